From an optimization exercise on the open Yosys and OpenROAD flow, aimed at small area; shortcuts taken in it are not production practice. Where RTL was checked, it was by simulation tests only, not by an equivalence proof against the original. Order is by start time. A run may have started before the one above it ended, and the first run may already hold edits. The series may have gaps, and a smaller design here may also do less where the tests do not look. Function not checked in runs 9, 10 and 33: the RTL went through the layout flow alone. No activity file was given, so power comes from the tool's default toggle rates.

<file path="flow/config.mk">
export PLATFORM = sky130hd
export DESIGN_NAME = cpu_top
export DESIGN_NICKNAME = cpu_top
export VERILOG_FILES = /design/flow/design.v
export SDC_FILE = /design/flow/constraint.sdc
export NUM_CORES = 4
export LEC_CHECK = 0
export ABC_AREA = 1
export CAP_MARGIN = 20
export CORE_MARGIN = 2
export CORE_UTILIZATION = 55
export SLEW_MARGIN = 20
</file>
<file path="flow/constraint.sdc">
create_clock -name core_clock -period 5.5 [get_ports {clk}]
set_input_delay 1.1000 -clock core_clock [delete_from_list [all_inputs] [get_ports {clk}]]
set_output_delay 1.1000 -clock core_clock [all_outputs]
set_load 0.01 [all_outputs]
</file>
<file path="flow/design.v">
module cpu_top (
    input  logic        clk,
    input  logic        rst_n,
    input  logic [15:0] i_imem_data,
    input  logic [15:0] i_dmem_rdata,
    output logic [10:0] o_imem_addr,
    output logic [10:0] o_dmem_addr,
    output logic        o_dmem_we,
    output logic [15:0] o_dmem_wdata,
    output logic        o_io_stall
);
    logic [2:0]  st_q;
    logic [10:0] pc_q;
    logic [15:0] a_q;           
    logic [15:0] x_q;           
    logic [15:0] regs [16];
    logic [15:0] vld_q;
    wire [15:0] ir = i_imem_data;
    wire [2:0]  op = ir[15:13];
    wire [3:0]  rs = ir[12:9];
    wire [3:0]  rt = ir[8:5];
    wire [3:0]  rd = ir[4:1];
    wire        fb = ir[0];
    logic [2:0] last;
    always_comb begin
        case (op)
            3'd0:    last = 3'd5;
            3'd1:    last = fb ? 3'd6 : 3'd5;
            3'd2:    last = 3'd7;
            3'd3:    last = 3'd6;
            default: last = 3'd4;
        endcase
    end
    wire is_last = (st_q == last);
    always_ff @(posedge clk or negedge rst_n) begin
        if (!rst_n)         st_q <= 3'd0;
        else if (st_q == 3'd0) st_q <= 3'd2;
        else if (is_last)   st_q <= 3'd1;
        else                st_q <= st_q + 3'd1;
    end
    assign o_io_stall = (st_q != 3'd1);
    wire [3:0]  ridx  = (st_q == 3'd2) ? rs : rt;
    wire [15:0] rdata = vld_q[ridx] ? regs[ridx] : 16'd0;
    always_ff @(posedge clk) begin
        if (st_q == 3'd2) a_q <= rdata;
    end
    wire        sub  = (op == 3'd0) ? fb : 1'b1;
    wire [15:0] sum  = a_q + (rdata ^ {16{sub}}) + {15'd0, sub};
    wire        lt   = (a_q[15] != rdata[15]) ? a_q[15] : sum[15];
    wire        eq   = (sum == 16'd0);
    wire [10:0] addr = a_q[10:0] + {{6{ir[4]}}, ir[4:0]};
    logic [3:0] dig;
    always_comb begin
        case (st_q[1:0])
            2'd3:    dig = rdata[15:12];
            2'd0:    dig = rdata[11:8];
            2'd1:    dig = rdata[7:4];
            default: dig = rdata[3:0];
        endcase
    end
    wire [15:0] acc_in = (st_q == 3'd3) ? 16'd0 : {x_q[11:0], 4'd0};
    wire [15:0] mstep  = acc_in + (a_q & {16{dig[0]}}) + ({a_q[14:0], 1'b0} & {16{dig[1]}})
                       + ({a_q[13:0], 2'b0} & {16{dig[2]}}) + ({a_q[12:0], 3'b0} & {16{dig[3]}});
    always_ff @(posedge clk) begin
        x_q <= mstep;
    end
    logic        we;
    logic [15:0] wdata;
    wire  [3:0]  widx = (op == 3'd2) ? rt : rd;
    always_comb begin
        we    = 1'b0;
        wdata = sum;
        case (op)
            3'd0: we = (st_q == 3'd3);
            3'd1: begin
                we    = fb ? (st_q == 3'd6) : (st_q == 3'd3);
                wdata = fb ? mstep : {15'd0, lt};
            end
            3'd2: begin
                we    = (st_q == 3'd4);
                wdata = i_dmem_rdata;
            end
            default: ;
        endcase
    end
    always_ff @(posedge clk) begin
        if (we) regs[widx] <= wdata;
    end
    always_ff @(posedge clk or negedge rst_n) begin
        if (!rst_n)  vld_q <= 16'd0;
        else if (we) vld_q[widx] <= 1'b1;
    end
    wire        taken = (op == 3'd4) && eq;
    wire [10:0] pinc  = pc_q + (taken ? {{6{ir[4]}}, ir[4:0]} : 11'd0) + 11'd1;
    always_ff @(posedge clk or negedge rst_n) begin
        if (!rst_n) pc_q <= 11'd0;
        else if (st_q != 3'd0 && is_last) pc_q <= (op == 3'd5) ? ir[11:1] : pinc;
    end
    assign o_imem_addr  = pc_q;
    assign o_dmem_addr  = addr;
    assign o_dmem_we    = (st_q == 3'd5) && (op == 3'd3);
    assign o_dmem_wdata = rdata;
endmodule
</file>
<file path="flow/run.sh">
#!/bin/bash
# synth_recipe.tcl (not shown) runs the flow's synth.tcl, then flattens the netlist and writes it again
# the make line also repeats each setting of config.mk as NAME=value (left out here)
make -C /OpenROAD-flow-scripts/flow DESIGN_CONFIG=/design/flow/config.mk WORK_HOME=/design/flow/orfs CLKGATE_MAP_FILE= SYNTH_SCRIPT=/design/flow/synth_recipe.tcl finish
</file>
==> results of run 1 <==
==> layout make-up <==
cell class	count	area (um2)
fill	1912	6330
inverter	181	703
clock buffer	39	891
sequential	314	9160
multi-input combinational	1209	8060
timing repair buffer	464	4630
tap	396	495
clock inverter	20	234
==> layer usage <==
metal	vias up	part of all wire, %	routed length [um]
met1	7256	39	23000
met4	0	4.5	2630
met2	790	47	27600
li1	6797	-	-
met3	171	8.6	5020
met5	-	0	0
==> metrics by stage <==
stage	setup WS, ns	instance area [um2]	TNS (ns)	hold slack, ns
2_1_floorplan	-0.917	17200	-97.03	0.442
3_3_place_gp	-2.12	20400	-338.48	0.458
3_5_place_dp	-2.22	20500	-342.79	0.463
4_1_cts	-0.868	23500	-92.70	0.479
5_1_grt	-1.45	24200	-175.67	0.497
6_report	-1.14	24200	-132.81	0.479
==> critical path: cells and delay by family <==
kind,cells,cell delay (ns)
adder cells (fa/ha/maj),4,1.81
buffers and inverters,13,1.56
AO/OA/AOI/OAI,12,1.89
AND/OR/NAND/NOR,9,0.68
==> registers in the layout, indices dropped and copies added (netlist names) <==
signal / cells
x_q: 12
vld_q: 16
st_q: 3
regs: 256
pc_q: 11
a_q: 16
==> repair_timing <==
| item | 4_1_cts | 5_1_grt |
|---|---|---|
| resized for setup | 236 | 111 |
| gates cloned | 17 | 3 |
| pin swaps | 113 | 80 |
| setup buffers | 93 | 21 |
| endpoints found under the setup margin | 210 | 192 |
| hold buffers | 0 | 0 |
==> worst max-delay path by stage <==
stage                                from           end  slack [ns]  cells after the start
after floorplan            i_imem_data[9]   regs[0][15]       -0.92                     35
after global placement     i_imem_data[9]  regs[10][14]       -2.12                     40
after detailed placement   i_imem_data[9]       pc_q[9]       -2.22                     46
after CTS                         st_q[0]      pc_q[10]       -0.87                     48
after global routing              st_q[0]      pc_q[10]       -1.45                     52
final                     i_imem_data[10]   regs[8][13]       -1.14                     38
==> synth_stat cells (all sizes together) <==
master,instances
a211oi,2
a21boi,1
a21o,3
a21oi,48
a22oi,2
a31o,1
a31oi,16
a32o,1
and2,3
and3,1
buf,48
clkbuf,15
clkinv,4
dfrtp,30
dfxtp,12
edfxtp,272
fa,40
ha,58
inv,177
nand2,514
nand3,236
nand3b,4
nand4,11
nor2,123
nor3,12
nor4,1
o2111ai,1
o211ai,11
o21a,4
o21ai,36
o21bai,20
o221ai,3
o31ai,1
or2,2
xnor2,18
xnor3,1
xor2,28
==> kinds of logic (layout without fill, tap and decap cells) <==
| group | count (synthesis) | after routing | synth area share, % |
|---|---|---|---|
| buf+inv | 244 | 704 | 6.15 |
| fa+ha+maj | 98 | 98 | 9.00 |
| xor+xnor | 47 | 47 | 2.51 |
| compound gates | 150 | 151 | 5.54 |
| simple gates | 907 | 913 | 22.8 |
| flops | 314 | 314 | 54.0 |
==> results.toml, run 1 <==
[status]
status = "finished with violations"
violations = "negative setup slack"

[floorplan]
rows = 64
start_util_pct = 55.6
die-height_um = 180
dieArea_mm2 = 0.0322
coreArea_mm2 = 0.0305
ios = 74
die_w_um = 180

[clock_network]
cts.clk_slew.worst_paths_ns = 0.06
clock_latency_ns = 0.54
cts_tree = "built"
htree_levels = 2
cts_sinks = 314
cts_buffer_depth = 3
cts_buffers = 35
cts_root_buf = "clkbuf_16"

[final_layout]
diodes = 0
layout-drive-gt1-share_pct = 31.3
instances_no_fill = 2623
nNetsFinal = 2337
final_util_pct = 79.2
final_common_cell = "nand2_1"
mostFrequentLayoutCells = "nand2_1 (457), buf_4 (273), edfxtp_1 (272)"
syn_to_final_growth_pct = 42.6

[timing]
setup_slack_ns = -1.14
period_share_pct = 121
finalClockSkew_ns = 0.0165
rsz0062_at_grt = "yes"
worst_slew_pin_slew_ns = 1.04
relSlewSlack_pct = 30.2
drv_slew = 0
hold_viol = 0
min_period_ns = 6.64
fmax_ghz = 0.151
finalSetupViolCount = 189

[logic_synthesis]
ys_seq_area_share_pct = 54.0
synth_nets = 1892
yosysTopAreaCell = "edfxtp_1"
yosys.area.top_type_share_pct = 48.2
synth.cell_area_mm2 = 0.0170
synth_area_leaders = "edfxtp_1 (48%), nand2_1 (11%), nand3_1 (6.9%)"
synth-seq-cells = 314
synth_cell_type_count = 51
syn_avg_cell_area_um2 = 9.63
syn-instance-count = 1760
yosysWarnings = 1

[grt]
globalRouteMet2Util_pct = 56.8
grt_max_degree = 31
antenna_found_initial = 0
grt-ovfl-total = 0
gr-usage-all-layers_pct = 35.1
grt_pass1_wl_mm = 85.8
grt_busiest_layer = "met2"
grtUsageMet1_pct = 47.0
use_met3_pct = 5.65
grt_pass1_vias = 14797

[worst_setup_path]
max_stage_delay_ns = 0.55
worst-r2r-setup-slack_ns = -1.12
r2r-end = "regs[8][13]"
cp.required_ns = 5.91
rr_startpoint = "st_q[1]"
crit_type = "in -> reg"
endpoint_kind = "flip-flop"
reg2regPathDepth = 41
crit_fanout = 9
cp-start-kind = "input port"
crit_slowest_cell = "fa_1"
cp.arrival_ns = 7.04

[min_path]
min_path_cells = 1
hold_path_class = "reg -> reg"
min_from = "vld_q[3]"
holdPathEnd = "vld_q[3]"

[place]
gp_congestion = 0.963
port_buffers = 73
hpwl_mm = 35.9
dp.cells = 2443

[drt]
vias_per_cell = 5.72
antenna_left = 0
drtIter0Drc = 1465
vias = 15014
drc = 0
drt_first_pass_iters = 6
post_drt_wl_per_cell_um = 22.2
drt-total-wl_mm = 58.3

[flow_run]
cap_violations = 0
Power of run 1 is left out: the tool's default activity adds up to more than one toggle a clock period on the data nets, which glitch-free logic cannot reach.
==> run 2: changes to the inputs <==
==> flow/design.v (replaced) <==
module cpu_top (
    input  logic        clk,
    input  logic        rst_n,
    input  logic [15:0] i_imem_data,
    input  logic [15:0] i_dmem_rdata,
    output logic [10:0] o_imem_addr,
    output logic [10:0] o_dmem_addr,
    output logic        o_dmem_we,
    output logic [15:0] o_dmem_wdata,
    output logic        o_io_stall
);
    logic [2:0]  st_q;
    logic [3:0]  t_q;
    logic [10:0] pc_q;
    logic [15:0] a_q;
    logic [15:0] r_q;
    logic [15:0] x_q;
    logic [3:0]  pidx_q;
    logic        pend_q;
    logic [15:0] ring [16];
    logic [15:0] vr_q;
    wire [15:0] ir = i_imem_data;
    wire [2:0]  op = ir[15:13];
    wire [3:0]  rs = ir[12:9];
    wire [3:0]  rt = ir[8:5];
    wire [3:0]  rd = ir[4:1];
    wire        fb = ir[0];
    wire is_alu = (op == 3'd0) || (op == 3'd1 && !fb);    
    wire is_mul = (op == 3'd1) && fb;
    wire is_ls  = (op == 3'd2) || (op == 3'd3);
    wire is_lw  = (op == 3'd2);
    logic [2:0] last;
    always_comb begin
        case (op)
            3'd0:    last = 3'd5;
            3'd1:    last = fb ? 3'd6 : 3'd5;
            3'd2:    last = 3'd7;
            3'd3:    last = 3'd6;
            default: last = 3'd4;
        endcase
    end
    wire is_last = (st_q == last);
    always_ff @(posedge clk or negedge rst_n) begin
        if (!rst_n)            st_q <= 3'd0;
        else if (st_q == 3'd0) st_q <= 3'd2;
        else if (is_last)      st_q <= 3'd1;
        else                   st_q <= st_q + 3'd1;
    end
    always_ff @(posedge clk or negedge rst_n) begin
        if (!rst_n) t_q <= 4'd0;
        else        t_q <= t_q + 4'd1;
    end
    assign o_io_stall = (st_q != 3'd1);
    wire [3:0] ridx = (st_q == 3'd2) ? rs : rt;
    wire [3:0] slot = ridx + t_q;
    wire       fwd  = pend_q && (ridx == pidx_q);
    logic [15:0] rdata;
    always_comb begin
        rdata = fwd ? x_q : 16'd0;
        for (int s = 0; s < 16; s++)
            rdata = rdata | (ring[s] & {16{vr_q[s] && !fwd && (slot == 4'(s))}});
    end
    always_ff @(posedge clk) begin
        if (st_q == 3'd2) a_q <= rdata;
        r_q <= rdata;
    end
    wire         sub = (op == 3'd0) ? fb : 1'b1;
    logic [15:0] acc;
    logic [4:0]  dig;
    logic        cin;
    logic [15:0] msrc;
    always_comb begin
        msrc = (st_q == 3'd4) ? (a_q & {16{r_q[15]}}) : x_q;
        if (is_mul) begin
            acc = {msrc[10:0], 5'd0};
            case (st_q)
                3'd4:    dig = r_q[14:10];
                3'd5:    dig = r_q[9:5];
                default: dig = r_q[4:0];
            endcase
            cin = 1'b0;
        end else if (is_ls) begin
            acc = {{11{ir[4]}}, ir[4:0]};
            dig = 5'd1;
            cin = 1'b0;
        end else begin
            acc = r_q ^ {16{sub}};
            dig = 5'd1;
            cin = sub;
        end
    end
    wire [15:0] tree = acc + (a_q & {16{dig[0]}})
                     + ({a_q[14:0], 1'b0} & {16{dig[1]}})
                     + ({a_q[13:0], 2'b0} & {16{dig[2]}})
                     + ({a_q[12:0], 3'b0} & {16{dig[3]}})
                     + ({a_q[11:0], 4'b0} & {16{dig[4]}})
                     + {15'd0, cin};
    wire lt = (a_q[15] != r_q[15]) ? a_q[15] : tree[15];
    wire eq = (tree == 16'd0);
    wire prod_alu = is_alu && (st_q == 3'd4);
    wire addr_ls  = is_ls  && (st_q == 3'd4);
    wire prod_lw  = is_lw  && (st_q == 3'd6);
    wire step_mul = is_mul && (st_q == 3'd4 || st_q == 3'd5 || st_q == 3'd6);
    wire prod_mul = is_mul && (st_q == 3'd6);
    wire produce  = prod_alu || prod_lw || prod_mul;
    always_ff @(posedge clk) begin
        if (prod_alu && op == 3'd1)            x_q <= {15'd0, lt};
        else if (prod_lw)                      x_q <= i_dmem_rdata;
        else if (prod_alu || addr_ls || step_mul) x_q <= tree;
    end
    always_ff @(posedge clk) begin
        if (produce) pidx_q <= is_lw ? rt : rd;
    end
    wire [3:0] wslot  = pidx_q + t_q + 4'd1;
    wire       commit = pend_q && (wslot[1:0] == 2'd0);
    always_ff @(posedge clk or negedge rst_n) begin
        if (!rst_n)       pend_q <= 1'b0;
        else if (produce) pend_q <= 1'b1;
        else if (commit)  pend_q <= 1'b0;
    end
    always_ff @(posedge clk) begin
        for (int s = 0; s < 16; s++) begin
            if (s % 4 == 0 && commit && wslot[3:2] == 2'(s / 4))
                ring[s] <= x_q;
            else
                ring[s] <= ring[(s + 15) % 16];
        end
    end
    always_ff @(posedge clk or negedge rst_n) begin
        if (!rst_n) vr_q <= 16'd0;
        else begin
            for (int s = 0; s < 16; s++) begin
                if (s % 4 == 0 && commit && wslot[3:2] == 2'(s / 4))
                    vr_q[s] <= 1'b1;
                else
                    vr_q[s] <= vr_q[(s + 15) % 16];
            end
        end
    end
    wire        taken = (op == 3'd4) && eq;
    wire [10:0] pinc  = pc_q + (taken ? {{6{ir[4]}}, ir[4:0]} : 11'd0) + 11'd1;
    always_ff @(posedge clk or negedge rst_n) begin
        if (!rst_n)       pc_q <= 11'd0;
        else if (is_last) pc_q <= (op == 3'd5) ? ir[11:1] : pinc;
    end
    assign o_imem_addr  = pc_q;
    assign o_dmem_addr  = x_q[10:0];
    assign o_dmem_we    = (st_q == 3'd5) && (op == 3'd3);
    assign o_dmem_wdata = r_q;
endmodule
==> run 2 against run 1 <==
The layout still fails its checks (negative setup slack). Area after synthesis decreased by 11%. Worst setup slack gained 0.17 ns. Clock-buffer cell count up 12. Non-clock buffer count shrank 151. Cell count shrank 8.2%. Critical path type unchanged. Largest cell class unchanged.
==> results.toml, run 2 <==
[status]
status = "finished with violations"
violations = "negative setup slack"

[logic_synthesis]
synthTopCellsByCount = "nand2_1 (384), dfxtp_1 (287), inv_1 (255)"
synth-edff-count = 21
synth-async-reset-ratio_pct = 10.2
yosysTopAreaCell = "dfxtp_1"
ys_seq_area_share_pct = 48.1
synth_area_leaders = "dfxtp_1 (38%), nand2_1 (9.6%), fa_1 (7.0%)"
synth_most_common_cell = "nand2_1"
synth_nets = 1879
yosys.area.top_type_share_pct = 38.1
synth.cell_area_mm2 = 0.0151
synth-main-ff-cell = "dfxtp_1"
syn-instance-count = 1755
syn_avg_cell_area_um2 = 8.60
yosysWarnings = 2
synth-seq-cells = 343
synth_cell_type_count = 49

[drt]
drtIter0Drc = 1008
antenna_left = 0
vias_per_cell = 5.40
drt_first_pass_iters = 5
post_drt_wl_per_cell_um = 18.7
drt-total-wl_mm = 45.1
vias = 12992
drc = 0

[place]
gp_congestion = 0.974
pre_cts_ws_ns = -2.37
hpwl_mm = 31.7
port_buffers = 73

[clock_network]
cts_sinks = 343
clock_latency_ns = 0.52
cts_buffer_depth = 3
cts.clk_slew.worst_paths_ns = 0.06
htree_levels = 2
cts_tree = "built"
cts_buffers = 35
cts_root_buf = "clkbuf_16"

[worst_setup_path]
cp_common_cell = "inv_1"
max_stage_delay_ns = 0.51
crit_slowest_cell = "fa_1"
critPathBufInv = 14
crit_type = "in -> reg"
worst-r2r-setup-slack_ns = -0.92
cp-start-kind = "input port"
endpoint_kind = "flip-flop"
cp.required_ns = 5.91
startpoint = "i_imem_data[15]"
rr_startpoint = "st_q[0]"
crit_family = "adder cells"
cp.arrival_ns = 6.87
crit_fanout = 5

[min_path]
hold_path_class = "reg -> reg"
min_from = "ring[8][6]"

[timing]
min_period_ns = 6.47
drv_slew = 0
hold_slack_ns = 0.343
period_share_pct = 118
relSlewSlack_pct = 42.8
fmax_ghz = 0.155
worst_slew_pin_slew_ns = 0.858
finalClockSkew_ns = 0.0198
rsz0062_at_grt = "yes"
hold_viol = 0
setup_slack_ns = -0.966
finalSetupViolCount = 10

[grt]
grt_busiest_layer = "met2"
antenna_found_initial = 0
grt-ovfl-total = 0
grt_max_degree = 36
grt_pass1_vias = 12619
grtUsageMet1_pct = 42.6
gr-usage-all-layers_pct = 31.2
use_met3_pct = 4.57
globalRouteMet2Util_pct = 52.1
grt_pass1_wl_mm = 69.3

[floorplan]
die_w_um = 170
rows = 60
die-height_um = 170
coreArea_mm2 = 0.0270
dieArea_mm2 = 0.0288
ios = 74
start_util_pct = 56.0

[final_layout]
diodes = 0
mostFrequentLayoutCells = "nand2_1 (365), dfxtp_1 (287), inv_1 (237)"
top_register = "ring"
syn_to_final_growth_pct = 30.8
multi_input_area_mm2 = 0.00724
layout-drive-gt1-share_pct = 22.9
nNetsFinal = 2165
final_common_cell = "nand2_1"
largest_register_ffs = 256
num-fill-cells = 2078
seqCellArea_mm2 = 0.00725

[power_and_ir_drop]
leakagePower_nw = 8.90
max-vdd-ir-drop_uv = 462
powerDensity_mw_per_mm2 = 556

[flow_run]
cap_violations = 0
==> run 2: changes by cell type in the layout (fill, tap and decap cells not counted), sizes merged, moves of 29 or more <==
cell / previous run / this run
nand4: 11 / 47
nand2: 519 / 392
o21ai: 37 / 136
buf: 390 / 243
nand3: 237 / 74
o22ai: 0 / 29
edfxtp: 272 / 21
inv: 180 / 264
dfxtp: 12 / 287
==> run 2: routing by layer <==
layer | share of wire, % | vias up
met5 | 0 | -
met4 | 2.4 | 0
met3 | 6.3 | 76
met2 | 47 | 462
met1 | 44 | 6218
li1 | - | 6236
==> run 2: metrics by stage <==
stage	instance area [um2]	std cells	util [%]	setup TNS [ns]	total power, W
after CTS	19000	2382	70.7	-8.16	0.0105
final	19700	2408	73.2	-7.08	0.0110
after global placement	17500	2291	64.9	-22.98	0.00783
after global routing	19700	2408	73.2	-10.43	0.0116
after detailed placement	17500	2291	64.9	-24.35	0.00788
after floorplan	15300	1755	-	-6.22	0.00586
==> run 2: report_power, final <==
part / leakage [nW] / internal [W] / total, W / switching [W]
combinational: 5.35 / 0.00224 / 0.00491 / 0.00267
sequential: 2.98 / 0.00329 / 0.00372 / 0.000430
clock: 0.572 / 0.00138 / 0.00235 / 0.000967
==> run 2: cell type report <==
| cell class | count | area share, % |
|---|---|---|
| Tap cell | 341 | 2.16 |
| Inverter | 263 | 5.22 |
| Clock buffer | 51 | 5.31 |
| Timing Repair Buffer | 313 | 13.3 |
| Clock inverter | 12 | 0.552 |
| Multi-Input combinational cell | 1085 | 36.7 |
| Sequential cell | 343 | 36.8 |
==> run 2: worst paths after layout <==
check,endpoint,depth (start not counted)
max in group asynchronous,st_q[0],1
max reg2reg,pc_q[9],33
min in group asynchronous,vr_q[5],1
min reg2reg,ring[9][6],0
min,ring[9][6],0
max,pc_q[9],38
==> run 2: timing repair <==
action / 4_1_cts / 5_1_grt
hold buffers: 0 / 0
cloned: 0 / 1
setup buffers: 28 / 27
gates resized for setup: 73 / 123
pin swaps: 46 / 80
endpoints found under the setup margin: 12 / 14
==> run 2: worst register-to-register path: cells and delay by family (launching register included) <==
family / cells / cell delay [ns]
flip-flops: 1 / 0.44
buffers and inverters: 8 / 1.03
AND/OR/NAND/NOR: 13 / 1.65
AO/OA/AOI/OAI: 6 / 0.79
adder cells (fa/ha/maj): 6 / 2.40
==> run 2: logic make-up after synthesis <==
group	synth area share (%)
compound gates	11.2
xor+xnor	2.22
fa+ha+maj	10.1
buf+inv	8.82
flops	48.1
simple gates	19.6
==> run 3: changes to the inputs <==
--- a/flow/design.v
+++ b/flow/design.v
@@ -96,7 +96,7 @@
                      + ({a_q[11:0], 4'b0} & {16{dig[4]}})
                      + {15'd0, cin};
     wire lt = (a_q[15] != r_q[15]) ? a_q[15] : tree[15];
-    wire eq = (tree == 16'd0);
+    wire eq = (a_q == r_q);
     wire prod_alu = is_alu && (st_q == 3'd4);
     wire addr_ls  = is_ls  && (st_q == 3'd4);
     wire prod_lw  = is_lw  && (st_q == 3'd6);
==> run 3 against run 2 <==
Now clean on timing, DRC and antenna. Non-clock buffer count is 144 lower. Maximum frequency is 23% higher. Sequential cell count stayed put. Critical path depth is 14 lower. Largest cell class unchanged. Highest routed layer unchanged.
==> results.toml, run 3 <==
[logic_synthesis]
synth_comb_area_leader = "simple AND/OR/NAND/NOR gates"
synth-xor-area-share_pct = 1.62
synth_cell_type_count = 48
yosys.area_share.simple_pct = 27.1
synth-seq-cells = 343
synth_most_common_cell = "nand2_1"
yosys.area_share.adder_pct = 9.72
synth-edff-count = 21
synth-main-ff-cell = "dfxtp_1"
synth_area_leaders = "dfxtp_1 (37%), nand3_1 (10%), nand2_1 (8.8%)"
ys_seq_area_share_pct = 46.2
yosysWarnings = 2
yosys.area.top_type_share_pct = 36.6
syn_avg_cell_area_um2 = 8.12
muxShareOfSynthArea_pct = 0
synthTopCellsByCount = "nand2_1 (367), nand3_1 (323), dfxtp_1 (287)"
synth-async-reset-ratio_pct = 10.2
syn-instance-count = 1931
synth.cell_area_mm2 = 0.0157
synth_compound_area_share_pct = 7.52
yosysTopAreaCell = "dfxtp_1"
synth_nets = 2055

[timing]
hold_slack_ns = 0.344
setup_slack_ns = 0.250
relSlewSlack_pct = 35.6
rsz0062_at_grt = "yes"
worst_slew_pin_slew_ns = 0.961
min_period_ns = 5.25
finalSetupViolCount = 0
drv_slew = 0
finalClockSkew_ns = 0.0103
hold_viol = 0
period_share_pct = 95.5
fmax_ghz = 0.190

[worst_setup_path]
endpoint_kind = "flip-flop"
max_stage_delay_ns = 0.55
crit_type = "in -> reg"
worstPathCellList = "clkdlybuf4s50_1 -> inv_1 -> nand3_1 -> nor2_4 -> buf_4 -> nand2_1 -> buf_4 -> nor2_1 -> fa_1 -> fa_1 -> inv_1 -> fa_1 -> inv_1 -> ha_1 -> a21oi_1 -> nand2_1 -> nand2_1 -> nand2_1 -> nand2_1 -> nand2_1 -> a21oi_1 -> xor2_1 -> o21ai_0 -> o21ai_0"
crit_fanout = 5
cp-start-kind = "input port"
cp.arrival_ns = 5.64
cp.required_ns = 5.89
cp_common_cell = "nand2_1"
crit_slowest_cell = "fa_1"

[grt]
gr-usage-all-layers_pct = 31.9
grt_pass1_wl_mm = 74.2
grtUsageMet1_pct = 41.1
grt_max_degree = 40
grt_pass1_vias = 13361
grt-ovfl-total = 0
use_met3_pct = 7.15
grt_busiest_layer = "met2"
globalRouteMet2Util_pct = 52.7
antenna_found_initial = 0

[power_and_ir_drop]
powerDensity_mw_per_mm2 = 588
leakagePower_nw = 8.54
max-vdd-ir-drop_uv = 372

[floorplan]
ios = 74
start_util_pct = 56.2
die_w_um = 173
coreArea_mm2 = 0.0279
rows = 61
die-height_um = 173
dieArea_mm2 = 0.0299

[place]
dp.cells = 2403
port_buffers = 73
pre_cts_ws_ns = -0.225
placed_area_mm2 = 0.0173
hpwl_mm = 33.9
gp_congestion = 0.990

[clock_network]
cts_root_buf = "clkbuf_16"
htree_levels = 2
cts_sinks = 343
cts_tree = "built"
clock_latency_ns = 0.51
cts_hold_buf = 0
cts_buffers = 36
post_cts_buffers = 0
cts_buffer_depth = 3
cts.clk_slew.worst_paths_ns = 0.07

[final_layout]
design_area_mm2 = 0.0186
seqCellArea_mm2 = 0.00725
nNetsFinal = 2187
final_util_pct = 66.5
mostFrequentLayoutCells = "nand2_1 (367), nand3_1 (323), dfxtp_1 (287)"
layout-drive-gt1-share_pct = 9.56
diodes = 0
top_register = "ring"
multi_input_area_mm2 = 0.00723
largest_register_ffs = 256
syn_to_final_growth_pct = 18.4
num-fill-cells = 2454
final_common_cell = "nand2_1"
instances_no_fill = 2469

[flow_run]
cap_violations = 0

[min_path]
hold_path_class = "reg -> reg"

[drt]
drt-total-wl_mm = 48.0
drc = 0
post_drt_wl_per_cell_um = 19.5
drtIter0Drc = 1299
antenna_left = 0
drt_first_pass_iters = 6
vias_per_cell = 5.57
vias = 13745

[status]
status = "timing/DRC/antenna clean"
run 3: cell count changes in the layout (fill, tap and decap cells not counted), sizes merged, moves of 8 or more:
cell / change
nand2: -20
nor3: -12
buf: -146
a22oi: -11
nand4: -24
nand3: +252
nor2: +76
a22o: -20
o22ai: -20
o211ai: -8
inv: -41
run 3: path summary, 6_finish.rpt:
| kind | start | end | slack (ns) | cells after the start |
|---|---|---|---|---|
| worst max-delay path | i_imem_data[15] | x_q[12] | 0.25 | 24 |
| worst min-delay path | ring[9][13] | ring[10][13] | 0.34 | 0 |
| worst max register to register | st_q[0] | x_q[12] | 0.38 | 25 |
| worst min register to register | ring[9][13] | ring[10][13] | 0.34 | 0 |
| max in group asynchronous | rst_n | pc_q[0] | 4.27 | 1 |
| min in group asynchronous | rst_n | vr_q[7] | 0.68 | 1 |
run 3: final cells by class:
type,instances,area share [%]
Multi-Input combinational cell,1292,38.9
Clock buffer,54,5.99
Tap cell,378,2.55
Clock inverter,12,1.02
Timing Repair Buffer,169,7.99
Inverter,221,4.47
Sequential cell,343,39.0
run 3: repair_timing:
item / in CTS / in global routing
gates resized for setup: 0 / 4
endpoints found under the hold margin: 0 / 0
setup endpoints to repair: 0 / 4
run 3: cell families after synthesis:
logic type	after synthesis
AND/OR/NAND/NOR	955
flip-flops	343
buffers and inverters	296
AO/OA/AOI/OAI	218
adder cells (fa/ha/maj)	90
XOR/XNOR	29
run 3: stage by stage:
stage / setup TNS (ns) / power (W)
after floorplan: 0 / 0.00643
after global routing: -0.00885 / 0.0116
after global placement: -0.434 / 0.00820
after detailed placement: -1.34 / 0.00826
after CTS: 0 / 0.0109
final: 0 / 0.0109
run 3: report_power, final:
group / internal (W) / switching [W] / total, W
sequential: 0.00341 / 0.000652 / 0.00406
combinational: 0.00158 / 0.00268 / 0.00426
clock: 0.00160 / 0.00101 / 0.00261
run 3: worst max-delay path, delay by kind of cell:
family                     cells  cell delay, ns
buffers and inverters          6            1.02
xor gates and xnor gates       1            0.10
AOI/OAI and AO/OA              4            0.55
adders and majority gates      4            1.77
and+or+nand+nor                9            1.09
run 3: metal layers:
layer	share of wire (%)	up-vias
met5	0	-
met4	3.5	0
met3	8.5	108
met2	47	557
met1	41	6532
li1	-	6548
==> run 4: changes to the inputs <==
--- a/flow/config.mk
+++ b/flow/config.mk
@@ -9,4 +9,5 @@
 export CAP_MARGIN = 20
 export CORE_MARGIN = 2
 export CORE_UTILIZATION = 55
+export GPL_TIMING_DRIVEN = 0
 export SLEW_MARGIN = 20
==> run 4 against run 3 <==
Cell count decreased by 0.41%. Non-clock buffer count decreased by 13. Hold slack got worse by 0.0015 ns. Sequential power about the same. Combinational power decreased by 4%. First-iteration DRC count decreased by 4.1%. Critical path depth increased by 1.
==> results.toml, run 4 <==
[status]
status = "timing/DRC/antenna clean"

[clock_network]
cts_sinks = 343
cts_root_buf = "clkbuf_16"
clock_latency_ns = 0.53
cts_buffers = 36
cts.clk_slew.worst_paths_ns = 0.06
cts_buffer_depth = 3
htree_levels = 2
cts_tree = "built"
cts_hold_buf = 0

[worst_setup_path]
endpoint_kind = "flip-flop"
worst-r2r-setup-slack_ns = 0.26
critPathBufInv = 5
max_stage_delay_ns = 0.54
crit_family = "adder cells"
crit_fanout = 10
crit_type = "reg -> reg"
crit_cells = 25
rr_startpoint = "st_q[0]"
reg2regPathDepth = 25
r2r-end = "x_q[9]"
cp-start-kind = "flip-flop"
cp.arrival_ns = 5.62
crit_slowest_cell = "fa_1"
cp_common_cell = "nand2_1"
cp.required_ns = 5.87

[timing]
rsz0062_at_grt = "no"
worst_slew_pin_slew_ns = 0.889
min_period_ns = 5.24
relSlewSlack_pct = 40.5
period_share_pct = 95.3
finalClockSkew_ns = 0.0271
tns_ns = 0
drv_slew = 0
setup_slack_ns = 0.257
hold_viol = 0
fmax_ghz = 0.191
hold_slack_ns = 0.342
finalSetupViolCount = 0

[logic_synthesis]
synth_area_leaders = "dfxtp_1 (37%), nand3_1 (10%), nand2_1 (8.8%)"
synth-main-ff-cell = "dfxtp_1"
synth_cell_type_count = 48
syn-instance-count = 1931
synth-edff-count = 21
yosysTopAreaCell = "dfxtp_1"
synth-async-reset-ratio_pct = 10.2
syn_avg_cell_area_um2 = 8.12
synth_nets = 2055
synth_most_common_cell = "nand2_1"
yosys.area.top_type_share_pct = 36.6
ys_seq_area_share_pct = 46.2
synthTopCellsByCount = "nand2_1 (367), nand3_1 (323), dfxtp_1 (287)"
synth-seq-cells = 343
synth.cell_area_mm2 = 0.0157
yosysWarnings = 2

[min_path]
min_path_cells = 0
hold_path_class = "reg -> reg"
min_from = "ring[8][12]"
holdPathEnd = "ring[9][12]"

[power_and_ir_drop]
max-vdd-ir-drop_uv = 399
power_w = 0.0106
powerDensity_mw_per_mm2 = 579
leakagePower_nw = 8.35

[floorplan]
ios = 74
start_util_pct = 56.2
rows = 61
die_w_um = 173
dieArea_mm2 = 0.0299
coreArea_mm2 = 0.0279
die-height_um = 173

[grt]
grt_max_degree = 31
grt_pass1_wl_mm = 73.5
grt-ovfl-total = 0
antenna_found_initial = 1
gr-usage-all-layers_pct = 31.9
grt_pass1_vias = 13337

[place]
hpwl_mm = 37.7
pre_cts_ws_ns = -1.33
gp_congestion = 0.941
port_buffers = 73

[flow_run]
cap_violations = 0

[drt]
drt_first_pass_iters = 5
drtIter0Drc = 1246
vias_per_cell = 5.52
antenna_left = 0
post_drt_wl_per_cell_um = 19.6
vias = 13575
drc = 0
drt-total-wl_mm = 48.2

[final_layout]
mostFrequentLayoutCells = "nand2_1 (365), nand3_1 (322), dfxtp_1 (287)"
final_common_cell = "nand2_1"
syn_to_final_growth_pct = 16.7
top_register = "ring"
nNetsFinal = 2175
largest_register_ffs = 256
final_util_pct = 65.5
layout-drive-gt1-share_pct = 8.28
-- run 4: cell types whose count changed in the layout (fill, tap and decap cells not counted), moves of 3 or more --
cell             previous run  this run
diode_2                     0         4
clkbuf_2                    0         3
buf_2                       1        19
nor2_1                    190       185
buf_6                       0         4
dlymetal6s2s_1              0         3
clkdlybuf4s50_1            72        68
clkbuf_1                    7        40
buf_4                      93        27
inv_1                     211       208
nor2_2                      8        12
-- run 4: area by class of cell --
cell class              count  area, um2
plain buffers              73        404
multi-input cells        1292       7300
fillers                  2467       9630
repair buffers             83        816
clock buffers              55       1060
flip-flops and latches    343       7250
clock inverters             9        146
well taps                 378        473
inverters                 221        835
diodes                      4       10.0
repair inverters            1       7.51
-- run 4: layer usage --
metal | GRT usage (%) | vias to the layer above | routed length, um
met5 | 0 | - | 0
met4 | 13.7 | 0 | 2250
met3 | 5.39 | 153 | 3420
met2 | 54.9 | 505 | 23000
li1 | - | 6530 | -
met1 | 39.7 | 6387 | 19500
-- run 4: report_power, final --
group | internal (W) | leakage (nW) | total [W] | switching, W
registers | 0.00341 | 2.99 | 0.00405 | 0.000639
logic | 0.00140 | 4.77 | 0.00408 | 0.00269
clock network | 0.00149 | 0.590 | 0.00247 | 0.000986
-- run 4: repair_timing --
item                       in CTS  in global routing
pin swaps                       3                  1
gates cloned                    0                  1
setup buffers                   4                  5
setup endpoints to repair      11                  8
resized for setup              26                 24
-- run 4: metrics by stage --
| stage | cells | cell area (um2) |
|---|---|---|
| final | 2459 | 18300 |
| after global routing | 2455 | 18300 |
| after CTS | 2449 | 18200 |
| after detailed placement | 2383 | 16900 |
| after global placement | 2382 | 16900 |
| after floorplan | 1931 | 15700 |
-- run 4: worst register-to-register path, delay by kind of cell, from the launching register on --
| kind | cells | cell delay [ns] |
|---|---|---|
| and+or+nand+nor | 12 | 1.28 |
| AOI/OAI and AO/OA | 2 | 0.35 |
| DFF | 1 | 0.44 |
| buffers and inverters | 5 | 0.64 |
| adders and majority gates | 5 | 2.12 |
| xor gates and xnor gates | 1 | 0.28 |
-- run 4: how the worst max path moves through the flow --
stage	startpoint	to
3_5_place_dp	i_imem_data[15]	x_q[12]
3_3_place_gp	i_imem_data[13]	x_q[12]
6_report	st_q[0]	x_q[9]
2_1_floorplan	i_imem_data[15]	x_q[13]
5_1_grt	st_q[1]	x_q[13]
4_1_cts	i_imem_data[15]	x_q[8]
-- run 4: cells by family after synthesis --
kind of cell             Yosys count  synth area share (%)
AO/OA/AOI/OAI                    218                  7.52
XOR/XNOR                          29                  1.62
adder cells (fa/ha/maj)           90                  9.72
buffers and inverters            296                  7.78
flip-flops                       343                  46.2
AND/OR/NAND/NOR                  955                  27.1
==> run 5: changes to the inputs <==
--- a/flow/config.mk
+++ b/flow/config.mk
@@ -8,6 +8,6 @@
 export ABC_AREA = 1
 export CAP_MARGIN = 20
 export CORE_MARGIN = 2
-export CORE_UTILIZATION = 55
+export CORE_UTILIZATION = 70
 export GPL_TIMING_DRIVEN = 0
 export SLEW_MARGIN = 20
==> run 5 against run 4 <==
Critical path depth decreased by 1. Register-to-register slack improved by 0.09 ns. Sequential share of layout area increased by 0.49 points. Synthesized cell count unchanged. Still clean. Worst setup slack improved by 0.021 ns. First-iteration DRC count increased by 49%.
==> results.toml, run 5 <==
[drt]
post_drt_wl_per_cell_um = 22.4
drc = 0
drt-total-wl_mm = 52.8
vias = 15066
vias_per_cell = 6.41
antenna_left = 0
drtIter0Drc = 1857
drt_first_pass_iters = 8

[logic_synthesis]
yosys.area.top_type_share_pct = 36.6
yosys.area_share.adder_pct = 9.72
synth.cell_area_mm2 = 0.0157
yosysWarnings = 2
syn-instance-count = 1931
synth_cell_type_count = 48
synth_nets = 2055
synth_comb_area_leader = "simple AND/OR/NAND/NOR gates"
yosysTopAreaCell = "dfxtp_1"
synthTopCellsByCount = "nand2_1 (367), nand3_1 (323), dfxtp_1 (287)"
synth_most_common_cell = "nand2_1"
synth-xor-area-share_pct = 1.62
syn_avg_cell_area_um2 = 8.12
ys_seq_area_share_pct = 46.2
yosys.area_share.simple_pct = 27.1
muxShareOfSynthArea_pct = 0
synth-async-reset-ratio_pct = 10.2
synth-edff-count = 21
synth-main-ff-cell = "dfxtp_1"
synth_compound_area_share_pct = 7.52
synth_area_leaders = "dfxtp_1 (37%), nand3_1 (10%), nand2_1 (8.8%)"
synth-seq-cells = 343

[final_layout]
design_area_mm2 = 0.0181
layout-drive-gt1-share_pct = 8.55
num-fill-cells = 1259
top_register = "ring"
nNetsFinal = 2169
syn_to_final_growth_pct = 15.3
final_common_cell = "nand2_1"
instances_no_fill = 2350
mostFrequentLayoutCells = "nand2_1 (362), nand3_1 (322), dfxtp_1 (287)"
largest_register_ffs = 256

[grt]
grt_pass1_vias = 14914
grt-ovfl-total = 0
grt_max_degree = 29
grt_pass1_wl_mm = 80.9
antenna_found_initial = 3
gr-usage-all-layers_pct = 43.9

[power_and_ir_drop]
max-vdd-ir-drop_uv = 545
leakagePower_nw = 8.29
powerDensity_mw_per_mm2 = 591

[place]
dp.cells = 2285
gp_congestion = 0.983
hpwl_mm = 36.8
placed_area_mm2 = 0.0168
port_buffers = 73
pre_cts_ws_ns = -1.13

[clock_network]
cts_tree = "built"
cts.clk_slew.worst_paths_ns = 0.07
htree_levels = 1
clock_latency_ns = 0.56
cts_root_buf = "clkbuf_16"
cts_buffers = 31
cts_sinks = 343
cts_buffer_depth = 3

[worst_setup_path]
endpoint_kind = "flip-flop"
worst-r2r-setup-slack_ns = 0.35
cp.required_ns = 5.92
max_stage_delay_ns = 0.64
startpoint = "i_imem_data[4]"
worstPathCellList = "clkdlybuf4s50_1 -> nor2_1 -> nor2_4 -> clkinv_2 -> o22ai_1 -> fa_1 -> fa_1 -> inv_1 -> fa_1 -> inv_1 -> ha_4 -> nand3_1 -> nand2_1 -> nand2_1 -> nand2_1 -> nand2_1 -> nand2_1 -> nand3_1 -> nand2_1 -> nand3_1 -> nand3_1 -> nand3_1 -> nand2_2 -> o21ai_0"
crit_fanout = 9
cp.arrival_ns = 5.65
cp-start-kind = "input port"
endpoint = "x_q[13]"
crit_type = "in -> reg"
rr_startpoint = "st_q[0]"
cp_common_cell = "nand2_1"
crit_slowest_cell = "clkdlybuf4s50_1"
reg2regPathDepth = 26
r2r-end = "x_q[13]"

[timing]
finalSetupViolCount = 0
drv_slew = 0
min_period_ns = 5.22
setup_slack_ns = 0.278
relSlewSlack_pct = 37.7
period_share_pct = 94.9
worst_slew_pin_slew_ns = 0.930
hold_viol = 0
fmax_ghz = 0.191
tns_ns = 0
finalClockSkew_ns = 0.0215

[min_path]
min_from = "ring[10][7]"
hold_path_class = "reg -> reg"

[floorplan]
die_w_um = 154
ios = 74
die-height_um = 154
dieArea_mm2 = 0.0236
start_util_pct = 71.7
rows = 54
coreArea_mm2 = 0.0219

[flow_run]
cap_violations = 0

[status]
status = "timing/DRC/antenna clean"
[run 5: layout make-up]
| type | count | area [um2] | share of cell area [%] |
|---|---|---|---|
| diodes | 1 | 2.50 | 0.0138 |
| clock buffers | 46 | 955 | 5.28 |
| clock inverters | 11 | 141 | 0.782 |
| repair buffers | 83 | 816 | 4.51 |
| inverters | 221 | 835 | 4.61 |
| multi-input cells | 1292 | 7320 | 40.5 |
| well taps | 280 | 350 | 1.94 |
| plain buffers | 73 | 410 | 2.27 |
| flip-flops and latches | 343 | 7250 | 40.1 |
[run 5: per-stage QoR]
| step | power [W] | hold slack (ns) | util (%) |
|---|---|---|---|
| finish | 0.0107 | 0.346 | 82.6 |
| global route | 0.0111 | 0.347 | 82.6 |
| CTS | 0.0104 | 0.348 | 82.1 |
| detailed placement | 0.00799 | 0.336 | 76.7 |
| global placement | 0.00781 | 0.331 | 76.6 |
| floorplan | 0.00643 | 0.331 | - |
[run 5: power by group]
group / switching (W) / leakage (nW) / internal [W]
clock: 0.000971 / 0.541 / 0.00134
combinational: 0.00284 / 4.76 / 0.00141
sequential: 0.000707 / 2.99 / 0.00341
total: 0.00452 / 8.29 / 0.00617
[run 5: cell families (layout without fill, tap and decap cells)]
logic type                 Yosys count  after routing
other                                0              1
xor gates and xnor gates            29             29
and+or+nand+nor                    955            955
adders and majority gates           90             90
AOI/OAI and AO/OA                  218            218
buffers and inverters              296            434
DFF                                343            343
[run 5: how the worst min path moves through the flow]
stage / end / slack [ns] / cells past startpoint
final: ring[11][7] / 0.35 / 0
after global routing: ring[9][4] / 0.35 / 0
after CTS: ring[11][7] / 0.35 / 0
after detailed placement: ring[5][0] / 0.34 / 0
after global placement: ring[13][4] / 0.33 / 0
after floorplan: ring[13][10] / 0.33 / 0
[run 5: worst max-delay path, delay by kind of cell]
| family | cells | cell delay (ns) |
|---|---|---|
| buf+inv | 4 | 0.94 |
| simple gates | 14 | 1.53 |
| compound gates | 2 | 0.31 |
| fa+ha+maj | 4 | 1.76 |
[run 5: repair_timing]
action / CTS / global route
setup buffers: 8 / 1
hold buffers: 0 / 0
pin swaps: 3 / 1
resized for setup: 27 / 32
setup endpoints to repair: 9 / 8
[run 5: layer usage]
metal | track usage, % | up-vias | wire (um)
met3 | 8.74 | 355 | 5840
met4 | 28.1 | 4 | 4050
met2 | 72.1 | 1190 | 24300
met5 | 0 | - | 27
li1 | - | 6506 | -
met1 | 53.1 | 7011 | 18600
==> run 6: changes to the inputs <==
--- a/flow/config.mk
+++ b/flow/config.mk
@@ -8,6 +8,8 @@
 export ABC_AREA = 1
 export CAP_MARGIN = 20
 export CORE_MARGIN = 2
-export CORE_UTILIZATION = 70
+export CORE_UTILIZATION = 55
+export CTS_BUF_LIST = sky130_fd_sc_hd__clkbuf_4 sky130_fd_sc_hd__clkbuf_8
+export CTS_CLUSTER_SIZE = 30
 export GPL_TIMING_DRIVEN = 0
 export SLEW_MARGIN = 20
==> run 6 against run 5 <==
Still clean. Worst setup slack lost 0.037 ns. Synthesized cell count is the same. Clock power shrank 4%. Sequential cell count is the same. Via count shrank 9.8%. Die area grew 27%. Wire length shrank 9.6%. Area after synthesis is the same. Hold slack lost 0.035 ns. Clock skew grew 0.035 ns. Sequential share of layout area shrank 0.26 points. Sequential power shrank 1%. Critical path type is now reg -> reg. Largest cell class unchanged.
==> results.toml, run 6 <==
[status]
status = "timing/DRC/antenna clean"

[place]
port_buffers = 73
hpwl_mm = 37.7
dp.cells = 2383
gp_congestion = 0.941

[final_layout]
final_common_cell = "nand2_1"
instances_no_fill = 2483
syn_to_final_growth_pct = 16.0
mostFrequentLayoutCells = "nand2_1 (364), nand3_1 (322), dfxtp_1 (287)"
layout-drive-gt1-share_pct = 9.80
num-fill-cells = 2480
nNetsFinal = 2190
top_register = "ring"
multi_input_area_mm2 = 0.00730
largest_register_ffs = 256
seqCellArea_mm2 = 0.00725

[power_and_ir_drop]
powerDensity_mw_per_mm2 = 567
seq_power_share_pct = 39.2
power_frac_comb_pct = 39.5
p_sw_share_pct = 41.5
power_switching_w = 0.00429
power_frac_clock_pct = 21.4
max-vdd-ir-drop_uv = 374
p_int_w = 0.00604
leakagePower_nw = 8.34

[timing]
hold_viol = 0
finalSetupViolCount = 0
rsz0062_at_grt = "no"
relSlewSlack_pct = 40.0
period_share_pct = 95.6
drv_slew = 0
tns_ns = 0
hold_slack_ns = 0.312
worst_slew_pin_slew_ns = 0.897
finalClockSkew_ns = 0.0569
min_period_ns = 5.26
fmax_ghz = 0.190

[logic_synthesis]
synth_area_leaders = "dfxtp_1 (37%), nand3_1 (10%), nand2_1 (8.8%)"
ys_seq_area_share_pct = 46.2
synth_compound_area_share_pct = 7.52
synth_comb_area_leader = "simple AND/OR/NAND/NOR gates"
syn_avg_cell_area_um2 = 8.12
yosysTopAreaCell = "dfxtp_1"
synth_cell_type_count = 48
synth-main-ff-cell = "dfxtp_1"
yosysWarnings = 2
synth.cell_area_mm2 = 0.0157
synth_most_common_cell = "nand2_1"
synth_nets = 2055
synthTopCellsByCount = "nand2_1 (367), nand3_1 (323), dfxtp_1 (287)"
synth-edff-count = 21
muxShareOfSynthArea_pct = 0
synth-seq-cells = 343
synth-async-reset-ratio_pct = 10.2
syn-instance-count = 1931
yosys.area_share.adder_pct = 9.72
yosys.area_share.simple_pct = 27.1
yosys.area.top_type_share_pct = 36.6
synth-xor-area-share_pct = 1.62

[drt]
vias = 13593
antenna_left = 0
drt-total-wl_mm = 47.7
vias_per_cell = 5.47
drc = 0
post_drt_wl_per_cell_um = 19.2
drtIter0Drc = 1162
drt_first_pass_iters = 6

[worst_setup_path]
endpoint_kind = "flip-flop"
cp.arrival_ns = 5.70
max_stage_delay_ns = 0.54
crit_type = "reg -> reg"
cp.required_ns = 5.94
cp_common_cell = "nand2_1"
crit_slowest_cell = "fa_1"
cp-start-kind = "flip-flop"
crit_fanout = 10

[floorplan]
dieArea_mm2 = 0.0299
coreArea_mm2 = 0.0279
die_w_um = 173
die-height_um = 173
start_util_pct = 56.2
ios = 74
rows = 61

[clock_network]
cts_root_buf = "clkbuf_8"
htree_levels = 2
cts_buffer_depth = 3
cts_tree = "built"
cts_sinks = 343
cts_buffers = 53
cts_hold_buf = 0
cts.clk_slew.worst_paths_ns = 0.06
clock_latency_ns = 0.61

[grt]
grt_pass1_wl_mm = 73.1
grt-ovfl-total = 0
gr-usage-all-layers_pct = 31.7
grt_max_degree = 31
antenna_found_initial = 0
grt_pass1_vias = 13379

[min_path]
hold_path_class = "in -> async"

[flow_run]
cap_violations = 0
-- run 6: cell counts after synthesis --
Identical to the previous run, type by type.
-- run 6: critical path, delay by kind of cell, from the launching register on --
kind / cells / cell delay [ns]
flip-flops: 1 / 0.43
AND/OR/NAND/NOR: 17 / 1.82
AO/OA/AOI/OAI: 1 / 0.08
adder cells (fa/ha/maj): 5 / 2.12
buffers and inverters: 5 / 0.65
-- run 6: final timing paths --
| kind | from | endpoint | slack [ns] | cells past startpoint |
|---|---|---|---|---|
| worst max-delay path | st_q[0] | x_q[13] | 0.24 | 28 |
| worst min-delay path | rst_n | vr_q[4] | 0.31 | 1 |
| worst max register to register | st_q[0] | x_q[13] | 0.24 | 28 |
| worst min register to register | ring[1][12] | ring[2][12] | 0.32 | 0 |
| max in group asynchronous | rst_n | pc_q[6] | 4.74 | 2 |
| min in group core_clock | ring[1][12] | ring[2][12] | 0.32 | 0 |
-- run 6: logic make-up (layout without fill, tap and decap cells) --
family	after synthesis	count (layout)
buffers and inverters	296	467
other	0	3
XOR/XNOR	29	29
AND/OR/NAND/NOR	955	955
flip-flops	343	343
adder cells (fa/ha/maj)	90	90
AO/OA/AOI/OAI	218	218
-- run 6: cell type report --
cell class / instances / area share [%]
Multi-Input combinational cell: 1292 / 40.1
Sequential cell: 343 / 39.8
Clock buffer: 80 / 5.40
Inverter: 221 / 4.58
Timing Repair Buffer: 82 / 4.48
Tap cell: 378 / 2.60
Buffer: 73 / 2.23
Clock inverter: 11 / 0.715
Antenna cell: 3 / 0.0412
-- run 6: through the flow --
stage	worst slack (ns)	utilization, %	area (um2)	power [W]
detailed placement	-1.33	60.5	16900	0.00803
floorplan	0.380	-	15700	0.00643
finish	0.241	65.2	18200	0.0103
global route	0.00899	65.1	18200	0.0110
CTS	0.00219	64.7	18100	0.0103
global placement	-1.26	60.5	16900	0.00792
-- run 6: routing by layer --
metal  track usage, %  vias up  part of all wire (%)
met5                0        -                     0
met4             14.1        0                   4.4
met3             5.61      132                   7.5
met2             54.1      504                    48
met1             39.4     6393                    40
li1                 -     6564                     -
-- run 6: power groups by stage --
stage	combinational, W	clock (W)	sequential, W
6_report	0.00408	0.00221	0.00405
5_1_grt	0.00450	0.00234	0.00412
4_1_cts	0.00401	0.00224	0.00402
3_5_place_dp	0.00396	0	0.00407
3_3_place_gp	0.00390	0	0.00403
2_1_floorplan	0.00259	0	0.00384
-- run 6: repair_timing --
item / 4_1_cts / 5_1_grt
pin swaps: 1 / 2
hold endpoints to repair: 0 / 0
resized for setup: 21 / 31
setup endpoints to repair: 9 / 8
setup buffers: 2 / 6
==> run 7: changes to the inputs <==
==> flow/flow/run.sh (new file) <==
#!/bin/bash
# Standard layout, with synthesis mapping combinational logic by the ABC
# script in flow/abc_area.script instead of ORFS's area script.
set -euo pipefail
cp -r "$FLOW_HOME/scripts" scripts_own
cp flow/abc_area.script scripts_own/abc_area.script
bash standard.sh finish SCRIPTS_DIR="$PWD/scripts_own" > standard.log 2>&1
==> flow/flow/abc_area.script (new file) <==
strash
&get -n
&st
&dch
&nf
&put
topo
==> flow/standard.sh (new file) <==
#!/bin/bash
# synth_recipe.tcl (not shown) runs the flow's synth.tcl, then flattens the netlist and writes it again
# the make line also repeats each setting of config.mk as NAME=value (left out here)
make -C /OpenROAD-flow-scripts/flow DESIGN_CONFIG=/design/flow/config.mk WORK_HOME=/design/flow/orfs CLKGATE_MAP_FILE= SYNTH_SCRIPT=/design/flow/synth_recipe.tcl "${@:-finish}"
--- a/flow/config.mk
+++ b/flow/config.mk
@@ -9,7 +9,5 @@
 export CAP_MARGIN = 20
 export CORE_MARGIN = 2
 export CORE_UTILIZATION = 55
-export CTS_BUF_LIST = sky130_fd_sc_hd__clkbuf_4 sky130_fd_sc_hd__clkbuf_8
-export CTS_CLUSTER_SIZE = 30
 export GPL_TIMING_DRIVEN = 0
 export SLEW_MARGIN = 20
removed: flow/run.sh
==> run 7 against run 6 <==
Hold slack gained 0.020 ns. Clock skew shrank 0.030 ns. Maximum frequency shrank 1.4%. Register-to-register slack lost 0.06 ns. Clock power grew 4%. Utilization grew 2.4 points. Sequential power shrank 7.4%. Via count shrank 20%. Final area shrank 6.2%. Sequential cell count is the same. Combinational power shrank 32%. Critical path depth shrank 11. Critical endpoint is now x_q[0]. Largest power group is now registers. Highest routed layer unchanged.
==> results.toml, run 7 <==
[worst_setup_path]
crit_type = "in -> reg"
reg2regPathDepth = 18
rr_startpoint = "st_q[1]"
crit_fanout = 12
cp.required_ns = 5.76
startpoint = "i_imem_data[15]"
endpoint_kind = "flip-flop"
cp-start-kind = "input port"
cp.arrival_ns = 5.60

[logic_synthesis]
synth_area_leaders = "dfxtp_1 (40%), fa_1 (7.5%), dfrtp_1 (6.2%)"
syn-instance-count = 1267
synth-main-ff-cell = "dfxtp_1"
synth-async-reset-ratio_pct = 10.2
synth_cell_type_count = 56
synth-edff-count = 21
ys_seq_area_share_pct = 51.1
yosysTopAreaCell = "dfxtp_1"
yosysWarnings = 2
syn_avg_cell_area_um2 = 11.2
synthTopCellsByCount = "dfxtp_1 (287), nand2_1 (93), clkinv_1 (84)"
synth-seq-cells = 343
synth.cell_area_mm2 = 0.0142
synth_nets = 1391
synth_most_common_cell = "dfxtp_1"
yosys.area.top_type_share_pct = 40.5

[power_and_ir_drop]
leakagePower_nw = 6.77
powerDensity_mw_per_mm2 = 516
p_int_w = 0.00563
max-vdd-ir-drop_uv = 440
power_frac_comb_pct = 31.4
seq_power_share_pct = 42.6
power_frac_clock_pct = 26.0
power_switching_w = 0.00317
p_sw_share_pct = 36.1
power_w = 0.00880

[place]
gp_congestion = 0.903
hpwl_mm = 26.5
pre_cts_ws_ns = -1.57
dp.cells = 1679
port_buffers = 73

[grt]
antenna_found_initial = 0
grt-ovfl-total = 0
grt_pass1_vias = 10623
grt_max_degree = 30
grt_pass1_wl_mm = 61.0
gr-usage-all-layers_pct = 30.0

[drt]
drt_first_pass_iters = 5
vias = 10914
post_drt_wl_per_cell_um = 23.0
drtIter0Drc = 989
vias_per_cell = 6.18
antenna_left = 0
drc = 0
drt-total-wl_mm = 40.6

[final_layout]
largest_register_ffs = 256
diodes = 0
top_register = "ring"
layout-drive-gt1-share_pct = 11.2
nNetsFinal = 1537
syn_to_final_growth_pct = 20.2
instances_no_fill = 1767
final_common_cell = "dfxtp_1"
mostFrequentLayoutCells = "dfxtp_1 (287), nand2_1 (93), clkinv_1 (83)"

[flow_run]
cap_violations = 0

[floorplan]
rows = 58
die_w_um = 165
ios = 74
dieArea_mm2 = 0.0271
die-height_um = 165
start_util_pct = 56.2
coreArea_mm2 = 0.0253

[clock_network]
cts_tree = "built"
cts_sinks = 343
htree_levels = 2
cts_root_buf = "clkbuf_16"
cts_buffers = 36
cts_buffer_depth = 3
cts.clk_slew.worst_paths_ns = 0.07
clock_latency_ns = 0.54

[timing]
min_period_ns = 5.34
fmax_ghz = 0.187
worst_slew_pin_slew_ns = 1.15
hold_viol = 0
drv_slew = 0
rsz0062_at_grt = "yes"
relSlewSlack_pct = 23.1
setup_slack_ns = 0.164
finalClockSkew_ns = 0.0266
finalSetupViolCount = 0
period_share_pct = 97.0

[min_path]
min_from = "ring[5][8]"
hold_path_class = "reg -> reg"
min_path_cells = 0

[status]
status = "timing/DRC/antenna clean"
## run 7: worst paths after layout
check | endpoint | slack [ns]
worst max-delay path | x_q[0] | 0.16
worst min-delay path | ring[6][8] | 0.33
worst max register to register | x_q[0] | 0.18
worst min register to register | ring[6][8] | 0.33
max in group asynchronous | st_q[2] | 4.64
min in group asynchronous | vr_q[10] | 0.40
## run 7: metrics by stage
step | area, um2 | utilization, % | TNS, ns | hold slack (ns)
floorplan | 14300 | - | 0 | 0.324
global placement | 15400 | 61.0 | -26.41 | 0.332
detailed placement | 15500 | 61.6 | -15.62 | 0.329
CTS | 16900 | 66.9 | -0.0343 | 0.337
global route | 17100 | 67.6 | -0.0618 | 0.350
finish | 17100 | 67.6 | 0 | 0.332
## run 7: critical path: stages
cell and delay (ns):
buf_2 0.21, nand4bb_4 0.35, buf_4 0.21, buf_4 0.15, nor3_1 0.34, fa_1 0.49
fa_1 0.55, clkinv_1 0.07, fa_1 0.48, clkinv_1 0.06, ha_1 0.34, a21oi_1 0.16
o21ai_0 0.14, a221o_1 0.47, o21a_1 0.16, a211oi_1 0.20, o22ai_1 0.11
## run 7: what timing repair did
| item | in CTS | in global routing |
|---|---|---|
| hold buffers | 0 | 0 |
| setup buffers | 10 | 13 |
| cloned | 1 | 2 |
| pin swaps | 7 | 13 |
| endpoints found under the setup margin | 19 | 39 |
| resized for setup | 43 | 34 |
## run 7: cell type report
cell class	count	area (um2)
clock inverter	14	151
inverter	84	319
timing repair buffer	106	990
tap	330	413
buffer	11	82.6
multi-input combinational	831	6880
clock buffer	48	976
sequential	343	7250
fill	1956	8190
## run 7: cells by family (layout without fill, tap and decap cells)
logic type | Yosys count | after routing | synth area share (%)
AO/OA/AOI/OAI | 276 | 276 | 14.3
flip-flops | 343 | 343 | 51.1
XOR/XNOR | 48 | 48 | 2.96
buffers and inverters | 95 | 263 | 2.80
AND/OR/NAND/NOR | 345 | 347 | 12.7
multiplexers | 70 | 70 | 5.51
adder cells (fa/ha/maj) | 90 | 90 | 10.7
## run 7: per-layer routing
layer / track usage [%] / routed length (um) / vias to the layer above
li1: - / - / 4969
met1: 39.9 / 17200 / 5372
met2: 49.5 / 19000 / 470
met3: 4.04 / 3010 / 103
met4: 12.9 / 1480 / 0
met5: 0 / 0 / -
## run 7: power by group through the flow
stage	Combinational, W	Clock, W	Sequential (W)
floorplan	0.00182	0	0.00354
finish	0.00276	0.00229	0.00375
global placement	0.00258	0	0.00375
detailed placement	0.00264	0	0.00376
global route	0.00305	0.00241	0.00381
CTS	0.00270	0.00233	0.00372
==> run 8: changes to the inputs <==
==> flow/flow/abc_area.script (replaced) <==
strash
&get -n
&st
&dch
&nf
&put
topo
stime -c
buffer -c
upsize -c
dnsize -c
==> run 8 against run 7 <==
Worst setup slack worse by 0.00096 ns. Critical path depth is 2 higher. Die area rose by 2.7%. Sequential power is essentially flat. Maximum frequency is essentially flat. Sequential cell count is the same. First-iteration DRC count up 29%. Utilization up 0.11 points. Area after synthesis rose by 2.7%. Final area increased by 3.4%. Synthesized cell count rose by 5.7%. Hold slack improved by 0.0041 ns. Critical path type is now reg -> reg. Critical endpoint unchanged.
==> results.toml, run 8 <==
[status]
status = "timing/DRC/antenna clean"

[final_layout]
multi_input_area_mm2 = 0.00709
mostFrequentLayoutCells = "dfxtp_1 (287), nand2_1 (88), inv_1 (83)"
layout-drive-gt1-share_pct = 19.0
largest_register_ffs = 256
num-fill-cells = 2045
final_common_cell = "dfxtp_1"
seqCellArea_mm2 = 0.00725
nNetsFinal = 1598
final_util_pct = 67.7
top_register = "ring"
diodes = 0
syn_to_final_growth_pct = 20.9
instances_no_fill = 1834

[timing]
drv_slew = 0
hold_slack_ns = 0.336
finalSetupViolCount = 0
tns_ns = 0
setup_slack_ns = 0.163
fmax_ghz = 0.187
finalClockSkew_ns = 0.0291
period_share_pct = 97.0
hold_viol = 0
min_period_ns = 5.34
worst_slew_pin_slew_ns = 1.04
relSlewSlack_pct = 29.4

[grt]
grt-ovfl-total = 0
grt_pass1_wl_mm = 63.8
antenna_found_initial = 0
grt_pass1_vias = 10897
grt_max_degree = 21
gr-usage-all-layers_pct = 29.9

[logic_synthesis]
syn-instance-count = 1339
yosysWarnings = 2
yosysTopAreaCell = "dfxtp_1"
synth_nets = 1463
synthTopCellsByCount = "dfxtp_1 (287), nand2_1 (93), inv_1 (83)"
yosys.area.top_type_share_pct = 39.4
synth_cell_type_count = 72
synth-edff-count = 21
synth_area_leaders = "dfxtp_1 (39%), fa_1 (7.3%), dfrtp_1 (6.0%)"
ys_seq_area_share_pct = 49.7
synth_most_common_cell = "dfxtp_1"
synth.cell_area_mm2 = 0.0146
synth-main-ff-cell = "dfxtp_1"
synth-async-reset-ratio_pct = 10.2
synth-seq-cells = 343
syn_avg_cell_area_um2 = 10.9

[worst_setup_path]
worstPathCellList = "inv_1 -> ha_4 -> and2_4 -> buf_6 -> a221oi_4 -> nor2_4 -> and2_1 -> fa_1 -> inv_1 -> fa_1 -> fa_2 -> xor2_2 -> xnor2_1 -> or4_4 -> and4_4 -> o22a_1 -> o21a_2 -> a211oi_2 -> o22ai_2"
cp.arrival_ns = 5.54
max_stage_delay_ns = 0.54
crit_family = "adder cells"
worst-r2r-setup-slack_ns = 0.16
r2r-end = "x_q[0]"
endpoint_kind = "flip-flop"
cp.required_ns = 5.70
cp-start-kind = "flip-flop"
rr_startpoint = "st_q[1]"
crit_slowest_cell = "fa_1"
endpoint = "x_q[0]"
crit_fanout = 10
critPathBufInv = 3
startpoint = "st_q[1]"
crit_type = "reg -> reg"
reg2regPathDepth = 19
crit_cells = 19

[drt]
drt-total-wl_mm = 42.2
vias_per_cell = 6.08
drc = 0
antenna_left = 0
drtIter0Drc = 1275
post_drt_wl_per_cell_um = 23.0
drt_first_pass_iters = 8
vias = 11154

[power_and_ir_drop]
powerDensity_mw_per_mm2 = 519
max-vdd-ir-drop_uv = 597
leakagePower_nw = 7.35

[clock_network]
cts_buffer_depth = 3
cts_tree = "built"
cts.clk_slew.worst_paths_ns = 0.06
cts_buffers = 34
htree_levels = 2
cts_sinks = 343
clock_latency_ns = 0.52
cts_hold_buf = 0
cts_root_buf = "clkbuf_16"

[floorplan]
die-height_um = 167
die_w_um = 167
dieArea_mm2 = 0.0278
ios = 74
rows = 59
start_util_pct = 56.0
coreArea_mm2 = 0.0261

[min_path]
hold_path_class = "reg -> reg"
min_path_cells = 0

[place]
gp_congestion = 0.956
pre_cts_ws_ns = -1.52
port_buffers = 72
dp.cells = 1749
hpwl_mm = 29.7

[flow_run]
cap_violations = 0
-- run 8: logic make-up after synthesis --
| group | after synthesis | synth area share, % |
|---|---|---|
| mux | 70 | 5.36 |
| fa+ha+maj | 90 | 10.4 |
| buf+inv | 167 | 5.08 |
| compound gates | 276 | 14.0 |
| simple gates | 345 | 12.5 |
| flops | 343 | 49.7 |
| xor+xnor | 48 | 2.88 |
-- run 8: what timing repair did --
item	CTS	global route
pin swaps	11	26
cloned	0	1
setup endpoints to repair	12	7
gates resized for setup	59	69
setup buffers	5	19
-- run 8: cell type report --
type                    count  share of cell area (%)
flip-flops and latches    343                    41.1
multi-input cells         829                    40.2
clock buffers              51                    5.77
repair buffers            100                    5.45
plain buffers              82                    2.82
well taps                 335                    2.38
inverters                  84                    1.79
clock inverters            10                   0.468
-- run 8: worst register-to-register path: cells and delay by family (launching register included) --
family / cells / cell delay (ns)
fa+ha+maj: 4 / 1.60
compound gates: 5 / 1.24
simple gates: 5 / 1.15
flops: 1 / 0.41
buf+inv: 3 / 0.33
xor+xnor: 2 / 0.31
-- run 8: metal layers --
| layer | vias to the layer above | track usage, % | share of wire [%] |
|---|---|---|---|
| met5 | - | 0 | 0 |
| met2 | 530 | 48.5 | 46 |
| met1 | 5422 | 41.1 | 42 |
| met4 | 0 | 10.4 | 3.5 |
| li1 | 5103 | - | - |
| met3 | 99 | 4.42 | 8.2 |
-- run 8: stage by stage --
stage          instance area (um2)  total power, W
6_report                     17600         0.00916
2_1_floorplan                14600         0.00543
3_3_place_gp                 15700         0.00646
5_1_grt                      17600         0.00968
4_1_cts                      17200         0.00889
3_5_place_dp                 15800         0.00652
-- run 8: where the power goes --
| group | internal, W | leakage, nW | switching [W] |
|---|---|---|---|
| clock | 0.00129 | 0.540 | 0.000964 |
| sequential | 0.00316 | 2.97 | 0.000569 |
| combinational | 0.00141 | 3.84 | 0.00177 |
| total | 0.00586 | 7.35 | 0.00330 |
-- run 8: worst min-delay path by stage --
stage / start / endpoint
after detailed placement: ring[8][4] / ring[9][4]
after CTS: ring[0][6] / ring[1][6]
final: ring[0][6] / ring[1][6]
after floorplan: ring[9][2] / ring[10][2]
after global placement: ring[13][3] / ring[14][3]
after global routing: ring[4][15] / ring[5][15]
==> run 9: changes to the inputs <==
--- a/flow/design.v
+++ b/flow/design.v
@@ -18,7 +18,7 @@
     logic [3:0]  pidx_q;
     logic        pend_q;
     logic [15:0] ring [16];
-    logic [15:0] vr_q;
+    logic        clr_q;
     wire [15:0] ir = i_imem_data;
     wire [2:0]  op = ir[15:13];
     wire [3:0]  rs = ir[12:9];
@@ -58,20 +58,26 @@
     always_comb begin
         rdata = fwd ? x_q : 16'd0;
         for (int s = 0; s < 16; s++)
-            rdata = rdata | (ring[s] & {16{vr_q[s] && !fwd && (slot == 4'(s))}});
+            rdata = rdata | (ring[s] & {16{!clr_q && !fwd && (slot == 4'(s))}});
     end
     always_ff @(posedge clk) begin
         if (st_q == 3'd2) a_q <= rdata;
         r_q <= rdata;
     end
-    wire         sub = (op == 3'd0) ? fb : 1'b1;
+    logic mul_q, ls_q, sub_q, slt_q;
+    always_ff @(posedge clk) begin
+        mul_q <= is_mul;
+        ls_q  <= is_ls;
+        sub_q <= (op == 3'd0) ? fb : 1'b1;
+        slt_q <= (op == 3'd1) && !fb;
+    end
     logic [15:0] acc;
     logic [4:0]  dig;
     logic        cin;
     logic [15:0] msrc;
     always_comb begin
         msrc = (st_q == 3'd4) ? (a_q & {16{r_q[15]}}) : x_q;
-        if (is_mul) begin
+        if (mul_q) begin
             acc = {msrc[10:0], 5'd0};
             case (st_q)
                 3'd4:    dig = r_q[14:10];
@@ -79,14 +85,14 @@
                 default: dig = r_q[4:0];
             endcase
             cin = 1'b0;
-        end else if (is_ls) begin
+        end else if (ls_q) begin
             acc = {{11{ir[4]}}, ir[4:0]};
             dig = 5'd1;
             cin = 1'b0;
         end else begin
-            acc = r_q ^ {16{sub}};
+            acc = r_q ^ {16{sub_q}};
             dig = 5'd1;
-            cin = sub;
+            cin = sub_q;
         end
     end
     wire [15:0] tree = acc + (a_q & {16{dig[0]}})
@@ -104,7 +110,7 @@
     wire prod_mul = is_mul && (st_q == 3'd6);
     wire produce  = prod_alu || prod_lw || prod_mul;
     always_ff @(posedge clk) begin
-        if (prod_alu && op == 3'd1)            x_q <= {15'd0, lt};
+        if (prod_alu && slt_q)                 x_q <= {15'd0, lt};
         else if (prod_lw)                      x_q <= i_dmem_rdata;
         else if (prod_alu || addr_ls || step_mul) x_q <= tree;
     end
@@ -118,23 +124,17 @@
         else if (produce) pend_q <= 1'b1;
         else if (commit)  pend_q <= 1'b0;
     end
+    always_ff @(posedge clk or negedge rst_n) begin
+        if (!rst_n)             clr_q <= 1'b1;
+        else if (st_q == 3'd4)  clr_q <= 1'b0;
+    end
+    wire [15:0] wval = x_q & {16{!clr_q}};
     always_ff @(posedge clk) begin
         for (int s = 0; s < 16; s++) begin
-            if (s % 4 == 0 && commit && wslot[3:2] == 2'(s / 4))
-                ring[s] <= x_q;
+            if (s % 4 == 0 && (clr_q || (commit && wslot[3:2] == 2'(s / 4))))
+                ring[s] <= wval;
             else
                 ring[s] <= ring[(s + 15) % 16];
-        end
-    end
-    always_ff @(posedge clk or negedge rst_n) begin
-        if (!rst_n) vr_q <= 16'd0;
-        else begin
-            for (int s = 0; s < 16; s++) begin
-                if (s % 4 == 0 && commit && wslot[3:2] == 2'(s / 4))
-                    vr_q[s] <= 1'b1;
-                else
-                    vr_q[s] <= vr_q[(s + 15) % 16];
-            end
         end
     end
     wire        taken = (op == 3'd4) && eq;
==> flow/flow/run.sh (replaced) <==
#!/bin/bash
# Layout flow: ORFS through standard.sh, with
#  - synthesis mapping combinational logic with the ABC script in
#    flow/abc_area.script (ORFS's synthesis is otherwise unchanged: same
#    yosys passes, same flip-flop mapping and register names),
#  - the make variables listed in flow/extra.txt (one NAME=VALUE per line).
# Each tool's full output stays in orfs/logs; make's output is in standard.log.
set -euo pipefail
cp -r "$FLOW_HOME/scripts" scripts_own
cp flow/abc_area.script scripts_own/abc_area.script
args=("SCRIPTS_DIR=$PWD/scripts_own")
if [[ -f flow/extra.txt ]]; then
  while IFS= read -r line; do
    [[ -z "$line" || "$line" == \#* ]] && continue
    args+=("$line")
  done < flow/extra.txt
fi
printf '%s\n' "${args[@]}" > make_args.log
bash standard.sh finish "${args[@]}" > standard.log 2>&1
==> flow/flow/abc_area.script (replaced) <==
strash
&get -n
&st
&dch
&nf
&put
topo
==> flow/flow/extra.txt (new file) <==
BUFFER_PORTS_ARGS=-buffer_cell sky130_fd_sc_hd__buf_1
CTS_ARGS=-sink_clustering_enable -repair_clock_nets -dont_use_dummy_load
==> run 9 against run 8 <==
Still clean. Maximum frequency grew 0.76%. Critical path depth shrank 6. Total power grew 7.9%. Clock-buffer cell count shrank 15. Hold slack lost 0.046 ns. Sequential cell count shrank 11. Synthesized cell count grew 6.3%. Sequential power grew 3%. Critical path type unchanged. Critical endpoint is now a_q[11]. Largest power group is now combinational logic. Highest routed layer unchanged.
==> results.toml, run 9 <==
[power_and_ir_drop]
powerDensity_mw_per_mm2 = 596
max-vdd-ir-drop_uv = 558
seq_power_share_pct = 39.1
power_switching_w = 0.00396
p_sw_share_pct = 40.0
power_frac_comb_pct = 40.7
power_frac_clock_pct = 20.2
p_int_w = 0.00593
leakagePower_nw = 6.37

[clock_network]
cts_buffer_depth = 3
cts_root_buf = "clkbuf_16"
htree_levels = 2
cts_sinks = 332
cts_tree = "built"
cts_hold_buf = 0
cts_buffers = 36
clock_latency_ns = 0.53
cts.clk_slew.worst_paths_ns = 0.06

[min_path]
holdPathEnd = "ring[2][2]"
min_path_cells = 0
min_from = "ring[1][2]"
hold_path_class = "reg -> reg"

[logic_synthesis]
ys_seq_area_share_pct = 49.4
syn_avg_cell_area_um2 = 9.89
yosysTopAreaCell = "dfxtp_1"
syn-instance-count = 1424
synth.cell_area_mm2 = 0.0141
synth-async-reset-ratio_pct = 6.02
synth-edff-count = 21
synth-main-ff-cell = "dfxtp_1"
synth_area_leaders = "dfxtp_1 (41%), fa_1 (7.5%), nand2_1 (6.8%)"
yosys.area.top_type_share_pct = 41.4
synth-seq-cells = 332
yosysWarnings = 2
synth_most_common_cell = "dfxtp_1"
synth_nets = 1548
synth_cell_type_count = 57
synthTopCellsByCount = "dfxtp_1 (291), nand2_1 (254), o21ai_0 (119)"

[timing]
relSlewSlack_pct = 32.1
finalClockSkew_ns = 0.0690
period_share_pct = 96.3
rsz0062_at_grt = "yes"
drv_slew = 0
hold_viol = 0
fmax_ghz = 0.189
finalSetupViolCount = 0
setup_slack_ns = 0.203
worst_slew_pin_slew_ns = 1.01
min_period_ns = 5.30

[place]
hpwl_mm = 29.3
pre_cts_ws_ns = -1.22
port_buffers = 73
gp_congestion = 0.891

[drt]
drt_first_pass_iters = 7
drt-total-wl_mm = 40.7
vias = 11460
post_drt_wl_per_cell_um = 21.2
antenna_left = 0
vias_per_cell = 5.96
drc = 0
drtIter0Drc = 1201

[final_layout]
largest_register_ffs = 256
diodes = 0
syn_to_final_growth_pct = 17.7
mostFrequentLayoutCells = "dfxtp_1 (290), nand2_1 (253), o21ai_0 (116)"
nNetsFinal = 1718
num-fill-cells = 2121
final_util_pct = 65.9
final_common_cell = "dfxtp_1"
layout-drive-gt1-share_pct = 10.3
top_register = "ring"

[floorplan]
die-height_um = 164
start_util_pct = 55.9
coreArea_mm2 = 0.0252
die_w_um = 164
ios = 74
rows = 58
dieArea_mm2 = 0.0269

[worst_setup_path]
crit_type = "reg -> reg"
reg2regPathDepth = 13
max_stage_delay_ns = 0.75
rr_startpoint = "st_q[0]"
r2r-end = "a_q[11]"
cp_common_cell = "ha_1"
startpoint = "st_q[0]"
cp.arrival_ns = 5.56
cp-start-kind = "flip-flop"
worst-r2r-setup-slack_ns = 0.20
crit_slowest_cell = "fa_1"
endpoint_kind = "flip-flop"
cp.required_ns = 5.76
crit_fanout = 24
worstPathCellList = "inv_2 -> ha_1 -> nand2b_1 -> clkinv_2 -> o21a_1 -> ha_1 -> fa_1 -> nand2_1 -> a311oi_2 -> and2_0 -> a222oi_1 -> nand4_1 -> or2_0"

[flow_run]
cap_violations = 0

[grt]
grt_pass1_vias = 11275
grt_max_degree = 28
grt-ovfl-total = 0
gr-usage-all-layers_pct = 30.8
grt_pass1_wl_mm = 62.9
antenna_found_initial = 0

[status]
status = "timing/DRC/antenna clean"
run 9: cell types whose count changed after synthesis, moves of 20 or more:
cell	before	now
inv_1	83	0
a222oi_1	69	28
xor2_1	12	32
mux2_2	65	0
nand2_1	93	254
clkinv_1	0	92
o21ai_0	43	119
clkbuf_1	37	0
buf_2	22	0
and2_1	31	0
and3_1	40	4
and2_0	0	56
run 9: kinds of logic after synthesis:
kind of cell    after synthesis  synth area share, %
buf+inv                     103                 3.04
fa+ha+maj                    90                 10.8
xor+xnor                     56                 3.48
simple gates                507                 17.6
mux                           9                0.648
compound gates              327                 15.0
flops                       332                 49.4
run 9: final cells by class:
type,count,area (um2),share of cell area (%)
Buffer,11,82.6,0.498
Sequential cell,332,6960,42.0
Clock buffer,36,901,5.43
Timing Repair Buffer,132,847,5.11
Tap cell,330,413,2.49
Inverter,92,347,2.09
Multi-Input combinational cell,989,7030,42.4
run 9: per-layer routing:
layer  vias to the layer above  GRT usage, %  part of all wire (%)
li1                       5357             -                     -
met1                      5553          41.4                    44
met2                       441          49.6                    45
met3                       109          5.18                   7.3
met4                         0          12.6                   3.9
met5                         -             0                     0
run 9: power groups by stage:
stage | Sequential (W) | Clock (W) | Combinational, W
after floorplan | 0.00361 | 0 | 0.00249
final | 0.00386 | 0.00200 | 0.00402
after detailed placement | 0.00386 | 0 | 0.00370
after CTS | 0.00383 | 0.00204 | 0.00379
after global placement | 0.00385 | 0 | 0.00344
after global routing | 0.00393 | 0.00213 | 0.00445
run 9: through the flow:
stage          cell area (um2)  TNS (ns)  power, W  hold slack (ns)  cells
5_1_grt                  16600   -0.0702    0.0105            0.291   1922
3_3_place_gp             14800   -101.31   0.00729            0.331   1827
4_1_cts                  16300         0   0.00966            0.285   1910
2_1_floorplan            14100         0   0.00610            0.330   1424
3_5_place_dp             15300     -7.40   0.00757            0.335   1860
6_report                 16600         0   0.00988            0.291   1922
run 9: critical path: cells and delay by family (launching register included):
| family | cells | cell delay (ns) |
|---|---|---|
| simple gates | 5 | 1.71 |
| fa+ha+maj | 3 | 1.30 |
| compound gates | 3 | 1.16 |
| buf+inv | 2 | 0.49 |
| flops | 1 | 0.40 |
run 9: how the worst max path moves through the flow:
| stage | endpoint | slack (ns) | cells past startpoint |
|---|---|---|---|
| floorplan | x_q[0] | 0.29 | 19 |
| global placement | a_q[8] | -3.07 | 14 |
| detailed placement | x_q[0] | -1.22 | 19 |
| CTS | x_q[0] | 0.03 | 22 |
| global route | a_q[11] | -0.07 | 13 |
| finish | a_q[11] | 0.20 | 13 |
run 9: repair_timing:
action | in CTS | in global routing
setup endpoints to repair | 36 | 22
gates cloned | 1 | 0
pin swaps | 4 | 7
setup buffers | 13 | 12
hold endpoints to repair | 0 | 0
resized for setup | 25 | 26
==> run 10: changes to the inputs <==
==> flow/flow/extra.txt (replaced) <==
BUFFER_PORTS_ARGS=-buffer_cell sky130_fd_sc_hd__buf_1
CTS_ARGS=-sink_clustering_enable -repair_clock_nets -dont_use_dummy_load -sink_clustering_size 25 -sink_clustering_max_diameter 200 -buf_list {sky130_fd_sc_hd__clkbuf_8 sky130_fd_sc_hd__clkbuf_16}
==> run 10 against run 9 <==
Synthesized cell count is the same. Largest power group unchanged. Highest routed layer unchanged. Global-route usage decreased by 0.51 points. Clock skew decreased by 0.0077 ns. Sequential cell count stayed put. Hold slack better by 0.0081 ns.
==> results.toml, run 10 <==
[grt]
antenna_found_initial = 0
grt_max_degree = 28
gr-usage-all-layers_pct = 30.3
grt_pass1_vias = 11084
grt_pass1_wl_mm = 62.3
grt-ovfl-total = 0

[power_and_ir_drop]
max-vdd-ir-drop_uv = 544
powerDensity_mw_per_mm2 = 566
leakagePower_nw = 6.09
power_w = 0.00905

[final_layout]
design_area_mm2 = 0.0160
top_register = "ring"
nNetsFinal = 1694
num-fill-cells = 2180
instances_no_fill = 1898
largest_register_ffs = 256
diodes = 0
syn_to_final_growth_pct = 13.5
final_util_pct = 63.5
mostFrequentLayoutCells = "dfxtp_1 (289), nand2_1 (253), o21ai_0 (116)"
final_common_cell = "dfxtp_1"
layout-drive-gt1-share_pct = 8.48

[worst_setup_path]
crit_type = "reg -> reg"
r2r-end = "x_q[0]"
cp.arrival_ns = 5.58
endpoint_kind = "flip-flop"
crit_slowest_cell = "fa_1"
crit_cells = 23
critPathBufInv = 4
cp-start-kind = "flip-flop"
reg2regPathDepth = 23
max_stage_delay_ns = 0.52
cp.required_ns = 5.75
crit_fanout = 7
worst-r2r-setup-slack_ns = 0.16
rr_startpoint = "st_q[1]"
cp_common_cell = "fa_1"
worstPathCellList = "clkinv_1 -> ha_2 -> and2_4 -> a32oi_2 -> o211ai_1 -> buf_4 -> buf_4 -> nand2_1 -> fa_1 -> clkinv_1 -> fa_1 -> ha_1 -> ha_1 -> fa_1 -> nand3_1 -> nand2_2 -> a21oi_4 -> o21ai_1 -> a21o_1 -> a21oi_2 -> xnor2_1 -> o211ai_1 -> o21ai_0"
crit_family = "adder cells"

[logic_synthesis]
yosysTopAreaCell = "dfxtp_1"
synth-async-reset-ratio_pct = 6.02
synth.cell_area_mm2 = 0.0141
synth_cell_type_count = 57
ys_seq_area_share_pct = 49.4
yosys.area.top_type_share_pct = 41.4
synth-main-ff-cell = "dfxtp_1"
yosysWarnings = 2
syn_avg_cell_area_um2 = 9.89
synth_nets = 1548
syn-instance-count = 1424
synth_area_leaders = "dfxtp_1 (41%), fa_1 (7.5%), nand2_1 (6.8%)"
synthTopCellsByCount = "dfxtp_1 (291), nand2_1 (254), o21ai_0 (119)"
synth-seq-cells = 332
synth_most_common_cell = "dfxtp_1"
synth-edff-count = 21

[place]
placed_area_mm2 = 0.0153
dp.cells = 1860
hpwl_mm = 29.3
port_buffers = 73
gp_congestion = 0.891

[floorplan]
die-height_um = 164
dieArea_mm2 = 0.0269
coreArea_mm2 = 0.0252
start_util_pct = 55.9
rows = 58
ios = 74
die_w_um = 164

[min_path]
holdPathEnd = "ring[7][10]"
min_from = "ring[6][10]"
min_path_cells = 0
hold_path_class = "reg -> reg"

[timing]
relSlewSlack_pct = 32.4
drv_slew = 0
worst_slew_pin_slew_ns = 1.01
hold_viol = 0
finalClockSkew_ns = 0.0613
fmax_ghz = 0.187
period_share_pct = 97.0
hold_slack_ns = 0.299
min_period_ns = 5.34
finalSetupViolCount = 0
rsz0062_at_grt = "yes"

[clock_network]
clock_latency_ns = 0.52
htree_levels = 1
cts_hold_buf = 0
cts_buffer_depth = 3
cts_root_buf = "clkbuf_16"
cts.clk_slew.worst_paths_ns = 0.11
cts_sinks = 332
cts_buffers = 17
cts_tree = "built"

[drt]
drtIter0Drc = 1178
vias = 11366
drt_first_pass_iters = 5
antenna_left = 0
drc = 0
post_drt_wl_per_cell_um = 21.1
vias_per_cell = 5.99
drt-total-wl_mm = 40.1

[flow_run]
cap_violations = 0

[status]
status = "timing/DRC/antenna clean"
run 10: cell count changes in the layout (fill, tap and decap cells not counted), moves of 2 or more:
cell,previous run,this run
a21oi_2,1,3
a21oi_4,8,6
buf_4,49,45
clkbuf_16,36,17
clkinv_1,89,91
ha_1,31,33
ha_4,4,1
inv_2,2,0
run 10: metal layers:
metal / wire [um] / vias up / GRT usage (%)
met2: 18200 / 453 / 49.6
met3: 3090 / 88 / 3.81
met5: 0 / - / 0
met1: 17600 / 5526 / 41.7
li1: - / 5299 / -
met4: 1170 / 0 / 10.1
run 10: per-stage QoR:
step           TNS (ns)  setup slack, ns
6_report              0            0.165
5_1_grt         -0.0904          -0.0904
4_1_cts               0           0.0295
3_5_place_dp      -7.40            -1.22
3_3_place_gp    -101.31            -3.07
2_1_floorplan         0            0.286
run 10: report_power, final:
part	switching (W)	total [W]	internal [W]
Sequential	0.000662	0.00384	0.00318
Combinational	0.00238	0.00390	0.00153
Clock	0.000744	0.00130	0.000557
run 10: kinds of logic (layout without fill, tap and decap cells):
group,count (synthesis),count (layout),synth area share (%)
and+or+nand+nor,507,507,17.6
adders and majority gates,90,90,10.8
AOI/OAI and AO/OA,327,327,15.0
DFF,332,332,49.4
muxes,9,9,0.648
xor gates and xnor gates,56,56,3.48
buffers and inverters,103,247,3.04
run 10: worst max path at each step:
stage	startpoint	end	slack (ns)
2_1_floorplan	st_q[2]	x_q[0]	0.29
6_report	st_q[1]	x_q[0]	0.16
3_3_place_gp	st_q[0]	a_q[8]	-3.07
4_1_cts	st_q[1]	x_q[0]	0.03
5_1_grt	st_q[1]	x_q[0]	-0.09
3_5_place_dp	st_q[2]	x_q[0]	-1.22
run 10: cell type report:
type	instances	area, um2	share of cell area (%)
buffer	11	82.6	0.516
tap	330	413	2.58
timing repair buffer	127	797	4.98
inverter	92	347	2.17
multi-input combinational	989	6960	43.5
sequential	332	6970	43.5
clock buffer	17	425	2.66
run 10: worst reg2reg max path: cells and delay by family, from the launching register on:
kind                       cells  cell delay (ns)
and+or+nand+nor                4             0.51
xor gates and xnor gates       1             0.13
adders and majority gates      6             2.11
DFF                            1             0.42
AOI/OAI and AO/OA              8             1.42
buffers and inverters          4             0.47
run 10: timing repair:
action / CTS / global route
setup endpoints to repair: 39 / 15
gates resized for setup: 24 / 16
setup buffers: 15 / 5
endpoints found under the hold margin: 0 / 0
cloned: 1 / 0
pin swaps: 4 / 4
==> run 11: changes to the inputs <==
--- a/flow/design.v
+++ b/flow/design.v
@@ -71,43 +71,42 @@
         sub_q <= (op == 3'd0) ? fb : 1'b1;
         slt_q <= (op == 3'd1) && !fb;
     end
+    logic [4:0] win;
+    always_comb begin
+        case (st_q)
+            3'd4:    win = r_q[15:11];
+            3'd5:    win = r_q[11:7];
+            3'd6:    win = r_q[7:3];
+            default: win = {r_q[3:0], 1'b0};
+        endcase
+    end
+    wire one_lo = mul_q ? (win[1] ^ win[0]) : 1'b1;
+    wire two_lo = mul_q && ((win[2] && !win[1] && !win[0]) || (!win[2] && win[1] && win[0]));
+    wire neg_lo = mul_q && win[2];
+    wire one_hi = mul_q && (win[3] ^ win[2]);
+    wire two_hi = mul_q && ((win[4] && !win[3] && !win[2]) || (!win[4] && win[3] && win[2]));
+    wire neg_hi = mul_q && win[4];
+    wire [15:0] a_sh  = {a_q[14:0], 1'b0};
+    wire [15:0] pp_lo = ((a_q & {16{one_lo}}) | (a_sh & {16{two_lo}})) ^ {16{neg_lo}};
+    wire [15:0] pp_hi = ((a_q & {16{one_hi}}) | (a_sh & {16{two_hi}})) ^ {16{neg_hi}};
     logic [15:0] acc;
-    logic [4:0]  dig;
-    logic        cin;
-    logic [15:0] msrc;
     always_comb begin
-        msrc = (st_q == 3'd4) ? (a_q & {16{r_q[15]}}) : x_q;
-        if (mul_q) begin
-            acc = {msrc[10:0], 5'd0};
-            case (st_q)
-                3'd4:    dig = r_q[14:10];
-                3'd5:    dig = r_q[9:5];
-                default: dig = r_q[4:0];
-            endcase
-            cin = 1'b0;
-        end else if (ls_q) begin
+        if (mul_q)
+            acc = {((st_q == 3'd4) ? 12'd0 : x_q[11:0]), 1'b0, neg_hi, 1'b0, neg_lo};
+        else if (ls_q)
             acc = {{11{ir[4]}}, ir[4:0]};
-            dig = 5'd1;
-            cin = 1'b0;
-        end else begin
+        else
             acc = r_q ^ {16{sub_q}};
-            dig = 5'd1;
-            cin = sub_q;
-        end
     end
-    wire [15:0] tree = acc + (a_q & {16{dig[0]}})
-                     + ({a_q[14:0], 1'b0} & {16{dig[1]}})
-                     + ({a_q[13:0], 2'b0} & {16{dig[2]}})
-                     + ({a_q[12:0], 3'b0} & {16{dig[3]}})
-                     + ({a_q[11:0], 4'b0} & {16{dig[4]}})
-                     + {15'd0, cin};
+    wire        cin  = !mul_q && !ls_q && sub_q;
+    wire [15:0] tree = acc + pp_lo + {pp_hi[13:0], 1'b0, cin};
     wire lt = (a_q[15] != r_q[15]) ? a_q[15] : tree[15];
     wire eq = (a_q == r_q);
     wire prod_alu = is_alu && (st_q == 3'd4);
     wire addr_ls  = is_ls  && (st_q == 3'd4);
     wire prod_lw  = is_lw  && (st_q == 3'd6);
-    wire step_mul = is_mul && (st_q == 3'd4 || st_q == 3'd5 || st_q == 3'd6);
-    wire prod_mul = is_mul && (st_q == 3'd6);
+    wire step_mul = is_mul && (st_q == 3'd4 || st_q == 3'd5 || st_q == 3'd6 || st_q == 3'd1);
+    wire prod_mul = is_mul && (st_q == 3'd1);
     wire produce  = prod_alu || prod_lw || prod_mul;
     always_ff @(posedge clk) begin
         if (prod_alu && slt_q)                 x_q <= {15'd0, lt};
@@ -117,18 +116,20 @@
     always_ff @(posedge clk) begin
         if (produce) pidx_q <= is_lw ? rt : rd;
     end
-    wire [3:0] wslot  = pidx_q + t_q + 4'd1;
-    wire       commit = pend_q && (wslot[1:0] == 2'd0);
+    wire [3:0]  widx   = prod_mul ? rd : pidx_q;
+    wire [3:0]  wslot  = widx + t_q + 4'd1;
+    wire        commit = (pend_q || prod_mul) && (wslot[1:0] == 2'd0);
+    wire [15:0] wres   = prod_mul ? tree : x_q;
     always_ff @(posedge clk or negedge rst_n) begin
         if (!rst_n)       pend_q <= 1'b0;
-        else if (produce) pend_q <= 1'b1;
+        else if (produce) pend_q <= !(prod_mul && commit);
         else if (commit)  pend_q <= 1'b0;
     end
     always_ff @(posedge clk or negedge rst_n) begin
         if (!rst_n)             clr_q <= 1'b1;
         else if (st_q == 3'd4)  clr_q <= 1'b0;
     end
-    wire [15:0] wval = x_q & {16{!clr_q}};
+    wire [15:0] wval = wres & {16{!clr_q}};
     always_ff @(posedge clk) begin
         for (int s = 0; s < 16; s++) begin
             if (s % 4 == 0 && (clr_q || (commit && wslot[3:2] == 2'(s / 4))))
==> flow/flow/extra.txt (replaced) <==
BUFFER_PORTS_ARGS=-buffer_cell sky130_fd_sc_hd__buf_1
CTS_ARGS=-sink_clustering_enable -repair_clock_nets -dont_use_dummy_load
==> run 11 against run 10 <==
Still clean on timing, DRC and antenna. Cell count shrank 1.2%. Clock power grew 52%. Final area shrank 1.0%. Synthesized cell count shrank 1.7%. Die area shrank 4.0%. Wire length shrank 1.6%. Sequential share of layout area grew 0.42 points. Critical path depth shrank 6. Combinational power shrank 14%. Maximum frequency grew 0.70%. Hold slack gained 0.024 ns. Global-route usage grew 0.24 points. Critical path type unchanged. Largest cell class unchanged. Highest routed layer unchanged.
==> results.toml, run 11 <==
[clock_network]
cts_root_buf = "clkbuf_16"
cts_tree = "built"
clock_latency_ns = 0.52
cts.clk_slew.worst_paths_ns = 0.06
cts_sinks = 332
cts_buffer_depth = 3
htree_levels = 2
cts_hold_buf = 0
cts_buffers = 35

[power_and_ir_drop]
powerDensity_mw_per_mm2 = 563
leakagePower_nw = 6.17
max-vdd-ir-drop_uv = 339

[drt]
drtIter0Drc = 1018
drc = 0
drt-total-wl_mm = 39.4
wl_met1_mm = 17.2
vias = 11092
wl_met3_mm = 2.78
highest_layer = "met4"
met2WireLength_mm = 18.1
post_drt_wl_per_cell_um = 21.0
antenna_left = 0
vias_per_cell = 5.92
drt_first_pass_iters = 6

[logic_synthesis]
synth_area_leaders = "dfxtp_1 (43%), nand2_1 (6.4%), edfxtp_1 (4.7%)"
synth-edff-count = 21
yosysWarnings = 2
synth_compound_area_share_pct = 16.7
synth_comb_area_leader = "simple AND/OR/NAND/NOR gates"
yosys.area_share.simple_pct = 17.4
syn-instance-count = 1400
synthTopCellsByCount = "dfxtp_1 (291), nand2_1 (232), o21ai_0 (125)"
synth.cell_area_mm2 = 0.0135
syn_avg_cell_area_um2 = 9.65
synth-seq-cells = 332
synth-xor-area-share_pct = 5.67
synth-async-reset-ratio_pct = 6.02
muxShareOfSynthArea_pct = 0.861
synth-main-ff-cell = "dfxtp_1"
yosys.area.top_type_share_pct = 43.1
synth_cell_type_count = 55
yosysTopAreaCell = "dfxtp_1"
synth_nets = 1487
ys_seq_area_share_pct = 51.5
yosys.area_share.adder_pct = 5.85
synth_most_common_cell = "dfxtp_1"

[timing]
drv_slew = 0
period_share_pct = 96.3
worst_slew_pin_slew_ns = 1.03
relSlewSlack_pct = 31.3
fmax_ghz = 0.189
finalSetupViolCount = 0
min_period_ns = 5.30
hold_viol = 0
hold_slack_ns = 0.323
finalClockSkew_ns = 0.0483

[grt]
grt_pass1_wl_mm = 61.1
grt_max_degree = 36
gr-usage-all-layers_pct = 30.5
antenna_found_initial = 0
grt-ovfl-total = 0
grt_pass1_vias = 10781

[place]
gp_congestion = 0.856
hpwl_mm = 28.5
port_buffers = 73
placed_area_mm2 = 0.0147

[final_layout]
largest_register_ffs = 256
design_area_mm2 = 0.0158
top_register = "ring"
layout-drive-gt1-share_pct = 9.22
mostFrequentLayoutCells = "dfxtp_1 (291), nand2_1 (230), o21ai_0 (122)"
nNetsFinal = 1640
final_common_cell = "dfxtp_1"
syn_to_final_growth_pct = 17.1
diodes = 0

[worst_setup_path]
worstPathCellList = "clkinv_1 -> ha_2 -> nand2b_1 -> mux2_1 -> ha_1 -> fa_1 -> nor2_2 -> nor4b_2 -> buf_4 -> buf_2 -> a32oi_1 -> o2111ai_1 -> a2111oi_0 -> nand4_1 -> a2111oi_0 -> nand4_1 -> buf_4"
cp.arrival_ns = 5.53
crit_slowest_cell = "fa_1"
crit_type = "reg -> reg"
endpoint_kind = "flip-flop"
crit_family = "adder cells"
cp-start-kind = "flip-flop"
crit_fanout = 8
cp.required_ns = 5.73
critPathBufInv = 4
max_stage_delay_ns = 0.70

[floorplan]
die-height_um = 161
dieArea_mm2 = 0.0258
ios = 74
die_w_um = 161
coreArea_mm2 = 0.0242
rows = 57
start_util_pct = 55.7

[min_path]
hold_path_class = "reg -> reg"

[flow_run]
cap_violations = 0

[status]
status = "timing/DRC/antenna clean"
## run 11: cell count changes after synthesis, sizes merged, moves of 16 or more
cell     change
fa          -36
xor2        +22
and3        +50
nand3       +26
nand2       -22
a222oi      -28
a2111oi     +29
clkinv      -41
and2        -31
and4b       -16
## run 11: timing repair
item	4_1_cts	5_1_grt
endpoints found under the setup margin	96	63
pin swaps	4	8
hold endpoints to repair	0	0
gates resized for setup	23	30
setup buffers	7	5
## run 11: worst paths after layout
path	startpoint	to	slack [ns]	depth (start not counted)
max	st_q[0]	a_q[12]	0.20	17
min	ring[4][7]	ring[5][7]	0.32	0
max reg2reg	st_q[0]	a_q[12]	0.20	17
min reg2reg	ring[4][7]	ring[5][7]	0.32	0
max in group asynchronous	rst_n	st_q[2]	4.55	1
min in group asynchronous	rst_n	t_q[1]	0.58	1
## run 11: layout make-up
type	instances	area, um2
inverter	51	196
sequential	332	6960
fill	2035	8420
multi-input combinational	1006	6590
timing repair buffer	116	717
tap	324	405
clock buffer	35	876
buffer	11	82.6
## run 11: routing by layer
layer / track usage [%] / vias up
met5: 0 / -
met4: 10.3 / 0
met3: 5.58 / 93
met2: 49.8 / 349
met1: 41.2 / 5301
li1: - / 5349
## run 11: metrics by stage
step           TNS (ns)  worst slack, ns  total power (W)  cells  util (%)
2_1_floorplan         0            0.296          0.00543   1400         -
3_3_place_gp    -259.98            -4.82          0.00651   1797      58.5
3_5_place_dp     -55.54            -1.27          0.00669   1828      60.5
4_1_cts               0          0.00920          0.00878   1870      64.8
5_1_grt          -0.126           -0.126          0.00942   1875      65.3
6_report              0            0.201          0.00892   1875      65.3
## run 11: cells by family after synthesis
logic type | count (synthesis)
DFF | 332
muxes | 11
xor gates and xnor gates | 86
AOI/OAI and AO/OA | 354
and+or+nand+nor | 502
buffers and inverters | 62
adders and majority gates | 53
## run 11: worst reg2reg max path, delay by kind of cell (launching register included)
kind,cells,cell delay [ns]
adders and majority gates,3,1.23
AOI/OAI and AO/OA,4,1.19
and+or+nand+nor,5,1.04
muxes,1,0.44
DFF,1,0.41
buffers and inverters,4,0.73
## run 11: power by group
| group | switching (W) | internal (W) |
|---|---|---|
| combinational | 0.00210 | 0.00125 |
| clock | 0.000851 | 0.00112 |
| sequential | 0.000543 | 0.00306 |
==> run 12: changes to the inputs <==
==> flow/flow/extra.txt (replaced) <==
BUFFER_PORTS_ARGS=-buffer_cell sky130_fd_sc_hd__buf_1
CTS_ARGS=-sink_clustering_enable -repair_clock_nets -dont_use_dummy_load -sink_clustering_size 22 -sink_clustering_max_diameter 200 -buf_list {sky130_fd_sc_hd__clkbuf_8 sky130_fd_sc_hd__clkbuf_16}
--- a/flow/config.mk
+++ b/flow/config.mk
@@ -6,8 +6,8 @@
 export NUM_CORES = 4
 export LEC_CHECK = 0
 export ABC_AREA = 1
-export CAP_MARGIN = 20
+export CAP_MARGIN = 10
 export CORE_MARGIN = 2
 export CORE_UTILIZATION = 55
 export GPL_TIMING_DRIVEN = 0
-export SLEW_MARGIN = 20
+export SLEW_MARGIN = 10
==> run 12 against run 11 <==
Sequential share of layout area grew 1.0 points. Total power shrank 6.0%. Synthesized cell count is the same. Hold slack lost 0.030 ns. Utilization shrank 1.5 points. Critical path type unchanged. Highest routed layer unchanged.
==> results.toml, run 12 <==
[timing]
finalSetupViolCount = 0
period_share_pct = 95.8
min_period_ns = 5.27
hold_viol = 0
relSlewSlack_pct = 25.5
setup_slack_ns = 0.229
worst_slew_pin_slew_ns = 1.11
finalClockSkew_ns = 0.0645
drv_slew = 0
hold_slack_ns = 0.293
fmax_ghz = 0.190

[drt]
drtIter0Drc = 867
drt-total-wl_mm = 39.2
antenna_left = 0
vias_per_cell = 5.92
drt_first_pass_iters = 5
drc = 0
post_drt_wl_per_cell_um = 21.1
vias = 10993

[power_and_ir_drop]
power_w = 0.00838
power_switching_w = 0.00341
leakagePower_nw = 5.96
powerDensity_mw_per_mm2 = 542
p_int_w = 0.00498
power_frac_clock_pct = 16.3
p_sw_share_pct = 40.7
power_frac_comb_pct = 40.9
seq_power_share_pct = 42.8
max-vdd-ir-drop_uv = 272

[logic_synthesis]
synthTopCellsByCount = "dfxtp_1 (291), nand2_1 (232), o21ai_0 (125)"
yosysTopAreaCell = "dfxtp_1"
synth_nets = 1487
syn_avg_cell_area_um2 = 9.65
synth-main-ff-cell = "dfxtp_1"
ys_seq_area_share_pct = 51.5
synth_cell_type_count = 55
synth.cell_area_mm2 = 0.0135
synth-xor-area-share_pct = 5.67
synth-async-reset-ratio_pct = 6.02
synth_comb_area_leader = "simple AND/OR/NAND/NOR gates"
yosys.area.top_type_share_pct = 43.1
synth_area_leaders = "dfxtp_1 (43%), nand2_1 (6.4%), edfxtp_1 (4.7%)"
yosys.area_share.adder_pct = 5.85
muxShareOfSynthArea_pct = 0.861
synth-seq-cells = 332
synth-edff-count = 21
syn-instance-count = 1400
synth_compound_area_share_pct = 16.7
synth_most_common_cell = "dfxtp_1"
yosys.area_share.simple_pct = 17.4
yosysWarnings = 2

[worst_setup_path]
endpoint_kind = "flip-flop"
crit_fanout = 14
worst-r2r-setup-slack_ns = 0.23
rr_startpoint = "st_q[0]"
cp.required_ns = 5.74
crit_type = "reg -> reg"
cp.arrival_ns = 5.51
r2r-end = "x_q[0]"
reg2regPathDepth = 23
cp-start-kind = "flip-flop"

[final_layout]
seqCellArea_mm2 = 0.00696
nNetsFinal = 1622
top_register = "ring"
mostFrequentLayoutCells = "dfxtp_1 (291), nand2_1 (230), o21ai_0 (122)"
syn_to_final_growth_pct = 14.4
design_area_mm2 = 0.0155
final_common_cell = "dfxtp_1"
num-fill-cells = 2103
largest_register_ffs = 256
diodes = 0
multi_input_area_mm2 = 0.00661
final_util_pct = 63.8
layout-drive-gt1-share_pct = 8.22

[flow_run]
cap_violations = 0

[min_path]
min_from = "ring[1][3]"
min_path_cells = 0
holdPathEnd = "ring[2][3]"
hold_path_class = "reg -> reg"

[clock_network]
cts_hold_buf = 0
clock_latency_ns = 0.51
cts_root_buf = "clkbuf_16"
cts_buffers = 19
cts_tree = "built"
cts.clk_slew.worst_paths_ns = 0.10
cts_buffer_depth = 3
cts_sinks = 332
htree_levels = 1

[place]
hpwl_mm = 28.2
gp_congestion = 0.856
port_buffers = 73
placed_area_mm2 = 0.0147
pre_cts_ws_ns = -1.27

[grt]
use_met3_pct = 3.69
antenna_found_initial = 0
globalRouteMet2Util_pct = 49.1
grtUsageMet1_pct = 41.6
grt-ovfl-total = 0
gr-usage-all-layers_pct = 29.9
grt_busiest_layer = "met2"
grt_pass1_vias = 10513
grt_pass1_wl_mm = 60.1
grt_max_degree = 35

[floorplan]
start_util_pct = 55.7
ios = 74
dieArea_mm2 = 0.0258
die_w_um = 161
coreArea_mm2 = 0.0242
die-height_um = 161
rows = 57

[status]
status = "timing/DRC/antenna clean"
## run 12: cell families after synthesis
family	count (synthesis)
muxes	11
AOI/OAI and AO/OA	354
DFF	332
buffers and inverters	62
adders and majority gates	53
and+or+nand+nor	502
xor gates and xnor gates	86
## run 12: repair_timing
action,in CTS,in global routing
resized for setup,23,29
setup buffers,5,8
endpoints found under the setup margin,97,68
pin swaps,2,7
## run 12: power by group through the flow
stage,logic [W],clock network (W),registers (W)
detailed placement,0.00307,0,0.00362
global placement,0.00291,0,0.00360
finish,0.00343,0.00136,0.00359
CTS,0.00321,0.00139,0.00357
floorplan,0.00199,0,0.00344
global route,0.00372,0.00147,0.00365
## run 12: how the worst max path moves through the flow
stage	from	slack [ns]	endpoint
after floorplan	st_q[0]	0.30	ring[12][13]
after global placement	st_q[0]	-4.82	a_q[3]
after detailed placement	st_q[0]	-1.27	ring[4][15]
after CTS	st_q[0]	-0.03	ring[4][15]
after global routing	st_q[0]	-0.01	ring[0][13]
final	st_q[0]	0.23	x_q[0]
## run 12: stage by stage
stage	TNS, ns	std cells
4_1_cts	-0.0255	1849
2_1_floorplan	0	1400
3_3_place_gp	-259.98	1797
6_report	0	1857
5_1_grt	-0.0172	1857
3_5_place_dp	-62.08	1825
## run 12: cell type report
cell class | instances | area share [%]
Clock buffer | 19 | 3.07
Sequential cell | 332 | 45.0
Timing Repair Buffer | 114 | 4.75
Buffer | 11 | 0.534
Inverter | 51 | 1.29
Tap cell | 324 | 2.62
Multi-Input combinational cell | 1006 | 42.7
## run 12: worst max-delay path: stages (launching register included)
cell and delay [ns]:
dfrtp_2 0.43, clkinvlp_4 0.16, ha_2 0.24, and2_4 0.21, a32o_1 0.22, a221o_2 0.38, or2_1 0.30, and3_4 0.26
a22oi_1 0.23, xnor2_1 0.12, fa_1 0.53, clkinv_1 0.07, ha_1 0.33, nand3_1 0.10, nand2_1 0.12, a21oi_2 0.20
o21bai_1 0.10, a21oi_2 0.19, o31ai_2 0.10, xor2_2 0.18, buf_4 0.17, buf_4 0.14, a21oi_1 0.11, o22ai_1 0.09
## run 12: per-layer routing
metal	vias up	share of wire (%)
met4	0	2.9
li1	5311	-
met3	77	5.8
met2	351	46
met5	-	0
met1	5254	45
==> run 13: changes to the inputs <==
==> flow/flow/abc_area.script (replaced) <==
strash
dc2
&get -n
&st
&dch
&nf -R 1000
&put
topo
==> run 13 against run 12 <==
The layout now fails its checks (negative setup slack). Non-clock buffer count up 62. Final area about the same. Global-route usage grew 2.5 points. Via count shrank 3.6%. Sequential power up 3%. Maximum frequency down 5.7%. Synthesized cell count shrank 13%. Die area fell by 5.2%. Total power is 9.0% higher. Combinational power grew 19%. Critical path type unchanged.
==> results.toml, run 13 <==
[status]
status = "finished with violations"
violations = "negative setup slack"

[logic_synthesis]
synth_cell_type_count = 52
synth_area_leaders = "dfxtp_1 (46%), a222oi_1 (5.7%), edfxtp_1 (4.9%)"
synthTopCellsByCount = "dfxtp_1 (291), nand2_1 (124), o21ai_0 (110)"
syn-instance-count = 1214
yosys.area.top_type_share_pct = 45.5
synth-main-ff-cell = "dfxtp_1"
synth_nets = 1301
synth_most_common_cell = "dfxtp_1"
syn_avg_cell_area_um2 = 10.5
synth.cell_area_mm2 = 0.0128
synth-async-reset-ratio_pct = 6.02
yosysWarnings = 2
synth-edff-count = 21
yosysTopAreaCell = "dfxtp_1"
synth-seq-cells = 332
ys_seq_area_share_pct = 54.4

[drt]
drt-total-wl_mm = 39.7
drtIter0Drc = 1274
drt_first_pass_iters = 6
antenna_left = 0
vias_per_cell = 6.25
post_drt_wl_per_cell_um = 23.4
drc = 0
vias = 10594

[power_and_ir_drop]
leakagePower_nw = 5.87
max-vdd-ir-drop_uv = 362
powerDensity_mw_per_mm2 = 591

[floorplan]
start_util_pct = 56.3
ios = 74
die-height_um = 157
die_w_um = 157
rows = 55
coreArea_mm2 = 0.0227
dieArea_mm2 = 0.0245

[timing]
setup_slack_ns = -0.0897
period_share_pct = 102
finalClockSkew_ns = 0.0563
fmax_ghz = 0.179
hold_slack_ns = 0.302
finalSetupViolCount = 6
rsz0062_at_grt = "yes"
min_period_ns = 5.59
hold_viol = 0
drv_slew = 0
relSlewSlack_pct = 25.0
worst_slew_pin_slew_ns = 1.12

[place]
gp_congestion = 0.882
hpwl_mm = 27.2
dp.cells = 1596
port_buffers = 73

[clock_network]
cts_root_buf = "clkbuf_16"
clock_latency_ns = 0.52
cts_sinks = 332
cts_buffers = 19
cts_tree = "built"
cts_hold_buf = 0
cts.clk_slew.worst_paths_ns = 0.09
htree_levels = 1
cts_buffer_depth = 3

[grt]
gr-usage-all-layers_pct = 32.4
grt_max_degree = 30
grt_pass1_wl_mm = 60.3
grt-ovfl-total = 0
grt_pass1_vias = 10243
antenna_found_initial = 0

[flow_run]
cap_violations = 0

[final_layout]
layout-drive-gt1-share_pct = 16.8
diodes = 0
final_common_cell = "dfxtp_1"
num-fill-cells = 1728
largest_register_ffs = 256
syn_to_final_growth_pct = 20.8
top_register = "ring"
instances_no_fill = 1694
mostFrequentLayoutCells = "dfxtp_1 (291), nand2_1 (121), o21ai_0 (88)"
nNetsFinal = 1498
final_util_pct = 68.1

[min_path]
hold_path_class = "reg -> reg"

[worst_setup_path]
crit_type = "reg -> reg"
cp-start-kind = "flip-flop"
crit_fanout = 8
cp.required_ns = 5.73
endpoint_kind = "flip-flop"
cp.arrival_ns = 5.82
## run 13: cell types whose count changed in the layout (fill, tap and decap cells not counted), sizes merged, moves of 27 or more
cell / previous run / this run
a2111oi: 33 / 1
a222oi: 0 / 73
and3: 54 / 4
buf: 124 / 186
nand2: 232 / 124
nand3: 59 / 17
nor2: 61 / 88
## run 13: routing by layer
metal / routed length (um) / GRT usage (%) / vias to the layer above / share of wire [%]
li1: - / - / 4897 / -
met1: 16900 / 45.2 / 5158 / 43
met2: 18500 / 52.0 / 459 / 47
met3: 3250 / 5.26 / 80 / 8.2
met4: 1020 / 10.2 / 0 / 2.6
met5: 0 / 0 / - / 0
## run 13: repair_timing
item	in CTS	in global routing
pin swaps	34	49
resized for setup	65	63
endpoints found under the setup margin	40	96
cloned	0	1
setup buffers	60	20
## run 13: area by class of cell
cell class / instances / area (um2) / area share [%]
Sequential cell: 332 / 6960 / 45.0
Multi-Input combinational cell: 827 / 6120 / 39.6
Timing Repair Buffer: 176 / 1280 / 8.31
Clock buffer: 19 / 475 / 3.08
Tap cell: 285 / 357 / 2.31
Inverter: 44 / 180 / 1.17
Buffer: 11 / 82.6 / 0.534
## run 13: worst paths after layout
kind | start | end | slack (ns) | cells past startpoint
max in group asynchronous | rst_n | st_q[1] | 4.59 | 1
worst min-delay path | ring[9][3] | ring[10][3] | 0.30 | 0
worst max-delay path | st_q[0] | x_q[0] | -0.09 | 27
worst min register to register | ring[9][3] | ring[10][3] | 0.30 | 0
worst max register to register | st_q[0] | x_q[0] | -0.09 | 27
min in group asynchronous | rst_n | t_q[3] | 0.53 | 1
## run 13: power breakdown
part / internal (W) / switching, W / leakage (nW)
Clock: 0.000618 / 0.000744 / 0.234
Combinational: 0.00181 / 0.00226 / 2.84
Sequential: 0.00312 / 0.000593 / 2.80
Total: 0.00554 / 0.00359 / 5.87
## run 13: cell families (layout without fill, tap and decap cells)
logic type,Yosys count,count (layout),synth area share [%]
AOI/OAI and AO/OA,376,376,20.1
xor gates and xnor gates,87,87,5.96
muxes,8,8,0.655
adders and majority gates,53,53,6.18
buffers and inverters,55,250,1.94
DFF,332,332,54.4
and+or+nand+nor,303,303,10.8
## run 13: critical path: stages (launching register included)
cell	delay, ns
dfrtp_2	0.47
clkinv_4	0.11
ha_4	0.17
and2_4	0.20
nor3_4	0.28
a21oi_4	0.10
or3_4	0.39
mux2i_4	0.18
buf_4	0.15
buf_6	0.09
a22oi_2	0.06
xor2_2	0.20
fa_1	0.58
ha_4	0.23
a21oi_2	0.18
o21bai_2	0.08
a21oi_2	0.15
o21bai_1	0.09
a21oi_2	0.16
o21bai_1	0.10
a21oi_2	0.16
o21bai_1	0.09
a21oi_2	0.15
o21bai_1	0.10
a21oi_2	0.27
xnor2_4	0.13
o211ai_1	0.25
o21ai_1	0.14
## run 13: through the flow
step / cell area, um2 / setup slack, ns / total power (W) / TNS, ns
floorplan: 12800 / 0.0144 / 0.00545 / 0
global placement: 13400 / -1.73 / 0.00649 / -120.82
detailed placement: 13900 / -1.20 / 0.00670 / -26.05
CTS: 15100 / -0.00820 / 0.00863 / -0.00820
global route: 15500 / -0.307 / 0.00962 / -2.87
finish: 15500 / -0.0897 / 0.00914 / -0.267
==> run 14: changes to the inputs <==
--- a/flow/design.v
+++ b/flow/design.v
@@ -74,18 +74,21 @@
     logic [4:0] win;
     always_comb begin
         case (st_q)
-            3'd4:    win = r_q[15:11];
-            3'd5:    win = r_q[11:7];
-            3'd6:    win = r_q[7:3];
+            3'd3:    win = rdata[15:11];
+            3'd4:    win = r_q[11:7];
+            3'd5:    win = r_q[7:3];
             default: win = {r_q[3:0], 1'b0};
         endcase
     end
-    wire one_lo = mul_q ? (win[1] ^ win[0]) : 1'b1;
-    wire two_lo = mul_q && ((win[2] && !win[1] && !win[0]) || (!win[2] && win[1] && win[0]));
-    wire neg_lo = mul_q && win[2];
-    wire one_hi = mul_q && (win[3] ^ win[2]);
-    wire two_hi = mul_q && ((win[4] && !win[3] && !win[2]) || (!win[4] && win[3] && win[2]));
-    wire neg_hi = mul_q && win[4];
+    logic one_lo, two_lo, neg_lo, one_hi, two_hi, neg_hi;
+    always_ff @(posedge clk) begin
+        one_lo <= is_mul ? (win[1] ^ win[0]) : 1'b1;
+        two_lo <= is_mul && ((win[2] && !win[1] && !win[0]) || (!win[2] && win[1] && win[0]));
+        neg_lo <= is_mul && win[2];
+        one_hi <= is_mul && (win[3] ^ win[2]);
+        two_hi <= is_mul && ((win[4] && !win[3] && !win[2]) || (!win[4] && win[3] && win[2]));
+        neg_hi <= is_mul && win[4];
+    end
     wire [15:0] a_sh  = {a_q[14:0], 1'b0};
     wire [15:0] pp_lo = ((a_q & {16{one_lo}}) | (a_sh & {16{two_lo}})) ^ {16{neg_lo}};
     wire [15:0] pp_hi = ((a_q & {16{one_hi}}) | (a_sh & {16{two_hi}})) ^ {16{neg_hi}};
==> flow/flow/abc_area.script (replaced) <==
strash
&get -n
&st
&dch
&nf
&put
topo
--- a/flow/config.mk
+++ b/flow/config.mk
@@ -6,8 +6,8 @@
 export NUM_CORES = 4
 export LEC_CHECK = 0
 export ABC_AREA = 1
-export CAP_MARGIN = 10
+export CAP_MARGIN = 0
 export CORE_MARGIN = 2
 export CORE_UTILIZATION = 55
 export GPL_TIMING_DRIVEN = 0
-export SLEW_MARGIN = 10
+export SLEW_MARGIN = 0
==> run 14 against run 13 <==
Combinational power is 9.6% lower. Synthesized cell count is 6.3% higher. Cell count is 2.6% higher. Non-clock buffer count is 70 lower. Now clean on timing, DRC and antenna. Total power is 2.6% lower. Area after synthesis is 4.0% higher. Maximum frequency is 7.4% higher. Global-route usage is 2.4 points lower.
==> results.toml, run 14 <==
[status]
status = "timing/DRC/antenna clean"

[final_layout]
final_common_cell = "dfxtp_1"
diodes = 0
layout-drive-gt1-share_pct = 7.54
syn_to_final_growth_pct = 13.6
mostFrequentLayoutCells = "dfxtp_1 (296), nand2_1 (177), o21ai_0 (112)"
largest_register_ffs = 256
nNetsFinal = 1509
top_register = "ring"

[place]
pre_cts_ws_ns = -0.755
gp_congestion = 0.868
port_buffers = 73
hpwl_mm = 27.7

[floorplan]
die-height_um = 160
ios = 74
coreArea_mm2 = 0.0236
die_w_um = 160
dieArea_mm2 = 0.0254
start_util_pct = 56.3
rows = 56

[worst_setup_path]
worst-r2r-setup-slack_ns = 0.30
r2r-end = "a_q[6]"
cp-start-kind = "flip-flop"
cp.arrival_ns = 5.44
startpoint = "st_q[0]"
cp.required_ns = 5.74
crit_fanout = 20
endpoint_kind = "flip-flop"
rr_startpoint = "st_q[0]"
crit_type = "reg -> reg"
endpoint = "a_q[6]"
reg2regPathDepth = 18

[grt]
antenna_found_initial = 0
grt_pass1_wl_mm = 59.7
grt-ovfl-total = 0
gr-usage-all-layers_pct = 30.1
grt_pass1_vias = 10275
grt_max_degree = 38

[min_path]
hold_path_class = "reg -> reg"

[drt]
drc = 0
vias = 10672
drt-total-wl_mm = 39.6
antenna_left = 0
drt_first_pass_iters = 6
vias_per_cell = 6.14
post_drt_wl_per_cell_um = 22.8
drtIter0Drc = 1199

[clock_network]
cts_sinks = 338
cts_buffers = 19
cts_root_buf = "clkbuf_16"
cts_hold_buf = 0
cts.clk_slew.worst_paths_ns = 0.10
cts_buffer_depth = 3
htree_levels = 1
cts_tree = "built"
clock_latency_ns = 0.52

[logic_synthesis]
synth_most_common_cell = "dfxtp_1"
synth-main-ff-cell = "dfxtp_1"
syn_avg_cell_area_um2 = 10.3
yosys.area.top_type_share_pct = 44.7
synth_cell_type_count = 55
yosysTopAreaCell = "dfxtp_1"
synth_nets = 1379
ys_seq_area_share_pct = 53.2
synth.cell_area_mm2 = 0.0133
yosysWarnings = 2
synth-async-reset-ratio_pct = 5.92
synth-edff-count = 21
synthTopCellsByCount = "dfxtp_1 (297), nand2_1 (178), o21ai_0 (112)"
synth-seq-cells = 338
syn-instance-count = 1291
synth_area_leaders = "dfxtp_1 (45%), nand2_1 (5.0%), edfxtp_1 (4.7%)"

[timing]
drv_slew = 0
worst_slew_pin_slew_ns = 1.17
tns_ns = 0
fmax_ghz = 0.192
rsz0062_at_grt = "no"
period_share_pct = 94.6
finalSetupViolCount = 0
finalClockSkew_ns = 0.0478
hold_slack_ns = 0.309
min_period_ns = 5.20
hold_viol = 0
setup_slack_ns = 0.297
relSlewSlack_pct = 21.5

[power_and_ir_drop]
powerDensity_mw_per_mm2 = 589
max-vdd-ir-drop_uv = 341
power_w = 0.00890
leakagePower_nw = 5.58

[flow_run]
cap_violations = 0
-- run 14: cell types whose count changed after synthesis, sizes merged, moves of 8 or more --
cell,delta
and4,-15
a31oi,+19
nor2,-35
a22o,-11
nand4,+9
o21bai,-11
o21a,+10
a222oi,-33
o211ai,+13
a221o,+26
nor4,+8
nand2,+54
clkinv,+13
-- run 14: worst min path at each step --
stage	start	end	slack [ns]	depth (start not counted)
finish	ring[13][12]	ring[14][12]	0.31	0
global route	ring[13][12]	ring[14][12]	0.32	0
CTS	ring[13][12]	ring[14][12]	0.31	0
detailed placement	ring[2][13]	ring[3][13]	0.33	0
global placement	ring[2][13]	ring[3][13]	0.32	0
floorplan	ring[2][11]	ring[3][11]	0.32	0
-- run 14: timing repair --
item / in CTS / in global routing
gates cloned: 0 / 3
setup endpoints to repair: 53 / 47
pin swaps: 5 / 5
resized for setup: 19 / 14
setup buffers: 6 / 4
-- run 14: power breakdown --
part           internal [W]  switching [W]  total, W  leakage, nW
Sequential          0.00325       0.000600   0.00385         2.86
Combinational       0.00139        0.00230   0.00368         2.49
Clock              0.000618       0.000756   0.00137        0.234
-- run 14: worst max-delay path: stages (launching register included) --
cell	delay, ns
dfrtp_2	0.45
clkinv_1	0.07
ha_2	0.27
nand2b_4	0.12
clkinv_8	0.14
mux2_2	0.40
ha_1	0.24
fa_2	0.60
or2_4	0.19
nor4_1	0.11
and2_4	0.29
a222oi_1	0.26
nand3_1	0.12
a221o_1	0.26
a221o_1	0.27
a221o_1	0.26
a221o_1	0.26
a221o_1	0.25
a221o_1	0.34
-- run 14: logic make-up (layout without fill, tap and decap cells) --
logic type / count (synthesis) / count (layout) / share of synthesized area, %
AOI/OAI and AO/OA: 386 / 387 / 19.6
xor gates and xnor gates: 87 / 87 / 5.73
adders and majority gates: 54 / 54 / 6.04
buffers and inverters: 68 / 193 / 2.23
DFF: 338 / 338 / 53.2
muxes: 14 / 14 / 1.12
and+or+nand+nor: 344 / 346 / 12.1
-- run 14: cell type report --
cell class / instances / area (um2)
Timing Repair Buffer: 106 / 604
Tap cell: 319 / 399
Buffer: 11 / 82.6
Sequential cell: 338 / 7080
Inverter: 57 / 226
Multi-Input combinational cell: 888 / 6240
Clock buffer: 19 / 475
Fill cell: 2024 / 8500
-- run 14: per-stage QoR --
stage,instances,instance area (um2),util [%]
2_1_floorplan,1291,13300,-
3_3_place_gp,1683,14000,59.4
3_5_place_dp,1706,14400,61.0
4_1_cts,1731,15000,63.5
5_1_grt,1738,15100,64.0
6_report,1738,15100,64.0
-- run 14: layer usage --
layer	vias up	part of all wire (%)	wire (um)	global-route usage [%]
met3	82	8.4	3320	5.31
li1	4997	-	-	-
met4	0	3.2	1270	10.4
met5	-	0	0	0
met1	5119	42	16800	40.9
met2	474	46	18200	48.5
==> run 15: changes to the inputs <==
--- a/flow/config.mk
+++ b/flow/config.mk
@@ -6,8 +6,8 @@
 export NUM_CORES = 4
 export LEC_CHECK = 0
 export ABC_AREA = 1
-export CAP_MARGIN = 0
+export CAP_MARGIN = 10
 export CORE_MARGIN = 2
 export CORE_UTILIZATION = 55
 export GPL_TIMING_DRIVEN = 0
-export SLEW_MARGIN = 0
+export SLEW_MARGIN = 10
==> run 15 against run 14 <==
Still clean on timing, DRC and antenna. Sequential share of layout area grew 0.081 points. Wire length shrank 2.3%. Sequential cell count is the same. Register-to-register slack lost 0.09 ns. Combinational power shrank 2%. Worst setup slack lost 0.094 ns. Sequential power is essentially flat. Total power shrank 0.65%. Critical endpoint unchanged. Largest cell class unchanged. Highest routed layer unchanged.
==> results.toml, run 15 <==
[status]
status = "timing/DRC/antenna clean"

[grt]
grt_max_degree = 38
grt-ovfl-total = 0
antenna_found_initial = 0
gr-usage-all-layers_pct = 30.3
grt_pass1_vias = 10199
grt_pass1_wl_mm = 59.7

[flow_run]
cap_violations = 0

[worst_setup_path]
worst-r2r-setup-slack_ns = 0.20
r2r-end = "a_q[6]"
cp-start-kind = "flip-flop"
crit_fanout = 20
cp.arrival_ns = 5.53
crit_type = "reg -> reg"
worstPathCellList = "clkinv_1 -> ha_2 -> nand2b_4 -> clkinv_8 -> mux2_2 -> ha_1 -> fa_2 -> xor2_4 -> or3b_4 -> nor4_2 -> buf_4 -> buf_4 -> buf_4 -> a221o_1 -> a221o_1 -> a221o_1 -> a221o_1 -> a221o_1 -> a221o_1"
cp.required_ns = 5.74
max_stage_delay_ns = 0.45
cp_common_cell = "a221o_1"
crit_slowest_cell = "dfrtp_2"
rr_startpoint = "st_q[0]"
reg2regPathDepth = 19
endpoint_kind = "flip-flop"

[timing]
drv_slew = 0
finalClockSkew_ns = 0.0305
setup_slack_ns = 0.203
finalSetupViolCount = 0
period_share_pct = 96.3
relSlewSlack_pct = 24.4
rsz0062_at_grt = "no"
min_period_ns = 5.30
hold_viol = 0
tns_ns = 0
fmax_ghz = 0.189
worst_slew_pin_slew_ns = 1.13
hold_slack_ns = 0.313

[clock_network]
clock_latency_ns = 0.52
cts_tree = "built"
cts.clk_slew.worst_paths_ns = 0.10
cts_buffer_depth = 3
cts_buffers = 19
htree_levels = 1
cts_root_buf = "clkbuf_16"
cts_hold_buf = 0
cts_sinks = 338

[logic_synthesis]
yosys.area.top_type_share_pct = 44.7
synth.cell_area_mm2 = 0.0133
synth-seq-cells = 338
muxShareOfSynthArea_pct = 1.12
yosysTopAreaCell = "dfxtp_1"
synth-async-reset-ratio_pct = 5.92
synth_area_leaders = "dfxtp_1 (45%), nand2_1 (5.0%), edfxtp_1 (4.7%)"
yosys.area_share.simple_pct = 12.1
synth_compound_area_share_pct = 19.6
synth-edff-count = 21
syn_avg_cell_area_um2 = 10.3
yosys.area_share.adder_pct = 6.04
yosysWarnings = 2
synth_most_common_cell = "dfxtp_1"
ys_seq_area_share_pct = 53.2
synth_comb_area_leader = "compound AO/OA/AOI/OAI gates"
synthTopCellsByCount = "dfxtp_1 (297), nand2_1 (178), o21ai_0 (112)"
synth_cell_type_count = 55
synth-main-ff-cell = "dfxtp_1"
synth-xor-area-share_pct = 5.73
synth_nets = 1379
syn-instance-count = 1291

[final_layout]
nNetsFinal = 1509
final_common_cell = "dfxtp_1"
top_register = "ring"
mostFrequentLayoutCells = "dfxtp_1 (296), nand2_1 (178), o21ai_0 (112)"
final_util_pct = 63.9
diodes = 0
largest_register_ffs = 256
syn_to_final_growth_pct = 13.4
layout-drive-gt1-share_pct = 7.26

[min_path]
holdPathEnd = "ring[7][12]"
hold_path_class = "reg -> reg"
min_path_cells = 0
min_from = "ring[6][12]"

[floorplan]
start_util_pct = 56.3
dieArea_mm2 = 0.0254
die_w_um = 160
die-height_um = 160
coreArea_mm2 = 0.0236
ios = 74
rows = 56

[drt]
vias = 10468
drc = 0
drt-total-wl_mm = 38.7
wl_met1_mm = 16.9
drt_first_pass_iters = 6
wl_met3_mm = 2.96
highest_layer = "met4"
met2WireLength_mm = 17.5
vias_per_cell = 6.02
post_drt_wl_per_cell_um = 22.3
drtIter0Drc = 1147
antenna_left = 0

[power_and_ir_drop]
p_sw_share_pct = 40.9
power_w = 0.00885
p_int_w = 0.00523
power_frac_clock_pct = 15.6
max-vdd-ir-drop_uv = 436
seq_power_share_pct = 43.5
leakagePower_nw = 5.58
power_frac_comb_pct = 40.9
powerDensity_mw_per_mm2 = 586
power_switching_w = 0.00362

[place]
pre_cts_ws_ns = -0.734
port_buffers = 73
gp_congestion = 0.868
hpwl_mm = 28.2
## run 15: cell count changes in the layout (fill, tap and decap cells not counted), moves of 2 or more
cell | before | now
buf_8 | 3 | 5
buf_12 | 2 | 0
buf_4 | 30 | 28
buf_16 | 0 | 2
nor4_4 | 5 | 3
buf_2 | 0 | 2
## run 15: worst max-delay path, delay by kind of cell, from the launching register on
kind	cells	cell delay [ns]
AOI/OAI and AO/OA	6	1.73
adders and majority gates	3	0.92
xor gates and xnor gates	1	0.22
muxes	1	0.40
and+or+nand+nor	3	0.49
DFF	1	0.45
buffers and inverters	5	0.81
## run 15: layout make-up
class                   count  area, um2
plain buffers              11       82.6
clock buffers              19        475
fillers                  2013       8530
inverters                  57        226
multi-input cells         886       6180
flip-flops and latches    338       7080
well taps                 319        399
repair buffers            108        644
## run 15: power by group through the flow
stage / registers (W) / logic [W] / clock network (W)
2_1_floorplan: 0.00369 / 0.00228 / 0
3_5_place_dp: 0.00388 / 0.00347 / 0
3_3_place_gp: 0.00386 / 0.00330 / 0
5_1_grt: 0.00393 / 0.00397 / 0.00150
4_1_cts: 0.00383 / 0.00353 / 0.00140
6_report: 0.00384 / 0.00362 / 0.00138
## run 15: metal layers
metal,track usage [%],vias to the layer above
met1,42.0,5001
met3,5.08,79
met5,0,-
met4,10.9,0
li1,-,5001
met2,48.0,387
## run 15: worst max-delay path by stage
| stage | from | slack (ns) | end |
|---|---|---|---|
| floorplan | st_q[0] | 0.13 | two_hi |
| global placement | st_q[0] | -3.15 | a_q[6] |
| detailed placement | st_q[0] | -0.73 | a_q[6] |
| CTS | st_q[0] | 0.07 | a_q[6] |
| global route | st_q[0] | 0.003 | a_q[6] |
| finish | st_q[0] | 0.20 | a_q[6] |
## run 15: metrics by stage
stage               cells  area, um2
floorplan            1291      13300
global placement     1683      14000
detailed placement   1712      14500
CTS                  1732      15000
global route         1738      15100
finish               1738      15100
## run 15: repair_timing
| item | 4_1_cts | 5_1_grt |
|---|---|---|
| setup endpoints to repair | 26 | 24 |
| pin swaps | 1 | 4 |
| setup buffers | 1 | 5 |
| endpoints found under the hold margin | 0 | 0 |
| gates resized for setup | 15 | 9 |
| cloned | 0 | 1 |
## run 15: logic make-up after synthesis
group,count (synthesis)
flops,338
mux,14
fa+ha+maj,54
simple gates,344
compound gates,386
xor+xnor,87
buf+inv,68
==> run 16: changes to the inputs <==
==> flow/flow/abc_area.script (replaced) <==
strash
dc2
&get -n
&st
&dch
&nf -R 1000
&put
topo
--- a/flow/config.mk
+++ b/flow/config.mk
@@ -8,6 +8,6 @@
 export ABC_AREA = 1
 export CAP_MARGIN = 10
 export CORE_MARGIN = 2
-export CORE_UTILIZATION = 55
+export CORE_UTILIZATION = 65
 export GPL_TIMING_DRIVEN = 0
 export SLEW_MARGIN = 10
==> run 16 against run 15 <==
Still clean on timing, DRC and antenna. Non-clock buffer count rose by 1. Sequential share of layout area rose by 1.5 points. Combinational power fell by 5%. Clock power barely moved. Critical path depth fell by 4. Maximum frequency rose by 2.6%. Via count rose by 0.96%. Sequential power rose by 2%. Total power fell by 1.2%. Clock skew rose by 0.016 ns. Largest power group unchanged.
==> results.toml, run 16 <==
[timing]
relSlewSlack_pct = 24.7
finalSetupViolCount = 0
rsz0062_at_grt = "no"
hold_slack_ns = 0.305
tns_ns = 0
period_share_pct = 93.9
fmax_ghz = 0.194
setup_slack_ns = 0.337
worst_slew_pin_slew_ns = 1.12
finalClockSkew_ns = 0.0463
min_period_ns = 5.16
hold_viol = 0
drv_slew = 0

[min_path]
min_path_cells = 0
hold_path_class = "reg -> reg"
min_from = "ring[14][3]"
holdPathEnd = "ring[15][3]"

[flow_run]
cap_violations = 0

[worst_setup_path]
crit_family = "simple AND/OR/NAND/NOR gates"
crit_fanout = 15
worstPathCellList = "buf_1 -> nand4b_1 -> nor2_2 -> mux2i_1 -> ha_1 -> clkinv_1 -> a21oi_1 -> clkinv_1 -> a21oi_1 -> xnor2_1 -> xnor2_1 -> nor3_1 -> nor2_2 -> buf_8 -> o21ai_0"
rr_startpoint = "st_q[0]"
critPathBufInv = 4
max_stage_delay_ns = 0.70
crit_type = "in -> reg"
cp.arrival_ns = 5.58
endpoint_kind = "flip-flop"
cp-start-kind = "input port"
reg2regPathDepth = 21
worst-r2r-setup-slack_ns = 0.38
r2r-end = "two_hi"
crit_slowest_cell = "nor2_2"
cp.required_ns = 5.92

[status]
status = "timing/DRC/antenna clean"

[clock_network]
htree_levels = 1
cts_root_buf = "clkbuf_16"
cts_buffer_depth = 3
cts_buffers = 19
clock_latency_ns = 0.52
cts_sinks = 338
cts.clk_slew.worst_paths_ns = 0.08
cts_tree = "built"

[logic_synthesis]
synth_nets = 1319
ys_seq_area_share_pct = 54.6
yosys.area.top_type_share_pct = 45.9
synth-async-reset-ratio_pct = 5.92
synth-edff-count = 21
synth-seq-cells = 338
synth_area_leaders = "dfxtp_1 (46%), a222oi_1 (5.7%), edfxtp_1 (4.9%)"
synth-main-ff-cell = "dfxtp_1"
yosysWarnings = 2
yosysTopAreaCell = "dfxtp_1"
synth_cell_type_count = 50
synthTopCellsByCount = "dfxtp_1 (297), o21ai_0 (106), nand2_1 (97)"
synth.cell_area_mm2 = 0.0130
syn-instance-count = 1231
synth_most_common_cell = "dfxtp_1"
syn_avg_cell_area_um2 = 10.5

[floorplan]
rows = 51
start_util_pct = 66.4
dieArea_mm2 = 0.0211
coreArea_mm2 = 0.0195
die-height_um = 145
ios = 74
die_w_um = 145

[final_layout]
nNetsFinal = 1449
final_common_cell = "dfxtp_1"
diodes = 0
mostFrequentLayoutCells = "dfxtp_1 (294), o21ai_0 (102), nand2_1 (97)"
layout-drive-gt1-share_pct = 7.65
syn_to_final_growth_pct = 12.8
top_register = "ring"
largest_register_ffs = 256
final_util_pct = 74.9

[grt]
grt_pass1_wl_mm = 57.5
grt-ovfl-total = 0
antenna_found_initial = 0
grt_max_degree = 24
grt_pass1_vias = 10005
gr-usage-all-layers_pct = 34.9

[power_and_ir_drop]
seq_power_share_pct = 44.8
power_frac_comb_pct = 39.5
leakagePower_nw = 5.45
power_switching_w = 0.00352
p_int_w = 0.00522
power_frac_clock_pct = 15.7
powerDensity_mw_per_mm2 = 598
p_sw_share_pct = 40.2
max-vdd-ir-drop_uv = 388

[place]
gp_congestion = 0.983
hpwl_mm = 27.0
port_buffers = 73
pre_cts_ws_ns = -0.695

[drt]
antenna_left = 0
vias_per_cell = 6.51
post_drt_wl_per_cell_um = 23.3
vias = 10568
drc = 0
drt_first_pass_iters = 9
drt-total-wl_mm = 37.8
drtIter0Drc = 1435
## run 16: how the worst max path moves through the flow
stage	from	end	slack [ns]	cells past startpoint
after floorplan	st_q[0]	two_hi	0.04	19
after global placement	st_q[0]	two_hi	-2.89	19
after detailed placement	i_imem_data[4]	ring[8][15]	-0.69	22
after CTS	sub_q	ring[8][14]	0.005	22
after global routing	st_q[0]	x_q[15]	0.007	26
final	i_imem_data[13]	ring[0][12]	0.34	15
## run 16: per-stage QoR
| stage | std cells | power [W] | area [um2] |
|---|---|---|---|
| 2_1_floorplan | 1231 | 0.00585 | 13000 |
| 3_3_place_gp | 1569 | 0.00693 | 13600 |
| 3_5_place_dp | 1595 | 0.00716 | 14000 |
| 4_1_cts | 1614 | 0.00855 | 14500 |
| 5_1_grt | 1624 | 0.00919 | 14600 |
| 6_report | 1624 | 0.00874 | 14600 |
## run 16: metal layers
metal / GRT usage, % / up-vias / wire length, um
li1: - / 4790 / -
met1: 48.5 / 4981 / 15000
met2: 55.3 / 675 / 17200
met3: 5.97 / 122 / 4230
met4: 13.0 / 0 / 1370
met5: 0 / - / 0
## run 16: kinds of logic after synthesis
family	share of synthesized area [%]
adders and majority gates	6.20
AOI/OAI and AO/OA	20.4
muxes	0.985
DFF	54.6
and+or+nand+nor	9.41
xor gates and xnor gates	5.74
buffers and inverters	2.61
## run 16: what timing repair did
item,4_1_cts,5_1_grt
pin swaps,0,3
resized for setup,6,14
hold buffers,0,0
endpoints found under the setup margin,19,25
setup buffers,0,10
## run 16: power groups by stage
| stage | logic, W | clock network, W | registers [W] |
|---|---|---|---|
| finish | 0.00345 | 0.00137 | 0.00392 |
| global route | 0.00374 | 0.00147 | 0.00398 |
| CTS | 0.00329 | 0.00138 | 0.00389 |
| detailed placement | 0.00322 | 0 | 0.00394 |
| global placement | 0.00302 | 0 | 0.00392 |
| floorplan | 0.00212 | 0 | 0.00373 |
## run 16: cell type report
cell class / count / area [um2]
tap: 265 / 332
sequential: 338 / 7080
inverter: 68 / 259
clock buffer: 19 / 475
buffer: 11 / 82.6
timing repair buffer: 109 / 718
multi-input combinational: 814 / 5670
fill: 1406 / 4910
==> run 17: changes to the inputs <==
--- a/flow/config.mk
+++ b/flow/config.mk
@@ -8,6 +8,6 @@
 export ABC_AREA = 1
 export CAP_MARGIN = 10
 export CORE_MARGIN = 2
-export CORE_UTILIZATION = 65
+export CORE_UTILIZATION = 55
 export GPL_TIMING_DRIVEN = 0
 export SLEW_MARGIN = 10
==> run 17 against run 16 <==
Highest routed layer unchanged. Clock-buffer cell count unchanged. Die area increased by 18%. Largest power group unchanged. Still clean on timing, DRC and antenna. Global-route usage fell by 3.3 points. Area after synthesis unchanged.
==> results.toml, run 17 <==
[status]
status = "timing/DRC/antenna clean"

[worst_setup_path]
crit_slowest_cell = "fa_1"
crit_fanout = 6
endpoint_kind = "flip-flop"
endpoint = "ring[12][15]"
crit_type = "reg -> reg"
rr_startpoint = "st_q[1]"
worstPathCellList = "clkinv_1 -> ha_1 -> and2_0 -> nor2_4 -> a21oi_1 -> fa_1 -> clkinv_1 -> ha_1 -> clkinv_1 -> o21bai_1 -> a21oi_1 -> o21bai_1 -> a21oi_1 -> o21bai_1 -> a21oi_1 -> o21bai_1 -> a21oi_1 -> o21bai_1 -> a21o_1 -> a21oi_1 -> xnor2_2 -> o21ai_1 -> o21ai_0"
critPathBufInv = 3
worst-r2r-setup-slack_ns = 0.38
r2r-end = "ring[12][15]"
cp-start-kind = "flip-flop"
crit_family = "compound AO/OA/AOI/OAI gates"
cp.required_ns = 5.88
crit_cells = 23
max_stage_delay_ns = 0.56
cp.arrival_ns = 5.50
startpoint = "st_q[1]"
reg2regPathDepth = 23
cp_common_cell = "a21oi_1"

[logic_synthesis]
yosysWarnings = 2
syn-instance-count = 1231
synth_area_leaders = "dfxtp_1 (46%), a222oi_1 (5.7%), edfxtp_1 (4.9%)"
synth_most_common_cell = "dfxtp_1"
synth-seq-cells = 338
yosysTopAreaCell = "dfxtp_1"
synth_cell_type_count = 50
synth-edff-count = 21
synth.cell_area_mm2 = 0.0130
syn_avg_cell_area_um2 = 10.5
yosys.area.top_type_share_pct = 45.9
synthTopCellsByCount = "dfxtp_1 (297), o21ai_0 (106), nand2_1 (97)"
synth_nets = 1319
synth-async-reset-ratio_pct = 5.92
ys_seq_area_share_pct = 54.6
synth-main-ff-cell = "dfxtp_1"

[grt]
grt_pass1_wl_mm = 58.7
grt-ovfl-total = 0
grt_max_degree = 26
gr-usage-all-layers_pct = 31.6
grt_pass1_vias = 9890
antenna_found_initial = 0

[final_layout]
largest_register_ffs = 256
syn_to_final_growth_pct = 13.0
layout-drive-gt1-share_pct = 7.10
top_register = "ring"
final_util_pct = 62.8
seqCellArea_mm2 = 0.00708
final_common_cell = "dfxtp_1"
diodes = 0
mostFrequentLayoutCells = "dfxtp_1 (294), o21ai_0 (103), nand2_1 (97)"
instances_no_fill = 1671
nNetsFinal = 1442
num-fill-cells = 1997
multi_input_area_mm2 = 0.00565

[timing]
hold_slack_ns = 0.317
hold_viol = 0
fmax_ghz = 0.195
relSlewSlack_pct = 21.6
period_share_pct = 93.1
drv_slew = 0
finalSetupViolCount = 0
tns_ns = 0
min_period_ns = 5.12
worst_slew_pin_slew_ns = 1.18
finalClockSkew_ns = 0.0431
rsz0062_at_grt = "no"

[clock_network]
cts_root_buf = "clkbuf_16"
cts_tree = "built"
cts.clk_slew.worst_paths_ns = 0.09
clock_latency_ns = 0.51
cts_sinks = 338
cts_buffers = 19
cts_buffer_depth = 3
htree_levels = 1

[power_and_ir_drop]
leakagePower_nw = 5.41
power_switching_w = 0.00355
p_int_w = 0.00518
power_frac_comb_pct = 39.2
seq_power_share_pct = 45.0
power_w = 0.00873
powerDensity_mw_per_mm2 = 596
power_frac_clock_pct = 15.8
p_sw_share_pct = 40.6
max-vdd-ir-drop_uv = 307

[floorplan]
dieArea_mm2 = 0.0248
rows = 56
coreArea_mm2 = 0.0233
die-height_um = 157
start_util_pct = 55.5
die_w_um = 157
ios = 74

[drt]
drtIter0Drc = 1227
vias = 10381
drt_first_pass_iters = 8
antenna_left = 0
post_drt_wl_per_cell_um = 23.5
vias_per_cell = 6.21
drt-total-wl_mm = 39.3
drc = 0

[place]
dp.cells = 1650
hpwl_mm = 28.3
gp_congestion = 0.900
port_buffers = 73

[flow_run]
cap_violations = 0

[min_path]
hold_path_class = "reg -> reg"
[run 17: cell type report]
| cell class | instances | share of cell area (%) |
|---|---|---|
| buffer | 11 | 0.564 |
| inverter | 68 | 1.77 |
| sequential | 338 | 48.4 |
| clock buffer | 19 | 3.25 |
| multi-input combinational | 814 | 38.6 |
| timing repair buffer | 102 | 4.78 |
| tap | 319 | 2.73 |
[run 17: power groups by stage]
stage	Sequential (W)	Combinational, W	Clock (W)
4_1_cts	0.00390	0.00336	0.00140
6_report	0.00393	0.00342	0.00138
2_1_floorplan	0.00373	0.00212	0
5_1_grt	0.00400	0.00376	0.00148
3_3_place_gp	0.00395	0.00310	0
3_5_place_dp	0.00395	0.00331	0
[run 17: cells by family after synthesis]
group           after synthesis  share of synthesized area, %
xor+xnor                     85                          5.74
simple gates                272                          9.41
buf+inv                      79                          2.61
fa+ha+maj                    54                          6.20
mux                          12                         0.985
compound gates              391                          20.4
flops                       338                          54.6
[run 17: metal layers]
metal	global-route usage, %	vias up	routed length [um]
li1	-	4791	-
met1	43.7	5038	16900
met2	50.4	471	17800
met3	5.15	81	3380
met4	11.1	0	1150
met5	0	-	0
[run 17: stage by stage]
stage	cell area (um2)	setup WS (ns)
6_report	14600	0.380
5_1_grt	14600	0.00693
4_1_cts	14600	0.0830
3_5_place_dp	14100	-0.516
3_3_place_gp	13600	-3.13
2_1_floorplan	13000	0.0374
[run 17: timing repair]
action,4_1_cts,5_1_grt
setup buffers,2,0
gates resized for setup,5,9
pin swaps,1,1
hold buffers,0,0
cloned,0,0
setup endpoints to repair,24,10
[run 17: worst min path at each step]
| stage | endpoint | cells past startpoint | from | slack, ns |
|---|---|---|---|---|
| after floorplan | ring[2][9] | 0 | ring[1][9] | 0.33 |
| after global placement | ring[7][15] | 0 | ring[6][15] | 0.33 |
| after detailed placement | ring[3][1] | 0 | ring[2][1] | 0.34 |
| after CTS | ring[5][9] | 0 | ring[4][9] | 0.31 |
| after global routing | ring[1][9] | 0 | ring[0][9] | 0.32 |
| final | ring[5][9] | 0 | ring[4][9] | 0.32 |
==> run 18: changes to the inputs <==
==> flow/flow/extra.txt (replaced) <==
BUFFER_PORTS_ARGS=-buffer_cell sky130_fd_sc_hd__buf_1
CTS_ARGS=-sink_clustering_enable -repair_clock_nets -dont_use_dummy_load -sink_clustering_size 27 -sink_clustering_max_diameter 200 -buf_list {sky130_fd_sc_hd__clkbuf_8 sky130_fd_sc_hd__clkbuf_16}
==> run 18 against run 17 <==
Maximum frequency is 1.3% lower. Non-clock buffer count stayed put. Critical path depth is 5 lower. Worst setup slack worse by 0.067 ns. Wire length is 0.57% lower. Cell count is 0.18% lower. Sequential power hardly changed. Clock power is 8% lower. First-iteration DRC count is 6.0% higher. Total power is 1.3% lower. Sequential cell count stayed put. Highest routed layer unchanged.
==> results.toml, run 18 <==
[status]
status = "timing/DRC/antenna clean"

[drt]
drc = 0
drtIter0Drc = 1301
drt_first_pass_iters = 5
antenna_left = 0
vias_per_cell = 6.21
post_drt_wl_per_cell_um = 23.4
drt-total-wl_mm = 39.1
vias = 10361

[final_layout]
largest_register_ffs = 256
diodes = 0
nNetsFinal = 1439
mostFrequentLayoutCells = "dfxtp_1 (294), o21ai_0 (103), nand2_1 (97)"
top_register = "ring"
syn_to_final_growth_pct = 12.4
final_util_pct = 62.4
final_common_cell = "dfxtp_1"
layout-drive-gt1-share_pct = 6.89
design_area_mm2 = 0.0146

[worst_setup_path]
endpoint_kind = "flip-flop"
crit_type = "reg -> reg"
crit_fanout = 12
cp.required_ns = 5.90
cp.arrival_ns = 5.59
cp-start-kind = "flip-flop"

[logic_synthesis]
syn-instance-count = 1231
synth-xor-area-share_pct = 5.74
synth.cell_area_mm2 = 0.0130
synth_nets = 1319
synth-edff-count = 21
yosysTopAreaCell = "dfxtp_1"
yosysWarnings = 2
muxShareOfSynthArea_pct = 0.985
yosys.area_share.simple_pct = 9.41
synth_most_common_cell = "dfxtp_1"
synth-main-ff-cell = "dfxtp_1"
synth-seq-cells = 338
ys_seq_area_share_pct = 54.6
synth_cell_type_count = 50
synth_area_leaders = "dfxtp_1 (46%), a222oi_1 (5.7%), edfxtp_1 (4.9%)"
synth_comb_area_leader = "compound AO/OA/AOI/OAI gates"
synth_compound_area_share_pct = 20.4
yosys.area.top_type_share_pct = 45.9
synth-async-reset-ratio_pct = 5.92
yosys.area_share.adder_pct = 6.20
synthTopCellsByCount = "dfxtp_1 (297), o21ai_0 (106), nand2_1 (97)"
syn_avg_cell_area_um2 = 10.5

[timing]
min_period_ns = 5.19
worst_slew_pin_slew_ns = 1.14
drv_slew = 0
finalClockSkew_ns = 0.0544
fmax_ghz = 0.193
finalSetupViolCount = 0
setup_slack_ns = 0.312
hold_viol = 0
period_share_pct = 94.3
tns_ns = 0
relSlewSlack_pct = 23.8
rsz0062_at_grt = "no"

[floorplan]
ios = 74
start_util_pct = 55.5
die-height_um = 157
die_w_um = 157
rows = 56
dieArea_mm2 = 0.0248
coreArea_mm2 = 0.0233

[power_and_ir_drop]
leakagePower_nw = 5.37
p_int_w = 0.00509
power_w = 0.00862
power_frac_clock_pct = 14.7
power_frac_comb_pct = 39.7
power_switching_w = 0.00353
seq_power_share_pct = 45.6
powerDensity_mw_per_mm2 = 592
p_sw_share_pct = 41.0
max-vdd-ir-drop_uv = 343

[grt]
globalRouteMet2Util_pct = 50.1
grt_busiest_layer = "met2"
grt_pass1_vias = 9839
grt_pass1_wl_mm = 58.4
use_met3_pct = 5.62
antenna_found_initial = 0
grt_max_degree = 28
gr-usage-all-layers_pct = 31.5
grt-ovfl-total = 0
grtUsageMet1_pct = 43.3

[clock_network]
cts_root_buf = "clkbuf_16"
htree_levels = 1
clock_latency_ns = 0.52
cts_sinks = 338
cts_tree = "built"
cts_buffer_depth = 3
cts_buffers = 16
cts_hold_buf = 0
cts.clk_slew.worst_paths_ns = 0.11

[min_path]
hold_path_class = "reg -> reg"

[place]
placed_area_mm2 = 0.0141
port_buffers = 73
gp_congestion = 0.900
pre_cts_ws_ns = -0.516
hpwl_mm = 28.3

[flow_run]
cap_violations = 0
## run 18: cell counts after synthesis
No cell type changed its count.
## run 18: power by group through the flow
stage	Clock (W)	Sequential [W]	Combinational (W)
finish	0.00127	0.00393	0.00342
global route	0.00136	0.00400	0.00375
CTS	0.00128	0.00390	0.00336
detailed placement	0	0.00395	0.00331
global placement	0	0.00395	0.00310
floorplan	0	0.00373	0.00212
## run 18: kinds of logic (layout without fill, tap and decap cells)
family                   Yosys count  after routing
multiplexers                      12             12
AND/OR/NAND/NOR                  272            272
XOR/XNOR                          85             85
buffers and inverters             79            197
adder cells (fa/ha/maj)           54             54
AO/OA/AOI/OAI                    391            391
flip-flops                       338            338
## run 18: metal layers
layer,vias up,part of all wire (%)
met4,0,3.2
met1,4987,42
met3,79,9.5
li1,4774,-
met2,521,45
met5,-,0
## run 18: critical path, stage by stage (launching register included)
cell and delay (ns):
dfrtp_2 0.46, clkinv_1 0.10, ha_1 0.18, nor2b_2 0.47, mux2_1 0.42, ha_1 0.23, fa_1 0.54, or4_1 0.68
nor2_2 0.40, buf_8 0.24, a222oi_1 0.10, and4_1 0.24, nand3_1 0.21, a222oi_1 0.11, nand2_1 0.09, o21ai_0 0.20
and2_0 0.23, mux2i_1 0.13, nor2_1 0.05
## run 18: timing repair
action,4_1_cts,5_1_grt
setup buffers,2,0
gates resized for setup,5,8
setup endpoints to repair,23,10
pin swaps,1,1
## run 18: final timing paths
path / start / endpoint / slack, ns / cells past startpoint
setup reg to reg: st_q[0] / two_hi / 0.31 / 18
hold / removal: ring[12][2] / ring[13][2] / 0.32 / 0
max in group asynchronous: rst_n / st_q[0] / 4.54 / 1
setup / recovery: st_q[0] / two_hi / 0.31 / 18
min in group asynchronous: rst_n / pc_q[0] / 0.56 / 1
hold reg to reg: ring[12][2] / ring[13][2] / 0.32 / 0
## run 18: final cells by class
| class | count | area [um2] |
|---|---|---|
| multi-input combinational | 814 | 5640 |
| fill | 1989 | 8770 |
| inverter | 68 | 259 |
| sequential | 338 | 7080 |
| buffer | 11 | 82.6 |
| timing repair buffer | 102 | 699 |
| clock buffer | 16 | 400 |
| tap | 319 | 399 |
## run 18: per-stage QoR
step / instances / hold slack [ns]
6_report: 1668 / 0.319
5_1_grt: 1668 / 0.323
4_1_cts: 1668 / 0.325
3_5_place_dp: 1650 / 0.336
3_3_place_gp: 1623 / 0.331
2_1_floorplan: 1231 / 0.326
==> run 19: changes to the inputs <==
==> flow/flow/abc_area.script (replaced) <==
strash
dc2
dc2
&get -n
&st
&dch
&nf -R 1000
&put
topo
==> flow/flow/extra.txt (replaced) <==
BUFFER_PORTS_ARGS=-buffer_cell sky130_fd_sc_hd__buf_1
CTS_ARGS=-sink_clustering_enable -repair_clock_nets -dont_use_dummy_load -sink_clustering_size 22 -sink_clustering_max_diameter 200 -buf_list {sky130_fd_sc_hd__clkbuf_8 sky130_fd_sc_hd__clkbuf_16}
==> run 19 against run 18 <==
Sequential power hardly changed. Critical endpoint is now one_hi. Hold slack worse by 0.015 ns. Clock power is 9% higher. Clock skew is 0.0084 ns lower. Sequential cell count stayed put. Largest power group unchanged. Largest cell class unchanged. Wire length is 2.8% higher. Final area is 0.78% higher. Total power is 1.3% higher. Die area is 0.25% higher. Maximum frequency is 0.41% higher. Combinational power hardly changed.
==> results.toml, run 19 <==
[clock_network]
cts_tree = "built"
cts_sinks = 338
cts_hold_buf = 0
cts_buffers = 19
htree_levels = 1
cts_buffer_depth = 3
clock_latency_ns = 0.53
cts.clk_slew.worst_paths_ns = 0.09
cts_root_buf = "clkbuf_16"

[logic_synthesis]
synth-seq-cells = 338
synth_most_common_cell = "dfxtp_1"
synth_nets = 1325
yosysTopAreaCell = "dfxtp_1"
synth_area_leaders = "dfxtp_1 (46%), a222oi_1 (5.8%), edfxtp_1 (4.9%)"
yosysWarnings = 2
synth-edff-count = 21
syn_avg_cell_area_um2 = 10.5
synth_cell_type_count = 46
synth.cell_area_mm2 = 0.0130
ys_seq_area_share_pct = 54.5
syn-instance-count = 1237
synthTopCellsByCount = "dfxtp_1 (297), o21ai_0 (117), nand2_1 (102)"
synth-async-reset-ratio_pct = 5.92
synth-main-ff-cell = "dfxtp_1"
yosys.area.top_type_share_pct = 45.8

[worst_setup_path]
endpoint_kind = "flip-flop"
worst-r2r-setup-slack_ns = 0.33
worstPathCellList = "clkinv_1 -> ha_1 -> nor2b_4 -> mux2_1 -> ha_1 -> fa_1 -> or4_1 -> nor2_2 -> buf_8 -> a222oi_1 -> and4_1 -> nand3_1 -> a222oi_1 -> nand2_1 -> o21ai_0 -> and2_0 -> nor3_1"
cp.arrival_ns = 5.59
cp.required_ns = 5.92
max_stage_delay_ns = 0.68
cp-start-kind = "flip-flop"
crit_type = "reg -> reg"
critPathBufInv = 2
crit_fanout = 10
crit_family = "simple AND/OR/NAND/NOR gates"
crit_slowest_cell = "or4_1"

[drt]
vias = 10371
drt_first_pass_iters = 6
post_drt_wl_per_cell_um = 23.9
drtIter0Drc = 1288
drc = 0
drt-total-wl_mm = 40.2
antenna_left = 0
vias_per_cell = 6.18

[floorplan]
dieArea_mm2 = 0.0249
start_util_pct = 55.7
die_w_um = 158
die-height_um = 158
rows = 56
ios = 74
coreArea_mm2 = 0.0233

[final_layout]
mostFrequentLayoutCells = "dfxtp_1 (295), o21ai_0 (113), nand2_1 (102)"
num-fill-cells = 1955
diodes = 0
multi_input_area_mm2 = 0.00572
seqCellArea_mm2 = 0.00708
final_common_cell = "dfxtp_1"
layout-drive-gt1-share_pct = 6.92
top_register = "ring"
largest_register_ffs = 256
final_util_pct = 62.9
nNetsFinal = 1448
syn_to_final_growth_pct = 13.0

[grt]
grt_pass1_vias = 9911
grt_max_degree = 24
grt-ovfl-total = 0
gr-usage-all-layers_pct = 32.0
grt_pass1_wl_mm = 59.5
antenna_found_initial = 0

[power_and_ir_drop]
leakagePower_nw = 5.41
powerDensity_mw_per_mm2 = 595
max-vdd-ir-drop_uv = 317
power_w = 0.00873

[timing]
drv_slew = 0
finalClockSkew_ns = 0.0460
worst_slew_pin_slew_ns = 0.928
hold_viol = 0
period_share_pct = 93.9
setup_slack_ns = 0.334
finalSetupViolCount = 0
min_period_ns = 5.17
rsz0062_at_grt = "no"
relSlewSlack_pct = 36.5
fmax_ghz = 0.194

[place]
pre_cts_ws_ns = -0.458
port_buffers = 73
gp_congestion = 0.890
hpwl_mm = 28.8

[min_path]
hold_path_class = "reg -> reg"

[flow_run]
cap_violations = 0

[status]
status = "timing/DRC/antenna clean"
[run 19: cell families (layout without fill, tap and decap cells)]
group / Yosys count / in the layout / synth area share (%)
flip-flops: 338 / 338 / 54.5
XOR/XNOR: 91 / 91 / 6.13
adder cells (fa/ha/maj): 54 / 54 / 6.18
AND/OR/NAND/NOR: 296 / 297 / 10.4
multiplexers: 12 / 12 / 0.982
buffers and inverters: 71 / 191 / 2.37
AO/OA/AOI/OAI: 375 / 375 / 19.5
[run 19: metrics by stage]
step	TNS, ns	hold slack (ns)	area [um2]	std cells
detailed placement	-4.62	0.335	14100	1654
floorplan	0	0.326	13000	1237
finish	0	0.304	14700	1677
global placement	-158.25	0.332	13700	1629
global route	0	0.309	14700	1677
CTS	0	0.307	14600	1673
[run 19: routing by layer]
metal / vias up / track usage, % / share of wire [%]
met5: - / 2.28 / 0.19
met4: 2 / 11.1 / 3.0
met3: 81 / 6.27 / 9.2
met2: 476 / 51.5 / 46
met1: 5031 / 43.1 / 42
li1: 4781 / - / -
[run 19: path summary, 6_finish.rpt]
path | start | endpoint | cells after the start
worst max-delay path | st_q[0] | one_hi | 17
worst min-delay path | ring[6][3] | ring[7][3] | 0
worst max register to register | st_q[0] | one_hi | 17
worst min register to register | ring[6][3] | ring[7][3] | 0
max in group asynchronous | rst_n | st_q[0] | 1
min in group asynchronous | rst_n | t_q[2] | 1
[run 19: final cells by class]
cell class	instances	share of cell area, %
clock buffer	19	3.24
inverter	60	1.59
buffer	11	0.563
multi-input combinational	829	39.0
tap	319	2.72
sequential	338	48.3
timing repair buffer	101	4.69
[run 19: timing repair]
item	in CTS	in global routing
pin swaps	0	2
hold endpoints to repair	0	0
resized for setup	4	16
setup endpoints to repair	14	20
gates cloned	0	1
setup buffers	0	3
[run 19: worst register-to-register path, stage by stage, from the launching register on]
cell and delay, ns:
dfrtp_2 0.46, clkinv_1 0.11, ha_1 0.20, nor2b_4 0.34, mux2_1 0.41, ha_1 0.24, fa_1 0.52, or4_1 0.68
nor2_2 0.50, buf_8 0.24, a222oi_1 0.08, and4_1 0.22, nand3_1 0.28, a222oi_1 0.12, nand2_1 0.09, o21ai_0 0.20
and2_0 0.24, nor3_1 0.14
[run 19: power breakdown]
group	switching (W)	total [W]	leakage (nW)	internal [W]
combinational	0.00212	0.00340	2.31	0.00128
clock	0.000761	0.00138	0.234	0.000618
sequential	0.000654	0.00395	2.87	0.00329
total	0.00353	0.00873	5.41	0.00519
==> run 20: changes to the inputs <==
==> flow/flow/abc_area.script (replaced) <==
strash
dc2
&get -n
&st
&dch
&nf -R 1000
&put
topo
--- a/flow/config.mk
+++ b/flow/config.mk
@@ -10,4 +10,5 @@
 export CORE_MARGIN = 2
 export CORE_UTILIZATION = 55
 export GPL_TIMING_DRIVEN = 0
+export PLACE_DENSITY = 0.75
 export SLEW_MARGIN = 10
==> run 20 against run 19 <==
Final area is 0.56% lower. Clock-buffer cell count is the same. Wire length decreased by 3.5%. Total power is 0.35% lower. Largest power group unchanged. Maximum frequency is 1.4% lower.
==> results.toml, run 20 <==
[logic_synthesis]
synth-seq-cells = 338
yosysWarnings = 2
synth_area_leaders = "dfxtp_1 (46%), a222oi_1 (5.7%), edfxtp_1 (4.9%)"
yosys.area.top_type_share_pct = 45.9
synth.cell_area_mm2 = 0.0130
syn_avg_cell_area_um2 = 10.5
synthTopCellsByCount = "dfxtp_1 (297), o21ai_0 (106), nand2_1 (97)"
synth_most_common_cell = "dfxtp_1"
synth_cell_type_count = 50
synth-edff-count = 21
synth_nets = 1319
yosysTopAreaCell = "dfxtp_1"
synth-async-reset-ratio_pct = 5.92
syn-instance-count = 1231
synth-main-ff-cell = "dfxtp_1"
ys_seq_area_share_pct = 54.6

[clock_network]
cts_root_buf = "clkbuf_16"
htree_levels = 1
cts_hold_buf = 0
cts_buffers = 19
cts_sinks = 338
cts.clk_slew.worst_paths_ns = 0.08
cts_tree = "built"
cts_buffer_depth = 3
clock_latency_ns = 0.53

[floorplan]
start_util_pct = 55.5
dieArea_mm2 = 0.0248
die_w_um = 157
rows = 56
die-height_um = 157
coreArea_mm2 = 0.0233
ios = 74

[timing]
fmax_ghz = 0.191
period_share_pct = 95.3
finalSetupViolCount = 0
hold_viol = 0
rsz0062_at_grt = "no"
tns_ns = 0
drv_slew = 0
hold_slack_ns = 0.310
min_period_ns = 5.24
worst_slew_pin_slew_ns = 1.26
relSlewSlack_pct = 15.6
finalClockSkew_ns = 0.0589

[power_and_ir_drop]
power_w = 0.00870
power_frac_comb_pct = 39.1
power_switching_w = 0.00353
p_int_w = 0.00517
leakagePower_nw = 5.39
power_frac_clock_pct = 15.8
max-vdd-ir-drop_uv = 260
p_sw_share_pct = 40.6
powerDensity_mw_per_mm2 = 596
seq_power_share_pct = 45.1

[place]
port_buffers = 73
dp.cells = 1647
gp_congestion = 0.943
hpwl_mm = 27.6

[worst_setup_path]
worst-r2r-setup-slack_ns = 0.31
reg2regPathDepth = 21
rr_startpoint = "one_lo"
crit_type = "in -> reg"
max_stage_delay_ns = 0.72
r2r-end = "ring[8][14]"
worstPathCellList = "buf_1 -> nand4b_1 -> nor2_4 -> mux2i_1 -> ha_1 -> clkinv_1 -> a21oi_1 -> clkinv_1 -> a21oi_1 -> xnor2_1 -> xnor2_1 -> nor2_1 -> nor2_2 -> buf_8 -> o21ai_0"
cp.arrival_ns = 5.61
crit_fanout = 16
cp.required_ns = 5.87
endpoint_kind = "flip-flop"
cp-start-kind = "input port"
crit_slowest_cell = "nor2_4"

[final_layout]
instances_no_fill = 1669
top_register = "ring"
diodes = 0
largest_register_ffs = 256
final_common_cell = "dfxtp_1"
syn_to_final_growth_pct = 12.6
nNetsFinal = 1440
layout-drive-gt1-share_pct = 6.81
mostFrequentLayoutCells = "dfxtp_1 (295), o21ai_0 (103), nand2_1 (97)"
final_util_pct = 62.6

[min_path]
min_from = "ring[5][3]"
min_path_cells = 0
hold_path_class = "reg -> reg"
holdPathEnd = "ring[6][3]"

[drt]
drc = 0
vias = 10669
drtIter0Drc = 1573
drt-total-wl_mm = 38.8
post_drt_wl_per_cell_um = 23.2
antenna_left = 0
vias_per_cell = 6.39
drt_first_pass_iters = 7

[grt]
grt-ovfl-total = 0
gr-usage-all-layers_pct = 31.0
antenna_found_initial = 3
grt_max_degree = 33
grt_pass1_wl_mm = 58.6
grt_pass1_vias = 10102

[flow_run]
cap_violations = 0

[status]
status = "timing/DRC/antenna clean"
[run 20: cell count changes after synthesis, moves of 5 or more]
| cell | before | now |
|---|---|---|
| a21oi_1 | 84 | 95 |
| clkinv_1 | 60 | 68 |
| nor2b_1 | 7 | 2 |
| xnor2_1 | 66 | 44 |
| xor2_1 | 25 | 41 |
| nand2b_1 | 10 | 0 |
| o21ai_0 | 117 | 106 |
| nand2_1 | 102 | 97 |
| o22ai_1 | 3 | 8 |
[run 20: power by group through the flow]
stage	Sequential [W]	Combinational [W]	Clock (W)
after floorplan	0.00373	0.00212	0
after global placement	0.00391	0.00302	0
after detailed placement	0.00394	0.00324	0
after CTS	0.00389	0.00331	0.00138
after global routing	0.00398	0.00368	0.00147
final	0.00392	0.00340	0.00138
[run 20: final cells by class]
cell class | instances | area (um2)
sequential | 338 | 7080
tap | 319 | 399
buffer | 11 | 82.6
multi-input combinational | 815 | 5670
fill | 1928 | 8730
timing repair buffer | 99 | 628
clock buffer | 19 | 475
inverter | 68 | 259
[run 20: timing repair]
item,in CTS,in global routing
setup buffers,0,2
gates cloned,0,1
setup endpoints to repair,15,18
resized for setup,6,10
pin swaps,0,3
hold endpoints to repair,0,0
[run 20: cell families (layout without fill, tap and decap cells)]
| group | after synthesis | count (layout) | synth area share [%] |
|---|---|---|---|
| flip-flops | 338 | 338 | 54.6 |
| AO/OA/AOI/OAI | 391 | 391 | 20.4 |
| adder cells (fa/ha/maj) | 54 | 54 | 6.20 |
| AND/OR/NAND/NOR | 272 | 273 | 9.41 |
| buffers and inverters | 79 | 197 | 2.61 |
| multiplexers | 12 | 12 | 0.985 |
| XOR/XNOR | 85 | 85 | 5.74 |
[run 20: worst max-delay path by stage]
| stage | endpoint | cells after the start | startpoint |
|---|---|---|---|
| 3_5_place_dp | ring[8][14] | 22 | i_imem_data[4] |
| 6_report | ring[4][4] | 15 | i_imem_data[13] |
| 2_1_floorplan | two_hi | 19 | st_q[0] |
| 3_3_place_gp | two_hi | 19 | st_q[0] |
| 5_1_grt | ring[4][4] | 15 | i_imem_data[13] |
| 4_1_cts | two_lo | 18 | st_q[0] |
[run 20: metal layers]
metal	track usage [%]	up-vias	share of wire, %
li1	-	4781	-
met1	44.6	5030	40
met2	47.1	735	44
met3	4.90	123	12
met4	11.9	0	4.1
met5	0	-	0
[run 20: stage by stage]
stage	area [um2]	setup slack, ns
after global placement	13600	-2.92
after floorplan	13000	0.0374
final	14600	0.260
after global routing	14600	0.0126
after detailed placement	14000	-0.665
after CTS	14500	0.0390
[run 20: worst max-delay path: cells and delay by family]
kind                       cells  cell delay [ns]
buffers and inverters          4             0.69
adders and majority gates      1             0.18
xor gates and xnor gates       2             0.59
muxes                          1             0.28
AOI/OAI and AO/OA              3             0.51
and+or+nand+nor                4             2.23
==> run 21: changes to the inputs <==
--- a/flow/config.mk
+++ b/flow/config.mk
@@ -9,6 +9,6 @@
 export CAP_MARGIN = 10
 export CORE_MARGIN = 2
 export CORE_UTILIZATION = 55
+export GPL_ROUTABILITY_DRIVEN = 0
 export GPL_TIMING_DRIVEN = 0
-export PLACE_DENSITY = 0.75
 export SLEW_MARGIN = 10
==> run 21 against run 20 <==
Register-to-register slack better by 0.07 ns. Die area stayed put. First-iteration DRC count shrank 22%. Critical path depth increased by 8. Wire length up 1.4%. Utilization grew 0.21 points. Final area is 0.33% higher. Maximum frequency grew 2.3%. Sequential cell count stayed put. Clock skew decreased by 0.016 ns. Clock-buffer cell count stayed put.
==> results.toml, run 21 <==
[final_layout]
syn_to_final_growth_pct = 13.0
instances_no_fill = 1671
nNetsFinal = 1442
largest_register_ffs = 256
diodes = 0
layout-drive-gt1-share_pct = 7.10
design_area_mm2 = 0.0146
final_util_pct = 62.8
num-fill-cells = 1997
top_register = "ring"
final_common_cell = "dfxtp_1"
mostFrequentLayoutCells = "dfxtp_1 (294), o21ai_0 (103), nand2_1 (97)"

[floorplan]
die_w_um = 157
ios = 74
dieArea_mm2 = 0.0248
start_util_pct = 55.5
rows = 56
die-height_um = 157
coreArea_mm2 = 0.0233

[logic_synthesis]
synth_nets = 1319
synthTopCellsByCount = "dfxtp_1 (297), o21ai_0 (106), nand2_1 (97)"
synth_area_leaders = "dfxtp_1 (46%), a222oi_1 (5.7%), edfxtp_1 (4.9%)"
yosys.area.top_type_share_pct = 45.9
synth.cell_area_mm2 = 0.0130
syn-instance-count = 1231
yosysTopAreaCell = "dfxtp_1"
ys_seq_area_share_pct = 54.6
synth-async-reset-ratio_pct = 5.92
synth-main-ff-cell = "dfxtp_1"
synth_cell_type_count = 50
synth-seq-cells = 338
synth_most_common_cell = "dfxtp_1"
synth-edff-count = 21
syn_avg_cell_area_um2 = 10.5
yosysWarnings = 2

[timing]
period_share_pct = 93.1
finalClockSkew_ns = 0.0431
finalSetupViolCount = 0
hold_slack_ns = 0.317
rsz0062_at_grt = "no"
hold_viol = 0
fmax_ghz = 0.195
drv_slew = 0
relSlewSlack_pct = 21.6
worst_slew_pin_slew_ns = 1.18
min_period_ns = 5.12

[drt]
vias_per_cell = 6.21
drt_first_pass_iters = 8
antenna_left = 0
drt-total-wl_mm = 39.3
drtIter0Drc = 1227
drc = 0
vias = 10381
post_drt_wl_per_cell_um = 23.5

[place]
dp.cells = 1650
hpwl_mm = 28.3
placed_area_mm2 = 0.0141
port_buffers = 73

[worst_setup_path]
critPathBufInv = 3
cp.arrival_ns = 5.50
cp.required_ns = 5.88
crit_fanout = 6
crit_family = "compound AO/OA/AOI/OAI gates"
max_stage_delay_ns = 0.56
crit_type = "reg -> reg"
reg2regPathDepth = 23
worst-r2r-setup-slack_ns = 0.38
cp-start-kind = "flip-flop"
endpoint_kind = "flip-flop"
r2r-end = "ring[12][15]"
crit_cells = 23
rr_startpoint = "st_q[1]"
cp_common_cell = "a21oi_1"
worstPathCellList = "clkinv_1 -> ha_1 -> and2_0 -> nor2_4 -> a21oi_1 -> fa_1 -> clkinv_1 -> ha_1 -> clkinv_1 -> o21bai_1 -> a21oi_1 -> o21bai_1 -> a21oi_1 -> o21bai_1 -> a21oi_1 -> o21bai_1 -> a21oi_1 -> o21bai_1 -> a21o_1 -> a21oi_1 -> xnor2_2 -> o21ai_1 -> o21ai_0"
crit_slowest_cell = "fa_1"

[power_and_ir_drop]
max-vdd-ir-drop_uv = 307
powerDensity_mw_per_mm2 = 596
power_w = 0.00873
leakagePower_nw = 5.41

[grt]
grt_pass1_vias = 9890
grt-ovfl-total = 0
gr-usage-all-layers_pct = 31.6
antenna_found_initial = 0
grt_pass1_wl_mm = 58.7
grt_max_degree = 26

[min_path]
min_from = "ring[4][9]"
min_path_cells = 0
hold_path_class = "reg -> reg"
holdPathEnd = "ring[5][9]"

[status]
status = "timing/DRC/antenna clean"

[clock_network]
cts_buffers = 19
htree_levels = 1
clock_latency_ns = 0.51
cts_buffer_depth = 3
cts_sinks = 338
cts_tree = "built"
cts_hold_buf = 0
cts_root_buf = "clkbuf_16"
cts.clk_slew.worst_paths_ns = 0.09

[flow_run]
cap_violations = 0
[run 21: cell families after synthesis]
kind of cell,synth area share [%]
flip-flops,54.6
adder cells (fa/ha/maj),6.20
AND/OR/NAND/NOR,9.41
multiplexers,0.985
AO/OA/AOI/OAI,20.4
buffers and inverters,2.61
XOR/XNOR,5.74
[run 21: per-layer routing]
layer | vias up | global-route usage, % | share of wire, %
li1 | 4791 | - | -
met1 | 5038 | 43.7 | 43
met2 | 471 | 50.4 | 45
met3 | 81 | 5.15 | 8.6
met4 | 0 | 11.1 | 2.9
met5 | - | 0 | 0
[run 21: how the worst max path moves through the flow]
stage / from / endpoint / slack [ns]
final: st_q[1] / ring[12][15] / 0.38
after floorplan: st_q[0] / two_hi / 0.04
after CTS: neg_lo / ring[8][14] / 0.08
after global routing: st_q[1] / ring[4][15] / 0.007
after detailed placement: st_q[0] / ring[12][15] / -0.52
after global placement: st_q[0] / two_hi / -3.13
[run 21: what timing repair did]
item	4_1_cts	5_1_grt
setup buffers	2	0
gates resized for setup	5	9
pin swaps	1	1
endpoints found under the hold margin	0	0
setup endpoints to repair	24	10
[run 21: final cells by class]
cell class	count	area [um2]	area share (%)
buffer	11	82.6	0.564
clock buffer	19	475	3.25
inverter	68	259	1.77
multi-input combinational	814	5650	38.6
sequential	338	7080	48.4
tap	319	399	2.73
timing repair buffer	102	699	4.78
[run 21: worst register-to-register path, cell delays in order (launching register included)]
cell,delay (ns)
dfrtp_1,0.44
clkinv_1,0.17
ha_1,0.23
and2_0,0.32
nor2_4,0.23
a21oi_1,0.12
fa_1,0.56
clkinv_1,0.06
ha_1,0.27
clkinv_1,0.09
o21bai_1,0.23
a21oi_1,0.14
o21bai_1,0.22
a21oi_1,0.11
o21bai_1,0.21
a21oi_1,0.12
o21bai_1,0.20
a21oi_1,0.12
o21bai_1,0.20
a21o_1,0.15
a21oi_1,0.10
xnor2_2,0.22
o21ai_1,0.35
o21ai_0,0.14
[run 21: metrics by stage]
stage | setup slack (ns) | setup TNS [ns]
after CTS | 0.0830 | 0
final | 0.380 | 0
after global routing | 0.00693 | 0
after global placement | -3.13 | -201.03
after floorplan | 0.0374 | 0
after detailed placement | -0.516 | -5.19
[run 21: report_power, final]
group          switching [W]  internal, W  total, W  leakage, nW
combinational        0.00214      0.00129   0.00342         2.32
sequential          0.000651      0.00328   0.00393         2.86
clock               0.000764     0.000619   0.00138        0.234
total                0.00355      0.00518   0.00873         5.41
==> run 22: changes to the inputs <==
==> flow/flow/extra.txt (replaced) <==
BUFFER_PORTS_ARGS=-buffer_cell sky130_fd_sc_hd__buf_1
CTS_ARGS=-sink_clustering_enable -repair_clock_nets -dont_use_dummy_load -sink_clustering_size 27 -sink_clustering_max_diameter 200 -buf_list {sky130_fd_sc_hd__clkbuf_8 sky130_fd_sc_hd__clkbuf_16}
--- a/flow/config.mk
+++ b/flow/config.mk
@@ -9,6 +9,6 @@
 export CAP_MARGIN = 10
 export CORE_MARGIN = 2
 export CORE_UTILIZATION = 55
-export GPL_ROUTABILITY_DRIVEN = 0
 export GPL_TIMING_DRIVEN = 0
+export PLACE_DENSITY = 0.75
 export SLEW_MARGIN = 10
==> run 22 against run 21 <==
Sequential cell count is the same. Maximum frequency shrank 1.4%. Cell count shrank 0.36%. Sequential share of layout area grew 0.42 points. Total power shrank 2.0%. Clock skew shrank 0.0074 ns. Via count grew 2.4%. Non-clock buffer count shrank 3. Critical path depth shrank 5. Critical endpoint is now two_lo.
==> results.toml, run 22 <==
[logic_synthesis]
synth-edff-count = 21
synth-seq-cells = 338
yosysWarnings = 2
syn-instance-count = 1231
yosysTopAreaCell = "dfxtp_1"
synth.cell_area_mm2 = 0.0130
synth-main-ff-cell = "dfxtp_1"
synth-async-reset-ratio_pct = 5.92
syn_avg_cell_area_um2 = 10.5
synth_area_leaders = "dfxtp_1 (46%), a222oi_1 (5.7%), edfxtp_1 (4.9%)"
synthTopCellsByCount = "dfxtp_1 (297), o21ai_0 (106), nand2_1 (97)"
synth_nets = 1319
yosys.area.top_type_share_pct = 45.9
synth_most_common_cell = "dfxtp_1"
ys_seq_area_share_pct = 54.6
synth_cell_type_count = 50

[grt]
antenna_found_initial = 0
grt_pass1_vias = 10087
grt_max_degree = 33
grt-ovfl-total = 0
gr-usage-all-layers_pct = 30.8
grt_pass1_wl_mm = 58.2

[final_layout]
nNetsFinal = 1436
design_area_mm2 = 0.0145
layout-drive-gt1-share_pct = 6.54
diodes = 0
final_common_cell = "dfxtp_1"
largest_register_ffs = 256
syn_to_final_growth_pct = 12.0
instances_no_fill = 1665
top_register = "ring"
mostFrequentLayoutCells = "dfxtp_1 (295), o21ai_0 (103), nand2_1 (97)"

[worst_setup_path]
reg2regPathDepth = 18
crit_type = "reg -> reg"
worst-r2r-setup-slack_ns = 0.30
cp.arrival_ns = 5.57
critPathBufInv = 2
crit_fanout = 10
worstPathCellList = "clkinv_1 -> ha_1 -> nor2b_4 -> mux2_1 -> xor2_1 -> a211o_1 -> nor3_4 -> nor2_1 -> nand3b_1 -> nor2_2 -> buf_8 -> a222oi_1 -> and4_1 -> nand3_1 -> a221oi_1 -> a21oi_1 -> o31ai_1 -> a21oi_1"
rr_startpoint = "st_q[0]"
r2r-end = "two_lo"
cp_common_cell = "a21oi_1"
crit_slowest_cell = "a221oi_1"
cp-start-kind = "flip-flop"
crit_family = "simple AND/OR/NAND/NOR gates"
endpoint_kind = "flip-flop"
max_stage_delay_ns = 0.55
cp.required_ns = 5.87

[drt]
drt_first_pass_iters = 9
vias_per_cell = 6.39
antenna_left = 0
drc = 0
post_drt_wl_per_cell_um = 23.0
drt-total-wl_mm = 38.2
drtIter0Drc = 1421
vias = 10635

[clock_network]
cts_tree = "built"
cts_root_buf = "clkbuf_16"
cts_sinks = 338
cts_buffers = 16
clock_latency_ns = 0.51
htree_levels = 1
cts_hold_buf = 0
cts_buffer_depth = 3
cts.clk_slew.worst_paths_ns = 0.11

[floorplan]
rows = 56
start_util_pct = 55.5
die_w_um = 157
dieArea_mm2 = 0.0248
coreArea_mm2 = 0.0233
ios = 74
die-height_um = 157

[timing]
finalSetupViolCount = 0
worst_slew_pin_slew_ns = 1.24
period_share_pct = 94.5
min_period_ns = 5.20
finalClockSkew_ns = 0.0358
hold_viol = 0
hold_slack_ns = 0.312
drv_slew = 0
relSlewSlack_pct = 17.1
fmax_ghz = 0.192

[min_path]
hold_path_class = "reg -> reg"
holdPathEnd = "ring[6][3]"
min_from = "ring[5][3]"
min_path_cells = 0

[power_and_ir_drop]
power_w = 0.00856
powerDensity_mw_per_mm2 = 590
leakagePower_nw = 5.35
max-vdd-ir-drop_uv = 292

[place]
placed_area_mm2 = 0.0140
dp.cells = 1647
gp_congestion = 0.943
hpwl_mm = 27.6
port_buffers = 73

[status]
status = "timing/DRC/antenna clean"

[flow_run]
cap_violations = 0
==> run 22: power by group <==
group	leakage [nW]	switching [W]	internal, W
sequential	2.86	0.000644	0.00328
combinational	2.30	0.00211	0.00127
clock	0.197	0.000726	0.000526
total	5.35	0.00348	0.00507
==> run 22: kinds of logic after synthesis <==
logic type	synth area share, %
AO/OA/AOI/OAI	20.4
XOR/XNOR	5.74
adder cells (fa/ha/maj)	6.20
buffers and inverters	2.61
flip-flops	54.6
multiplexers	0.985
AND/OR/NAND/NOR	9.41
==> run 22: worst max path at each step <==
stage                   start            to  cells past startpoint
4_1_cts               st_q[0]  ring[12][15]                     23
3_5_place_dp   i_imem_data[4]   ring[8][14]                     22
3_3_place_gp          st_q[0]        two_hi                     19
5_1_grt               st_q[0]  ring[12][15]                     23
2_1_floorplan         st_q[0]        two_hi                     19
6_report              st_q[0]        two_lo                     18
==> run 22: layout make-up <==
class	count	area, um2
inverters	68	259
plain buffers	11	82.6
clock buffers	16	400
flip-flops and latches	338	7080
fillers	1941	8820
well taps	319	399
repair buffers	99	628
multi-input cells	814	5670
==> run 22: repair_timing <==
action                     4_1_cts  5_1_grt
setup buffers                    0        2
resized for setup                5       10
setup endpoints to repair       15       16
pin swaps                        0        1
==> run 22: layer usage <==
layer / GRT usage [%] / vias up / part of all wire, %
met1: 43.2 / 5048 / 40
met5: 0 / - / 0
met3: 7.13 / 134 / 12
li1: - / 4770 / -
met4: 12.4 / 0 / 4.3
met2: 45.9 / 683 / 43
==> run 22: stage by stage <==
step	setup WS [ns]	utilization [%]	TNS (ns)
CTS	0.0256	62.0	0
floorplan	0.0374	-	0
finish	0.304	62.2	0
global route	-0.0103	62.2	-0.0103
global placement	-2.92	58.4	-199.49
detailed placement	-0.665	60.2	-8.04
==> run 23: changes to the inputs <==
--- a/flow/config.mk
+++ b/flow/config.mk
@@ -9,6 +9,5 @@
 export CAP_MARGIN = 10
 export CORE_MARGIN = 2
 export CORE_UTILIZATION = 55
-export GPL_TIMING_DRIVEN = 0
-export PLACE_DENSITY = 0.75
+export GPL_TIMING_DRIVEN = 1
 export SLEW_MARGIN = 10
==> run 23 against run 22 <==
First-iteration DRC count fell by 0.84%. Sequential power barely moved. Clock power barely moved. Critical path depth increased by 1. Combinational power shrank 5%. Final area fell by 1.2%. Highest routed layer unchanged. Utilization fell by 0.72 points. Register-to-register slack improved by 0.24 ns.
==> results.toml, run 23 <==
[timing]
setup_slack_ns = 0.544
rsz0062_at_grt = "no"
drv_slew = 0
period_share_pct = 90.1
hold_viol = 0
worst_slew_pin_slew_ns = 1.06
min_period_ns = 4.96
fmax_ghz = 0.202
tns_ns = 0
finalClockSkew_ns = 0.0727
finalSetupViolCount = 0
relSlewSlack_pct = 29.1

[clock_network]
ctsResizeCount = 0
cts_root_buf = "clkbuf_16"
cts_sinks = 338
post_cts_buffers = 0
htree_levels = 1
cts_buffers = 16
cts_hold_buf = 0
cts_buffer_depth = 3
cts.clk_slew.worst_paths_ns = 0.11
cts_tree = "built"
clock_latency_ns = 0.54

[power_and_ir_drop]
p_int_w = 0.00499
seq_power_share_pct = 46.7
max-vdd-ir-drop_uv = 344
leakagePower_nw = 5.35
power_switching_w = 0.00342
p_sw_share_pct = 40.7
power_frac_comb_pct = 38.0
powerDensity_mw_per_mm2 = 586
power_frac_clock_pct = 15.2

[logic_synthesis]
synth_nets = 1319
synth_cell_type_count = 50
yosysTopAreaCell = "dfxtp_1"
syn_avg_cell_area_um2 = 10.5
synth_area_leaders = "dfxtp_1 (46%), a222oi_1 (5.7%), edfxtp_1 (4.9%)"
yosysWarnings = 2
synthTopCellsByCount = "dfxtp_1 (297), o21ai_0 (106), nand2_1 (97)"
synth_comb_area_leader = "compound AO/OA/AOI/OAI gates"
synth-main-ff-cell = "dfxtp_1"
synth_compound_area_share_pct = 20.4
yosys.area_share.adder_pct = 6.20
ys_seq_area_share_pct = 54.6
muxShareOfSynthArea_pct = 0.985
synth-edff-count = 21
yosys.area.top_type_share_pct = 45.9
synth-seq-cells = 338
synth_most_common_cell = "dfxtp_1"
synth-async-reset-ratio_pct = 5.92
syn-instance-count = 1231
synth-xor-area-share_pct = 5.74
synth.cell_area_mm2 = 0.0130
yosys.area_share.simple_pct = 9.41

[final_layout]
mostFrequentLayoutCells = "dfxtp_1 (297), o21ai_0 (106), nand2_1 (97)"
largest_register_ffs = 256
layout-drive-gt1-share_pct = 5.52
diodes = 0
final_common_cell = "dfxtp_1"
nNetsFinal = 1448
top_register = "ring"
syn_to_final_growth_pct = 10.7
num-fill-cells = 2000

[place]
gp_congestion = 0.910
hpwl_mm = 28.0
pre_cts_ws_ns = 0.257
port_buffers = 73

[worst_setup_path]
cp_common_cell = "a21oi_1"
crit_fanout = 9
crit_type = "reg -> reg"
cp.arrival_ns = 5.36
cp-start-kind = "flip-flop"
rr_startpoint = "st_q[0]"
worst-r2r-setup-slack_ns = 0.54
cp.required_ns = 5.91
r2r-end = "two_lo"
endpoint_kind = "flip-flop"
max_stage_delay_ns = 0.83
reg2regPathDepth = 19
worstPathCellList = "clkinv_1 -> ha_1 -> nor2b_2 -> mux2_1 -> ha_1 -> a21o_1 -> a21oi_1 -> xor2_1 -> nand2_1 -> nor2_1 -> buf_4 -> a22oi_1 -> nand3_1 -> or2_0 -> a21oi_1 -> clkinv_1 -> a21oi_1 -> o31ai_1 -> a21oi_1"
crit_slowest_cell = "nor2_1"

[floorplan]
coreArea_mm2 = 0.0233
die_w_um = 157
dieArea_mm2 = 0.0248
rows = 56
start_util_pct = 55.5
die-height_um = 157
ios = 74

[grt]
antenna_found_initial = 0
gr-usage-all-layers_pct = 31.8
grt-ovfl-total = 0
grt_pass1_vias = 9788
grt_max_degree = 31
grt_pass1_wl_mm = 59.2

[drt]
vias = 10304
drt_first_pass_iters = 8
vias_per_cell = 6.14
post_drt_wl_per_cell_um = 23.5
drt-total-wl_mm = 39.4
drtIter0Drc = 1409
antenna_left = 0
drc = 0

[min_path]
hold_path_class = "reg -> reg"
min_path_cells = 0
holdPathEnd = "ring[3][2]"
min_from = "ring[2][2]"

[status]
status = "timing/DRC/antenna clean"

[flow_run]
cap_violations = 0
-- run 23: final cells by class --
class                   instances  area (um2)  share of cell area (%)
clock buffers                  16         400                    2.79
multi-input cells             814        5570                    38.8
flip-flops and latches        338        7080                    49.3
inverters                      68         255                    1.78
well taps                     319         399                    2.78
repair buffers                122         642                    4.47
-- run 23: worst max-delay path: cells and delay by family, from the launching register on --
family	cells	cell delay [ns]
AO/OA/AOI/OAI	7	0.87
XOR/XNOR	1	0.23
buffers and inverters	3	0.54
flip-flops	1	0.46
AND/OR/NAND/NOR	5	1.79
adder cells (fa/ha/maj)	2	0.49
multiplexers	1	0.45
-- run 23: stage by stage --
step                      hold WS, ns  instances  instance area [um2]  util, %  power [W]
after CTS                       0.315       1677                14300     61.5    0.00836
after global placement          0.331       1661                13900     59.8    0.00708
after floorplan                 0.326       1231                13000        -    0.00585
after global routing            0.303       1677                14300     61.5    0.00888
after detailed placement        0.336       1661                13900     59.8    0.00709
final                           0.311       1677                14300     61.5    0.00841
-- run 23: layer usage --
layer	track usage [%]	up-vias	share of wire, %
met1	43.8	4908	42
li1	-	4794	-
met3	6.86	76	9.8
met4	8.23	0	2.6
met5	0	-	0
met2	51.0	526	45
-- run 23: logic make-up (layout without fill, tap and decap cells) --
family	Yosys count	count (layout)
AO/OA/AOI/OAI	391	391
XOR/XNOR	85	85
adder cells (fa/ha/maj)	54	54
buffers and inverters	79	206
flip-flops	338	338
multiplexers	12	12
AND/OR/NAND/NOR	272	272
-- run 23: power by group through the flow --
| stage | registers [W] | logic, W | clock network, W |
|---|---|---|---|
| final | 0.00393 | 0.00320 | 0.00128 |
| after global routing | 0.00401 | 0.00350 | 0.00137 |
| after CTS | 0.00391 | 0.00316 | 0.00129 |
| after detailed placement | 0.00396 | 0.00313 | 0 |
| after global placement | 0.00395 | 0.00312 | 0 |
| after floorplan | 0.00373 | 0.00212 | 0 |
-- run 23: worst max path at each step --
| stage | from | end | slack (ns) | cells past startpoint |
|---|---|---|---|---|
| final | st_q[0] | two_lo | 0.54 | 19 |
| after global routing | ls_q | ring[12][15] | 0.12 | 23 |
| after CTS | st_q[0] | ring[0][15] | 0.62 | 23 |
| after detailed placement | i_imem_data[2] | ring[4][14] | 0.26 | 23 |
| after global placement | i_imem_data[2] | ring[12][14] | 0.37 | 23 |
| after floorplan | st_q[0] | two_hi | 0.04 | 19 |
==> run 24: changes to the inputs <==
--- a/flow/config.mk
+++ b/flow/config.mk
@@ -10,4 +10,5 @@
 export CORE_MARGIN = 2
 export CORE_UTILIZATION = 55
 export GPL_TIMING_DRIVEN = 1
+export PLACE_DENSITY = 0.75
 export SLEW_MARGIN = 10
==> run 24 against run 23 <==
Register-to-register slack got worse by 0.17 ns. Critical path depth rose by 4. Non-clock buffer count fell by 9. Maximum frequency fell by 3.3%. Utilization fell by 0.29 points. Hold slack improved by 0.0092 ns. Wire length fell by 2.1%. Critical path type unchanged.
==> results.toml, run 24 <==
[status]
status = "timing/DRC/antenna clean"

[logic_synthesis]
synth-xor-area-share_pct = 5.74
yosys.area.top_type_share_pct = 45.9
synth_comb_area_leader = "compound AO/OA/AOI/OAI gates"
synth_most_common_cell = "dfxtp_1"
yosys.area_share.adder_pct = 6.20
yosys.area_share.simple_pct = 9.41
synth-async-reset-ratio_pct = 5.92
synth-main-ff-cell = "dfxtp_1"
synth_compound_area_share_pct = 20.4
synth-seq-cells = 338
syn_avg_cell_area_um2 = 10.5
synthTopCellsByCount = "dfxtp_1 (297), o21ai_0 (106), nand2_1 (97)"
yosysTopAreaCell = "dfxtp_1"
yosysWarnings = 2
synth_cell_type_count = 50
ys_seq_area_share_pct = 54.6
muxShareOfSynthArea_pct = 0.985
syn-instance-count = 1231
synth-edff-count = 21
synth.cell_area_mm2 = 0.0130
synth_area_leaders = "dfxtp_1 (46%), a222oi_1 (5.7%), edfxtp_1 (4.9%)"
synth_nets = 1319

[clock_network]
cts.clk_slew.worst_paths_ns = 0.11
cts_buffers = 16
cts_hold_buf = 0
cts_buffer_depth = 3
ctsResizeCount = 0
htree_levels = 1
cts_sinks = 338
cts_root_buf = "clkbuf_16"
clock_latency_ns = 0.51
post_cts_buffers = 0
cts_tree = "built"

[final_layout]
mostFrequentLayoutCells = "dfxtp_1 (297), o21ai_0 (106), nand2_1 (97)"
instances_no_fill = 1668
nNetsFinal = 1439
final_common_cell = "dfxtp_1"
diodes = 0
largest_register_ffs = 256
syn_to_final_growth_pct = 10.2
seqCellArea_mm2 = 0.00708
final_util_pct = 61.2
design_area_mm2 = 0.0143
top_register = "ring"
multi_input_area_mm2 = 0.00557
num-fill-cells = 1947
layout-drive-gt1-share_pct = 4.89

[power_and_ir_drop]
p_int_w = 0.00497
p_sw_share_pct = 40.6
max-vdd-ir-drop_uv = 267
power_frac_comb_pct = 38.0
leakagePower_nw = 5.30
power_frac_clock_pct = 15.1
seq_power_share_pct = 46.9
power_switching_w = 0.00340
powerDensity_mw_per_mm2 = 586

[drt]
post_drt_wl_per_cell_um = 23.1
drtIter0Drc = 1542
antenna_left = 0
drt_first_pass_iters = 7
drt-total-wl_mm = 38.6
vias_per_cell = 6.37
drc = 0
vias = 10621

[grt]
grt-ovfl-total = 0
antenna_found_initial = 0
grt_max_degree = 31
grt_pass1_vias = 10204
gr-usage-all-layers_pct = 31.2
grt_pass1_wl_mm = 58.8

[floorplan]
ios = 74
start_util_pct = 55.5
dieArea_mm2 = 0.0248
die-height_um = 157
die_w_um = 157
rows = 56
coreArea_mm2 = 0.0233

[place]
dp.cells = 1652
placed_area_mm2 = 0.0139
pre_cts_ws_ns = 0.248
hpwl_mm = 26.8
port_buffers = 73
gp_congestion = 0.898

[timing]
rsz0062_at_grt = "no"
tns_ns = 0
hold_viol = 0
drv_slew = 0
relSlewSlack_pct = 33.0
setup_slack_ns = 0.378
finalSetupViolCount = 0
finalClockSkew_ns = 0.0522
fmax_ghz = 0.195
min_period_ns = 5.12
period_share_pct = 93.1
worst_slew_pin_slew_ns = 1.00

[worst_setup_path]
crit_type = "reg -> reg"
cp-start-kind = "flip-flop"
cp.arrival_ns = 5.50
cp.required_ns = 5.88
reg2regPathDepth = 23
crit_fanout = 6
endpoint_kind = "flip-flop"

[min_path]
hold_path_class = "reg -> reg"
min_path_cells = 0

[flow_run]
cap_violations = 0
## run 24: cell count changes in the layout (fill, tap and decap cells not counted)
cell and change:
buf_4 -9
## run 24: routing by layer
layer,part of all wire (%),up-vias,track usage (%)
met3,13,114,8.76
met2,43,695,48.0
met5,0,-,0
met4,3.7,0,12.0
li1,-,4765,-
met1,41,5047,41.8
## run 24: cells by family after synthesis
family,after synthesis
AO/OA/AOI/OAI,391
flip-flops,338
AND/OR/NAND/NOR,272
XOR/XNOR,85
buffers and inverters,79
adder cells (fa/ha/maj),54
multiplexers,12
## run 24: area by class of cell
class | instances | area share (%)
Inverter | 68 | 1.79
Sequential cell | 338 | 49.6
Clock buffer | 16 | 2.80
Tap cell | 319 | 2.80
Timing Repair Buffer | 113 | 4.02
Multi-Input combinational cell | 814 | 39.0
## run 24: critical path: stages, from the launching register on
cell	delay (ns)
dfrtp_1	0.46
clkinv_1	0.17
ha_1	0.26
and2_0	0.27
nor2_1	0.18
a21oi_1	0.11
fa_1	0.55
clkinv_1	0.06
ha_1	0.27
clkinv_1	0.10
o21bai_1	0.28
a21oi_1	0.11
o21bai_1	0.24
a21oi_1	0.11
o21bai_1	0.24
a21oi_1	0.13
o21bai_1	0.21
a21oi_1	0.10
o21bai_1	0.19
a21o_1	0.14
a21oi_1	0.07
xnor2_1	0.18
o21ai_0	0.41
o21ai_0	0.16
## run 24: path summary, 6_finish.rpt
path	slack, ns	endpoint	from
setup / recovery	0.38	ring[4][15]	st_q[0]
hold / removal	0.32	ring[2][3]	ring[1][3]
setup reg to reg	0.38	ring[4][15]	st_q[0]
hold reg to reg	0.32	ring[2][3]	ring[1][3]
max in group asynchronous	4.67	clr_q	rst_n
min in group asynchronous	0.54	pc_q[8]	rst_n
## run 24: power by group through the flow
stage	clock, W	combinational [W]	sequential [W]
floorplan	0	0.00212	0.00373
global placement	0	0.00303	0.00392
detailed placement	0	0.00309	0.00394
CTS	0.00126	0.00312	0.00389
global route	0.00134	0.00346	0.00400
finish	0.00126	0.00318	0.00393
## run 24: per-stage QoR
step,hold WS [ns],total power [W]
CTS,0.321,0.00827
global placement,0.333,0.00695
global route,0.321,0.00880
finish,0.320,0.00837
floorplan,0.326,0.00585
detailed placement,0.335,0.00703
==> run 25: changes to the inputs <==
==> flow/flow/extra.txt (replaced) <==
BUFFER_PORTS_ARGS=-buffer_cell sky130_fd_sc_hd__buf_1
CTS_ARGS=-sink_clustering_enable -repair_clock_nets -dont_use_dummy_load -sink_clustering_size 22 -sink_clustering_max_diameter 200 -buf_list {sky130_fd_sc_hd__clkbuf_8 sky130_fd_sc_hd__clkbuf_16}
--- a/flow/config.mk
+++ b/flow/config.mk
@@ -10,5 +10,4 @@
 export CORE_MARGIN = 2
 export CORE_UTILIZATION = 55
 export GPL_TIMING_DRIVEN = 1
-export PLACE_DENSITY = 0.75
 export SLEW_MARGIN = 10
==> run 25 against run 24 <==
Sequential share of layout area down 0.49 points. Highest routed layer unchanged. Critical path type unchanged. Sequential power about the same. Maximum frequency rose by 4.0%. Clock-buffer cell count rose by 3. Synthesized cell count unchanged. Clock power grew about 10%. Via count down 2.9%. Non-clock buffer count rose by 9. Final area increased by 1.0%.
==> results.toml, run 25 <==
[logic_synthesis]
synth.cell_area_mm2 = 0.0130
syn-instance-count = 1231
synth-seq-cells = 338
synth-main-ff-cell = "dfxtp_1"
synthTopCellsByCount = "dfxtp_1 (297), o21ai_0 (106), nand2_1 (97)"
synth_most_common_cell = "dfxtp_1"
synth_cell_type_count = 50
yosys.area.top_type_share_pct = 45.9
synth_area_leaders = "dfxtp_1 (46%), a222oi_1 (5.7%), edfxtp_1 (4.9%)"
synth-edff-count = 21
synth_nets = 1319
yosysTopAreaCell = "dfxtp_1"
ys_seq_area_share_pct = 54.6
synth-async-reset-ratio_pct = 5.92
syn_avg_cell_area_um2 = 10.5
yosysWarnings = 2

[flow_run]
cap_violations = 0

[timing]
tns_ns = 0
worst_slew_pin_slew_ns = 1.07
period_share_pct = 89.6
hold_slack_ns = 0.312
finalSetupViolCount = 0
relSlewSlack_pct = 28.4
fmax_ghz = 0.203
finalClockSkew_ns = 0.0343
hold_viol = 0
drv_slew = 0
rsz0062_at_grt = "no"
min_period_ns = 4.93

[worst_setup_path]
max_stage_delay_ns = 0.45
worstPathCellList = "clkinv_1 -> ha_1 -> nor2b_2 -> mux2_1 -> xor2_1 -> a211o_1 -> nor3_2 -> buf_4 -> or4_1 -> nor2_1 -> buf_4 -> a222oi_1 -> and4_1 -> nand3_1 -> a222oi_1 -> nand2_1 -> o21ai_0 -> nor2_1 -> mux2i_1 -> nor2_1"
cp-start-kind = "flip-flop"
cp.required_ns = 5.90
crit_cells = 20
reg2regPathDepth = 20
endpoint_kind = "flip-flop"
cp_common_cell = "nor2_1"
rr_startpoint = "st_q[0]"
crit_family = "simple AND/OR/NAND/NOR gates"
r2r-end = "two_hi"
cp.arrival_ns = 5.33
crit_slowest_cell = "dfrtp_1"
crit_fanout = 16
worst-r2r-setup-slack_ns = 0.57
critPathBufInv = 3
crit_type = "reg -> reg"

[final_layout]
nNetsFinal = 1451
syn_to_final_growth_pct = 11.3
top_register = "ring"
diodes = 0
final_common_cell = "dfxtp_1"
largest_register_ffs = 256
layout-drive-gt1-share_pct = 5.73
mostFrequentLayoutCells = "dfxtp_1 (297), o21ai_0 (106), nand2_1 (97)"

[clock_network]
htree_levels = 1
cts.clk_slew.worst_paths_ns = 0.10
clock_latency_ns = 0.52
cts_sinks = 338
cts_hold_buf = 0
cts_root_buf = "clkbuf_16"
cts_buffer_depth = 3
cts_tree = "built"
ctsResizeCount = 0
cts_buffers = 19
post_cts_buffers = 0

[floorplan]
start_util_pct = 55.5
coreArea_mm2 = 0.0233
dieArea_mm2 = 0.0248
die_w_um = 157
rows = 56
ios = 74
die-height_um = 157

[grt]
gr-usage-all-layers_pct = 31.8
grt_max_degree = 31
grt_pass1_vias = 9878
use_met3_pct = 7.60
grt-ovfl-total = 0
grtUsageMet1_pct = 43.2
grt_pass1_wl_mm = 59.4
grt_busiest_layer = "met2"
antenna_found_initial = 0
globalRouteMet2Util_pct = 50.9

[power_and_ir_drop]
leakagePower_nw = 5.39
max-vdd-ir-drop_uv = 331
powerDensity_mw_per_mm2 = 591

[drt]
drt-total-wl_mm = 39.4
vias = 10310
drtIter0Drc = 1471
antenna_left = 0
drc = 0
post_drt_wl_per_cell_um = 23.4
vias_per_cell = 6.14
drt_first_pass_iters = 10

[min_path]
hold_path_class = "reg -> reg"
min_path_cells = 0
holdPathEnd = "ring[11][2]"
min_from = "ring[10][2]"

[status]
status = "timing/DRC/antenna clean"

[place]
gp_congestion = 0.910
hpwl_mm = 28.0
port_buffers = 73
-- run 25: cell count changes in the layout (fill, tap and decap cells not counted) --
cell       previous run  this run
buf_4                40        49
clkbuf_16            16        19
-- run 25: cell type report --
type,instances,area [um2]
Timing Repair Buffer,122,642
Fill cell,2002,8910
Inverter,68,255
Tap cell,319,399
Multi-Input combinational cell,814,5570
Clock buffer,19,475
Sequential cell,338,7080
-- run 25: how the worst max path moves through the flow --
stage,from,to
finish,st_q[0],two_hi
floorplan,st_q[0],two_hi
global placement,i_imem_data[2],ring[12][14]
global route,ls_q,ring[12][15]
detailed placement,i_imem_data[2],ring[4][14]
CTS,st_q[0],ring[12][15]
-- run 25: report_power, final --
part | internal (W) | switching [W] | total, W | leakage [nW]
clock network | 0.000618 | 0.000770 | 0.00139 | 0.234
logic | 0.00119 | 0.00201 | 0.00320 | 2.29
registers | 0.00328 | 0.000656 | 0.00393 | 2.86
-- run 25: per-layer routing --
layer  vias up  routed length (um)
li1       4804                   -
met1      4939               16600
met2       497               17900
met3        70                3890
met4         0                 953
met5         -                   0
-- run 25: per-stage QoR --
stage	instances	cell area, um2	power (W)	setup WS [ns]	utilization (%)
6_report	1680	14400	0.00852	0.573	61.8
4_1_cts	1680	14400	0.00847	0.619	61.8
3_3_place_gp	1661	13900	0.00708	0.366	59.8
3_5_place_dp	1661	13900	0.00709	0.257	59.8
2_1_floorplan	1231	13000	0.00585	0.0374	-
5_1_grt	1680	14400	0.00900	0.0942	61.8
-- run 25: kinds of logic (layout without fill, tap and decap cells) --
group / count (synthesis) / count (layout) / synth area share (%)
xor gates and xnor gates: 85 / 85 / 5.74
muxes: 12 / 12 / 0.985
adders and majority gates: 54 / 54 / 6.20
buffers and inverters: 79 / 209 / 2.61
AOI/OAI and AO/OA: 391 / 391 / 20.4
DFF: 338 / 338 / 54.6
and+or+nand+nor: 272 / 272 / 9.41
==> run 26: changes to the inputs <==
==> flow/flow/abc_area.script (replaced) <==
strash
&get -n
&st
&dch
&nf -R 1000
&put
topo
==> run 26 against run 25 <==
Cell count rose by 3.4%. Hold slack improved by 0.0051 ns. Largest cell class unchanged. Still clean. Die area rose by 0.85%. Largest power group unchanged.
==> results.toml, run 26 <==
[drt]
vias_per_cell = 5.94
drtIter0Drc = 949
drt_first_pass_iters = 7
drt-total-wl_mm = 37.9
post_drt_wl_per_cell_um = 21.8
vias = 10323
drc = 0
antenna_left = 0

[final_layout]
top_register = "ring"
multi_input_area_mm2 = 0.00588
mostFrequentLayoutCells = "dfxtp_1 (297), nand2_1 (142), o21ai_0 (115)"
seqCellArea_mm2 = 0.00708
largest_register_ffs = 256
layout-drive-gt1-share_pct = 10.6
diodes = 0
design_area_mm2 = 0.0150
nNetsFinal = 1508
final_common_cell = "dfxtp_1"
syn_to_final_growth_pct = 15.1
num-fill-cells = 2012

[logic_synthesis]
synth-main-ff-cell = "dfxtp_1"
synth-async-reset-ratio_pct = 5.92
synth-edff-count = 21
yosysWarnings = 2
syn-instance-count = 1239
synth-seq-cells = 338
synth_nets = 1327
ys_seq_area_share_pct = 54.1
synth.cell_area_mm2 = 0.0131
syn_avg_cell_area_um2 = 10.5
yosysTopAreaCell = "dfxtp_1"
yosys.area.top_type_share_pct = 45.5
synth_cell_type_count = 43
synthTopCellsByCount = "dfxtp_1 (297), nand2_1 (142), o21ai_0 (117)"
synth_area_leaders = "dfxtp_1 (45%), edfxtp_1 (4.8%), o21ai_0 (4.5%)"
synth_most_common_cell = "dfxtp_1"

[worst_setup_path]
crit_family = "compound AO/OA/AOI/OAI gates"
crit_fanout = 5
crit_type = "reg -> reg"
critPathBufInv = 2
cp.required_ns = 5.90
rr_startpoint = "st_q[0]"
max_stage_delay_ns = 0.40
cp.arrival_ns = 5.65
worst-r2r-setup-slack_ns = 0.25
crit_slowest_cell = "dfrtp_1"
cp-start-kind = "flip-flop"
startpoint = "st_q[0]"
cp_common_cell = "a221o_1"
endpoint_kind = "flip-flop"

[floorplan]
die-height_um = 158
start_util_pct = 55.9
rows = 56
coreArea_mm2 = 0.0234
dieArea_mm2 = 0.0250
ios = 74
die_w_um = 158

[clock_network]
cts_sinks = 338
cts_tree = "built"
htree_levels = 1
cts.clk_slew.worst_paths_ns = 0.09
cts_buffer_depth = 3
cts_hold_buf = 0
cts_root_buf = "clkbuf_16"
cts_buffers = 19
clock_latency_ns = 0.51

[flow_run]
cap_violations = 0

[place]
placed_area_mm2 = 0.0144
gp_congestion = 0.991
port_buffers = 73
hpwl_mm = 27.8

[grt]
antenna_found_initial = 0
grt_pass1_wl_mm = 57.8
grt_pass1_vias = 9944
gr-usage-all-layers_pct = 30.6
grt-ovfl-total = 0
grt_max_degree = 33

[power_and_ir_drop]
power_w = 0.00894
max-vdd-ir-drop_uv = 342
power_switching_w = 0.00355
power_frac_comb_pct = 41.5
seq_power_share_pct = 43.3
p_sw_share_pct = 39.7
leakagePower_nw = 5.83
p_int_w = 0.00539
powerDensity_mw_per_mm2 = 594
power_frac_clock_pct = 15.2

[timing]
relSlewSlack_pct = 34.3
worst_slew_pin_slew_ns = 0.981
finalClockSkew_ns = 0.0524
period_share_pct = 95.5
hold_viol = 0
finalSetupViolCount = 0
min_period_ns = 5.25
fmax_ghz = 0.190
drv_slew = 0

[min_path]
hold_path_class = "reg -> reg"
min_from = "ring[10][4]"

[status]
status = "timing/DRC/antenna clean"
run 26: metal layers:
layer / vias up / wire length, um / global-route usage [%]
met2: 328 / 17600 / 50.8
met1: 5014 / 17000 / 42.5
met3: 57 / 2470 / 4.30
met5: - / 0 / 0
li1: 4924 / - / -
met4: 0 / 875 / 7.12
run 26: power by group through the flow:
stage / Clock, W / Combinational [W] / Sequential [W]
after floorplan: 0 / 0.00223 / 0.00369
after global placement: 0 / 0.00354 / 0.00389
after detailed placement: 0 / 0.00357 / 0.00390
after CTS: 0.00138 / 0.00360 / 0.00385
after global routing: 0.00147 / 0.00406 / 0.00394
final: 0.00136 / 0.00371 / 0.00387
run 26: final cells by class:
cell class	instances	area share [%]
Timing Repair Buffer	171	6.71
Clock buffer	19	3.16
Sequential cell	338	47.0
Tap cell	319	2.65
Multi-Input combinational cell	836	39.1
Inverter	54	1.35
run 26: logic make-up after synthesis:
group	synth area share (%)
buffers and inverters	2.18
adder cells (fa/ha/maj)	6.15
AO/OA/AOI/OAI	21.1
XOR/XNOR	6.03
AND/OR/NAND/NOR	9.16
flip-flops	54.1
multiplexers	1.22
run 26: worst reg2reg max path, cell delays in order, from the launching register on:
cell,delay (ns)
dfrtp_1,0.40
inv_2,0.08
ha_4,0.14
nor2b_4,0.25
mux2_4,0.34
ha_1,0.27
a21o_1,0.19
a21oi_2,0.21
xnor2_2,0.10
nand2_1,0.10
or3_4,0.13
buf_4,0.11
nor3_2,0.05
a222oi_1,0.22
nand3_1,0.11
a221o_1,0.26
a221o_1,0.26
a221o_1,0.26
a221o_1,0.26
a221o_1,0.26
a221o_1,0.31
a222oi_1,0.26
nand2_1,0.11
o21ai_2,0.11
nor2_1,0.09
o21ai_0,0.20
a21oi_1,0.06
run 26: worst paths after layout:
kind	end	cells after the start
worst max-delay path	two_hi	26
worst min-delay path	ring[11][4]	0
worst max register to register	two_hi	26
worst min register to register	ring[11][4]	0
max in group asynchronous	clr_q	2
min in group asynchronous	pc_q[9]	2
run 26: repair_timing:
action | CTS | global route
gates resized for setup | 0 | 22
endpoints found under the setup margin | 0 | 6
endpoints found under the hold margin | 0 | 0
setup buffers | 0 | 8
run 26: per-stage QoR:
stage               instances  TNS, ns  utilization (%)  hold slack (ns)  worst slack (ns)
floorplan                1239  -0.0443                -            0.330           -0.0443
global placement         1710   -0.467             61.6            0.333            -0.153
detailed placement       1710   -0.744             61.6            0.338            -0.213
CTS                      1729        0             63.7            0.316            0.0462
global route             1737  -0.0487             64.3            0.316           -0.0336
finish                   1737        0             64.3            0.317             0.249
==> run 27: changes to the inputs <==
==> flow/flow/abc_area.script (replaced) <==
strash
dc2
&get -n
&st
&dch
&nf -R 1000
&put
topo
==> flow/flow/extra.txt (replaced) <==
BUFFER_PORTS_ARGS=-buffer_cell sky130_fd_sc_hd__buf_1
CTS_ARGS=-sink_clustering_enable -repair_clock_nets -dont_use_dummy_load -sink_clustering_size 16 -sink_clustering_max_diameter 150 -buf_list {sky130_fd_sc_hd__clkbuf_8}
==> run 27 against run 26 <==
Largest cell class unchanged. Area after synthesis fell by 0.86%. Critical path type unchanged. Critical endpoint is now two_lo. Combinational power decreased by 14%. Via count increased by 0.33%.
==> results.toml, run 27 <==
[worst_setup_path]
endpoint_kind = "flip-flop"
cp.arrival_ns = 5.39
crit_fanout = 9
cp.required_ns = 5.93
crit_type = "reg -> reg"
cp-start-kind = "flip-flop"

[clock_network]
cts_sinks = 338
cts_hold_buf = 0
htree_levels = 1
cts_root_buf = "clkbuf_8"
cts_buffers = 25
clock_latency_ns = 0.58
ctsResizeCount = 0
cts.clk_slew.worst_paths_ns = 0.11
cts_buffer_depth = 3
post_cts_buffers = 0
cts_tree = "built"

[timing]
fmax_ghz = 0.202
finalClockSkew_ns = 0.0533
worst_slew_pin_slew_ns = 1.06
period_share_pct = 90.2
finalSetupViolCount = 0
relSlewSlack_pct = 28.8
min_period_ns = 4.96
tns_ns = 0
hold_viol = 0
rsz0062_at_grt = "no"
drv_slew = 0
setup_slack_ns = 0.537

[power_and_ir_drop]
power_w = 0.00829
max-vdd-ir-drop_uv = 308
powerDensity_mw_per_mm2 = 580
leakagePower_nw = 5.33

[drt]
drtIter0Drc = 1565
post_drt_wl_per_cell_um = 23.4
drt_first_pass_iters = 8
drt-total-wl_mm = 39.5
vias_per_cell = 6.14
antenna_left = 0
drc = 0
vias = 10357

[grt]
antenna_found_initial = 0
grt_pass1_wl_mm = 59.5
gr-usage-all-layers_pct = 31.9
grt_pass1_vias = 9888
use_met3_pct = 7.38
grt_busiest_layer = "met2"
grtUsageMet1_pct = 43.8
grt-ovfl-total = 0
grt_max_degree = 31
globalRouteMet2Util_pct = 50.6

[final_layout]
layout-drive-gt1-share_pct = 6.14
syn_to_final_growth_pct = 10.3
top_register = "ring"
num-fill-cells = 2029
final_common_cell = "dfxtp_1"
mostFrequentLayoutCells = "dfxtp_1 (297), o21ai_0 (106), nand2_1 (97)"
largest_register_ffs = 256
diodes = 0
nNetsFinal = 1457

[place]
hpwl_mm = 28.0
port_buffers = 73
pre_cts_ws_ns = 0.257
gp_congestion = 0.910

[logic_synthesis]
synth.cell_area_mm2 = 0.0130
synth-edff-count = 21
synth_nets = 1319
yosys.area.top_type_share_pct = 45.9
syn_avg_cell_area_um2 = 10.5
synth-seq-cells = 338
synth_area_leaders = "dfxtp_1 (46%), a222oi_1 (5.7%), edfxtp_1 (4.9%)"
synth_cell_type_count = 50
yosysWarnings = 2
synth_most_common_cell = "dfxtp_1"
ys_seq_area_share_pct = 54.6
syn-instance-count = 1231
synthTopCellsByCount = "dfxtp_1 (297), o21ai_0 (106), nand2_1 (97)"
synth-async-reset-ratio_pct = 5.92
synth-main-ff-cell = "dfxtp_1"
yosysTopAreaCell = "dfxtp_1"

[floorplan]
die-height_um = 157
start_util_pct = 55.5
die_w_um = 157
ios = 74
dieArea_mm2 = 0.0248
rows = 56
coreArea_mm2 = 0.0233

[min_path]
hold_path_class = "reg -> reg"

[flow_run]
cap_violations = 0

[status]
status = "timing/DRC/antenna clean"
==> run 27: cell count changes after synthesis, moves of 13 or more <==
cell      previous run  this run
nor2_1              67        95
a222oi_1            47        74
nand2_1            142        97
clkinv_1            54        68
a31oi_1             19         1
a221o_1             56         1
a22oi_1             38        51
a22o_1               0        16
a21oi_1             70        95
==> run 27: cell families (layout without fill, tap and decap cells) <==
kind of cell / count (synthesis) / count (layout) / synth area share (%)
AOI/OAI and AO/OA: 391 / 391 / 20.4
DFF: 338 / 338 / 54.6
and+or+nand+nor: 272 / 272 / 9.41
xor gates and xnor gates: 85 / 85 / 5.74
buffers and inverters: 79 / 215 / 2.61
adders and majority gates: 54 / 54 / 6.20
muxes: 12 / 12 / 0.985
==> run 27: final cells by class <==
class,instances,area (um2),share of cell area [%]
clock buffers,25,344,2.41
inverters,68,255,1.79
multi-input cells,814,5570,39.0
flip-flops and latches,338,7080,49.5
well taps,319,399,2.79
repair buffers,122,642,4.49
==> run 27: through the flow <==
step | utilization, % | hold WS, ns | std cells | area (um2)
after detailed placement | 59.8 | 0.336 | 1661 | 13900
final | 61.3 | 0.284 | 1686 | 14300
after global placement | 59.8 | 0.331 | 1661 | 13900
after CTS | 61.3 | 0.284 | 1686 | 14300
after global routing | 61.3 | 0.288 | 1686 | 14300
after floorplan | - | 0.326 | 1231 | 13000
==> run 27: path summary, 6_finish.rpt <==
check | startpoint | endpoint | slack [ns] | cells after the start
max | st_q[0] | two_lo | 0.54 | 19
min | ring[13][9] | ring[14][9] | 0.28 | 0
max reg2reg | st_q[0] | two_lo | 0.54 | 19
min reg2reg | ring[13][9] | ring[14][9] | 0.28 | 0
max in group asynchronous | rst_n | clr_q | 4.74 | 2
min in group asynchronous | rst_n | t_q[2] | 0.48 | 2
==> run 27: worst max-delay path, stage by stage (launching register included) <==
cell      delay, ns
dfrtp_1        0.46
clkinv_1       0.11
ha_1           0.18
nor2b_2        0.33
mux2_1         0.45
ha_1           0.30
a21o_1         0.17
a21oi_1        0.24
xor2_1         0.23
nand2_1        0.15
nor2_1         0.80
buf_4          0.35
a22oi_1        0.11
nand3_1        0.11
or2_0          0.39
a21oi_1        0.14
clkinv_1       0.07
a21oi_1        0.07
o31ai_1        0.10
a21oi_1        0.06
==> run 27: report_power, final <==
group | switching [W] | internal, W
clock | 0.000748 | 0.000407
sequential | 0.000657 | 0.00328
combinational | 0.00201 | 0.00119
total | 0.00342 | 0.00487
==> run 27: routing by layer <==
metal | wire length (um) | up-vias
li1 | - | 4809
met1 | 16900 | 4930
met2 | 17700 | 532
met3 | 3710 | 86
met4 | 1180 | 0
met5 | 0 | -
==> run 28: changes to the inputs <==
--- a/flow/design.v
+++ b/flow/design.v
@@ -102,9 +102,12 @@
             acc = r_q ^ {16{sub_q}};
     end
     wire        cin  = !mul_q && !ls_q && sub_q;
-    wire [15:0] tree = acc + pp_lo + {pp_hi[13:0], 1'b0, cin};
+    wire [15:0] op3  = {pp_hi[13:0], 1'b0, cin};
+    wire [15:0] csum = acc ^ pp_lo ^ op3;
+    wire [15:0] ccar = (acc & pp_lo) | (acc & op3) | (pp_lo & op3);
+    wire [15:0] tree = csum + {ccar[14:0], 1'b0};
     wire lt = (a_q[15] != r_q[15]) ? a_q[15] : tree[15];
-    wire eq = (a_q == r_q);
+    wire eq = (&csum[15:1]) && !csum[0];
     wire prod_alu = is_alu && (st_q == 3'd4);
     wire addr_ls  = is_ls  && (st_q == 3'd4);
     wire prod_lw  = is_lw  && (st_q == 3'd6);
==> flow/flow/extra.txt (replaced) <==
BUFFER_PORTS_ARGS=-buffer_cell sky130_fd_sc_hd__buf_1
CTS_ARGS=-sink_clustering_enable -repair_clock_nets -dont_use_dummy_load -sink_clustering_size 22 -sink_clustering_max_diameter 200 -buf_list {sky130_fd_sc_hd__clkbuf_8 sky130_fd_sc_hd__clkbuf_16}
==> run 28 against run 27 <==
Still clean on timing, DRC and antenna. Maximum frequency is 0.34% lower. Via count decreased by 2.3%. Non-clock buffer count grew 23. Utilization rose by 2.1 points. Largest cell class unchanged. Largest power group unchanged.
==> results.toml, run 28 <==
[status]
status = "timing/DRC/antenna clean"

[timing]
worst_slew_pin_slew_ns = 0.913
drv_slew = 0
finalClockSkew_ns = 0.0544
setup_slack_ns = 0.521
hold_viol = 0
rsz0062_at_grt = "no"
period_share_pct = 90.5
tns_ns = 0
relSlewSlack_pct = 37.6
finalSetupViolCount = 0
min_period_ns = 4.98
fmax_ghz = 0.201

[clock_network]
cts_hold_buf = 0
cts_tree = "built"
cts_sinks = 338
cts_buffer_depth = 3
post_cts_buffers = 0
htree_levels = 1
clock_latency_ns = 0.52
cts_root_buf = "clkbuf_16"
cts_buffers = 19
cts.clk_slew.worst_paths_ns = 0.09

[logic_synthesis]
synth.cell_area_mm2 = 0.0128
synthTopCellsByCount = "dfxtp_1 (297), o21ai_0 (105), a21oi_1 (102)"
synth_cell_type_count = 43
syn-instance-count = 1194
synth_most_common_cell = "dfxtp_1"
ys_seq_area_share_pct = 55.4
synth-async-reset-ratio_pct = 5.92
synth_nets = 1282
yosys.area.top_type_share_pct = 46.5
synth-main-ff-cell = "dfxtp_1"
synth_area_leaders = "dfxtp_1 (47%), a222oi_1 (5.5%), edfxtp_1 (4.9%)"
syn_avg_cell_area_um2 = 10.7
synth-edff-count = 21
synth-seq-cells = 338
yosysTopAreaCell = "dfxtp_1"
yosysWarnings = 2

[drt]
vias = 10114
antenna_left = 0
drc = 0
drt_first_pass_iters = 6
vias_per_cell = 6.20
drtIter0Drc = 1268
post_drt_wl_per_cell_um = 23.8
drt-total-wl_mm = 38.9

[min_path]
min_from = "ring[12][4]"
min_path_cells = 0
hold_path_class = "reg -> reg"
holdPathEnd = "ring[13][4]"

[worst_setup_path]
r2r-end = "pc_q[9]"
worst-r2r-setup-slack_ns = 0.52
reg2regPathDepth = 26
rr_startpoint = "st_q[0]"
crit_type = "reg -> reg"
crit_fanout = 12
endpoint_kind = "flip-flop"
cp.arrival_ns = 5.39
cp-start-kind = "flip-flop"
cp.required_ns = 5.92

[grt]
grt_max_degree = 29
grt_pass1_wl_mm = 58.8
grt-ovfl-total = 0
antenna_found_initial = 0
grt_pass1_vias = 9860
gr-usage-all-layers_pct = 31.9

[floorplan]
die-height_um = 156
ios = 74
dieArea_mm2 = 0.0245
die_w_um = 156
start_util_pct = 56.3
rows = 55
coreArea_mm2 = 0.0227

[final_layout]
nNetsFinal = 1437
diodes = 0
num-fill-cells = 1912
layout-drive-gt1-share_pct = 7.50
top_register = "ring"
largest_register_ffs = 256
mostFrequentLayoutCells = "dfxtp_1 (297), o21ai_0 (105), a21oi_1 (102)"
final_common_cell = "dfxtp_1"
design_area_mm2 = 0.0144
syn_to_final_growth_pct = 12.6
final_util_pct = 63.4

[place]
port_buffers = 73
pre_cts_ws_ns = 0.0690
gp_congestion = 0.908
placed_area_mm2 = 0.0139
hpwl_mm = 28.3

[power_and_ir_drop]
power_w = 0.00812
leakagePower_nw = 5.47
max-vdd-ir-drop_uv = 323
powerDensity_mw_per_mm2 = 564

[flow_run]
cap_violations = 0
## run 28: how the worst max path moves through the flow
stage | depth (start not counted) | slack (ns) | to | startpoint
after floorplan | 19 | 0.05 | two_hi | st_q[0]
after global placement | 25 | 0.20 | pc_q[9] | i_imem_data[4]
after detailed placement | 25 | 0.07 | pc_q[9] | i_imem_data[4]
after CTS | 26 | 0.42 | pc_q[9] | st_q[0]
after global routing | 26 | 0.08 | pc_q[9] | st_q[1]
final | 26 | 0.52 | pc_q[9] | st_q[0]
## run 28: power by group
part | total, W | switching [W] | internal, W | leakage (nW)
Sequential | 0.00359 | 0.000514 | 0.00308 | 2.85
Combinational | 0.00316 | 0.00196 | 0.00120 | 2.39
Clock | 0.00138 | 0.000758 | 0.000618 | 0.234
Total | 0.00812 | 0.00323 | 0.00489 | 5.47
## run 28: through the flow
step	cells	hold slack [ns]
CTS	1632	0.310
detailed placement	1613	0.336
global route	1632	0.324
finish	1632	0.304
global placement	1613	0.332
floorplan	1194	0.330
## run 28: logic make-up after synthesis
family	share of synthesized area, %
compound gates	20.2
flops	55.4
simple gates	8.96
xor+xnor	5.62
buf+inv	2.32
fa+ha+maj	6.28
mux	1.26
## run 28: worst max-delay path: stages, from the launching register on
cell      delay, ns
dfrtp_2        0.45
clkinv_1       0.11
ha_1           0.24
and2_0         0.19
nor2_1         0.10
buf_4          0.20
a21oi_1        0.11
fa_1           0.48
nor4b_1        0.38
nand3_1        0.11
nor3_1         0.15
buf_4          0.17
and2_0         0.15
ha_1           0.23
a21oi_1        0.11
o21ai_0        0.11
and2_0         0.18
o21ai_0        0.15
nand2_1        0.09
and2_0         0.16
o21ai_0        0.14
nand2b_1       0.09
a21o_1         0.18
a21oi_1        0.18
xor2_1         0.16
a21oi_1        0.08
a21o_1         0.17
## run 28: what timing repair did
action,4_1_cts,5_1_grt
hold endpoints to repair,0,0
endpoints found under the setup margin,0,1
gates resized for setup,0,1
## run 28: layout make-up
class / instances / area, um2 / area share (%)
clock buffers: 19 / 475 / 3.30
flip-flops and latches: 338 / 7080 / 49.2
repair buffers: 145 / 840 / 5.83
well taps: 285 / 357 / 2.48
inverters: 57 / 214 / 1.49
multi-input cells: 788 / 5430 / 37.7
## run 28: routing by layer
| layer | global-route usage (%) | vias up | part of all wire [%] |
|---|---|---|---|
| met5 | 0 | - | 0 |
| met4 | 10.4 | 0 | 3.0 |
| met3 | 6.51 | 72 | 9.1 |
| met2 | 50.4 | 446 | 45 |
| met1 | 44.2 | 4882 | 43 |
| li1 | - | 4714 | - |
==> run 29: changes to the inputs <==
--- a/flow/design.v
+++ b/flow/design.v
@@ -102,12 +102,9 @@
             acc = r_q ^ {16{sub_q}};
     end
     wire        cin  = !mul_q && !ls_q && sub_q;
-    wire [15:0] op3  = {pp_hi[13:0], 1'b0, cin};
-    wire [15:0] csum = acc ^ pp_lo ^ op3;
-    wire [15:0] ccar = (acc & pp_lo) | (acc & op3) | (pp_lo & op3);
-    wire [15:0] tree = csum + {ccar[14:0], 1'b0};
+    wire [15:0] tree = acc + pp_lo + {pp_hi[13:0], 1'b0, cin};
     wire lt = (a_q[15] != r_q[15]) ? a_q[15] : tree[15];
-    wire eq = (&csum[15:1]) && !csum[0];
+    wire eq = (a_q == r_q);
     wire prod_alu = is_alu && (st_q == 3'd4);
     wire addr_ls  = is_ls  && (st_q == 3'd4);
     wire prod_lw  = is_lw  && (st_q == 3'd6);
==> flow/flow/extra.txt (replaced) <==
BUFFER_PORTS_ARGS=-buffer_cell sky130_fd_sc_hd__buf_1
CTS_ARGS=-sink_clustering_enable -repair_clock_nets -dont_use_dummy_load -sink_clustering_size 16 -sink_clustering_max_diameter 150 -buf_list {sky130_fd_sc_hd__clkbuf_8}
--- a/flow/config.mk
+++ b/flow/config.mk
@@ -10,4 +10,5 @@
 export CORE_MARGIN = 2
 export CORE_UTILIZATION = 55
 export GPL_TIMING_DRIVEN = 1
+export PLACE_DENSITY = 0.75
 export SLEW_MARGIN = 10
==> run 29 against run 28 <==
Cell count increased by 2.8%. Maximum frequency decreased by 2.7%. Via count increased by 5.4%. Die area increased by 1.3%. Area after synthesis increased by 1.4%. Clock power decreased by 17%. First-iteration DRC count increased by 27%. Global-route usage decreased by 0.52 points. Critical path depth decreased by 3. Wire length decreased by 0.17%. Sequential share of layout area increased by 0.59 points. Critical path type unchanged. Largest cell class unchanged. Highest routed layer unchanged.
==> results.toml, run 29 <==
[timing]
min_period_ns = 5.12
relSlewSlack_pct = 34.8
drv_slew = 0
finalClockSkew_ns = 0.0569
finalSetupViolCount = 0
period_share_pct = 93.1
tns_ns = 0
worst_slew_pin_slew_ns = 0.974
fmax_ghz = 0.195
hold_slack_ns = 0.281
hold_viol = 0
rsz0062_at_grt = "no"

[worst_setup_path]
crit_type = "reg -> reg"
worstPathCellList = "clkinv_1 -> ha_1 -> and2_0 -> nor2_1 -> a21oi_1 -> fa_1 -> clkinv_1 -> ha_1 -> clkinv_1 -> o21bai_1 -> a21oi_1 -> o21bai_1 -> a21oi_1 -> o21bai_1 -> a21oi_1 -> o21bai_1 -> a21oi_1 -> o21bai_1 -> a21o_1 -> a21oi_1 -> xnor2_1 -> o21ai_0 -> o21ai_0"
cp_common_cell = "a21oi_1"
cp.required_ns = 5.94
endpoint_kind = "flip-flop"
crit_slowest_cell = "fa_1"
cp.arrival_ns = 5.56
max_stage_delay_ns = 0.55
crit_fanout = 6
cp-start-kind = "flip-flop"

[clock_network]
post_cts_buffers = 0
ctsResizeCount = 0
cts_root_buf = "clkbuf_8"
cts_tree = "built"
htree_levels = 1
cts_buffer_depth = 3
cts_buffers = 25
cts_sinks = 338
clock_latency_ns = 0.60
cts_hold_buf = 0
cts.clk_slew.worst_paths_ns = 0.11

[place]
hpwl_mm = 26.8
port_buffers = 73
placed_area_mm2 = 0.0139
gp_congestion = 0.898

[logic_synthesis]
yosys.area.top_type_share_pct = 45.9
syn_avg_cell_area_um2 = 10.5
syn-instance-count = 1231
synth_area_leaders = "dfxtp_1 (46%), a222oi_1 (5.7%), edfxtp_1 (4.9%)"
yosysTopAreaCell = "dfxtp_1"
synth-main-ff-cell = "dfxtp_1"
synth_nets = 1319
synth.cell_area_mm2 = 0.0130
synth-seq-cells = 338
synth_most_common_cell = "dfxtp_1"
synth_cell_type_count = 50
ys_seq_area_share_pct = 54.6
synthTopCellsByCount = "dfxtp_1 (297), o21ai_0 (106), nand2_1 (97)"
yosysWarnings = 2
synth-edff-count = 21
synth-async-reset-ratio_pct = 5.92

[final_layout]
num-fill-cells = 1947
layout-drive-gt1-share_pct = 5.52
top_register = "ring"
diodes = 0
seqCellArea_mm2 = 0.00708
syn_to_final_growth_pct = 9.76
nNetsFinal = 1448
design_area_mm2 = 0.0142
largest_register_ffs = 256
mostFrequentLayoutCells = "dfxtp_1 (297), o21ai_0 (106), nand2_1 (97)"
multi_input_area_mm2 = 0.00557
final_common_cell = "dfxtp_1"

[grt]
gr-usage-all-layers_pct = 31.4
grt_busiest_layer = "met2"
grt-ovfl-total = 0
use_met3_pct = 10.2
grt_max_degree = 31
grtUsageMet1_pct = 41.3
antenna_found_initial = 0
globalRouteMet2Util_pct = 47.7
grt_pass1_vias = 10317
grt_pass1_wl_mm = 59.0

[floorplan]
die-height_um = 157
coreArea_mm2 = 0.0233
ios = 74
dieArea_mm2 = 0.0248
die_w_um = 157
rows = 56
start_util_pct = 55.5

[power_and_ir_drop]
max-vdd-ir-drop_uv = 244
powerDensity_mw_per_mm2 = 581
leakagePower_nw = 5.29

[drt]
antenna_left = 0
drc = 0
drt_first_pass_iters = 7
vias_per_cell = 6.35
post_drt_wl_per_cell_um = 23.1
drtIter0Drc = 1614
drt-total-wl_mm = 38.8
vias = 10657

[min_path]
hold_path_class = "reg -> reg"

[flow_run]
cap_violations = 0

[status]
status = "timing/DRC/antenna clean"
run 29: per-layer routing:
| layer | vias to the layer above | part of all wire [%] |
|---|---|---|
| met5 | - | 0 |
| met4 | 0 | 4.4 |
| met3 | 138 | 12 |
| met2 | 686 | 43 |
| met1 | 5061 | 40 |
| li1 | 4772 | - |
run 29: power breakdown:
part | internal [W] | leakage, nW | switching (W)
Clock | 0.000407 | 0.180 | 0.000745
Sequential | 0.00328 | 2.86 | 0.000651
Combinational | 0.00117 | 2.25 | 0.00202
run 29: worst max-delay path: cells and delay by family (launching register included):
| kind | cells | cell delay (ns) |
|---|---|---|
| flip-flops | 1 | 0.46 |
| AO/OA/AOI/OAI | 14 | 2.46 |
| adder cells (fa/ha/maj) | 3 | 1.08 |
| buffers and inverters | 3 | 0.34 |
| XOR/XNOR | 1 | 0.18 |
| AND/OR/NAND/NOR | 2 | 0.46 |
run 29: logic make-up (layout without fill, tap and decap cells):
logic type / Yosys count / after routing / synth area share, %
compound gates: 391 / 391 / 20.4
flops: 338 / 338 / 54.6
simple gates: 272 / 272 / 9.41
xor+xnor: 85 / 85 / 5.74
buf+inv: 79 / 206 / 2.61
fa+ha+maj: 54 / 54 / 6.20
mux: 12 / 12 / 0.985
run 29: final cells by class:
type	count	share of cell area, %
inverters	68	1.79
multi-input cells	814	39.2
flip-flops and latches	338	49.8
repair buffers	113	4.04
well taps	319	2.81
clock buffers	25	2.42
run 29: worst paths after layout:
path	start	to	slack, ns	depth (start not counted)
max	st_q[0]	ring[4][15]	0.38	23
min	ring[2][2]	ring[3][2]	0.28	0
max reg2reg	st_q[0]	ring[4][15]	0.38	23
min reg2reg	ring[2][2]	ring[3][2]	0.28	0
max in group asynchronous	rst_n	clr_q	4.75	2
min in group asynchronous	rst_n	t_q[2]	0.48	2
run 29: stage by stage:
stage               utilization, %  power (W)  setup WS [ns]  instances
detailed placement            59.5    0.00703          0.248       1652
global placement              59.5    0.00695          0.463       1652
floorplan                        -    0.00585         0.0374       1231
finish                        61.0    0.00826          0.382       1677
CTS                           61.0    0.00817          0.490       1677
global route                  61.0    0.00870        0.00998       1677
==> run 30: changes to the inputs <==
--- a/flow/design.v
+++ b/flow/design.v
@@ -102,9 +102,12 @@
             acc = r_q ^ {16{sub_q}};
     end
     wire        cin  = !mul_q && !ls_q && sub_q;
-    wire [15:0] tree = acc + pp_lo + {pp_hi[13:0], 1'b0, cin};
+    wire [15:0] op3  = {pp_hi[13:0], 1'b0, cin};
+    wire [15:0] csum = acc ^ pp_lo ^ op3;
+    wire [15:0] ccar = (acc & pp_lo) | (acc & op3) | (pp_lo & op3);
+    wire [15:0] tree = csum + {ccar[14:0], 1'b0};
     wire lt = (a_q[15] != r_q[15]) ? a_q[15] : tree[15];
-    wire eq = (a_q == r_q);
+    wire eq = (&csum[15:1]) && !csum[0];
     wire prod_alu = is_alu && (st_q == 3'd4);
     wire addr_ls  = is_ls  && (st_q == 3'd4);
     wire prod_lw  = is_lw  && (st_q == 3'd6);
==> run 30 against run 29 <==
Die area decreased by 1.3%. Clock-buffer cell count unchanged. Largest power group unchanged. Non-clock buffer count increased by 23. Highest routed layer unchanged.
==> results.toml, run 30 <==
[status]
status = "timing/DRC/antenna clean"

[grt]
antenna_found_initial = 0
grt_pass1_wl_mm = 57.3
gr-usage-all-layers_pct = 30.7
grt_max_degree = 32
grt_pass1_vias = 9946
grt-ovfl-total = 0

[place]
hpwl_mm = 27.6
port_buffers = 73
gp_congestion = 0.989
placed_area_mm2 = 0.0138
dp.cells = 1604

[logic_synthesis]
synth-edff-count = 21
synth-async-reset-ratio_pct = 5.92
yosys.area.top_type_share_pct = 46.5
syn_avg_cell_area_um2 = 10.7
synth_cell_type_count = 43
yosysWarnings = 2
synth_nets = 1282
synth.cell_area_mm2 = 0.0128
synthTopCellsByCount = "dfxtp_1 (297), o21ai_0 (105), a21oi_1 (102)"
synth_area_leaders = "dfxtp_1 (47%), a222oi_1 (5.5%), edfxtp_1 (4.9%)"
synth-seq-cells = 338
ys_seq_area_share_pct = 55.4
synth_most_common_cell = "dfxtp_1"
syn-instance-count = 1194
yosysTopAreaCell = "dfxtp_1"
synth-main-ff-cell = "dfxtp_1"

[timing]
rsz0062_at_grt = "no"
drv_slew = 0
fmax_ghz = 0.198
period_share_pct = 91.7
tns_ns = 0
hold_viol = 0
finalSetupViolCount = 0
worst_slew_pin_slew_ns = 0.976
min_period_ns = 5.05
relSlewSlack_pct = 34.7
finalClockSkew_ns = 0.0563

[final_layout]
nNetsFinal = 1434
syn_to_final_growth_pct = 11.0
instances_no_fill = 1629
top_register = "ring"
final_common_cell = "dfxtp_1"
num-fill-cells = 1894
largest_register_ffs = 256
diodes = 0
mostFrequentLayoutCells = "dfxtp_1 (297), o21ai_0 (105), a21oi_1 (102)"
layout-drive-gt1-share_pct = 7.44
design_area_mm2 = 0.0142

[worst_setup_path]
cp.arrival_ns = 5.49
reg2regPathDepth = 26
startpoint = "st_q[0]"
crit_type = "reg -> reg"
endpoint_kind = "flip-flop"
crit_fanout = 12
cp-start-kind = "flip-flop"
cp.required_ns = 5.95
rr_startpoint = "st_q[0]"

[drt]
vias_per_cell = 6.35
drt-total-wl_mm = 37.7
post_drt_wl_per_cell_um = 23.2
antenna_left = 0
vias = 10352
drt_first_pass_iters = 7
drc = 0
drtIter0Drc = 1701

[power_and_ir_drop]
max-vdd-ir-drop_uv = 246
leakagePower_nw = 5.37
powerDensity_mw_per_mm2 = 555

[min_path]
min_from = "ring[4][4]"
hold_path_class = "reg -> reg"
min_path_cells = 0

[clock_network]
clock_latency_ns = 0.58
ctsResizeCount = 0
cts_tree = "built"
cts_hold_buf = 0
cts.clk_slew.worst_paths_ns = 0.11
cts_buffers = 25
cts_sinks = 338
htree_levels = 1
cts_root_buf = "clkbuf_8"
post_cts_buffers = 0
cts_buffer_depth = 3

[floorplan]
ios = 74
dieArea_mm2 = 0.0245
coreArea_mm2 = 0.0227
die_w_um = 156
rows = 55
start_util_pct = 56.3
die-height_um = 156

[flow_run]
cap_violations = 0
[run 30: worst paths after layout]
kind | slack [ns] | end
max in group asynchronous | 4.60 | st_q[0]
max | 0.45 | pc_q[9]
min | 0.28 | ring[5][4]
min in group asynchronous | 0.51 | t_q[2]
max reg2reg | 0.45 | pc_q[9]
min reg2reg | 0.28 | ring[5][4]
[run 30: cell families after synthesis]
group,count (synthesis),share of synthesized area (%)
mux,15,1.26
fa+ha+maj,54,6.28
compound gates,385,20.2
simple gates,252,8.96
buf+inv,68,2.32
xor+xnor,82,5.62
flops,338,55.4
[run 30: area by class of cell]
cell class / count / area (um2) / share of cell area, %
multi-input cells: 788 / 5440 / 38.3
flip-flops and latches: 338 / 7080 / 49.9
clock buffers: 25 / 344 / 2.42
inverters: 57 / 214 / 1.51
well taps: 285 / 357 / 2.51
repair buffers: 136 / 761 / 5.36
[run 30: metal layers]
layer / vias up / share of wire [%] / GRT usage [%]
li1: 4704 / - / -
met1: 4921 / 41 / 43.1
met2: 627 / 45 / 49.3
met3: 100 / 11 / 4.46
met4: 0 / 3.1 / 9.70
met5: - / 0 / 0
[run 30: critical path: stages (launching register included)]
cell	delay [ns]
dfrtp_2	0.45
clkinv_1	0.12
ha_1	0.24
and2_0	0.18
nor2_1	0.12
buf_4	0.21
a21oi_1	0.10
fa_1	0.48
nor4_1	0.35
nand3_1	0.15
nor3_1	0.15
buf_4	0.17
and2_0	0.16
ha_1	0.24
a21oi_1	0.13
o21ai_0	0.11
and2_0	0.18
o21ai_0	0.15
nand2_1	0.09
and2_0	0.17
o21ai_0	0.16
nand2b_1	0.09
a21o_1	0.18
a21oi_1	0.16
xor2_1	0.16
a21oi_1	0.08
a21o_1	0.17
[run 30: where the power goes]
part	internal, W	switching [W]	leakage (nW)
registers	0.00308	0.000496	2.85
logic	0.00120	0.00197	2.35
clock network	0.000407	0.000729	0.180
[run 30: stage by stage]
| step | setup WS (ns) | hold slack (ns) | utilization, % | total power, W |
|---|---|---|---|---|
| 3_3_place_gp | 0.190 | 0.331 | 60.9 | 0.00659 |
| 2_1_floorplan | 0.0491 | 0.330 | - | 0.00549 |
| 3_5_place_dp | 0.0661 | 0.335 | 60.9 | 0.00666 |
| 5_1_grt | 0.0405 | 0.269 | 62.5 | 0.00829 |
| 6_report | 0.455 | 0.280 | 62.5 | 0.00787 |
| 4_1_cts | 0.367 | 0.281 | 62.4 | 0.00778 |
==> run 31: changes to the inputs <==
--- a/flow/design.v
+++ b/flow/design.v
@@ -102,12 +102,9 @@
             acc = r_q ^ {16{sub_q}};
     end
     wire        cin  = !mul_q && !ls_q && sub_q;
-    wire [15:0] op3  = {pp_hi[13:0], 1'b0, cin};
-    wire [15:0] csum = acc ^ pp_lo ^ op3;
-    wire [15:0] ccar = (acc & pp_lo) | (acc & op3) | (pp_lo & op3);
-    wire [15:0] tree = csum + {ccar[14:0], 1'b0};
+    wire [15:0] tree = acc + pp_lo + {pp_hi[13:0], 1'b0, cin};
     wire lt = (a_q[15] != r_q[15]) ? a_q[15] : tree[15];
-    wire eq = (&csum[15:1]) && !csum[0];
+    wire eq = (a_q == r_q);
     wire prod_alu = is_alu && (st_q == 3'd4);
     wire addr_ls  = is_ls  && (st_q == 3'd4);
     wire prod_lw  = is_lw  && (st_q == 3'd6);
==> flow/flow/extra.txt (replaced) <==
BUFFER_PORTS_ARGS=-buffer_cell sky130_fd_sc_hd__buf_1
CTS_ARGS=-sink_clustering_enable -repair_clock_nets -dont_use_dummy_load -sink_clustering_size 10 -sink_clustering_max_diameter 120 -buf_list {sky130_fd_sc_hd__clkbuf_4 sky130_fd_sc_hd__clkbuf_8}
==> run 31 against run 30 <==
Still clean. Largest power group unchanged. Sequential cell count unchanged. Sequential share of layout area decreased by 0.80 points. Critical path depth decreased by 3. Die area increased by 1.3%.
==> results.toml, run 31 <==
[status]
status = "timing/DRC/antenna clean"

[timing]
drv_slew = 0
period_share_pct = 92.8
worst_slew_pin_slew_ns = 0.989
relSlewSlack_pct = 34.0
finalSetupViolCount = 0
min_period_ns = 5.11
tns_ns = 0
hold_viol = 0
rsz0062_at_grt = "no"
fmax_ghz = 0.196
hold_slack_ns = 0.302
finalClockSkew_ns = 0.0950

[logic_synthesis]
yosysWarnings = 2
ys_seq_area_share_pct = 54.6
synth_compound_area_share_pct = 20.4
yosys.area_share.simple_pct = 9.41
synth-seq-cells = 338
synth-edff-count = 21
syn_avg_cell_area_um2 = 10.5
synth_most_common_cell = "dfxtp_1"
muxShareOfSynthArea_pct = 0.985
synth_cell_type_count = 50
synth-xor-area-share_pct = 5.74
synth-main-ff-cell = "dfxtp_1"
synth_comb_area_leader = "compound AO/OA/AOI/OAI gates"
synth.cell_area_mm2 = 0.0130
synth-async-reset-ratio_pct = 5.92
synth_nets = 1319
synthTopCellsByCount = "dfxtp_1 (297), o21ai_0 (106), nand2_1 (97)"
yosysTopAreaCell = "dfxtp_1"
yosys.area_share.adder_pct = 6.20
syn-instance-count = 1231
yosys.area.top_type_share_pct = 45.9
synth_area_leaders = "dfxtp_1 (46%), a222oi_1 (5.7%), edfxtp_1 (4.9%)"

[power_and_ir_drop]
leakagePower_nw = 5.39
powerDensity_mw_per_mm2 = 594
max-vdd-ir-drop_uv = 251

[grt]
grt_pass1_vias = 10465
antenna_found_initial = 0
gr-usage-all-layers_pct = 31.8
grt_max_degree = 31
grt-ovfl-total = 0
grt_pass1_wl_mm = 59.5

[final_layout]
diodes = 0
syn_to_final_growth_pct = 11.2
final_common_cell = "dfxtp_1"
layout-drive-gt1-share_pct = 6.49
largest_register_ffs = 256
mostFrequentLayoutCells = "dfxtp_1 (297), o21ai_0 (106), nand2_1 (97)"
top_register = "ring"
nNetsFinal = 1462
num-fill-cells = 1933

[clock_network]
cts_root_buf = "clkbuf_8"
clock_latency_ns = 0.59
ctsResizeCount = 0
cts_sinks = 338
post_cts_buffers = 0
cts_buffers = 39
cts_hold_buf = 0
cts.clk_slew.worst_paths_ns = 0.08
htree_levels = 2
cts_buffer_depth = 3
cts_tree = "built"

[worst_setup_path]
reg2regPathDepth = 23
startpoint = "st_q[0]"
endpoint_kind = "flip-flop"
rr_startpoint = "st_q[0]"
cp.required_ns = 5.90
cp-start-kind = "flip-flop"
crit_fanout = 6
crit_type = "reg -> reg"
cp.arrival_ns = 5.50

[drt]
vias = 10685
drt_first_pass_iters = 7
drc = 0
drtIter0Drc = 1714
drt-total-wl_mm = 39.0
vias_per_cell = 6.32
antenna_left = 0
post_drt_wl_per_cell_um = 23.0

[min_path]
min_path_cells = 0
hold_path_class = "reg -> reg"
min_from = "ring[6][15]"

[place]
gp_congestion = 0.898
port_buffers = 73
hpwl_mm = 26.8

[floorplan]
ios = 74
coreArea_mm2 = 0.0233
die-height_um = 157
dieArea_mm2 = 0.0248
die_w_um = 157
start_util_pct = 55.5
rows = 56

[flow_run]
cap_violations = 0
## run 31: cell count changes after synthesis, sizes merged, moves of 4 or more
cell / previous run / this run
a21oi: 102 / 95
nor2: 79 / 95
o22ai: 1 / 8
a222oi: 70 / 74
clkinv: 57 / 68
a22o: 20 / 16
a21o: 8 / 4
## run 31: logic make-up after synthesis
family                     count (synthesis)
xor gates and xnor gates                  85
adders and majority gates                 54
AOI/OAI and AO/OA                        391
and+or+nand+nor                          272
DFF                                      338
buffers and inverters                     79
muxes                                     12
## run 31: routing by layer
metal	global-route usage, %	routed length [um]	up-vias
met3	10.1	4960	125
met5	0	0	-
met4	14.4	1580	0
li1	-	-	4805
met2	48.0	16700	691
met1	41.7	15700	5064
## run 31: cell type report
type / count / area (um2) / area share [%]
multi-input combinational: 814 / 5570 / 38.7
sequential: 338 / 7080 / 49.1
tap: 319 / 399 / 2.77
inverter: 68 / 255 / 1.77
clock buffer: 39 / 537 / 3.72
timing repair buffer: 113 / 574 / 3.98
## run 31: path summary, 6_finish.rpt
path	endpoint	slack, ns
max	ring[4][15]	0.39
min	ring[7][15]	0.30
max reg2reg	ring[4][15]	0.39
min reg2reg	ring[7][15]	0.30
max in group asynchronous	clr_q	4.67
min in group asynchronous	pc_q[9]	0.55
## run 31: per-stage QoR
step	area [um2]	cells	total power (W)	util (%)	setup WS [ns]
floorplan	13000	1231	0.00585	-	0.0374
global placement	13900	1652	0.00695	59.5	0.463
detailed placement	13900	1652	0.00703	59.5	0.248
CTS	14400	1691	0.00846	61.8	0.516
global route	14400	1691	0.00900	61.8	0.0419
finish	14400	1691	0.00856	61.8	0.394
## run 31: worst max-delay path, cell delays in order, from the launching register on
cell and delay, ns:
dfrtp_1 0.45, clkinv_1 0.17, ha_1 0.26, and2_0 0.28, nor2_1 0.18, a21oi_1 0.11
fa_1 0.55, clkinv_1 0.06, ha_1 0.27, clkinv_1 0.10, o21bai_1 0.28, a21oi_1 0.11
o21bai_1 0.24, a21oi_1 0.11, o21bai_1 0.23, a21oi_1 0.12, o21bai_1 0.22, a21oi_1 0.10
o21bai_1 0.20, a21o_1 0.14, a21oi_1 0.07, xnor2_1 0.18, o21ai_0 0.41, o21ai_0 0.14
## run 31: where the power goes
group	switching [W]	internal [W]	leakage, nW	total, W
clock	0.000815	0.000631	0.280	0.00145
combinational	0.00202	0.00117	2.25	0.00319
sequential	0.000648	0.00328	2.86	0.00393
==> run 32: changes to the inputs <==
==> flow/flow/extra.txt (replaced) <==
BUFFER_PORTS_ARGS=-buffer_cell sky130_fd_sc_hd__buf_1
CTS_ARGS=-sink_clustering_enable -repair_clock_nets -dont_use_dummy_load -sink_clustering_size 16 -sink_clustering_max_diameter 150 -buf_list {sky130_fd_sc_hd__clkbuf_8}
--- a/flow/config.mk
+++ b/flow/config.mk
@@ -10,5 +10,5 @@
 export CORE_MARGIN = 2
 export CORE_UTILIZATION = 55
 export GPL_TIMING_DRIVEN = 1
-export PLACE_DENSITY = 0.75
+export PLACE_DENSITY = 0.85
 export SLEW_MARGIN = 10
==> run 32 against run 31 <==
Largest power group unchanged. Via count rose by 1.8%. Worst setup slack got worse by 0.0017 ns. Global-route usage fell by 1.1 points. Cell count fell by 0.71%. Critical endpoint is now two_hi. Maximum frequency barely moved. Clock-buffer cell count fell by 14. Area after synthesis did not move. Hold slack got worse by 0.024 ns. Utilization fell by 0.74 points. Final area fell by 1.2%. Sequential power barely moved.
==> results.toml, run 32 <==
[power_and_ir_drop]
power_frac_clock_pct = 13.8
p_int_w = 0.00486
power_switching_w = 0.00342
power_frac_comb_pct = 38.7
seq_power_share_pct = 47.6
p_sw_share_pct = 41.3
leakagePower_nw = 5.30
powerDensity_mw_per_mm2 = 581
max-vdd-ir-drop_uv = 255

[worst_setup_path]
crit_type = "reg -> reg"
crit_fanout = 9
r2r-end = "two_hi"
worst-r2r-setup-slack_ns = 0.39
startpoint = "st_q[0]"
endpoint = "two_hi"
rr_startpoint = "st_q[0]"
cp.required_ns = 5.95
reg2regPathDepth = 19
cp.arrival_ns = 5.55
endpoint_kind = "flip-flop"
cp-start-kind = "flip-flop"

[drt]
drt_first_pass_iters = 7
drc = 0
antenna_left = 0
post_drt_wl_per_cell_um = 22.9
vias = 10880
vias_per_cell = 6.48
drt-total-wl_mm = 38.4
drtIter0Drc = 1858

[place]
port_buffers = 73
placed_area_mm2 = 0.0139
hpwl_mm = 27.5
pre_cts_ws_ns = 0.244
dp.cells = 1654
gp_congestion = 0.993

[clock_network]
cts_hold_buf = 0
cts_buffers = 25
cts_buffer_depth = 3
cts_root_buf = "clkbuf_8"
htree_levels = 1
cts_sinks = 338
cts.clk_slew.worst_paths_ns = 0.10
cts_tree = "built"
clock_latency_ns = 0.56

[logic_synthesis]
syn-instance-count = 1231
synthTopCellsByCount = "dfxtp_1 (297), o21ai_0 (106), nand2_1 (97)"
synth_nets = 1319
yosys.area.top_type_share_pct = 45.9
synth_cell_type_count = 50
synth-seq-cells = 338
yosysTopAreaCell = "dfxtp_1"
yosysWarnings = 2
synth_area_leaders = "dfxtp_1 (46%), a222oi_1 (5.7%), edfxtp_1 (4.9%)"
syn_avg_cell_area_um2 = 10.5
synth.cell_area_mm2 = 0.0130
synth-main-ff-cell = "dfxtp_1"
ys_seq_area_share_pct = 54.6
synth-edff-count = 21
synth-async-reset-ratio_pct = 5.92
synth_most_common_cell = "dfxtp_1"

[floorplan]
ios = 74
rows = 56
start_util_pct = 55.5
die_w_um = 157
coreArea_mm2 = 0.0233
dieArea_mm2 = 0.0248
die-height_um = 157

[status]
status = "timing/DRC/antenna clean"

[timing]
drv_slew = 0
finalClockSkew_ns = 0.0640
setup_slack_ns = 0.393
rsz0062_at_grt = "no"
min_period_ns = 5.11
worst_slew_pin_slew_ns = 1.22
fmax_ghz = 0.196
hold_viol = 0
tns_ns = 0
period_share_pct = 92.9
relSlewSlack_pct = 18.6
finalSetupViolCount = 0

[final_layout]
mostFrequentLayoutCells = "dfxtp_1 (297), o21ai_0 (105), nand2_1 (97)"
syn_to_final_growth_pct = 9.92
largest_register_ffs = 256
top_register = "ring"
nNetsFinal = 1450
design_area_mm2 = 0.0142
num-fill-cells = 1895
diodes = 0
final_common_cell = "dfxtp_1"
layout-drive-gt1-share_pct = 5.44
instances_no_fill = 1679

[grt]
antenna_found_initial = 0
grt_max_degree = 31
gr-usage-all-layers_pct = 30.6
grt_pass1_vias = 10722
grt-ovfl-total = 0
grt_pass1_wl_mm = 58.6

[min_path]
hold_path_class = "reg -> reg"

[flow_run]
cap_violations = 0
==> run 32: cell counts after synthesis <==
Identical to the previous run, type by type.
==> run 32: how the worst min path moves through the flow <==
stage                      from     endpoint  slack (ns)  depth (start not counted)
floorplan            ring[1][9]   ring[2][9]        0.33                          0
global placement    ring[1][11]  ring[2][11]        0.33                          0
detailed placement  ring[6][14]  ring[7][14]        0.33                          0
CTS                 ring[14][2]  ring[15][2]        0.28                          0
global route        ring[14][2]  ring[15][2]        0.27                          0
finish              ring[14][2]  ring[15][2]        0.28                          0
==> run 32: metrics by stage <==
step	util, %	hold slack, ns	total power [W]
2_1_floorplan	-	0.326	0.00585
4_1_cts	61.0	0.280	0.00815
3_3_place_gp	59.6	0.331	0.00691
5_1_grt	61.0	0.271	0.00869
6_report	61.0	0.279	0.00828
3_5_place_dp	59.6	0.335	0.00704
==> run 32: layout make-up <==
cell class | instances | area [um2] | area share (%)
sequential | 338 | 7080 | 49.7
multi-input combinational | 814 | 5570 | 39.1
timing repair buffer | 115 | 602 | 4.23
tap | 319 | 399 | 2.80
clock buffer | 25 | 344 | 2.42
inverter | 68 | 255 | 1.79
==> run 32: metal layers <==
layer	share of wire, %	global-route usage [%]	wire length, um
met1	38	40.3	14400
met2	44	47.3	17000
met3	13	7.57	5140
met4	4.9	14.9	1880
met5	0	0	0
==> run 32: cells by family after synthesis <==
logic type	count (synthesis)	share of synthesized area (%)
AO/OA/AOI/OAI	391	20.4
AND/OR/NAND/NOR	272	9.41
buffers and inverters	79	2.61
flip-flops	338	54.6
adder cells (fa/ha/maj)	54	6.20
multiplexers	12	0.985
XOR/XNOR	85	5.74
==> run 32: power by group through the flow <==
stage	clock, W	combinational (W)	sequential (W)
2_1_floorplan	0	0.00212	0.00373
3_3_place_gp	0	0.00299	0.00392
3_5_place_dp	0	0.00309	0.00395
4_1_cts	0.00114	0.00311	0.00390
5_1_grt	0.00123	0.00347	0.00399
6_report	0.00114	0.00320	0.00394
==> run 32: critical path: stages (launching register included) <==
cell and delay [ns]:
dfrtp_1 0.46, clkinv_1 0.17, ha_1 0.27, nor2b_2 0.19
mux2_1 0.41, ha_1 0.30, a21o_1 0.17, a21oi_1 0.24
xnor2_1 0.18, nand2_1 0.14, nor2_1 0.90, a222oi_1 0.20
and4_1 0.27, nand3_1 0.22, a222oi_1 0.11, nand2_1 0.10
o21ai_0 0.20, and2_0 0.23, mux2i_1 0.13, nor2_1 0.05
==> run 32: what timing repair did <==
| action | CTS | global route |
|---|---|---|
| endpoints found under the setup margin | 0 | 4 |
| setup buffers | 0 | 0 |
| resized for setup | 0 | 1 |
==> run 33: changes to the inputs <==
--- a/flow/design.v
+++ b/flow/design.v
@@ -51,7 +51,8 @@
         else        t_q <= t_q + 4'd1;
     end
     assign o_io_stall = (st_q != 3'd1);
-    wire [3:0] ridx = (st_q == 3'd2) ? rs : rt;
+    wire       swap = (op == 3'd0) || (op == 3'd1) || (op == 3'd4);
+    wire [3:0] ridx = ((st_q == 3'd2) == swap) ? rt : rs;
     wire [3:0] slot = ridx + t_q;
     wire       fwd  = pend_q && (ridx == pidx_q);
     logic [15:0] rdata;
@@ -64,13 +65,13 @@
         if (st_q == 3'd2) a_q <= rdata;
         r_q <= rdata;
     end
-    logic mul_q, ls_q, sub_q, slt_q;
+    logic mul_q, ls_q, slt_q;
     always_ff @(posedge clk) begin
         mul_q <= is_mul;
         ls_q  <= is_ls;
-        sub_q <= (op == 3'd0) ? fb : 1'b1;
         slt_q <= (op == 3'd1) && !fb;
     end
+    wire is_sub = (op == 3'd0) ? fb : (op == 3'd1 || op == 3'd4);
     logic [4:0] win;
     always_comb begin
         case (st_q)
@@ -84,7 +85,7 @@
     always_ff @(posedge clk) begin
         one_lo <= is_mul ? (win[1] ^ win[0]) : 1'b1;
         two_lo <= is_mul && ((win[2] && !win[1] && !win[0]) || (!win[2] && win[1] && win[0]));
-        neg_lo <= is_mul && win[2];
+        neg_lo <= is_mul ? win[2] : is_sub;
         one_hi <= is_mul && (win[3] ^ win[2]);
         two_hi <= is_mul && ((win[4] && !win[3] && !win[2]) || (!win[4] && win[3] && win[2]));
         neg_hi <= is_mul && win[4];
@@ -99,12 +100,15 @@
         else if (ls_q)
             acc = {{11{ir[4]}}, ir[4:0]};
         else
-            acc = r_q ^ {16{sub_q}};
+            acc = r_q;
     end
-    wire        cin  = !mul_q && !ls_q && sub_q;
-    wire [15:0] tree = acc + pp_lo + {pp_hi[13:0], 1'b0, cin};
-    wire lt = (a_q[15] != r_q[15]) ? a_q[15] : tree[15];
-    wire eq = (a_q == r_q);
+    wire        cin  = !mul_q && neg_lo;
+    wire [15:0] op3  = {pp_hi[13:0], 1'b0, cin};
+    wire [15:0] csum = acc ^ pp_lo ^ op3;
+    wire [15:0] ccar = (acc & pp_lo) | (acc & op3) | (pp_lo & op3);
+    wire [15:0] tree = csum + {ccar[14:0], 1'b0};
+    wire lt = (r_q[15] != a_q[15]) ? r_q[15] : tree[15];
+    wire eq = (&csum[15:1]) && !csum[0];
     wire prod_alu = is_alu && (st_q == 3'd4);
     wire addr_ls  = is_ls  && (st_q == 3'd4);
     wire prod_lw  = is_lw  && (st_q == 3'd6);
--- a/flow/config.mk
+++ b/flow/config.mk
@@ -10,5 +10,5 @@
 export CORE_MARGIN = 2
 export CORE_UTILIZATION = 55
 export GPL_TIMING_DRIVEN = 1
-export PLACE_DENSITY = 0.85
+export PLACE_DENSITY = 0.75
 export SLEW_MARGIN = 10
==> run 33 against run 32 <==
Still clean. Global-route usage down 0.22 points. Clock-buffer cell count stayed put. Worst setup slack gained 0.035 ns. Non-clock buffer count grew 31. Sequential cell count decreased by 1. Utilization grew 1.7 points. Final area decreased by 0.31%. Die area decreased by 2.0%. Combinational power is 6% lower. Hold slack better by 0.0018 ns. Maximum frequency up 0.69%. Register-to-register slack improved by 0.03 ns. Largest cell class unchanged. Largest power group unchanged.
==> results.toml, run 33 <==
[logic_synthesis]
synthTopCellsByCount = "dfxtp_1 (296), nand2_1 (147), o21ai_0 (116)"
synth_cell_type_count = 47
syn-instance-count = 1204
yosysTopAreaCell = "dfxtp_1"
synth-seq-cells = 337
syn_avg_cell_area_um2 = 10.5
synth_most_common_cell = "dfxtp_1"
yosys.area.top_type_share_pct = 46.7
synth_area_leaders = "dfxtp_1 (47%), a222oi_1 (5.3%), edfxtp_1 (5.0%)"
synth.cell_area_mm2 = 0.0127
synth-main-ff-cell = "dfxtp_1"
synth-async-reset-ratio_pct = 5.93
synth_nets = 1292
synth-edff-count = 21
ys_seq_area_share_pct = 55.6
yosysWarnings = 2

[final_layout]
layout-drive-gt1-share_pct = 7.84
final_common_cell = "dfxtp_1"
final_util_pct = 62.7
diodes = 0
top_register = "ring"
nNetsFinal = 1454
largest_register_ffs = 256
mostFrequentLayoutCells = "dfxtp_1 (296), nand2_1 (147), o21ai_0 (116)"
syn_to_final_growth_pct = 11.9

[timing]
finalSetupViolCount = 0
min_period_ns = 5.07
tns_ns = 0
rsz0062_at_grt = "no"
hold_viol = 0
period_share_pct = 92.2
finalClockSkew_ns = 0.0554
drv_slew = 0
worst_slew_pin_slew_ns = 0.930
relSlewSlack_pct = 36.4
fmax_ghz = 0.197

[drt]
drc = 0
drtIter0Drc = 1342
drt_first_pass_iters = 10
drt-total-wl_mm = 37.3
antenna_left = 0
post_drt_wl_per_cell_um = 22.6
vias = 10373
vias_per_cell = 6.29

[worst_setup_path]
cp.arrival_ns = 5.53
crit_fanout = 12
crit_slowest_cell = "fa_1"
crit_type = "reg -> reg"
cp_common_cell = "nand2_1"
endpoint_kind = "flip-flop"
cp.required_ns = 5.96
max_stage_delay_ns = 0.45
cp-start-kind = "flip-flop"

[power_and_ir_drop]
powerDensity_mw_per_mm2 = 563
leakagePower_nw = 5.50
max-vdd-ir-drop_uv = 239

[clock_network]
htree_levels = 1
cts_root_buf = "clkbuf_8"
cts_sinks = 337
cts_tree = "built"
cts_buffer_depth = 3
clock_latency_ns = 0.58
cts_buffers = 25
post_cts_buffers = 0
cts.clk_slew.worst_paths_ns = 0.11
cts_hold_buf = 0

[grt]
grt_max_degree = 29
grt-ovfl-total = 0
gr-usage-all-layers_pct = 30.4
grt_pass1_vias = 9986
antenna_found_initial = 0
grt_pass1_wl_mm = 56.8

[floorplan]
die-height_um = 156
die_w_um = 156
rows = 55
ios = 74
start_util_pct = 56.0
coreArea_mm2 = 0.0226
dieArea_mm2 = 0.0243

[flow_run]
cap_violations = 0

[min_path]
hold_path_class = "reg -> reg"

[place]
port_buffers = 73
gp_congestion = 0.913
hpwl_mm = 26.7

[status]
status = "timing/DRC/antenna clean"
## run 33: cell count changes in the layout (fill, tap and decap cells not counted), sizes merged, moves of 7 or more
cell / before / now
clkinv: 68 / 45
nor2b: 2 / 10
o21ai: 106 / 116
a22o: 16 / 9
nor2: 95 / 66
xor2: 41 / 22
a222oi: 74 / 67
buf: 115 / 146
o22ai: 8 / 1
nand2: 97 / 147
a21oi: 95 / 88
## run 33: routing by layer
metal / vias to the layer above / global-route usage, % / share of wire [%]
li1: 4745 / - / -
met1: 4947 / 43.2 / 42
met2: 585 / 47.9 / 45
met3: 96 / 4.75 / 10
met4: 0 / 9.79 / 3.2
met5: - / 0 / 0
## run 33: final timing paths
path / slack (ns) / start / to / cells after the start
max: 0.43 / st_q[0] / pc_q[10] / 30
min: 0.28 / ring[6][4] / ring[7][4] / 0
max reg2reg: 0.43 / st_q[0] / pc_q[10] / 30
min reg2reg: 0.28 / ring[6][4] / ring[7][4] / 0
max in group asynchronous: 4.73 / rst_n / clr_q / 2
min in group asynchronous: 0.49 / rst_n / pc_q[9] / 2
## run 33: cell families after synthesis
kind of cell	synth area share, %
compound gates	19.9
mux	1.01
fa+ha+maj	6.33
flops	55.6
buf+inv	1.98
xor+xnor	4.63
simple gates	10.6
## run 33: final cells by class
cell class                 count  area, um2
fill                        1879       8440
sequential                   337       7060
multi-input combinational    811       5400
timing repair buffer         146        872
tap                          285        357
clock buffer                  25        344
inverter                      45        169
## run 33: worst max-delay path: cells and delay by family (launching register included)
family / cells / cell delay, ns
XOR/XNOR: 1 / 0.14
buffers and inverters: 4 / 0.59
adder cells (fa/ha/maj): 4 / 1.28
flip-flops: 1 / 0.43
AND/OR/NAND/NOR: 12 / 1.23
AO/OA/AOI/OAI: 9 / 1.32
## run 33: repair_timing
action	CTS	global route
resized for setup	0	2
hold endpoints to repair	0	0
setup endpoints to repair	0	2
## run 33: power by group
group          internal, W  switching, W
combinational      0.00115       0.00187
clock             0.000407      0.000733
sequential         0.00325      0.000583
## run 33: metrics by stage
step	power, W	instance area [um2]	hold WS [ns]	setup slack [ns]	instances
global route	0.00842	14200	0.291	0.0210	1649
detailed placement	0.00680	13900	0.335	0.0419	1624
CTS	0.00793	14200	0.284	0.386	1649
global placement	0.00673	13900	0.332	0.0988	1624
floorplan	0.00553	12700	0.330	0.274	1204
finish	0.00800	14200	0.280	0.428	1649

==> static timing again, ports no longer ideal <==
How much do the figures lean on ideal ports? The routed layouts below were timed once more, with nothing changed but the port constraints. Step 1 sets driving cells, clkbuf_16 on the clock port and buf_2 on the other inputs (assumed; they add their load-dependent delay and slew). Step 2 moves the port delays by t, midway between the first and last clock arrival at a register: inputs arrive t later, outputs are due t later. That takes back most of the time a late clock gives input paths. Slacks: ideal / step 1 / step 2; pairs: ideal / step 1.
run | shift t [ns] | setup slack, ns | worst setup path at the end | pins driven straight from the clock port
run 1 | 0.586 | -1.138 / -1.122 / -1.706 | input to register | 1
run 2 | 0.558 | -0.966 / -0.966 / -1.525 | input to register | 1
run 3 | 0.561 | 0.250 / 0.276 / -0.285 | input to register | 1
run 4 | 0.567 | 0.257 / 0.257 / -0.286 | input to register | 1
run 5 | 0.601 | 0.278 / 0.305 / -0.296 | input to register | 1
run 6 | 0.635 | 0.241 / 0.241 / -0.337 | input to register | 1
run 7 | 0.575 | 0.164 / 0.181 / -0.383 | input to register | 1
run 8 | 0.561 | 0.163 / 0.163 / -0.286 | input to register | 1
run 9 | 0.540 | 0.203 / 0.203 / -0.182 | input to register | 1
run 10 | 0.540 | 0.165 / 0.165 / -0.223 | input to register | 1
run 11 | 0.547 | 0.201 / 0.201 / 0.153 | input to register | 1
run 12 | 0.530 | 0.229 / 0.229 / 0.047 | input to register | 1
run 13 | 0.541 | -0.090 / -0.090 / -0.153 | input to register | 1
run 14 | 0.546 | 0.297 / 0.297 / -0.203 | input to register | 1
run 15 | 0.557 | 0.203 / 0.203 / -0.148 | input to register | 1
run 16 | 0.544 | 0.337 / 0.360 / -0.185 | input to register | 1
run 17 | 0.544 | 0.380 / 0.380 / -0.087 | input to register | 1
run 18 | 0.534 | 0.312 / 0.312 / -0.090 | input to register | 1
run 19 | 0.552 | 0.334 / 0.334 / -0.126 | input to register | 1
run 20 | 0.544 | 0.260 / 0.278 / -0.267 | input to register | 1
run 21 | 0.544 | 0.380 / 0.380 / -0.087 | input to register | 1
run 22 | 0.542 | 0.304 / 0.304 / -0.193 | input to register | 1
run 23 | 0.546 | 0.544 / 0.544 / 0.264 | input to register | 1
run 24 | 0.530 | 0.378 / 0.378 / 0.178 | input to register | 1
run 25 | 0.555 | 0.573 / 0.573 / 0.219 | input to register | 1
run 26 | 0.540 | 0.249 / 0.249 / -0.031 | input to register | 1
run 27 | 0.598 | 0.537 / 0.537 / 0.227 | input to register | 1
run 28 | 0.544 | 0.521 / 0.521 / 0.045 | input to register | 1
run 29 | 0.617 | 0.382 / 0.382 / 0.173 | input to register | 1
run 30 | 0.597 | 0.455 / 0.455 / 0.059 | input to register | 1
run 31 | 0.586 | 0.394 / 0.394 / 0.134 | input to register | 1
run 32 | 0.573 | 0.393 / 0.393 / 0.252 | input to register | 1
run 33 | 0.604 | 0.428 / 0.428 / -0.033 | input to register | 1
Met with ideal ports but missed after step 2: setup timing in 19 of these runs. The setup slack of run 6, which loses most, moves by 0.000 ns with the drivers and by -0.578 ns with both steps.
